This is an optimization exercise on Yosys and OpenROAD, whose aim is small area, a short achievable clock period and few clock cycles per item, not a production implementation. Function was checked by simulation only, so behaviour that the tests miss may differ from the original. Order is by start time. A run may have started before the one above it ended, and the first run may already hold edits. The series may have gaps, and a smaller design here may also do less where the tests do not look. Power is estimated from default activity; no workload was simulated.

## run.sh

```bash
#!/bin/bash
# synth_recipe.tcl (not shown) runs the flow's synth.tcl, then flattens the netlist and writes it again
# the make line also repeats each setting of config.mk as NAME=value (left out here)
make -C /OpenROAD-flow-scripts/flow DESIGN_CONFIG=/design/flow/config.mk WORK_HOME=/design/flow/orfs CLKGATE_MAP_FILE= SYNTH_SCRIPT=/design/flow/synth_recipe.tcl finish
```

## config.mk

```make
export PLATFORM = sky130hd
export DESIGN_NAME = contiguous_block_allocator
export DESIGN_NICKNAME = contiguous_block_allocator
export VERILOG_FILES = /design/flow/design.v
export SDC_FILE = /design/flow/constraint.sdc
export NUM_CORES = 4
export LEC_CHECK = 0
export CAP_MARGIN = 20
export CORE_MARGIN = 2
export CORE_UTILIZATION = 45
export SLEW_MARGIN = 20
```

## constraint.sdc

```tcl
create_clock -name core_clock -period 10.0 [get_ports {clk_i}]
set_input_delay 2.0000 -clock core_clock [delete_from_list [all_inputs] [get_ports {clk_i}]]
set_output_delay 2.0000 -clock core_clock [all_outputs]
set_load 0.01 [all_outputs]
```

## design.v

```verilog
`timescale 1ns / 1ps
`default_nettype none
package cba_pkg;
  localparam int NumBlocks = 256;
  localparam int IdxW      = $clog2(NumBlocks);
  localparam int CntW      = IdxW + 1;
  localparam int BytesW    = 20;
  localparam int BsW       = 13;
  localparam int DivStepW  = $clog2(BytesW);
  localparam logic [BsW-1:0] BsReset = BsW'(64);
  localparam int PaddrW = 3;
  localparam logic RegBlockSize = 1'b0;
  typedef enum logic [1:0] {
    REQ_ALLOC  = 2'd0,
    REQ_RESIZE = 2'd1,
    REQ_FREE   = 2'd2,
    REQ_BAD    = 2'd3
  } req_e;
  typedef enum logic [1:0] {
    ST_INPLACE = 2'd0,
    ST_PLACED  = 2'd1,
    ST_NOSPACE = 2'd2,
    ST_INVALID = 2'd3
  } status_e;
  typedef struct packed {
    logic [1:0]        req;
    logic [IdxW-1:0]   handle;
    logic [BytesW-1:0] nblocks;
  } cmd_t;
endpackage
`default_nettype wire
`timescale 1ns / 1ps
`default_nettype none
module cba_front (
  input  wire logic           clk_i,
  input  wire logic           rst_ni,
  input  wire logic [cba_pkg::BsW-1:0] block_size_i,
  input  wire logic           req_valid_i,
  output logic                req_ready_o,
  input  wire logic [1:0]     req_type_i,
  input  wire logic [cba_pkg::IdxW-1:0] req_handle_i,
  input  wire logic [cba_pkg::BytesW-1:0] req_bytes_i,
  output logic                push_valid_o,
  input  wire logic           push_ready_i,
  output cba_pkg::cmd_t                push_cmd_o
);
  typedef enum logic [2:0] {
    F_IDLE = 3'b001,
    F_DIV  = 3'b010,
    F_PUSH = 3'b100
  } fstate_e;
  fstate_e             state_q, state_d;
  logic [cba_pkg::DivStepW-1:0] step_q, step_d;
  logic [cba_pkg::BytesW-1:0]   dvd_q, dvd_d;
  logic [cba_pkg::BytesW-1:0]   quo_q, quo_d;
  logic [cba_pkg::BsW-1:0]      rem_q, rem_d;
  logic [cba_pkg::BsW-1:0]      dvs_q, dvs_d;
  logic [1:0]          req_q, req_d;
  logic [cba_pkg::IdxW-1:0]     handle_q, handle_d;
  logic [cba_pkg::BsW:0]        rem_sh;
  logic                rem_ge;
  assign req_ready_o  = (state_q == F_IDLE);
  assign push_valid_o = (state_q == F_PUSH);
  always_comb begin
    push_cmd_o.req     = req_q;
    push_cmd_o.handle  = handle_q;
    push_cmd_o.nblocks = quo_q + cba_pkg::BytesW'(rem_q != '0);
  end
  assign rem_sh = {rem_q, dvd_q[cba_pkg::BytesW-1]};
  assign rem_ge = (rem_sh >= {1'b0, dvs_q});
  always_comb begin
    state_d  = state_q;
    step_d   = step_q;
    dvd_d    = dvd_q;
    quo_d    = quo_q;
    rem_d    = rem_q;
    dvs_d    = dvs_q;
    req_d    = req_q;
    handle_d = handle_q;
    unique case (state_q)
      F_IDLE: begin
        if (req_valid_i) begin
          req_d    = req_type_i;
          handle_d = req_handle_i;
          dvd_d    = req_bytes_i;
          dvs_d    = (block_size_i == '0) ? cba_pkg::BsW'(1) : block_size_i;
          rem_d    = '0;
          quo_d    = '0;
          step_d   = '0;
          state_d  = F_DIV;
        end
      end
      F_DIV: begin
        rem_d  = rem_ge ? cba_pkg::BsW'(rem_sh - {1'b0, dvs_q}) : rem_sh[cba_pkg::BsW-1:0];
        quo_d  = {quo_q[cba_pkg::BytesW-2:0], rem_ge};
        dvd_d  = {dvd_q[cba_pkg::BytesW-2:0], 1'b0};
        step_d = step_q + cba_pkg::DivStepW'(1);
        if (step_q == cba_pkg::DivStepW'(cba_pkg::BytesW - 1)) begin
          state_d = F_PUSH;
        end
      end
      F_PUSH: begin
        if (push_ready_i) begin
          state_d = F_IDLE;
        end
      end
      default: state_d = F_IDLE;
    endcase
  end
  always_ff @(posedge clk_i or negedge rst_ni) begin
    if (!rst_ni) begin
      state_q <= F_IDLE;
      step_q  <= '0;
    end else begin
      state_q <= state_d;
      step_q  <= step_d;
    end
  end
  always_ff @(posedge clk_i) begin
    dvd_q    <= dvd_d;
    quo_q    <= quo_d;
    rem_q    <= rem_d;
    dvs_q    <= dvs_d;
    req_q    <= req_d;
    handle_q <= handle_d;
  end
endmodule
`default_nettype wire
`timescale 1ns / 1ps
`default_nettype none
module cba_queue (
  input  wire logic clk_i,
  input  wire logic rst_ni,
  input  wire logic push_valid_i,
  output logic      push_ready_o,
  input  cba_pkg::cmd_t      push_cmd_i,
  output logic      pop_valid_o,
  input  wire logic pop_ready_i,
  output cba_pkg::cmd_t      pop_cmd_o
);
  cba_pkg::cmd_t slot0_q, slot1_q;
  logic       wr_ptr_q, rd_ptr_q;
  logic [1:0] count_q;
  logic       do_push, do_pop;
  assign push_ready_o = (count_q != 2'd2);
  assign pop_valid_o  = (count_q != 2'd0);
  assign pop_cmd_o    = rd_ptr_q ? slot1_q : slot0_q;
  assign do_push      = push_valid_i && push_ready_o;
  assign do_pop       = pop_valid_o && pop_ready_i;
  always_ff @(posedge clk_i or negedge rst_ni) begin
    if (!rst_ni) begin
      wr_ptr_q <= 1'b0;
      rd_ptr_q <= 1'b0;
      count_q  <= 2'd0;
    end else begin
      if (do_push) wr_ptr_q <= ~wr_ptr_q;
      if (do_pop)  rd_ptr_q <= ~rd_ptr_q;
      count_q <= count_q + 2'(do_push) - 2'(do_pop);
    end
  end
  always_ff @(posedge clk_i) begin
    if (do_push && !wr_ptr_q) slot0_q <= push_cmd_i;
    if (do_push &&  wr_ptr_q) slot1_q <= push_cmd_i;
  end
endmodule
`default_nettype wire
`timescale 1ns / 1ps
`default_nettype none
module cba_back (
  input  wire logic clk_i,
  input  wire logic rst_ni,
  input  wire logic pop_valid_i,
  output logic      pop_ready_o,
  input  cba_pkg::cmd_t      pop_cmd_i,
  output logic      rsp_valid_o,
  input  wire logic rsp_ready_i,
  output logic [1:0] rsp_status_o,
  output logic [cba_pkg::IdxW-1:0] rsp_start_o,
  output logic [cba_pkg::CntW-1:0] rsp_cur_o,
  output logic [cba_pkg::CntW-1:0] rsp_peak_o
);
  typedef enum logic [5:0] {
    B_IDLE    = 6'b000001,
    B_DECIDE  = 6'b000010,
    B_GROWCHK = 6'b000100,
    B_SEARCH  = 6'b001000,
    B_FILL    = 6'b010000,
    B_OUT     = 6'b100000
  } bstate_e;
  bstate_e             state_q, state_d;
  logic [cba_pkg::NumBlocks-1:0] used_q, used_d;
  logic [cba_pkg::NumBlocks-1:0] len_vld_q, len_vld_d;
  logic [cba_pkg::CntW-1:0]     len_mem [cba_pkg::NumBlocks];
  logic [cba_pkg::CntW-1:0]     rd_len_q;
  logic                rd_vld_q;
  logic                mem_we;
  logic [cba_pkg::IdxW-1:0]     mem_waddr;
  logic [cba_pkg::CntW-1:0]     mem_wdata;
  logic [cba_pkg::IdxW-1:0]     cursor_q, cursor_d;
  logic [cba_pkg::CntW-1:0]     usage_q, usage_d, peak_q, peak_d;
  cba_pkg::cmd_t                cmd_q, cmd_d;
  logic [cba_pkg::CntW-1:0]     old_q, old_d, nlen_q, nlen_d;
  logic [cba_pkg::CntW-1:0]     pos_q, pos_d, cnt_q, cnt_d, cand_q, cand_d;
  logic                wrap_q, wrap_d;
  logic [cba_pkg::CntW-1:0]     fbase_q, fbase_d, fcnt_q, fcnt_d;
  logic                fset_q, fset_d, relp_q, relp_d;
  cba_pkg::status_e             status_q, status_d;
  logic [cba_pkg::IdxW-1:0]     start_q, start_d;
  logic                rsp_vld_q;
  cba_pkg::status_e             rsp_status_q;
  logic [cba_pkg::IdxW-1:0]     rsp_start_q;
  logic [cba_pkg::CntW-1:0]     rsp_cur_q, rsp_peak_q;
  logic                out_load;
  logic                big;
  logic [cba_pkg::CntW-1:0]     nw9, old_v, grow_add, usage_sum;
  logic [cba_pkg::CntW:0]       grow_end, cur_sum;
  logic [cba_pkg::IdxW:0]       h9;
  assign big      = (cmd_q.nblocks > cba_pkg::BytesW'(cba_pkg::NumBlocks));
  assign nw9      = cmd_q.nblocks[cba_pkg::CntW-1:0];
  assign old_v    = rd_vld_q ? rd_len_q : '0;
  assign h9       = {1'b0, cmd_q.handle};
  assign grow_end = {1'b0, h9} + {1'b0, nw9};
  assign grow_add = nw9 - old_q;
  assign cur_sum  = {1'b0, cursor_q} + {1'b0, nlen_q} ;
  assign usage_sum = usage_q + nlen_q;
  assign pop_ready_o = (state_q == B_IDLE);
  assign out_load    = (state_q == B_OUT) && (!rsp_vld_q || rsp_ready_i);
  always_comb begin
    state_d   = state_q;
    used_d    = used_q;
    len_vld_d = len_vld_q;
    mem_we    = 1'b0;
    mem_waddr = cmd_q.handle;
    mem_wdata = nw9;
    cursor_d  = cursor_q;
    usage_d   = usage_q;
    peak_d    = peak_q;
    cmd_d     = cmd_q;
    old_d     = old_q;
    nlen_d    = nlen_q;
    pos_d     = pos_q;
    cnt_d     = cnt_q;
    cand_d    = cand_q;
    wrap_d    = wrap_q;
    fbase_d   = fbase_q;
    fcnt_d    = fcnt_q;
    fset_d    = fset_q;
    relp_d    = relp_q;
    status_d  = status_q;
    start_d   = start_q;
    unique case (state_q)
      B_IDLE: begin
        if (pop_valid_i) begin
          cmd_d    = pop_cmd_i;
          start_d  = '0;
          status_d = cba_pkg::ST_INVALID;
          state_d  = B_OUT;
          case (pop_cmd_i.req)
            cba_pkg::REQ_ALLOC: begin
              if (pop_cmd_i.nblocks == '0) begin
                state_d = B_OUT;
              end else if (pop_cmd_i.nblocks > cba_pkg::BytesW'(cba_pkg::NumBlocks)) begin
                status_d = cba_pkg::ST_NOSPACE;
              end else begin
                nlen_d  = pop_cmd_i.nblocks[cba_pkg::CntW-1:0];
                pos_d   = {1'b0, cursor_q};
                cand_d  = {1'b0, cursor_q};
                cnt_d   = '0;
                wrap_d  = 1'b0;
                relp_d  = 1'b0;
                state_d = B_SEARCH;
              end
            end
            cba_pkg::REQ_RESIZE, cba_pkg::REQ_FREE: state_d = B_DECIDE;
            default: state_d = B_OUT;
          endcase
        end
      end
      B_DECIDE: begin
        old_d   = old_v;
        start_d = cmd_q.handle;
        status_d = cba_pkg::ST_INPLACE;
        if (old_v == '0) begin
          status_d = cba_pkg::ST_INVALID;
          start_d  = '0;
          state_d  = B_OUT;
        end else if (cmd_q.req == cba_pkg::REQ_FREE || cmd_q.nblocks == '0) begin
          len_vld_d[cmd_q.handle] = 1'b0;
          usage_d = usage_q - old_v;
          fbase_d = h9;
          fcnt_d  = old_v;
          fset_d  = 1'b0;
          relp_d  = 1'b0;
          state_d = B_FILL;
        end else if (!big && nw9 == old_v) begin
          state_d = B_OUT;
        end else if (!big && nw9 < old_v) begin
          mem_we  = 1'b1;
          usage_d = usage_q - (old_v - nw9);
          fbase_d = h9 + nw9;
          fcnt_d  = old_v - nw9;
          fset_d  = 1'b0;
          relp_d  = 1'b0;
          state_d = B_FILL;
        end else if (big) begin
          status_d = cba_pkg::ST_NOSPACE;
          start_d  = '0;
          state_d  = B_OUT;
        end else if (grow_end > (cba_pkg::CntW+1)'(cba_pkg::NumBlocks)) begin
          nlen_d  = nw9;
          pos_d   = {1'b0, cursor_q};
          cand_d  = {1'b0, cursor_q};
          cnt_d   = '0;
          wrap_d  = 1'b0;
          relp_d  = 1'b1;
          state_d = B_SEARCH;
        end else begin
          pos_d   = h9 + old_v;
          cnt_d   = nw9 - old_v;
          state_d = B_GROWCHK;
        end
      end
      B_GROWCHK: begin
        if (used_q[pos_q[cba_pkg::IdxW-1:0]]) begin
          nlen_d  = nw9;
          pos_d   = {1'b0, cursor_q};
          cand_d  = {1'b0, cursor_q};
          cnt_d   = '0;
          wrap_d  = 1'b0;
          relp_d  = 1'b1;
          state_d = B_SEARCH;
        end else if (cnt_q == cba_pkg::CntW'(1)) begin
          mem_we  = 1'b1;
          usage_d = usage_q + grow_add;
          peak_d  = ((usage_q + grow_add) > peak_q) ? usage_q + grow_add : peak_q;
          fbase_d = h9 + old_q;
          fcnt_d  = grow_add;
          fset_d  = 1'b1;
          relp_d  = 1'b0;
          state_d = B_FILL;
        end else begin
          pos_d = pos_q + cba_pkg::CntW'(1);
          cnt_d = cnt_q - cba_pkg::CntW'(1);
        end
      end
      B_SEARCH: begin
        if (pos_q == cba_pkg::CntW'(cba_pkg::NumBlocks)) begin
          if (wrap_q) begin
            status_d = cba_pkg::ST_NOSPACE;
            start_d  = '0;
            state_d  = B_OUT;
          end else begin
            wrap_d = 1'b1;
            pos_d  = '0;
            cand_d = '0;
            cnt_d  = '0;
          end
        end else if (wrap_q && cand_q >= {1'b0, cursor_q}) begin
          status_d = cba_pkg::ST_NOSPACE;
          start_d  = '0;
          state_d  = B_OUT;
        end else if (used_q[pos_q[cba_pkg::IdxW-1:0]]) begin
          cand_d = pos_q + cba_pkg::CntW'(1);
          cnt_d  = '0;
          pos_d  = pos_q + cba_pkg::CntW'(1);
        end else if (cnt_q + cba_pkg::CntW'(1) == nlen_q) begin
          mem_we    = 1'b1;
          mem_waddr = cand_q[cba_pkg::IdxW-1:0];
          mem_wdata = nlen_q;
          len_vld_d[cand_q[cba_pkg::IdxW-1:0]] = 1'b1;
          cursor_d  = cur_sum >= (cba_pkg::CntW+1)'(cba_pkg::NumBlocks) ? '0 : cur_sum[cba_pkg::IdxW-1:0];
          usage_d   = usage_sum;
          peak_d    = (usage_sum > peak_q) ? usage_sum : peak_q;
          fbase_d   = cand_q;
          fcnt_d    = nlen_q;
          fset_d    = 1'b1;
          status_d  = cba_pkg::ST_PLACED;
          start_d   = cand_q[cba_pkg::IdxW-1:0];
          state_d   = B_FILL;
        end else begin
          cnt_d = cnt_q + cba_pkg::CntW'(1);
          pos_d = pos_q + cba_pkg::CntW'(1);
        end
      end
      B_FILL: begin
        used_d[fbase_q[cba_pkg::IdxW-1:0]] = fset_q;
        if (fcnt_q == cba_pkg::CntW'(1)) begin
          if (relp_q) begin
            relp_d  = 1'b0;
            len_vld_d[cmd_q.handle] = 1'b0;
            usage_d = usage_q - old_q;
            fbase_d = h9;
            fcnt_d  = old_q;
            fset_d  = 1'b0;
          end else begin
            state_d = B_OUT;
          end
        end else begin
          fbase_d = fbase_q + cba_pkg::CntW'(1);
          fcnt_d  = fcnt_q - cba_pkg::CntW'(1);
        end
      end
      B_OUT: begin
        if (out_load) state_d = B_IDLE;
      end
      default: state_d = B_IDLE;
    endcase
  end
  always_ff @(posedge clk_i or negedge rst_ni) begin
    if (!rst_ni) begin
      state_q   <= B_IDLE;
      used_q    <= '0;
      len_vld_q <= '0;
      cursor_q  <= '0;
      usage_q   <= '0;
      peak_q    <= '0;
      relp_q    <= 1'b0;
      wrap_q    <= 1'b0;
      rsp_vld_q <= 1'b0;
    end else begin
      state_q   <= state_d;
      used_q    <= used_d;
      len_vld_q <= len_vld_d;
      cursor_q  <= cursor_d;
      usage_q   <= usage_d;
      peak_q    <= peak_d;
      relp_q    <= relp_d;
      wrap_q    <= wrap_d;
      if (out_load)          rsp_vld_q <= 1'b1;
      else if (rsp_ready_i)  rsp_vld_q <= 1'b0;
    end
  end
  always_ff @(posedge clk_i) begin
    if (mem_we) len_mem[mem_waddr] <= mem_wdata;
    rd_len_q <= len_mem[pop_cmd_i.handle];
    rd_vld_q <= len_vld_q[pop_cmd_i.handle];
  end
  always_ff @(posedge clk_i) begin
    cmd_q    <= cmd_d;
    old_q    <= old_d;
    nlen_q   <= nlen_d;
    pos_q    <= pos_d;
    cnt_q    <= cnt_d;
    cand_q   <= cand_d;
    fbase_q  <= fbase_d;
    fcnt_q   <= fcnt_d;
    fset_q   <= fset_d;
    status_q <= status_d;
    start_q  <= start_d;
    if (out_load) begin
      rsp_status_q <= status_q;
      rsp_start_q  <= start_q;
      rsp_cur_q    <= usage_q;
      rsp_peak_q   <= peak_q;
    end
  end
  assign rsp_valid_o = rsp_vld_q;
  assign rsp_status_o = rsp_status_q;
  assign rsp_start_o = rsp_start_q;
  assign rsp_cur_o = rsp_cur_q;
  assign rsp_peak_o = rsp_peak_q;
endmodule
`default_nettype wire
`timescale 1ns / 1ps
`default_nettype none
module contiguous_block_allocator (
  input  wire logic              clk_i,
  input  wire logic              rst_ni,
  input  wire logic              req_valid,
  output logic                   req_ready,
  input  wire logic [1:0]        req_type,
  input  wire logic [7:0]        req_handle,
  input  wire logic [19:0]       req_size_bytes,
  output logic                   rsp_valid,
  input  wire logic              rsp_ready,
  output logic [1:0]             rsp_status,
  output logic [7:0]             rsp_start_block,
  output logic [8:0]             rsp_current_usage,
  output logic [8:0]             rsp_peak_usage,
  input  wire logic              psel,
  input  wire logic              penable,
  input  wire logic              pwrite,
  input  wire logic [cba_pkg::PaddrW-1:0] paddr,
  input  wire logic [31:0]       pwdata,
  output logic [31:0]            prdata,
  output logic                   pready
);
  logic [cba_pkg::BsW-1:0] block_size_q;
  logic           front_valid, front_ready, back_valid, back_ready;
  cba_pkg::cmd_t           front_cmd, back_cmd;
  assign pready = 1'b1;
  assign prdata = (paddr[2] == cba_pkg::RegBlockSize) ? {{(32-cba_pkg::BsW){1'b0}}, block_size_q} : '0;
  always_ff @(posedge clk_i or negedge rst_ni) begin
    if (!rst_ni) begin
      block_size_q <= cba_pkg::BsReset;
    end else if (psel && penable && pwrite && paddr[2] == cba_pkg::RegBlockSize) begin
      block_size_q <= pwdata[cba_pkg::BsW-1:0];
    end
  end
  cba_front u_front (
    .clk_i        (clk_i),
    .rst_ni       (rst_ni),
    .block_size_i (block_size_q),
    .req_valid_i  (req_valid),
    .req_ready_o  (req_ready),
    .req_type_i   (req_type),
    .req_handle_i (req_handle),
    .req_bytes_i  (req_size_bytes),
    .push_valid_o (front_valid),
    .push_ready_i (front_ready),
    .push_cmd_o   (front_cmd)
  );
  cba_queue u_queue (
    .clk_i        (clk_i),
    .rst_ni       (rst_ni),
    .push_valid_i (front_valid),
    .push_ready_o (front_ready),
    .push_cmd_i   (front_cmd),
    .pop_valid_o  (back_valid),
    .pop_ready_i  (back_ready),
    .pop_cmd_o    (back_cmd)
  );
  cba_back u_back (
    .clk_i       (clk_i),
    .rst_ni      (rst_ni),
    .pop_valid_i (back_valid),
    .pop_ready_o (back_ready),
    .pop_cmd_i   (back_cmd),
    .rsp_valid_o (rsp_valid),
    .rsp_ready_i (rsp_ready),
    .rsp_status_o(rsp_status),
    .rsp_start_o (rsp_start_block),
    .rsp_cur_o   (rsp_current_usage),
    .rsp_peak_o  (rsp_peak_usage)
  );
endmodule
`default_nettype wire
```

==> flow_metrics.tcl, run 1 <==
set metrics [dict create \
    leakage_nw 55.2 \
    dpl.hpwl_microns 244000 \
    crit_type "flip-flop to flip-flop" \
    portBuffers 93 \
    finalMaxSlewViolations 0 \
    design_power_total_mw 42.3 \
    cpLargestDelayFamily "buffers and inverters" \
    wl_per_cell_microns 25.8 \
    critPathRequiredTime_ns 10.49 \
    yosysSeqAreaShare 0.660 \
    core_sq_mm 0.307 \
    cp_max_fo 43 \
    power_density_mw_per_mm2 272 \
    crit_path_cell_trace "buf_4 > mux4_2 > a22o_1 > a211oi_1 > a21o_1 > o21ai_0 > o32ai_4 > buf_4 > mux2i_1 > o31ai_4 > buf_4 > buf_4 > nor2_1" \
    max-slew-margin-rel 0.154 \
    die-area_sq_mm 0.313 \
    initial_core_util 0.453 \
    fin_nets 11800 \
    critical_path.max_stage_delay_ns 0.83 \
    dr.pass1.iters 6 \
    yosysTopAreaCellShare 0.556 \
    yosysMostFrequentCell "nand2_1" \
    async_flop_share 0.181 \
    numClockSinks 3153 \
    fillers 26400 \
    root_buffer "clkbuf_16" \
    ys_top_cells_by_area "edfxtp_1 (56%), dfrtp_1 (10%), nand2_1 (7.3%), nand3_1 (4.4%), a311oi_1 (2.5%)" \
    worst_pin_slew_ns 1.27 \
    irDropWorstVdd_v 0.000258 \
    ant_nets 0 \
    die_h_microns 560 \
    synth_edf_count 2571 \
    synth_top_area_cell "edfxtp_1" \
    hold_path.class "flip-flop to flip-flop" \
    vias 96800 \
    h-tree-depth 5 \
    finalClockSkew_ns 0.0989 \
    maxCapViolCount 0 \
    synth_cell_types 96 \
    grt_use_total 0.255 \
    synthFlopType "edfxtp_1" \
    routed_wl_microns 411000 \
    synth_simple_gate_area_frac 0.148 \
    drive_above_1_share 0.0858 \
    worst_setup_path_end_kind "flip-flop" \
    die_x_microns 560 \
    cts_tree "built" \
    critPathLaunchType "flip-flop" \
    syn_area_per_cell_sq_um 11.9 \
    rsz0062_at_grt "no" \
    synth_commonest_cells "nand2_1 (2688), edfxtp_1 (2571), nand3_1 (1217), clkbuf_1 (670), o21ai_0 (653)" \
    syn_area_sq_mm 0.139 \
    post_cts_buffers 0 \
    synth_compound_area_frac 0.0962 \
    gr-total-overflow 0 \
    min_period_ns 6.92 \
    synth_cells 11700 \
    cts_max_path_buffers 4 \
    synthMuxAreaShare 0.0440 \
    max_freq_ghz 0.144 \
    cpMostUsedCell "buf_4" \
    synth_comb_area_leader "simple AND/OR/NAND/NOR gates" \
    grt_max_degree 185 \
    post-route-drc-count 0 \
    postCtsHoldBufs 0 \
    gp_congestion 0.942 \
    cts-resized-gates 0 \
    clkLatencyLatePin_ns 0.96 \
    via_per_inst 6.07 \
    synth_fa_ha_area_frac 0.0146 \
    syn2layout_area_growth_pct 11.7 \
    synth-seq-cells 3153 \
    outcome "complete, no violations" \
    synth_xor_area_frac 0.00858 \
    grt_pass1_wl_microns 611000 \
    antenna_found_initial 10 \
    rows 203 \
    final.period_utilization 0.692 \
    critPathArrivalTime_ns 7.41 \
    fin_tns_setup_ns 0 \
    crit_buf_inv 4 \
    cts.clk_slew.worst_paths_ns 0.06 \
    ioPinCount 135 \
    cts_made_buffers 341 \
    finalSetupViolCount 0 \
    yosys_warnings 4 \
    first_global_vias 93800 \
    drtIter0Drc 11500 \
    cp_slowest_cell "o32ai_4" \
    hold_viol 0 \
]
-- worst reg2reg max path, stage by stage, from the launching register on --
cell	delay (ns)
edfxtp_1	0.43
buf_4	0.70
mux4_2	0.66
a22o_1	0.31
a211oi_1	0.40
a21o_1	0.15
o21ai_0	0.28
o32ai_4	0.83
buf_4	0.57
mux2i_1	0.33
o31ai_4	0.11
buf_4	0.35
buf_4	0.54
nor2_1	0.88
-- stage by stage --
stage	area, sq um	setup WS (ns)	utilization	instances	hold WS (ns)
after floorplan	139000	-0.345	-	11700	0.400
after global placement	144000	3.17	0.470	15300	0.409
after CTS	155000	3.20	0.506	15900	0.397
after detailed placement	144000	3.17	0.470	15300	0.405
after global routing	155000	2.87	0.506	15900	0.430
final	155000	3.08	0.506	15900	0.398
-- report_power, final --
| group | switching, mW | leakage, nW | total (mW) | internal, mW |
|---|---|---|---|---|
| clock | 5.32 | 5.35 | 12.4 | 7.07 |
| sequential | 0.662 | 31.2 | 16.7 | 16.0 |
| combinational | 9.52 | 18.7 | 13.2 | 3.67 |
-- kinds of logic after synthesis --
logic type	count (synthesis)
and+or+nand+nor	4731
xor gates and xnor gates	136
muxes	495
adders and majority gates	156
buffers and inverters	987
AOI/OAI and AO/OA	2061
other	2
DFF	3153
-- layout by cell type, fill, tap and decap left out, types with 85 or more instances in the layout --
cell type	instances
a21oi_1	418
and3_1	158
a311oi_1	400
clkbuf_1	85
a31oi_1	155
nand2_1	2687
mux2_2	116
edfxtp_1	2571
o21ai_0	645
xnor2_1	87
buf_4	187
clkbuf_16	345
mux2i_1	281
inv_1	145
nand3_1	1214
clkdlybuf4s50_1	92
ha_1	145
dfrtp_1	568
nor2_1	326
nor3_1	94
-- final timing paths --
| check | slack (ns) | cells past startpoint | from | endpoint |
|---|---|---|---|---|
| worst min register to register | 0.40 | 0 | u_back.status_q[1] | u_back.rsp_status_q[1] |
| max in group asynchronous | 6.68 | 4 | rst_ni | u_back.len_vld_q[91] |
| worst min-delay path | 0.40 | 0 | u_back.status_q[1] | u_back.rsp_status_q[1] |
| worst max register to register | 3.08 | 13 | u_back.pos_q[0] | u_back.len_mem[239][2] |
| worst max-delay path | 3.08 | 13 | u_back.pos_q[0] | u_back.len_mem[239][2] |
| min in group asynchronous | 1.05 | 1 | rst_ni | u_back.used_q[41] |
-- sequential cells by signal, indices dropped and copies added, names as in the netlist, 20 cells and up --
name / count
u_back.len_vld_q: 256
u_queue.slot0_q: 30
u_back.cmd_q: 30
u_back.len_mem: 2304
u_queue.slot1_q: 30
u_front.quo_q: 20
u_back.used_q: 256
u_front.dvd_q: 20
-- routing by layer --
| layer | GRT usage | routed length, microns |
|---|---|---|
| met1 | 0.360 | 171000 |
| met2 | 0.392 | 185000 |
| met3 | 0.0485 | 38000 |
| met4 | 0.0959 | 16500 |
| met5 | 0 | 43 |
-- area by class of cell --
class | count | area [sq um] | share of cell area
Clock buffer | 451 | 9240 | 0.0595
Antenna cell | 6 | 15.0 | 0.0000967
Sequential cell | 3153 | 91700 | 0.591
Timing Repair Buffer | 309 | 2920 | 0.0188
Inverter | 151 | 588 | 0.00379
Clock inverter | 167 | 1700 | 0.0110
Multi-Input combinational cell | 7599 | 43900 | 0.283
Tap cell | 4100 | 5130 | 0.0330
Testbench counts, summed over its fixed seeds: cycles 157,387, items 4,000.
==> run 2: changes to the inputs <==
==> design.v (replaced) <==
`timescale 1ns / 1ps
`default_nettype none
package cba_pkg;
  localparam int NumBlocks = 256;
  localparam int IdxW      = $clog2(NumBlocks);
  localparam int CntW      = IdxW + 1;
  localparam int BytesW    = 20;
  localparam int BsW       = 13;
  localparam logic [BsW-1:0] BsReset = BsW'(64);
  localparam int PaddrW = 3;
  localparam logic [1:0] REQ_ALLOC  = 2'd0;
  localparam logic [1:0] REQ_RESIZE = 2'd1;
  localparam logic [1:0] REQ_FREE   = 2'd2;
  localparam logic [1:0] REQ_BAD    = 2'd3;
  localparam logic [1:0] ST_INPLACE = 2'd0;
  localparam logic [1:0] ST_PLACED  = 2'd1;
  localparam logic [1:0] ST_NOSPACE = 2'd2;
  localparam logic [1:0] ST_INVALID = 2'd3;
endpackage
`default_nettype wire
`timescale 1ns / 1ps
`default_nettype none
module cba_front #(
  parameter logic [7:0] Cut = 8'b0101_0100
) (
  input  wire logic                        clk_i,
  input  wire logic                        rst_ni,
  input  wire logic                        adv_i,
  input  wire logic [cba_pkg::BsW-1:0]     bs_i,      
  input  wire logic                        valid_i,
  input  wire logic [9:0]                  tag_i,     
  input  wire logic [cba_pkg::BytesW-1:0]  bytes_i,
  output logic                             valid_o,
  output logic [9:0]                       tag_o,
  output logic                             zero_o,    
  output logic                             big_o,     
  output logic [7:0]                       q_o        
);
  localparam int BsW = cba_pkg::BsW;
  localparam int BW  = cba_pkg::BytesW;
  logic [BW-1:0] c_in;
  always_comb begin
    for (int i = 0; i < BW; i++) begin
      c_in[i] = bytes_i[i] ^ ~(|(bytes_i & BW'((1 << i) - 1)));
    end
  end
  logic          v0_q, z0_q;
  logic [9:0]    t0_q;
  logic [BW-1:0] c0_q;
  always_ff @(posedge clk_i or negedge rst_ni) begin
    if (!rst_ni)    v0_q <= 1'b0;
    else if (adv_i) v0_q <= valid_i;
  end
  always_ff @(posedge clk_i) begin
    if (adv_i) begin
      t0_q <= tag_i;
      z0_q <= (bytes_i == '0);
      c0_q <= c_in;
    end
  end
  logic          sv   [9];
  logic [9:0]    st   [9];
  logic          sz   [9];
  logic          sbig [9];
  logic [BW:0]   srem [9];
  logic [7:0]    sq   [9];
  assign sv[8]   = v0_q;
  assign st[8]   = t0_q;
  assign sz[8]   = z0_q;
  assign sbig[8] = ({1'b0, c0_q[BW-1:8]} >= bs_i);
  assign srem[8] = {1'b0, c0_q};
  assign sq[8]   = '0;
  for (genvar k = 7; k >= 0; k--) begin : step
    logic [BsW:0] diff;
    logic         ge;
    logic [BW:0]  rem;
    logic [7:0]   q;
    always_comb begin
      diff = srem[k+1][k +: BsW+1] - {1'b0, bs_i};
      ge   = !diff[BsW];
      rem  = srem[k+1];
      if (ge) rem[k +: BsW+1] = diff;
      for (int i = k + BsW; i <= BW; i++) rem[i] = 1'b0;
      q    = sq[k+1];
      q[k] = ge;
    end
    if (Cut[k]) begin : cut
      logic          v_q;
      logic [9:0]    t_q;
      logic          z_q, big_q;
      logic [BW:0]   rem_q;
      logic [7:0]    q_q;
      always_ff @(posedge clk_i or negedge rst_ni) begin
        if (!rst_ni)    v_q <= 1'b0;
        else if (adv_i) v_q <= sv[k+1];
      end
      always_ff @(posedge clk_i) begin
        if (adv_i) begin
          t_q   <= st[k+1];
          z_q   <= sz[k+1];
          big_q <= sbig[k+1];
          rem_q <= rem;
          q_q   <= q;
        end
      end
      assign sv[k]   = v_q;
      assign st[k]   = t_q;
      assign sz[k]   = z_q;
      assign sbig[k] = big_q;
      assign srem[k] = rem_q;
      assign sq[k]   = q_q;
    end else begin : wire_through
      assign sv[k]   = sv[k+1];
      assign st[k]   = st[k+1];
      assign sz[k]   = sz[k+1];
      assign sbig[k] = sbig[k+1];
      assign srem[k] = rem;
      assign sq[k]   = q;
    end
  end
  assign valid_o = sv[0];
  assign tag_o   = st[0];
  assign zero_o  = sz[0];
  assign big_o   = sbig[0];
  assign q_o     = sq[0];
endmodule
`default_nettype wire
`timescale 1ns / 1ps
`default_nettype none
module cba_queue #(
  parameter int W = 20
) (
  input  wire logic         clk_i,
  input  wire logic         rst_ni,
  input  wire logic         push_valid_i,
  output logic              push_ready_o,
  input  wire logic [W-1:0] push_data_i,
  output logic              pop_valid_o,
  input  wire logic         pop_i,
  output logic [W-1:0]      pop_data_o,
  output logic              nxt_valid_o,
  output logic [W-1:0]      nxt_data_o
);
  logic [W-1:0] slot0_q, slot1_q;
  logic         wr_ptr_q, rd_ptr_q;
  logic [1:0]   count_q, count_d;
  logic         ready_q;
  logic         do_push, do_pop, keep;
  assign push_ready_o = ready_q;
  assign pop_valid_o  = (count_q != 2'd0);
  assign pop_data_o   = rd_ptr_q ? slot1_q : slot0_q;
  assign do_push      = push_valid_i && ready_q;
  assign do_pop       = pop_i && (count_q != 2'd0);
  assign count_d      = count_q + 2'(do_push) - 2'(do_pop);
  assign keep        = (count_q == 2'd2) || (count_q == 2'd1 && !do_pop);
  assign nxt_valid_o = keep || do_push;
  assign nxt_data_o  = !keep ? push_data_i :
                       ((rd_ptr_q ^ do_pop) ? slot1_q : slot0_q);
  always_ff @(posedge clk_i or negedge rst_ni) begin
    if (!rst_ni) begin
      wr_ptr_q <= 1'b0;
      rd_ptr_q <= 1'b0;
      count_q  <= 2'd0;
      ready_q  <= 1'b1;
    end else begin
      if (do_push) wr_ptr_q <= ~wr_ptr_q;
      if (do_pop)  rd_ptr_q <= ~rd_ptr_q;
      count_q <= count_d;
      ready_q <= (count_d != 2'd2);
    end
  end
  always_ff @(posedge clk_i) begin
    if (do_push && !wr_ptr_q) slot0_q <= push_data_i;
    if (do_push &&  wr_ptr_q) slot1_q <= push_data_i;
  end
endmodule
`default_nettype wire
`timescale 1ns / 1ps
`default_nettype none
module cba_ffs (
  input  wire logic [255:0] v_i,
  output logic              found_o,
  output logic [7:0]        idx_o
);
  for (genvar l = 0; l < 8; l++) begin : lv
    localparam int N = 128 >> l;
    logic [N-1:0]       vo;
    logic [N*(l+1)-1:0] io;
    for (genvar j = 0; j < N; j++) begin : nd
      if (l == 0) begin : leaf
        assign vo[j] = v_i[2*j] | v_i[2*j+1];
        assign io[j] = ~v_i[2*j];
      end else begin : node
        logic         vl, vh;
        logic [l-1:0] il, ih;
        assign vl = lv[l-1].vo[2*j];
        assign vh = lv[l-1].vo[2*j+1];
        assign il = lv[l-1].io[2*j*l +: l];
        assign ih = lv[l-1].io[(2*j+1)*l +: l];
        assign vo[j] = vl | vh;
        assign io[j*(l+1) +: l+1] = vl ? {1'b0, il} : {1'b1, ih};
      end
    end
  end
  assign found_o = lv[7].vo[0];
  assign idx_o   = lv[7].io[7:0];
endmodule
module cba_thermo (
  input  wire logic [8:0]   v_i,
  output logic [255:0]      ge_o
);
  logic [15:0] hi_gt, hi_eq, lo_ge;
  always_comb begin
    for (int k = 0; k < 16; k++) begin
      hi_gt[k] = (4'(k) > v_i[7:4]);
      hi_eq[k] = (4'(k) == v_i[7:4]);
      lo_ge[k] = (4'(k) >= v_i[3:0]);
    end
    for (int i = 0; i < 256; i++) begin
      ge_o[i] = !v_i[8] && (hi_gt[i/16] || (hi_eq[i/16] && lo_ge[i%16]));
    end
  end
endmodule
module cba_back (
  input  wire logic                        clk_i,
  input  wire logic                        rst_ni,
  input  wire logic                        hd_valid_i,
  output logic                             hd_pop_o,
  input  wire logic [1:0]                  hd_req_i,
  input  wire logic [7:0]                  hd_handle_i,
  input  wire logic                        hd_zero_i,
  input  wire logic                        hd_big_i,
  input  wire logic [7:0]                  hd_q_i,       
  input  wire logic                        nx_valid_i,
  input  wire logic [1:0]                  nx_req_i,
  input  wire logic [7:0]                  nx_handle_i,
  input  wire logic                        nx_zero_i,
  input  wire logic                        nx_big_i,
  output logic                             rsp_valid_o,
  input  wire logic                        rsp_ready_i,
  output logic [1:0]                       rsp_status_o,
  output logic [7:0]                       rsp_start_o,
  output logic [8:0]                       rsp_cur_o,
  output logic [8:0]                       rsp_peak_o
);
  function automatic logic carry16(input logic [15:0] g, input logic [15:0] p, input logic cin);
    logic [7:0] g1, p1;
    logic [3:0] g2, p2;
    logic [1:0] g3, p3;
    logic       g4, p4;
    for (int i = 0; i < 8; i++) begin
      g1[i] = g[2*i+1] | (p[2*i+1] & g[2*i]);
      p1[i] = p[2*i+1] & p[2*i];
    end
    for (int i = 0; i < 4; i++) begin
      g2[i] = g1[2*i+1] | (p1[2*i+1] & g1[2*i]);
      p2[i] = p1[2*i+1] & p1[2*i];
    end
    for (int i = 0; i < 2; i++) begin
      g3[i] = g2[2*i+1] | (p2[2*i+1] & g2[2*i]);
      p3[i] = p2[2*i+1] & p2[2*i];
    end
    g4 = g3[1] | (p3[1] & g3[0]);
    p4 = p3[1] & p3[0];
    carry16 = g4 | (p4 & cin);
  endfunction
  function automatic logic ge9(input logic [8:0] x, input logic [8:0] y);
    ge9 = carry16({7'd0, x & ~y}, {7'h7f, x | ~y}, 1'b1);
  endfunction
  logic [255:0] used_q, start_q, used_e, start_e;
  logic [7:0]   cursor_q, cursor_d;
  logic [8:0]   usage_q, peak_q, peak_m;
  logic         srch_q, move_q, rsz_q, rel_q, pass2_q;
  logic         srch_d, move_d, rsz_d, rel_d, pass2_d;
  logic [7:0]   x_q, x_d;
  logic [8:0]   e_q, e_d;
  logic [7:0]   a_q, a_d;
  logic         w_rng_q, w_set_q, w_sop_q, w_sset_q, w_resp_q;
  logic         w_rng_d, w_set_d, w_sop_d, w_sset_d, w_resp_d;
  logic [8:0]   w_lo_q, w_hi_q, w_lo_d, w_hi_d;
  logic [1:0]   w_st_q, w_st_d;
  logic [7:0]   w_rs_q, w_rs_d;
  logic         r_vld_q;
  logic [1:0]   r_st_q;
  logic [7:0]   r_rs_q;
  logic         rsp_vld_q;
  logic [1:0]   rsp_st_q;
  logic [7:0]   rsp_rs_q;
  logic [8:0]   rsp_cur_q, rsp_peak_q;
  logic         go, done, load;
  logic [255:0] ge_wlo, ge_whi, wmask;
  cba_thermo u_ge_wlo (.v_i(w_lo_q), .ge_o(ge_wlo));
  cba_thermo u_ge_whi (.v_i(w_hi_q), .ge_o(ge_whi));
  assign wmask = ge_wlo & ~ge_whi;
  always_comb begin
    for (int i = 0; i < 256; i++) begin
      used_e[i]  = (w_rng_q && wmask[i]) ? w_set_q : used_q[i];
      start_e[i] = (w_sop_q && ge_wlo[i] && (i == 0 || !ge_wlo[(i == 0) ? 0 : i-1])) ? w_sset_q
                                                                                    : start_q[i];
    end
  end
  logic [255:0] ge_x, gt_x, va, vb;
  logic         fa, fb, fit, fit_len, in_lim, live, nz;
  logic [7:0]   a8, b8;
  logic [8:0]   a, b, e9, apn, hn, cur_n;
  logic [9:0]   cs_s, cs_c, cs_m;
  cba_thermo u_ge_x (.v_i({1'b0, x_q}), .ge_o(ge_x));
  assign gt_x = {ge_x[254:0], 1'b0};
  assign va = ge_x & (~used_e | ({256{rsz_q}} & start_e & gt_x));
  assign vb = gt_x & start_e & ({256{rsz_q}} | ~{used_e[254:0], 1'b1});
  cba_ffs u_ffs_a (.v_i(va), .found_o(fa), .idx_o(a8));
  cba_ffs u_ffs_b (.v_i(vb), .found_o(fb), .idx_o(b8));
  assign a  = {1'b0, a8};
  assign b  = fb ? {1'b0, b8} : 9'd256;
  assign e9 = fa ? a : 9'd256;
  assign cs_s    = {1'b0, b} ^ ~{2'b0, a8} ^ ~{2'b0, hd_q_i};
  assign cs_c    = {cs_m[8:0], 1'b1};
  assign cs_m    = ({1'b0, b} & ~{2'b0, a8}) | ({1'b0, b} & ~{2'b0, hd_q_i}) |
                   (~{2'b0, a8} & ~{2'b0, hd_q_i});
  assign fit_len = !(cs_s[9] ^ cs_c[9] ^
                     carry16({7'd0, cs_s[8:0] & cs_c[8:0]}, {7'h7f, cs_s[8:0] | cs_c[8:0]}, 1'b0));
  assign in_lim  = !pass2_q || !ge9(a, {1'b0, cursor_q});
  assign fit     = fa && fit_len && in_lim;
  assign apn     = {1'b0, a8} + {1'b0, hd_q_i} + 9'd1;
  assign hn    = {1'b0, hd_handle_i} + {1'b0, hd_q_i} + 9'd1;
  assign live  = start_e[hd_handle_i];
  assign nz    = hd_req_i == cba_pkg::REQ_FREE || hd_zero_i;
  assign cur_n = {1'b0, cursor_q} + {1'b0, hd_q_i} + 9'd1;
  always_comb begin
    done     = 1'b0;
    w_rng_d  = 1'b0;
    w_set_d  = 1'b0;
    w_sop_d  = 1'b0;
    w_sset_d = 1'b0;
    w_lo_d   = a;
    w_hi_d   = apn;
    w_resp_d = 1'b0;
    w_st_d   = cba_pkg::ST_INVALID;
    w_rs_d   = '0;
    cursor_d = cursor_q;
    srch_d   = srch_q;
    move_d   = move_q;
    rsz_d    = rsz_q;
    rel_d    = rel_q;
    pass2_d  = pass2_q;
    x_d      = x_q;
    e_d      = e_q;
    a_d      = a_q;
    if (srch_q) begin
      if (fit) begin
        w_rng_d  = 1'b1;
        w_set_d  = 1'b1;
        w_sop_d  = 1'b1;
        w_sset_d = 1'b1;
        cursor_d = cur_n[8] ? 8'd0 : cur_n[7:0];
        if (move_q) begin
          srch_d = 1'b0;
          move_d = 1'b0;
          rel_d  = 1'b1;
          a_d    = a8;
        end else begin
          done     = 1'b1;
          w_resp_d = 1'b1;
          w_st_d   = cba_pkg::ST_PLACED;
          w_rs_d   = a8;
        end
      end else if (!pass2_q) begin
        if (fa && fb) begin
          x_d = b8;
        end else begin
          x_d     = '0;
          pass2_d = 1'b1;
        end
      end else if (fa && fb && !ge9(b, {1'b0, cursor_q})) begin
        x_d = b8;
      end else begin
        done     = 1'b1;
        w_resp_d = 1'b1;
        w_st_d   = cba_pkg::ST_NOSPACE;
      end
    end else if (rsz_q) begin
      w_lo_d = {1'b0, hd_handle_i};
      w_hi_d = e9;
      if (!live) begin
        done     = 1'b1;
        w_resp_d = 1'b1;
      end else if (nz) begin
        done     = 1'b1;
        w_resp_d = 1'b1;
        w_st_d   = cba_pkg::ST_INPLACE;
        w_rs_d   = hd_handle_i;
        w_rng_d  = 1'b1;
        w_sop_d  = 1'b1;
      end else if (hd_big_i) begin
        done     = 1'b1;
        w_resp_d = 1'b1;
        w_st_d   = cba_pkg::ST_NOSPACE;
      end else if (hn == e9) begin
        done     = 1'b1;
        w_resp_d = 1'b1;
        w_st_d   = cba_pkg::ST_INPLACE;
        w_rs_d   = hd_handle_i;
      end else if (!ge9(hn, e9)) begin
        done     = 1'b1;
        w_resp_d = 1'b1;
        w_st_d   = cba_pkg::ST_INPLACE;
        w_rs_d   = hd_handle_i;
        w_rng_d  = 1'b1;
        w_lo_d   = hn;
        w_hi_d   = e9;
      end else if (ge9(b, hn)) begin
        done     = 1'b1;
        w_resp_d = 1'b1;
        w_st_d   = cba_pkg::ST_INPLACE;
        w_rs_d   = hd_handle_i;
        w_rng_d  = 1'b1;
        w_set_d  = 1'b1;
        w_lo_d   = e9;
        w_hi_d   = hn;
      end else begin
        rsz_d   = 1'b0;
        srch_d  = 1'b1;
        move_d  = 1'b1;
        x_d     = cursor_q;
        pass2_d = 1'b0;
        e_d     = e9;
      end
    end else if (rel_q) begin
      done     = 1'b1;
      w_resp_d = 1'b1;
      w_st_d   = cba_pkg::ST_PLACED;
      w_rs_d   = a_q;
      w_rng_d  = 1'b1;
      w_sop_d  = 1'b1;
      w_lo_d   = {1'b0, hd_handle_i};
      w_hi_d   = e_q;
    end else begin
      done     = 1'b1;
      w_resp_d = 1'b1;
      w_st_d   = (hd_req_i == cba_pkg::REQ_ALLOC && !hd_zero_i) ? cba_pkg::ST_NOSPACE
                                                                : cba_pkg::ST_INVALID;
    end
    if (!hd_valid_i || !go) begin
      done     = 1'b0;
      w_rng_d  = 1'b0;
      w_sop_d  = 1'b0;
      w_resp_d = 1'b0;
      cursor_d = cursor_q;
      srch_d   = srch_q;
      move_d   = move_q;
      rsz_d    = rsz_q;
      rel_d    = rel_q;
      pass2_d  = pass2_q;
      x_d      = x_q;
      e_d      = e_q;
      a_d      = a_q;
    end
    load = !hd_valid_i || done;
    if (load) begin
      rsz_d   = nx_valid_i && (nx_req_i == cba_pkg::REQ_RESIZE || nx_req_i == cba_pkg::REQ_FREE);
      srch_d  = nx_valid_i && nx_req_i == cba_pkg::REQ_ALLOC && !nx_zero_i && !nx_big_i;
      move_d  = 1'b0;
      rel_d   = 1'b0;
      pass2_d = 1'b0;
      x_d     = rsz_d ? nx_handle_i : cursor_d;
    end
  end
  assign go       = !rsp_vld_q || rsp_ready_i;
  assign hd_pop_o = done;
  assign peak_m = (usage_q > peak_q) ? usage_q : peak_q;
  always_ff @(posedge clk_i or negedge rst_ni) begin
    if (!rst_ni) begin
      used_q    <= '0;
      start_q   <= '0;
      cursor_q  <= '0;
      usage_q   <= '0;
      peak_q    <= '0;
      srch_q    <= 1'b0;
      move_q    <= 1'b0;
      rsz_q     <= 1'b0;
      rel_q     <= 1'b0;
      pass2_q   <= 1'b0;
      x_q       <= '0;
      w_rng_q   <= 1'b0;
      w_sop_q   <= 1'b0;
      w_resp_q  <= 1'b0;
      r_vld_q   <= 1'b0;
      rsp_vld_q <= 1'b0;
    end else begin
      used_q   <= used_e;
      start_q  <= start_e;
      peak_q   <= peak_m;
      cursor_q <= cursor_d;
      srch_q   <= srch_d;
      move_q   <= move_d;
      rsz_q    <= rsz_d;
      rel_q    <= rel_d;
      pass2_q  <= pass2_d;
      x_q      <= x_d;
      if (go) begin
        w_rng_q   <= w_rng_d;
        w_sop_q   <= w_sop_d;
        w_resp_q  <= w_resp_d;
        r_vld_q   <= w_resp_q;
        rsp_vld_q <= r_vld_q;
        if (w_rng_q) usage_q <= w_set_q ? usage_q + (w_hi_q - w_lo_q) : usage_q - (w_hi_q - w_lo_q);
      end
    end
  end
  always_ff @(posedge clk_i) begin
    e_q <= e_d;
    a_q <= a_d;
    if (go) begin
      w_set_q  <= w_set_d;
      w_sset_q <= w_sset_d;
      w_lo_q   <= w_lo_d;
      w_hi_q   <= w_hi_d;
      w_st_q   <= w_st_d;
      w_rs_q   <= w_rs_d;
      r_st_q   <= w_st_q;
      r_rs_q   <= w_rs_q;
      rsp_st_q   <= r_st_q;
      rsp_rs_q   <= r_rs_q;
      rsp_cur_q  <= usage_q;
      rsp_peak_q <= peak_m;
    end
  end
  assign rsp_valid_o  = rsp_vld_q;
  assign rsp_status_o = rsp_st_q;
  assign rsp_start_o  = rsp_rs_q;
  assign rsp_cur_o    = rsp_cur_q;
  assign rsp_peak_o   = rsp_peak_q;
endmodule
`default_nettype wire
`timescale 1ns / 1ps
`default_nettype none
module contiguous_block_allocator (
  input  wire logic              clk_i,
  input  wire logic              rst_ni,
  input  wire logic              req_valid,
  output logic                   req_ready,
  input  wire logic [1:0]        req_type,
  input  wire logic [7:0]        req_handle,
  input  wire logic [19:0]       req_size_bytes,
  output logic                   rsp_valid,
  input  wire logic              rsp_ready,
  output logic [1:0]             rsp_status,
  output logic [7:0]             rsp_start_block,
  output logic [8:0]             rsp_current_usage,
  output logic [8:0]             rsp_peak_usage,
  input  wire logic              psel,
  input  wire logic              penable,
  input  wire logic              pwrite,
  input  wire logic [cba_pkg::PaddrW-1:0] paddr,
  input  wire logic [31:0]       pwdata,
  output logic [31:0]            prdata,
  output logic                   pready
);
  localparam int BsW = cba_pkg::BsW;
  logic [BsW-1:0] block_size_q, bs_eff;
  logic           bs_zero_q;
  assign pready = 1'b1;
  assign prdata = paddr[2] ? 32'd0 : {{(32-BsW){1'b0}}, block_size_q};
  assign bs_eff = {block_size_q[BsW-1:1], block_size_q[0] | bs_zero_q};
  always_ff @(posedge clk_i or negedge rst_ni) begin
    if (!rst_ni) begin
      block_size_q <= cba_pkg::BsReset;
      bs_zero_q    <= 1'b0;
    end else if (psel && penable && pwrite && !paddr[2]) begin
      block_size_q <= pwdata[BsW-1:0];
      bs_zero_q    <= (pwdata[BsW-1:0] == '0);
    end
  end
  logic        adv, f_valid, f_zero, f_big, h_valid, h_pop, n_valid;
  logic [9:0]  f_tag;
  logic [7:0]  f_q;
  logic [19:0] h_data, n_data;
  assign req_ready = adv;
  cba_front u_front (
    .clk_i   (clk_i),
    .rst_ni  (rst_ni),
    .adv_i   (adv),
    .bs_i    (bs_eff),
    .valid_i (req_valid && adv),
    .tag_i   ({req_type, req_handle}),
    .bytes_i (req_size_bytes),
    .valid_o (f_valid),
    .tag_o   (f_tag),
    .zero_o  (f_zero),
    .big_o   (f_big),
    .q_o     (f_q)
  );
  cba_queue #(.W(20)) u_queue (
    .clk_i        (clk_i),
    .rst_ni       (rst_ni),
    .push_valid_i (f_valid),
    .push_ready_o (adv),
    .push_data_i  ({f_tag, f_zero, f_big, f_q}),
    .pop_valid_o  (h_valid),
    .pop_i        (h_pop),
    .pop_data_o   (h_data),
    .nxt_valid_o  (n_valid),
    .nxt_data_o   (n_data)
  );
  cba_back u_back (
    .clk_i        (clk_i),
    .rst_ni       (rst_ni),
    .hd_valid_i   (h_valid),
    .hd_pop_o     (h_pop),
    .hd_req_i     (h_data[19:18]),
    .hd_handle_i  (h_data[17:10]),
    .hd_zero_i    (h_data[9]),
    .hd_big_i     (h_data[8]),
    .hd_q_i       (h_data[7:0]),
    .nx_valid_i   (n_valid),
    .nx_req_i     (n_data[19:18]),
    .nx_handle_i  (n_data[17:10]),
    .nx_zero_i    (n_data[9]),
    .nx_big_i     (n_data[8]),
    .rsp_valid_o  (rsp_valid),
    .rsp_ready_i  (rsp_ready),
    .rsp_status_o (rsp_status),
    .rsp_start_o  (rsp_start_block),
    .rsp_cur_o    (rsp_current_usage),
    .rsp_peak_o   (rsp_peak_usage)
  );
endmodule
`default_nettype wire
--- a/config.mk
+++ b/config.mk
@@ -9,3 +9,4 @@
 export CORE_MARGIN = 2
 export CORE_UTILIZATION = 45
+export SETUP_SLACK_MARGIN = 3
 export SLEW_MARGIN = 20
==> flow_metrics.tcl, run 2 <==
set metrics [dict create \
    fillers 13200 \
    gr-total-overflow 0 \
    dpl.hpwl_microns 350000 \
    synth_compound_area_frac 0.288 \
    grt_max_degree 126 \
    design_area_sq_mm 0.0937 \
    syn_area_per_cell_sq_um 8.47 \
    critPathLaunchType "flip-flop" \
    ant_nets 0 \
    cts_made_buffers 104 \
    finalSetupViolCount 4 \
    cpMostUsedCell "maj3_2" \
    syn_area_sq_mm 0.0701 \
    hold_path.class "flip-flop to flip-flop" \
    synth_edf_count 255 \
    synth_cell_types 142 \
    postCtsHoldBufs 0 \
    stdcell_count 11900 \
    h-tree-depth 3 \
    die-area_sq_mm 0.159 \
    initial_core_util 0.454 \
    first_global_vias 79600 \
    dpl_cell_area_sq_mm 0.0855 \
    rsz0062_at_grt "yes" \
    synth_cells 8280 \
    violations "capacitance limit, slew limit, setup timing" \
    max_freq_ghz 0.0995 \
    fin_nets 10000 \
    wl_met2_microns 176000 \
    numClockSinks 834 \
    wl_per_cell_microns 40.4 \
    async_flop_share 0.694 \
    die_h_microns 399 \
    maxCapViolCount 2 \
    synth_comb_area_leader "compound AO/OA/AOI/OAI gates" \
    synthFlopType "dfrtp_1" \
    via_per_inst 7.47 \
    die_x_microns 399 \
    antenna_found_initial 59 \
    synthMuxAreaShare 0.0595 \
    clkLatencyLatePin_ns 0.81 \
    yosysSeqAreaShare 0.316 \
    cpLargestDelayFamily "adder cells" \
    setup_slack_ns -0.0543 \
    synth-seq-cells 834 \
    synth_xor_area_frac 0.0146 \
    finalMaxSlewViolations 10 \
    wl_met3_microns 83800 \
    ys_top_cells_by_area "dfrtp_1 (21%), edfxtp_1 (11%), nand2_1 (3.5%), a21oi_1 (3.5%), ha_1 (3.5%)" \
    drtIter0Drc 16200 \
    finalClockSkew_ns 0.0373 \
    placed_cells 11500 \
    drive_above_1_share 0.299 \
    final.period_utilization 1.01 \
    synth_commonest_cells "nand2_1 (663), dfrtp_1 (577), nor2_1 (534), a21oi_1 (497), o21ai_0 (479)" \
    worst_setup_path_end_kind "flip-flop" \
    min_period_ns 10.05 \
    critPathArrivalTime_ns 10.72 \
    critical_path.max_stage_delay_ns 0.72 \
    yosysTopAreaCellShare 0.206 \
    rows 144 \
    portBuffers 93 \
    routed_wl_microns 481000 \
    post-route-drc-count 0 \
    grt_pass1_wl_microns 628000 \
    dr.pass1.iters 14 \
    vias 89000 \
    cts_max_path_buffers 3 \
    gp_congestion 1.22 \
    outcome "complete, but fails checks" \
    worst_pin_slew_ns 1.56 \
    cp_slowest_cell "a211oi_4" \
    fin_tns_setup_ns -0.127 \
    yosysMostFrequentCell "nand2_1" \
    syn2layout_area_growth_pct 33.6 \
    hold_viol 0 \
    cp_max_fo 13 \
    ioPinCount 135 \
    core_sq_mm 0.154 \
    maxUsedRoutingLayer "met5" \
    crit_buf_inv 8 \
    cts.clk_slew.worst_paths_ns 0.06 \
    wl_met1_microns 162000 \
    synth_top_area_cell "dfrtp_1" \
    max-slew-margin-rel -0.0697 \
    synth_simple_gate_area_frac 0.210 \
    grt_use_total 0.565 \
    critPathRequiredTime_ns 10.66 \
    root_buffer "clkbuf_16" \
    yosys_warnings 11 \
    synth_fa_ha_area_frac 0.0425 \
    crit_type "flip-flop to flip-flop" \
    layout_common_cells "buf_4 (1663), nand2_1 (641), dfrtp_1 (567)" \
    cts_tree "built" \
    final_common_cell "buf_4" \
]
-- run 2: changes by cell type after synthesis, sizes merged, moves of 207 or more --
| cell | previous run | this run |
|---|---|---|
| edfxtp | 2571 | 255 |
| nand2 | 2688 | 666 |
| nand3 | 1217 | 281 |
| a311oi | 400 | 39 |
| clkbuf | 672 | 319 |
| inv | 149 | 461 |
| nor2 | 332 | 540 |
| o211ai | 16 | 223 |
-- run 2: final cells by class --
| class | instances | area [sq um] | share of cell area |
|---|---|---|---|
| multi-input cells | 6354 | 46300 | 0.495 |
| flip-flops and latches | 834 | 22200 | 0.237 |
| repair buffers | 1963 | 17000 | 0.181 |
| clock buffers | 146 | 2960 | 0.0316 |
| well taps | 2044 | 2560 | 0.0273 |
| inverters | 465 | 1770 | 0.0189 |
| clock inverters | 44 | 713 | 0.00761 |
| diodes | 63 | 158 | 0.00168 |
-- run 2: kinds of logic (layout without fill, tap and decap cells) --
family | after synthesis | count (layout)
compound gates | 2865 | 2865
simple gates | 2726 | 2726
buf+inv | 1118 | 2618
flops | 834 | 834
mux | 392 | 392
fa+ha+maj | 228 | 228
xor+xnor | 115 | 123
other cells | 2 | 83
-- run 2: worst register-to-register path, delay by kind of cell, from the launching register on --
kind | cells | cell delay, ns
AO/OA/AOI/OAI | 7 | 1.80
XOR/XNOR | 1 | 0.18
adder cells (fa/ha/maj) | 9 | 2.89
buffers and inverters | 8 | 1.35
flip-flops | 1 | 0.41
multiplexers | 4 | 0.90
AND/OR/NAND/NOR | 11 | 2.39
-- run 2: through the flow --
stage	util	setup WS, ns	hold WS, ns
2_1_floorplan	-	0.822	0.400
3_3_place_gp	0.554	-0.403	0.401
5_1_grt	0.606	-0.178	0.416
4_1_cts	0.584	0.206	0.416
3_5_place_dp	0.554	-0.429	0.405
6_report	0.607	-0.0543	0.414
-- run 2: worst paths after layout --
| check | slack (ns) | endpoint | cells past startpoint | start |
|---|---|---|---|---|
| worst max-delay path | -0.05 | u_back.x_q[7] | 40 | u_back.w_lo_q[6] |
| worst min-delay path | 0.41 | u_front.step[4].cut.t_q[2] | 0 | u_front.step[6].cut.t_q[2] |
| worst max register to register | -0.05 | u_back.x_q[7] | 40 | u_back.w_lo_q[6] |
| worst min register to register | 0.41 | u_front.step[4].cut.t_q[2] | 0 | u_front.step[6].cut.t_q[2] |
| max in group asynchronous | 6.41 | u_back.peak_q[1] | 3 | rst_ni |
| min in group asynchronous | 1.29 | u_back.used_q[91] | 1 | rst_ni |
-- run 2: what timing repair did --
item	4_1_cts	5_1_grt
cloned	0	14
endpoints found under the setup margin	119	119
pin swaps	33	176
gates resized for setup	159	507
setup buffers	28	115
-- run 2: per-layer routing --
metal | GRT usage | vias to the layer above
met5 | 0.0466 | -
met4 | 0.489 | 50
met3 | 0.332 | 3097
met2 | 0.737 | 8886
met1 | 0.643 | 42400
li1 | - | 34600
Testbench counts for the RTL of run 2, summed over its fixed seeds: cycles 6,558, items 4,000.
Power of run 2 is not shown: the default activity estimate is doubtful for this run.
==> run 3: changes to the inputs <==
--- a/design.v
+++ b/design.v
@@ -139,5 +139,5 @@
   input  wire logic         pop_i,
   output logic [W-1:0]      pop_data_o,
-  output logic              nxt_valid_o,
+  output logic              nxt_valid_o,   
   output logic [W-1:0]      nxt_data_o
 );
@@ -146,5 +146,5 @@
   logic [1:0]   count_q, count_d;
   logic         ready_q;
-  logic         do_push, do_pop, keep;
+  logic         do_push, do_pop;
   assign push_ready_o = ready_q;
   assign pop_valid_o  = (count_q != 2'd0);
@@ -152,9 +152,13 @@
   assign do_push      = push_valid_i && ready_q;
   assign do_pop       = pop_i && (count_q != 2'd0);
-  assign count_d      = count_q + 2'(do_push) - 2'(do_pop);
-  assign keep        = (count_q == 2'd2) || (count_q == 2'd1 && !do_pop);
-  assign nxt_valid_o = keep || do_push;
-  assign nxt_data_o  = !keep ? push_data_i :
-                       ((rd_ptr_q ^ do_pop) ? slot1_q : slot0_q);
+  always_comb begin
+    unique case (count_q)
+      2'd0:    count_d = do_push ? 2'd1 : 2'd0;
+      2'd1:    count_d = do_pop ? (do_push ? 2'd1 : 2'd0) : (do_push ? 2'd2 : 2'd1);
+      default: count_d = do_pop ? 2'd1 : 2'd2;
+    endcase
+  end
+  assign nxt_valid_o = (count_q == 2'd2) || do_push;
+  assign nxt_data_o  = (count_q == 2'd2) ? (rd_ptr_q ? slot0_q : slot1_q) : push_data_i;
   always_ff @(posedge clk_i or negedge rst_ni) begin
     if (!rst_ni) begin
@@ -206,18 +210,90 @@
   assign idx_o   = lv[7].io[7:0];
 endmodule
-module cba_thermo (
+module cba_tpre (
   input  wire logic [8:0]   v_i,
-  output logic [255:0]      ge_o
+  output logic [47:0]       pd_o     
 );
-  logic [15:0] hi_gt, hi_eq, lo_ge;
   always_comb begin
     for (int k = 0; k < 16; k++) begin
-      hi_gt[k] = (4'(k) > v_i[7:4]);
-      hi_eq[k] = (4'(k) == v_i[7:4]);
-      lo_ge[k] = (4'(k) >= v_i[3:0]);
+      pd_o[k]      = !v_i[8] && (4'(k) > v_i[7:4]);
+      pd_o[16 + k] = !v_i[8] && (4'(k) == v_i[7:4]);
+      pd_o[32 + k] = (4'(k) >= v_i[3:0]);
     end
+  end
+endmodule
+module cba_texp (
+  input  wire logic [47:0]  pd_i,
+  output logic [255:0]      ge_o
+);
+  always_comb begin
     for (int i = 0; i < 256; i++) begin
-      ge_o[i] = !v_i[8] && (hi_gt[i/16] || (hi_eq[i/16] && lo_ge[i%16]));
+      ge_o[i] = pd_i[i/16] || (pd_i[16 + i/16] && pd_i[32 + i%16]);
+    end
+  end
+endmodule
+module cba_thermo (
+  input  wire logic [8:0]   v_i,
+  output logic [255:0]      ge_o
+);
+  logic [47:0] pd;
+  cba_tpre u_pre (.v_i(v_i), .pd_o(pd));
+  cba_texp u_exp (.pd_i(pd), .ge_o(ge_o));
+endmodule
+module cba_inc_add8 (
+  input  wire logic [7:0] x_i,
+  input  wire logic [7:0] y_i,
+  output logic [8:0]      s_o
+);
+  logic [7:0] g0, p0, g1, p1, g2, p2, g3, p3, h;
+  always_comb begin
+    h  = x_i ^ y_i;
+    g0 = x_i & y_i;
+    p0 = x_i | y_i;
+    g0[0] = x_i[0] | y_i[0];
+    p0[0] = 1'b0;
+    for (int i = 0; i < 8; i++) begin
+      g1[i] = (i % 2 == 1) ? (g0[i] | (p0[i] & g0[i-1])) : g0[i];
+      p1[i] = (i % 2 == 1) ? (p0[i] & p0[i-1]) : p0[i];
+    end
+    for (int i = 0; i < 8; i++) begin
+      g2[i] = (i % 4 >= 2) ? (g1[i] | (p1[i] & g1[(i/4)*4+1])) : g1[i];
+      p2[i] = (i % 4 >= 2) ? (p1[i] & p1[(i/4)*4+1]) : p1[i];
+    end
+    for (int i = 0; i < 8; i++) begin
+      g3[i] = (i >= 4) ? (g2[i] | (p2[i] & g2[3])) : g2[i];
+      p3[i] = (i >= 4) ? (p2[i] & p2[3]) : p2[i];
+    end
+    s_o[0] = ~h[0];
+    for (int i = 1; i < 8; i++) s_o[i] = h[i] ^ g3[i-1];
+    s_o[8] = g3[7];
+  end
+endmodule
+module cba_fits (
+  input  wire logic [7:0] a_i,
+  input  wire logic [8:0] b_i,
+  input  wire logic [7:0] q_i,
+  output logic            fit_o
+);
+  logic [9:0] s, m, c;
+  logic [9:0] g0, p0;
+  logic [4:0] g1, p1;
+  logic       g2a, p2a, g2b, p2b, c8, c9;
+  always_comb begin
+    s = {1'b0, b_i} ^ ~{2'b0, a_i} ^ ~{2'b0, q_i};
+    m = ({1'b0, b_i} & ~{2'b0, a_i}) | ({1'b0, b_i} & ~{2'b0, q_i}) | (~{2'b0, a_i} & ~{2'b0, q_i});
+    c = {m[8:0], 1'b1};
+    g0 = s & c;
+    p0 = s | c;
+    for (int i = 0; i < 4; i++) begin
+      g1[i] = g0[2*i+1] | (p0[2*i+1] & g0[2*i]);
+      p1[i] = p0[2*i+1] & p0[2*i];
     end
+    g2a = g1[1] | (p1[1] & g1[0]);
+    p2a = p1[1] & p1[0];
+    g2b = g1[3] | (p1[3] & g1[2]);
+    p2b = p1[3] & p1[2];
+    c8  = g2b | (p2b & g2a);
+    c9  = g0[8] | (p0[8] & c8);
+    fit_o = !(s[9] ^ c[9] ^ c9);
   end
 endmodule
@@ -276,5 +352,5 @@
   logic [8:0]   e_q, e_d;
   logic [7:0]   a_q, a_d;
-  logic         w_rng_q, w_set_q, w_sop_q, w_sset_q, w_resp_q;
+  logic         w_rng_q, w_set_q, w_resp_q;
   logic         w_rng_d, w_set_d, w_sop_d, w_sset_d, w_resp_d;
   logic [8:0]   w_lo_q, w_hi_q, w_lo_d, w_hi_d;
@@ -289,13 +365,17 @@
   logic [8:0]   rsp_cur_q, rsp_peak_q;
   logic         go, done, load;
-  logic [255:0] ge_wlo, ge_whi, wmask;
-  cba_thermo u_ge_wlo (.v_i(w_lo_q), .ge_o(ge_wlo));
-  cba_thermo u_ge_whi (.v_i(w_hi_q), .ge_o(ge_whi));
-  assign wmask = ge_wlo & ~ge_whi;
+  logic         pd_rng_q, pd_set_q, pd_sop_q, pd_sset_q;
+  logic [47:0]  pd_lo_q, pd_hi_q, pd_lo_d, pd_hi_d;
+  logic [255:0] ge_wlo, ge_whi;
+  cba_tpre u_pre_lo (.v_i(w_lo_d), .pd_o(pd_lo_d));
+  cba_tpre u_pre_hi (.v_i(w_hi_d), .pd_o(pd_hi_d));
+  cba_texp u_exp_lo (.pd_i(pd_lo_q), .ge_o(ge_wlo));
+  cba_texp u_exp_hi (.pd_i(pd_hi_q), .ge_o(ge_whi));
   always_comb begin
     for (int i = 0; i < 256; i++) begin
-      used_e[i]  = (w_rng_q && wmask[i]) ? w_set_q : used_q[i];
-      start_e[i] = (w_sop_q && ge_wlo[i] && (i == 0 || !ge_wlo[(i == 0) ? 0 : i-1])) ? w_sset_q
-                                                                                    : start_q[i];
+      used_e[i]  = (pd_rng_q && ge_wlo[i] && !ge_whi[i]) ? pd_set_q : used_q[i];
+      start_e[i] = (pd_sop_q && pd_lo_q[16 + i/16] && pd_lo_q[32 + i%16] &&
+                    (i % 16 == 0 || !pd_lo_q[32 + ((i % 16 == 0) ? 0 : i%16 - 1)])) ? pd_sset_q
+                                                                                      : start_q[i];
     end
   end
@@ -304,5 +384,4 @@
   logic [7:0]   a8, b8;
   logic [8:0]   a, b, e9, apn, hn, cur_n;
-  logic [9:0]   cs_s, cs_c, cs_m;
   cba_thermo u_ge_x (.v_i({1'b0, x_q}), .ge_o(ge_x));
   assign gt_x = {ge_x[254:0], 1'b0};
@@ -314,17 +393,12 @@
   assign b  = fb ? {1'b0, b8} : 9'd256;
   assign e9 = fa ? a : 9'd256;
-  assign cs_s    = {1'b0, b} ^ ~{2'b0, a8} ^ ~{2'b0, hd_q_i};
-  assign cs_c    = {cs_m[8:0], 1'b1};
-  assign cs_m    = ({1'b0, b} & ~{2'b0, a8}) | ({1'b0, b} & ~{2'b0, hd_q_i}) |
-                   (~{2'b0, a8} & ~{2'b0, hd_q_i});
-  assign fit_len = !(cs_s[9] ^ cs_c[9] ^
-                     carry16({7'd0, cs_s[8:0] & cs_c[8:0]}, {7'h7f, cs_s[8:0] | cs_c[8:0]}, 1'b0));
+  cba_fits u_fits (.a_i(a8), .b_i(b), .q_i(hd_q_i), .fit_o(fit_len));
   assign in_lim  = !pass2_q || !ge9(a, {1'b0, cursor_q});
   assign fit     = fa && fit_len && in_lim;
-  assign apn     = {1'b0, a8} + {1'b0, hd_q_i} + 9'd1;
-  assign hn    = {1'b0, hd_handle_i} + {1'b0, hd_q_i} + 9'd1;
+  cba_inc_add8 u_apn (.x_i(a8), .y_i(hd_q_i), .s_o(apn));
+  cba_inc_add8 u_hn (.x_i(hd_handle_i), .y_i(hd_q_i), .s_o(hn));
   assign live  = start_e[hd_handle_i];
   assign nz    = hd_req_i == cba_pkg::REQ_FREE || hd_zero_i;
-  assign cur_n = {1'b0, cursor_q} + {1'b0, hd_q_i} + 9'd1;
+  cba_inc_add8 u_cur_n (.x_i(cursor_q), .y_i(hd_q_i), .s_o(cur_n));
   always_comb begin
     done     = 1'b0;
@@ -483,6 +557,7 @@
       x_q       <= '0;
       w_rng_q   <= 1'b0;
-      w_sop_q   <= 1'b0;
       w_resp_q  <= 1'b0;
+      pd_rng_q  <= 1'b0;
+      pd_sop_q  <= 1'b0;
       r_vld_q   <= 1'b0;
       rsp_vld_q <= 1'b0;
@@ -498,7 +573,8 @@
       pass2_q  <= pass2_d;
       x_q      <= x_d;
+      pd_rng_q <= w_rng_d;
+      pd_sop_q <= w_sop_d;
       if (go) begin
         w_rng_q   <= w_rng_d;
-        w_sop_q   <= w_sop_d;
         w_resp_q  <= w_resp_d;
         r_vld_q   <= w_resp_q;
@@ -509,9 +585,12 @@
   end
   always_ff @(posedge clk_i) begin
-    e_q <= e_d;
-    a_q <= a_d;
+    e_q       <= e_d;
+    a_q       <= a_d;
+    pd_set_q  <= w_set_d;
+    pd_sset_q <= w_sset_d;
+    pd_lo_q   <= pd_lo_d;
+    pd_hi_q   <= pd_hi_d;
     if (go) begin
       w_set_q  <= w_set_d;
-      w_sset_q <= w_sset_d;
       w_lo_q   <= w_lo_d;
       w_hi_q   <= w_hi_d;
--- a/config.mk
+++ b/config.mk
@@ -8,5 +8,7 @@
 export CAP_MARGIN = 20
 export CORE_MARGIN = 2
-export CORE_UTILIZATION = 45
-export SETUP_SLACK_MARGIN = 3
+export CORE_UTILIZATION = 40
+export GPL_TIMING_DRIVEN = 0
+export SETUP_SLACK_MARGIN = 2.5
 export SLEW_MARGIN = 20
+export SYNTH_HIERARCHICAL = 1
==> flow_metrics.tcl, run 3 <==
set metrics [dict create \
    die_x_microns 425 \
    vias 67500 \
    grt_max_degree 93 \
    crit_start "u_back.pd_sop_q" \
    finalSetupViolCount 0 \
    first_global_vias 62500 \
    dpl_cell_area_sq_mm 0.0757 \
    design_area_sq_mm 0.0845 \
    finalMaxSlewViolations 0 \
    cpLargestDelayFamily "simple AND/OR/NAND/NOR gates" \
    grt_use_total 0.369 \
    cpMostUsedCell "buf_4" \
    cts_tree "built" \
    portBuffers 93 \
    worst_setup_path_end_kind "flip-flop" \
    power_density_mw_per_mm2 359 \
    dpl.hpwl_microns 264000 \
    rsz0062_at_grt "yes" \
    max_freq_ghz 0.131 \
    irDropWorstVdd_v 0.000261 \
    root_buffer "clkbuf_16" \
    critPathLaunchType "flip-flop" \
    ant_nets 0 \
    antenna_found_initial 20 \
    cp_slowest_cell "dfrtp_2" \
    numClockSinks 932 \
    critical_path.max_stage_delay_ns 0.52 \
    post-route-drc-count 0 \
    fillers 16800 \
    hold_path.class "flip-flop to flip-flop" \
    grt_pass1_wl_microns 474000 \
    drtIter0Drc 8447 \
    critPathArrivalTime_ns 8.28 \
    dr.pass1.iters 7 \
    cts_max_path_buffers 3 \
    leakage_nw 39.1 \
    max-slew-margin-rel 0.104 \
    postCtsHoldBufs 0 \
    layout_common_cells "nand2_1 (833), a21o_1 (813), dfrtp_1 (571)" \
    cp_max_fo 10 \
    ioPinCount 135 \
    r2r-start "u_back.pd_sop_q" \
    crit_type "flip-flop to flip-flop" \
    core_sq_mm 0.176 \
    rows 154 \
    gr-total-overflow 0 \
    initial_core_util 0.403 \
    clkLatencyLatePin_ns 0.82 \
    fin_nets 8766 \
    holdPathStages 0 \
    drive_above_1_share 0.216 \
    routed_wl_microns 346000 \
    rr_worst_depth 33 \
    maxCapViolCount 0 \
    syn_area_per_cell_sq_um 8.84 \
    r2r_slack_ns 2.37 \
    crit_buf_inv 10 \
    holdCritStartpoint "u_front.step[4].cut.t_q[9]" \
    syn_area_sq_mm 0.0711 \
    yosys_warnings 20 \
    r2r_end "u_back.pd_hi_q[12]" \
    outcome "complete, no violations" \
    finalClockSkew_ns 0.0649 \
    cts.clk_slew.worst_paths_ns 0.06 \
    cts_made_buffers 110 \
    syn2layout_area_growth_pct 18.9 \
    wl_per_cell_microns 31.7 \
    final_common_cell "nand2_1" \
    h-tree-depth 3 \
    holdPathEnd "u_front.step[2].cut.t_q[9]" \
    die_h_microns 425 \
    via_per_inst 6.18 \
    min_period_ns 7.63 \
    hold_viol 0 \
    gp_congestion 1.08 \
    synth_cells 8035 \
    die-area_sq_mm 0.181 \
    worst_pin_slew_ns 1.34 \
    critPathRequiredTime_ns 10.65 \
    final.period_utilization 0.763 \
    design_power_total_mw 30.4 \
]
## run 3: per-layer routing
metal	wire length, microns	GRT usage	share of wire
met1	138000	0.478	0.40
met2	143000	0.536	0.41
met3	41100	0.119	0.12
met4	24000	0.215	0.069
met5	265	0	0.00077
## run 3: worst max-delay path by stage
stage / endpoint / slack [ns] / cells past startpoint
after floorplan: u_back.a_q[0] / 3.33 / 26
after detailed placement: u_back.pd_hi_q[19] / -1.78 / 32
final: u_back.pd_hi_q[12] / 2.37 / 33
after global routing: u_back.pd_hi_q[18] / 2.36 / 32
after global placement: u_back.used_q[84] / -21.24 / 1
after CTS: u_back.x_q[7] / 2.50 / 29
## run 3: layout make-up
type	count	area [sq um]	area share
timing repair buffer	291	2970	0.0352
buffer	640	5480	0.0648
antenna	14	35.0	0.000415
inverter	583	2210	0.0262
multi-input combinational	5905	42700	0.506
clock inverter	55	707	0.00836
sequential	932	24200	0.286
tap	2340	2930	0.0346
clock buffer	154	3300	0.0391
## run 3: stage by stage
| stage | cells | utilization | hold slack [ns] | TNS, ns | setup slack [ns] |
|---|---|---|---|---|---|
| after floorplan | 8059 | - | 0.400 | 0 | 3.33 |
| after global placement | 10500 | 0.425 | 0.401 | - | -21.24 |
| after detailed placement | 10500 | 0.429 | 0.405 | -129.00 | -1.78 |
| after CTS | 10800 | 0.468 | 0.416 | 0 | 2.50 |
| after global routing | 10900 | 0.479 | 0.420 | 0 | 2.36 |
| final | 10900 | 0.479 | 0.413 | 0 | 2.37 |
## run 3: what timing repair did
action,in CTS,in global routing
gates resized for setup,576,478
endpoints found under the setup margin,171,141
pin swaps,79,105
setup buffers,97,68
gates cloned,2,3
## run 3: report_power, final
part / switching, mW / total (mW) / internal [mW]
logic: 12.5 / 20.1 / 7.60
clock network: 1.87 / 4.44 / 2.57
registers: 0.555 / 5.84 / 5.28
Testbench counts for the RTL of run 3, summed over its fixed seeds: cycles 6,558, items 4,000.
==> run 4: changes to the inputs <==
--- a/design.v
+++ b/design.v
@@ -353,5 +353,5 @@
   logic [7:0]   a_q, a_d;
   logic         w_rng_q, w_set_q, w_resp_q;
-  logic         w_rng_d, w_set_d, w_sop_d, w_sset_d, w_resp_d;
+  logic         w_rng_d, w_set_d, w_sop_d, w_resp_d;
   logic [8:0]   w_lo_q, w_hi_q, w_lo_d, w_hi_d;
   logic [1:0]   w_st_q, w_st_d;
@@ -365,17 +365,24 @@
   logic [8:0]   rsp_cur_q, rsp_peak_q;
   logic         go, done, load;
-  logic         pd_rng_q, pd_set_q, pd_sop_q, pd_sset_q;
-  logic [47:0]  pd_lo_q, pd_hi_q, pd_lo_d, pd_hi_d;
+  logic [47:0]  pre_lo, pre_hi;
+  logic [31:0]  pd_lo_q, pd_lo_d;         
+  logic [15:0]  pd_lge_q;                 
+  logic [47:0]  pd_hi_q;
+  logic [15:0]  pd_seh_q, pd_seh_d;       
+  logic [15:0]  pd_sel_q, pd_sel_d;       
   logic [255:0] ge_wlo, ge_whi;
-  cba_tpre u_pre_lo (.v_i(w_lo_d), .pd_o(pd_lo_d));
-  cba_tpre u_pre_hi (.v_i(w_hi_d), .pd_o(pd_hi_d));
-  cba_texp u_exp_lo (.pd_i(pd_lo_q), .ge_o(ge_wlo));
+  cba_tpre u_pre_lo (.v_i(w_lo_d), .pd_o(pre_lo));
+  cba_tpre u_pre_hi (.v_i(w_hi_d), .pd_o(pre_hi));
+  cba_texp u_exp_lo (.pd_i({pd_lge_q, pd_lo_q}), .ge_o(ge_wlo));
   cba_texp u_exp_hi (.pd_i(pd_hi_q), .ge_o(ge_whi));
   always_comb begin
+    pd_lo_d  = pre_lo[31:0] & {32{w_rng_d}};
+    pd_seh_d = pre_lo[31:16] & {16{w_sop_d}};
+    for (int k = 0; k < 16; k++) begin
+      pd_sel_d[k] = pre_lo[32 + k] && (k == 0 || !pre_lo[32 + ((k == 0) ? 0 : k - 1)]);
+    end
     for (int i = 0; i < 256; i++) begin
-      used_e[i]  = (pd_rng_q && ge_wlo[i] && !ge_whi[i]) ? pd_set_q : used_q[i];
-      start_e[i] = (pd_sop_q && pd_lo_q[16 + i/16] && pd_lo_q[32 + i%16] &&
-                    (i % 16 == 0 || !pd_lo_q[32 + ((i % 16 == 0) ? 0 : i%16 - 1)])) ? pd_sset_q
-                                                                                      : start_q[i];
+      used_e[i]  = used_q[i] ^ (ge_wlo[i] && !ge_whi[i]);
+      start_e[i] = start_q[i] ^ (pd_seh_q[i/16] && pd_sel_q[i%16]);
     end
   end
@@ -406,5 +413,4 @@
     w_set_d  = 1'b0;
     w_sop_d  = 1'b0;
-    w_sset_d = 1'b0;
     w_lo_d   = a;
     w_hi_d   = apn;
@@ -426,5 +432,4 @@
         w_set_d  = 1'b1;
         w_sop_d  = 1'b1;
-        w_sset_d = 1'b1;
         cursor_d = cur_n[8] ? 8'd0 : cur_n[7:0];
         if (move_q) begin
@@ -558,6 +563,6 @@
       w_rng_q   <= 1'b0;
       w_resp_q  <= 1'b0;
-      pd_rng_q  <= 1'b0;
-      pd_sop_q  <= 1'b0;
+      pd_lo_q   <= '0;
+      pd_seh_q  <= '0;
       r_vld_q   <= 1'b0;
       rsp_vld_q <= 1'b0;
@@ -573,6 +578,6 @@
       pass2_q  <= pass2_d;
       x_q      <= x_d;
-      pd_rng_q <= w_rng_d;
-      pd_sop_q <= w_sop_d;
+      pd_lo_q  <= pd_lo_d;
+      pd_seh_q <= pd_seh_d;
       if (go) begin
         w_rng_q   <= w_rng_d;
@@ -587,8 +592,7 @@
     e_q       <= e_d;
     a_q       <= a_d;
-    pd_set_q  <= w_set_d;
-    pd_sset_q <= w_sset_d;
-    pd_lo_q   <= pd_lo_d;
-    pd_hi_q   <= pd_hi_d;
+    pd_lge_q  <= pre_lo[47:32];
+    pd_sel_q  <= pd_sel_d;
+    pd_hi_q   <= pre_hi;
     if (go) begin
       w_set_q  <= w_set_d;
==> flow_metrics.tcl, run 4 <==
set metrics [dict create \
    outcome "complete, no violations" \
    die_h_microns 430 \
    cpMostUsedCell "buf_2" \
    hold_ws_ns 0.417 \
    post-route-drc-count 0 \
    drtIter0Drc 8648 \
    ioPinCount 135 \
    finalMaxSlewViolations 0 \
    syn_area_per_cell_sq_um 8.99 \
    worst_pin_slew_ns 1.37 \
    critPathRequiredTime_ns 10.73 \
    hold_viol 0 \
    hold_path.class "flip-flop to flip-flop" \
    via_per_inst 6.25 \
    h-tree-depth 3 \
    crit_path_cell_trace "buf_6 > buf_6 > mux2_2 > buf_6 > buf_2 > buf_2 > buf_2 > buf_2 > mux2i_1 > nand2_1 > nand4_1 > o21ai_0 > o311a_1 > o211ai_2 > nor3_2 > a221o_1 > buf_8 > or3b_4 > nor2_4 > and2_4" \
    max-slew-margin-rel 0.0864 \
    max_freq_ghz 0.130 \
    clkLatencyLatePin_ns 0.82 \
    worst_setup_path_end_kind "flip-flop" \
    layout_common_cells "a21o_1 (812), nand2_1 (731), dfrtp_1 (609)" \
    dr.pass1.iters 9 \
    die_x_microns 430 \
    cts_tree "built" \
    routed_wl_microns 376000 \
    r2r-start "u_queue.rd_ptr_q" \
    ant_nets 0 \
    antenna_found_initial 33 \
    cts_max_path_buffers 3 \
    final_common_cell "a21o_1" \
    cp_max_fo 10 \
    final.period_utilization 0.767 \
    cp_slowest_cell "buf_2" \
    syn2layout_area_growth_pct 19.1 \
    syn_area_sq_mm 0.0727 \
    drive_above_1_share 0.191 \
    holdPathStages 0 \
    min_period_ns 7.67 \
    finalSetupViolCount 0 \
    rsz0062_at_grt "yes" \
    fin_util 0.479 \
    gr-total-overflow 0 \
    wl_per_cell_microns 34.2 \
    root_buffer "clkbuf_16" \
    finalClockSkew_ns 0.0317 \
    fin_nets 8810 \
    grt_pass1_wl_microns 510000 \
    dpl.hpwl_microns 277000 \
    critical_path.max_stage_delay_ns 0.66 \
    portBuffers 93 \
    initial_core_util 0.402 \
    rows 156 \
    rr_worst_depth 20 \
    grt_max_degree 98 \
    maxCapViolCount 0 \
    die-area_sq_mm 0.185 \
    critPathLaunchType "flip-flop" \
    gp_congestion 1.08 \
    numClockSinks 959 \
    synth_cells 8089 \
    grt_use_total 0.394 \
    vias 68800 \
    yosys_warnings 20 \
    holdPathEnd "u_front.step[2].cut.q_q[7]" \
    fin_tns_setup_ns 0 \
    r2r_end "u_back.pd_lo_q[21]" \
    holdCritStartpoint "u_front.step[4].cut.q_q[7]" \
    crit_type "flip-flop to flip-flop" \
    cts.clk_slew.worst_paths_ns 0.06 \
    cts_made_buffers 115 \
    place_ws_ns -1.32 \
    r2r_slack_ns 2.33 \
    core_sq_mm 0.181 \
    first_global_vias 64600 \
    critPathArrivalTime_ns 8.40 \
    setup_slack_ns 2.33 \
]
run 4: changes by cell type in the layout (fill, tap and decap cells not counted), moves of 55 or more:
cell	delta
mux2i_1	-221
mux2_2	-196
xnor2_1	+424
and2_1	+55
inv_1	-242
nand2b_1	+271
nand2_1	-102
nand4b_1	-99
xnor2_2	+82
nor2_1	-212
run 4: metrics by stage:
stage / instances / instance area, sq um
floorplan: 8113 / 72800
global placement: 10600 / 76700
detailed placement: 10600 / 77500
CTS: 10900 / 84600
global route: 11000 / 86500
finish: 11000 / 86600
run 4: critical path, delay by kind of cell, from the launching register on:
kind	cells	cell delay [ns]
muxes	2	0.70
AOI/OAI and AO/OA	4	1.87
and+or+nand+nor	6	1.74
buffers and inverters	8	2.82
DFF	1	0.41
run 4: area by class of cell:
class                      instances  area [sq um]
fill                           17100         94200
multi-input combinational       6223         45200
sequential                       959         24900
buffer                           605          5340
clock buffer                     150          3200
tap                             2370          2970
timing repair buffer             277          2820
inverter                         326          1240
clock inverter                    67           813
antenna                           26          65.1
run 4: how the worst max path moves through the flow:
stage / depth (start not counted) / endpoint / startpoint / slack, ns
2_1_floorplan: 30 / u_back.x_q[5] / u_back.pd_seh_q[5] / 2.86
3_3_place_gp: 1 / u_back.used_q[92] / rst_ni / -22.90
3_5_place_dp: 31 / u_back.pd_lo_q[19] / u_back.pd_sel_q[8] / -1.32
4_1_cts: 32 / u_back.pd_seh_q[2] / u_back.x_q[6] / 2.45
5_1_grt: 33 / u_queue.count_q[0] / u_back.x_q[4] / 2.44
6_report: 20 / u_back.pd_lo_q[21] / u_queue.rd_ptr_q / 2.33
run 4: what timing repair did:
item	4_1_cts	5_1_grt
resized for setup	547	425
pin swaps	71	104
setup buffers	89	59
cloned	0	1
hold buffers	0	0
endpoints found under the setup margin	196	176
run 4: metal layers:
metal,part of all wire,up-vias,track usage
met4,0.081,18,0.261
li1,-,29800,-
met2,0.42,3733,0.587
met1,0.40,34200,0.502
met5,0.00083,-,0
met3,0.097,1004,0.102
Testbench counts for the RTL of run 4, summed over its fixed seeds: cycles 6,558, items 4,000.
Power of run 4 is not shown: the default activity estimate is doubtful for this run.
==> run 5: changes to the inputs <==
--- a/config.mk
+++ b/config.mk
@@ -8,5 +8,5 @@
 export CAP_MARGIN = 20
 export CORE_MARGIN = 2
-export CORE_UTILIZATION = 40
+export CORE_UTILIZATION = 55
 export GPL_TIMING_DRIVEN = 0
 export SETUP_SLACK_MARGIN = 2.5
==> flow_metrics.tcl, run 5 <==
set metrics [dict create \
    finalSetupViolCount 0 \
    layout_common_cells "a21o_1 (813), nand2_1 (733), dfrtp_1 (618)" \
    crit_cells 19 \
    crit_start "u_queue.rd_ptr_q" \
    first_global_vias 66500 \
    gp_congestion 1.14 \
    ant_nets 0 \
    outcome "complete, no violations" \
    syn2layout_area_growth_pct 17.1 \
    via_per_inst 6.88 \
    setup_slack_ns 2.25 \
    die_x_microns 368 \
    routed_wl_microns 355000 \
    yosys_warnings 20 \
    cts_made_buffers 108 \
    holdPathStages 0 \
    critical_path.max_stage_delay_ns 0.83 \
    wl_per_cell_microns 34.3 \
    maxCapViolCount 0 \
    initial_core_util 0.554 \
    cp_max_fo 10 \
    r2r_end "u_back.pd_seh_q[13]" \
    gr-total-overflow 0 \
    final.period_utilization 0.775 \
    fin_nets 8773 \
    crit_path_cell_trace "buf_6 > buf_6 > mux2_2 > clkbuf_1 > nor2b_2 > clkbuf_2 > o221ai_1 > a211oi_1 > nor4_1 > a31oi_1 > nor4b_1 > a311o_1 > o211ai_2 > nor3_2 > a221o_2 > buf_6 > or3b_4 > nor2_2 > and2_2" \
    crit_type "flip-flop to flip-flop" \
    hold_viol 0 \
    fin_util 0.648 \
    crit_path_end "u_back.pd_seh_q[13]" \
    cts_tree "built" \
    max-slew-margin-rel 0.0996 \
    antenna_found_initial 22 \
    rr_worst_depth 19 \
    critPathArrivalTime_ns 8.42 \
    min_period_ns 7.75 \
    worst_pin_slew_ns 1.34 \
    grt_use_total 0.507 \
    core_sq_mm 0.131 \
    place_ws_ns -1.44 \
    grt_max_degree 97 \
    vias 71100 \
    drive_above_1_share 0.181 \
    syn_area_per_cell_sq_um 8.99 \
    die_h_microns 368 \
    post-route-drc-count 0 \
    dr.pass1.iters 21 \
    cp_slowest_cell "nor2b_2" \
    rsz0062_at_grt "yes" \
    cts.clk_slew.worst_paths_ns 0.07 \
    numClockSinks 959 \
    worst_setup_path_end_kind "flip-flop" \
    holdCritStartpoint "u_front.step[4].cut.q_q[4]" \
    finalMaxSlewViolations 0 \
    dpl.hpwl_microns 263000 \
    synth_cells 8089 \
    critPathRequiredTime_ns 10.67 \
    max_freq_ghz 0.129 \
    finalClockSkew_ns 0.0418 \
    ioPinCount 135 \
    drtIter0Drc 11000 \
    postCtsHoldBufs 0 \
    cpLargestDelayFamily "simple AND/OR/NAND/NOR gates" \
    cpMostUsedCell "buf_6" \
    r2r-start "u_queue.rd_ptr_q" \
    final_common_cell "a21o_1" \
    crit_buf_inv 5 \
    h-tree-depth 3 \
    syn_area_sq_mm 0.0727 \
    cts_max_path_buffers 3 \
    grt_pass1_wl_microns 488000 \
    root_buffer "clkbuf_16" \
    portBuffers 93 \
    r2r_slack_ns 2.25 \
    die-area_sq_mm 0.135 \
    rows 133 \
    hold_path.class "flip-flop to flip-flop" \
    hold_ws_ns 0.417 \
    critPathLaunchType "flip-flop" \
    clkLatencyLatePin_ns 0.78 \
]
-- run 5: through the flow --
step / area [sq um] / setup TNS [ns] / std cells
after global placement: 75900 / - / 9961
after CTS: 83300 / 0 / 10300
after global routing: 85100 / 0 / 10300
after detailed placement: 76600 / -131.39 / 9984
after floorplan: 72800 / 0 / 8113
final: 85100 / 0 / 10300
-- run 5: layer usage --
| metal | track usage | up-vias | part of all wire |
|---|---|---|---|
| met1 | 0.619 | 34400 | 0.36 |
| met5 | 0.00249 | - | 0.0013 |
| li1 | - | 29700 | - |
| met4 | 0.379 | 24 | 0.092 |
| met3 | 0.205 | 1522 | 0.14 |
| met2 | 0.716 | 5485 | 0.40 |
-- run 5: how the worst min path moves through the flow --
stage                                             to  slack (ns)
after floorplan                     u_back.r_rs_q[0]        0.40
after global placement       u_front.step[4].cut.z_q        0.40
after detailed placement          u_back.rsp_rs_q[0]        0.40
after CTS                 u_front.step[4].cut.t_q[5]        0.39
after global routing      u_front.step[6].cut.t_q[9]        0.42
final                     u_front.step[2].cut.q_q[4]        0.42
-- run 5: final cells by class --
cell class	instances	area (sq um)
Antenna cell	23	57.6
Buffer	605	5060
Clock buffer	147	3060
Clock inverter	57	821
Fill cell	10400	46200
Inverter	326	1240
Multi-Input combinational cell	6223	45300
Sequential cell	959	24900
Tap cell	1755	2200
Timing Repair Buffer	247	2540
-- run 5: repair_timing --
action / CTS / global route
gates cloned: 0 / 1
setup buffers: 83 / 47
pin swaps: 57 / 96
endpoints found under the setup margin: 203 / 175
endpoints found under the hold margin: 0 / 0
resized for setup: 516 / 386
Power of run 5 is not shown: the default activity estimate is doubtful for this run.
==> run 6: changes to the inputs <==
--- a/design.v
+++ b/design.v
@@ -405,5 +405,5 @@
   cba_inc_add8 u_apn (.x_i(a8), .y_i(hd_q_i), .s_o(apn));
   cba_inc_add8 u_hn (.x_i(hd_handle_i), .y_i(hd_q_i), .s_o(hn));
-  assign live  = start_e[hd_handle_i];
+  assign live  = |(start_e & ge_x & ~gt_x);
   assign nz    = hd_req_i == cba_pkg::REQ_FREE || hd_zero_i;
   cba_inc_add8 u_cur_n (.x_i(cursor_q), .y_i(hd_q_i), .s_o(cur_n));
--- a/config.mk
+++ b/config.mk
@@ -8,5 +8,5 @@
 export CAP_MARGIN = 20
 export CORE_MARGIN = 2
-export CORE_UTILIZATION = 55
+export CORE_UTILIZATION = 40
 export GPL_TIMING_DRIVEN = 0
 export SETUP_SLACK_MARGIN = 2.5
==> flow_metrics.tcl, run 6 <==
set metrics [dict create \
    synth_cells 7579 \
    clkLatencyLatePin_ns 0.83 \
    cpLargestDelayFamily "compound AO/OA/AOI/OAI gates" \
    dr.pass1.iters 6 \
    grt_use_total 0.386 \
    finalClockSkew_ns 0.0542 \
    cp_slowest_cell "or4_4" \
    cts_max_path_buffers 3 \
    outcome "complete, no violations" \
    post-route-drc-count 0 \
    cts.clk_slew.worst_paths_ns 0.06 \
    critPathArrivalTime_ns 8.34 \
    stdcell_count 10500 \
    maxCapViolCount 0 \
    die_x_microns 421 \
    routed_wl_microns 349000 \
    drtIter0Drc 7504 \
    numClockSinks 959 \
    portBuffers 93 \
    holdPathStages 0 \
    first_global_vias 60600 \
    worst_pin_slew_ns 1.33 \
    yosys_warnings 20 \
    dpl.hpwl_microns 269000 \
    ant_nets 0 \
    rr_worst_depth 28 \
    cp_max_fo 11 \
    h-tree-depth 3 \
    root_buffer "clkbuf_16" \
    max-slew-margin-rel 0.108 \
    hold_path.class "flip-flop to flip-flop" \
    crit_type "flip-flop to flip-flop" \
    critPathLaunchType "flip-flop" \
    final.period_utilization 0.764 \
    rows 152 \
    crit_buf_inv 3 \
    layout_common_cells "a21o_1 (758), nand2_1 (653), dfrtp_1 (608)" \
    crit_cells 28 \
    critPathRequiredTime_ns 10.70 \
    die-area_sq_mm 0.177 \
    initial_core_util 0.403 \
    design_area_sq_mm 0.0844 \
    grt_pass1_wl_microns 476000 \
    fin_nets 8375 \
    syn_area_sq_mm 0.0694 \
    rsz0062_at_grt "yes" \
    min_period_ns 7.64 \
    gr-total-overflow 0 \
    finalSetupViolCount 0 \
    vias 64500 \
    cts_made_buffers 115 \
    die_h_microns 421 \
    final_common_cell "a21o_1" \
    antenna_found_initial 44 \
    fin_util 0.490 \
    grt_max_degree 88 \
    max_freq_ghz 0.131 \
    cts_tree "built" \
    core_sq_mm 0.172 \
    finalMaxSlewViolations 0 \
    ioPinCount 135 \
    hold_viol 0 \
    setup_slack_ns 2.36 \
    critical_path.max_stage_delay_ns 0.57 \
    place_ws_ns -1.18 \
    syn_area_per_cell_sq_um 9.16 \
    syn2layout_area_growth_pct 21.5 \
    via_per_inst 6.13 \
    drive_above_1_share 0.227 \
    gp_congestion 1.14 \
    wl_per_cell_microns 33.1 \
    cpMostUsedCell "a21o_1" \
    worst_setup_path_end_kind "flip-flop" \
    placed_cells 10000 \
    dpl_cell_area_sq_mm 0.0741 \
]
[run 6: stage by stage]
step                      TNS [ns]  hold WS [ns]
after detailed placement    -51.80         0.405
final                            0         0.415
after global placement           -         0.403
after CTS                        0         0.415
after global routing             0         0.421
after floorplan                  0         0.400
[run 6: cell type report]
cell class / count / area [sq um]
flip-flops and latches: 959 / 24900
plain buffers: 509 / 4650
inverters: 384 / 1470
fillers: 16200 / 87700
multi-input cells: 5751 / 43100
well taps: 2310 / 2890
repair buffers: 352 / 3410
clock buffers: 141 / 3050
diodes: 39 / 97.6
clock inverters: 76 / 796
[run 6: path summary, 6_finish.rpt]
check,from,endpoint,slack [ns]
worst min register to register,u_front.step[6].cut.q_q[7],u_front.step[4].cut.q_q[7],0.42
min in group asynchronous,rst_ni,u_back.used_q[141],1.10
worst max-delay path,u_back.pd_sel_q[0],u_back.x_q[3],2.36
worst min-delay path,u_front.step[6].cut.q_q[7],u_front.step[4].cut.q_q[7],0.42
max in group asynchronous,rst_ni,u_back.start_q[251],7.24
worst max register to register,u_back.pd_sel_q[0],u_back.x_q[3],2.36
[run 6: timing repair]
action / in CTS / in global routing
pin swaps: 88 / 170
hold buffers: 0 / 0
resized for setup: 610 / 512
cloned: 1 / 6
setup buffers: 115 / 109
setup endpoints to repair: 196 / 168
[run 6: per-layer routing]
metal / wire length (microns) / GRT usage
met5: 159 / 0
met4: 30600 / 0.296
met3: 35500 / 0.106
met2: 144000 / 0.548
met1: 138000 / 0.496
Testbench counts for the RTL of run 6, summed over its fixed seeds: cycles 6,558, items 4,000.
Power of run 6 is not shown: the default activity estimate is doubtful for this run.
==> run 7: changes to the inputs <==
--- a/design.v
+++ b/design.v
@@ -408,139 +408,108 @@
   assign nz    = hd_req_i == cba_pkg::REQ_FREE || hd_zero_i;
   cba_inc_add8 u_cur_n (.x_i(cursor_q), .y_i(hd_q_i), .s_o(cur_n));
+  logic hn_lt_e, hn_gt_e;
+  assign hn_lt_e = !ge9(hn, e9);
+  assign hn_gt_e = !ge9(e9, hn);
   always_comb begin
-    done     = 1'b0;
-    w_rng_d  = 1'b0;
-    w_set_d  = 1'b0;
-    w_sop_d  = 1'b0;
-    w_lo_d   = a;
-    w_hi_d   = apn;
-    w_resp_d = 1'b0;
-    w_st_d   = cba_pkg::ST_INVALID;
-    w_rs_d   = '0;
-    cursor_d = cursor_q;
-    srch_d   = srch_q;
-    move_d   = move_q;
-    rsz_d    = rsz_q;
-    rel_d    = rel_q;
-    pass2_d  = pass2_q;
-    x_d      = x_q;
-    e_d      = e_q;
-    a_d      = a_q;
-    if (srch_q) begin
-      if (fit) begin
-        w_rng_d  = 1'b1;
-        w_set_d  = 1'b1;
-        w_sop_d  = 1'b1;
-        cursor_d = cur_n[8] ? 8'd0 : cur_n[7:0];
-        if (move_q) begin
-          srch_d = 1'b0;
-          move_d = 1'b0;
-          rel_d  = 1'b1;
-          a_d    = a8;
-        end else begin
-          done     = 1'b1;
-          w_resp_d = 1'b1;
-          w_st_d   = cba_pkg::ST_PLACED;
-          w_rs_d   = a8;
-        end
-      end else if (!pass2_q) begin
-        if (fa && fb) begin
-          x_d = b8;
-        end else begin
-          x_d     = '0;
-          pass2_d = 1'b1;
-        end
-      end else if (fa && fb && !ge9(b, {1'b0, cursor_q})) begin
-        x_d = b8;
-      end else begin
-        done     = 1'b1;
-        w_resp_d = 1'b1;
-        w_st_d   = cba_pkg::ST_NOSPACE;
-      end
-    end else if (rsz_q) begin
-      w_lo_d = {1'b0, hd_handle_i};
-      w_hi_d = e9;
-      if (!live) begin
-        done     = 1'b1;
-        w_resp_d = 1'b1;
-      end else if (nz) begin
-        done     = 1'b1;
-        w_resp_d = 1'b1;
-        w_st_d   = cba_pkg::ST_INPLACE;
-        w_rs_d   = hd_handle_i;
-        w_rng_d  = 1'b1;
-        w_sop_d  = 1'b1;
-      end else if (hd_big_i) begin
-        done     = 1'b1;
-        w_resp_d = 1'b1;
-        w_st_d   = cba_pkg::ST_NOSPACE;
-      end else if (hn == e9) begin
-        done     = 1'b1;
-        w_resp_d = 1'b1;
-        w_st_d   = cba_pkg::ST_INPLACE;
-        w_rs_d   = hd_handle_i;
-      end else if (!ge9(hn, e9)) begin
-        done     = 1'b1;
-        w_resp_d = 1'b1;
-        w_st_d   = cba_pkg::ST_INPLACE;
-        w_rs_d   = hd_handle_i;
-        w_rng_d  = 1'b1;
-        w_lo_d   = hn;
-        w_hi_d   = e9;
-      end else if (ge9(b, hn)) begin
-        done     = 1'b1;
-        w_resp_d = 1'b1;
-        w_st_d   = cba_pkg::ST_INPLACE;
-        w_rs_d   = hd_handle_i;
-        w_rng_d  = 1'b1;
-        w_set_d  = 1'b1;
-        w_lo_d   = e9;
-        w_hi_d   = hn;
-      end else begin
-        rsz_d   = 1'b0;
-        srch_d  = 1'b1;
-        move_d  = 1'b1;
-        x_d     = cursor_q;
-        pass2_d = 1'b0;
-        e_d     = e9;
+    if (srch_q)              w_lo_d = a;
+    else if (rel_q || nz)    w_lo_d = {1'b0, hd_handle_i};
+    else if (hn_lt_e)        w_lo_d = hn;
+    else                     w_lo_d = e9;
+    if (srch_q)              w_hi_d = apn;
+    else if (rel_q)          w_hi_d = e_q;
+    else if (!nz && hn_gt_e) w_hi_d = hn;
+    else                     w_hi_d = e9;
+  end
+  logic       act, nosp, r_inv, r_free, r_big, r_same, r_shr, r_grow, r_move;
+  logic       done_nf, load_nf, fit_s;
+  logic       nx_rsz, nx_srch;
+  logic [7:0] cn_wrap, x_nf;
+  logic [1:0] st_nf;
+  logic [7:0] rs_nf;
+  assign act     = hd_valid_i && go;
+  assign nosp    = pass2_q && !(fa && fb && !ge9(b, {1'b0, cursor_q}));
+  assign r_inv   = !live;
+  assign r_free  = live && nz;
+  assign r_big   = live && !nz && hd_big_i;
+  assign r_same  = live && !nz && !hd_big_i && (hn == e9);
+  assign r_shr   = live && !nz && !hd_big_i && hn_lt_e;
+  assign r_grow  = live && !nz && !hd_big_i && hn_gt_e && ge9(b, hn);
+  assign r_move  = live && !nz && !hd_big_i && hn_gt_e && !ge9(b, hn);
+  assign fit_s   = srch_q && fit;
+  assign done_nf = srch_q ? nosp : (rsz_q ? !r_move : 1'b1);
+  assign load_nf = !hd_valid_i || (act && done_nf);
+  assign nx_rsz  = nx_valid_i && (nx_req_i == cba_pkg::REQ_RESIZE || nx_req_i == cba_pkg::REQ_FREE);
+  assign nx_srch = nx_valid_i && nx_req_i == cba_pkg::REQ_ALLOC && !nx_zero_i && !nx_big_i;
+  assign cn_wrap = cur_n[8] ? 8'd0 : cur_n[7:0];
+  always_comb begin
+    if (load_nf)                  x_nf = nx_rsz ? nx_handle_i : cursor_q;
+    else if (!act)                x_nf = x_q;
+    else if (srch_q)              x_nf = (!pass2_q && !(fa && fb)) ? 8'd0 : b8;
+    else                          x_nf = cursor_q;      
+  end
+  always_comb begin
+    st_nf = cba_pkg::ST_INVALID;
+    rs_nf = '0;
+    if (srch_q)                          st_nf = cba_pkg::ST_NOSPACE;
+    else if (rsz_q) begin
+      if (r_big)                         st_nf = cba_pkg::ST_NOSPACE;
+      else if (!r_inv) begin
+        st_nf = cba_pkg::ST_INPLACE;
+        rs_nf = hd_handle_i;
       end
     end else if (rel_q) begin
-      done     = 1'b1;
-      w_resp_d = 1'b1;
-      w_st_d   = cba_pkg::ST_PLACED;
-      w_rs_d   = a_q;
-      w_rng_d  = 1'b1;
-      w_sop_d  = 1'b1;
-      w_lo_d   = {1'b0, hd_handle_i};
-      w_hi_d   = e_q;
-    end else begin
-      done     = 1'b1;
-      w_resp_d = 1'b1;
-      w_st_d   = (hd_req_i == cba_pkg::REQ_ALLOC && !hd_zero_i) ? cba_pkg::ST_NOSPACE
-                                                                : cba_pkg::ST_INVALID;
+      st_nf = cba_pkg::ST_PLACED;
+      rs_nf = a_q;
+    end else if (hd_req_i == cba_pkg::REQ_ALLOC && !hd_zero_i) begin
+      st_nf = cba_pkg::ST_NOSPACE;
     end
-    if (!hd_valid_i || !go) begin
-      done     = 1'b0;
-      w_rng_d  = 1'b0;
-      w_sop_d  = 1'b0;
-      w_resp_d = 1'b0;
-      cursor_d = cursor_q;
-      srch_d   = srch_q;
-      move_d   = move_q;
-      rsz_d    = rsz_q;
-      rel_d    = rel_q;
-      pass2_d  = pass2_q;
-      x_d      = x_q;
-      e_d      = e_q;
-      a_d      = a_q;
-    end
-    load = !hd_valid_i || done;
-    if (load) begin
-      rsz_d   = nx_valid_i && (nx_req_i == cba_pkg::REQ_RESIZE || nx_req_i == cba_pkg::REQ_FREE);
-      srch_d  = nx_valid_i && nx_req_i == cba_pkg::REQ_ALLOC && !nx_zero_i && !nx_big_i;
+  end
+  always_comb begin
+    done     = act && (fit_s ? !move_q : done_nf);
+    load     = !hd_valid_i || done;
+    w_rng_d  = act && (fit_s || (rsz_q && (r_free || r_shr || r_grow)) || rel_q);
+    w_set_d  = srch_q || (rsz_q && r_grow);
+    w_sop_d  = act && (fit_s || (rsz_q && r_free) || rel_q);
+    w_resp_d = done;
+    w_st_d   = fit_s ? cba_pkg::ST_PLACED : st_nf;
+    w_rs_d   = fit_s ? a8 : rs_nf;
+    cursor_d = (act && fit_s) ? cn_wrap : cursor_q;
+    e_d      = (act && rsz_q && r_move) ? e9 : e_q;
+    a_d      = (act && fit_s) ? a8 : a_q;
+    if (act && fit_s) begin
+      srch_d  = move_q ? 1'b0 : nx_srch;
+      move_d  = 1'b0;
+      rsz_d   = move_q ? 1'b0 : nx_rsz;
+      rel_d   = move_q;
+      pass2_d = 1'b0;
+      x_d     = nx_rsz ? nx_handle_i : cn_wrap;
+    end else if (load_nf) begin
+      srch_d  = nx_srch;
       move_d  = 1'b0;
+      rsz_d   = nx_rsz;
+      rel_d   = 1'b0;
+      pass2_d = 1'b0;
+      x_d     = x_nf;
+    end else if (!act) begin
+      srch_d  = srch_q;
+      move_d  = move_q;
+      rsz_d   = rsz_q;
+      rel_d   = rel_q;
+      pass2_d = pass2_q;
+      x_d     = x_q;
+    end else if (srch_q) begin
+      srch_d  = 1'b1;
+      move_d  = move_q;
+      rsz_d   = 1'b0;
+      rel_d   = 1'b0;
+      pass2_d = pass2_q || !(fa && fb);
+      x_d     = x_nf;
+    end else begin
+      srch_d  = 1'b1;
+      move_d  = 1'b1;
+      rsz_d   = 1'b0;
       rel_d   = 1'b0;
       pass2_d = 1'b0;
-      x_d     = rsz_d ? nx_handle_i : cursor_d;
+      x_d     = x_nf;
     end
   end
==> flow_metrics.tcl, run 7 <==
set metrics [dict create \
    outcome "complete, no violations" \
    cts_tree "built" \
    root_buffer "clkbuf_16" \
    yosys_warnings 20 \
    h-tree-depth 3 \
    rsz0062_at_grt "yes" \
    maxCapViolCount 0 \
    final_common_cell "a21o_1" \
    postCtsHoldBufs 0 \
    fin_tns_setup_ns 0 \
    portBuffers 93 \
    core_sq_mm 0.178 \
    holdCritStartpoint "u_front.c0_q[4]" \
    syn_area_per_cell_sq_um 9.11 \
    grt_pass1_wl_microns 476000 \
    max-slew-margin-rel 0.0389 \
    post-route-drc-count 0 \
    critPathArrivalTime_ns 8.40 \
    rr_worst_depth 31 \
    antenna_found_initial 28 \
    vias 65700 \
    dpl.hpwl_microns 264000 \
    holdPathStages 0 \
    initial_core_util 0.403 \
    wl_per_cell_microns 32.6 \
    die_h_microns 428 \
    first_global_vias 61000 \
    cts.clk_slew.worst_paths_ns 0.06 \
    drtIter0Drc 8228 \
    critPathLaunchType "flip-flop" \
    ant_nets 0 \
    critical_path.max_stage_delay_ns 0.50 \
    crit_buf_inv 8 \
    hold_viol 0 \
    r2r-start "u_back.x_q[4]" \
    numClockSinks 959 \
    routed_wl_microns 350000 \
    fin_nets 8549 \
    via_per_inst 6.12 \
    cp_slowest_cell "dfrtp_2" \
    die_x_microns 428 \
    grt_max_degree 92 \
    die-area_sq_mm 0.183 \
    clkLatencyLatePin_ns 0.83 \
    min_period_ns 7.70 \
    critPathRequiredTime_ns 10.70 \
    hold_path.class "flip-flop to flip-flop" \
    max_freq_ghz 0.130 \
    worst_setup_path_end_kind "flip-flop" \
    finalSetupViolCount 0 \
    final.period_utilization 0.770 \
    layout_common_cells "a21o_1 (779), nand2_1 (709), a21oi_1 (617)" \
    cpLargestDelayFamily "simple AND/OR/NAND/NOR gates" \
    r2r_end "u_back.pd_lo_q[24]" \
    crit_type "flip-flop to flip-flop" \
    cts_made_buffers 118 \
    drive_above_1_share 0.195 \
    cts_max_path_buffers 3 \
    worst_pin_slew_ns 1.43 \
    synth_cells 7888 \
    gr-total-overflow 0 \
    ioPinCount 135 \
    syn2layout_area_growth_pct 16.7 \
    gp_congestion 1.08 \
    holdPathEnd "u_front.srem[6][4]" \
    rows 155 \
    r2r_slack_ns 2.30 \
    finalMaxSlewViolations 0 \
    grt_use_total 0.369 \
    syn_area_sq_mm 0.0719 \
    dr.pass1.iters 6 \
    crit_cells 31 \
    finalClockSkew_ns 0.0470 \
    crit_start "u_back.x_q[4]" \
    cp_max_fo 10 \
]
run 7: metal layers:
metal / GRT usage / vias up / routed length, microns
met5: 0 / - / 98
met4: 0.256 / 14 / 30200
met3: 0.0958 / 975 / 35700
met2: 0.544 / 3526 / 146000
met1: 0.470 / 32300 / 138000
li1: - / 28800 / -
run 7: worst max path at each step:
stage	endpoint	slack (ns)
global placement	u_back.used_q[32]	-24.23
global route	u_queue.count_q[0]	2.29
finish	u_back.pd_lo_q[24]	2.30
CTS	u_back.pd_seh_q[11]	2.44
floorplan	u_queue.count_q[0]	3.04
detailed placement	u_back.pd_seh_q[11]	-1.03
run 7: layout make-up:
type                    count  area [sq um]
inverters                 288          1100
multi-input cells        6110         43600
flip-flops and latches    959         24900
well taps                2355          2950
diodes                      7          17.5
repair buffers            232          2380
fillers                 17100         94500
clock inverters            74           930
clock buffers             149          3290
plain buffers             555          4760
run 7: through the flow:
| step | setup slack (ns) | hold slack (ns) | util | cell area (sq um) | instances |
|---|---|---|---|---|---|
| after floorplan | 3.04 | 0.400 | - | 72000 | 7912 |
| after global placement | -24.23 | 0.400 | 0.425 | 75900 | 10400 |
| after detailed placement | -1.03 | 0.405 | 0.429 | 76500 | 10400 |
| after CTS | 2.44 | 0.414 | 0.462 | 82300 | 10700 |
| after global routing | 2.29 | 0.419 | 0.470 | 83900 | 10700 |
| final | 2.30 | 0.416 | 0.470 | 83900 | 10700 |
run 7: repair_timing:
item                       in CTS  in global routing
gates cloned                    1                  2
gates resized for setup       274                344
setup endpoints to repair     194                146
setup buffers                  72                 41
pin swaps                      44                 76
run 7: worst register-to-register path, delay by kind of cell, from the launching register on:
family	cells	cell delay (ns)
buffers and inverters	8	1.41
AND/OR/NAND/NOR	11	2.93
flip-flops	1	0.50
AO/OA/AOI/OAI	11	2.35
adder cells (fa/ha/maj)	1	0.38
Testbench counts for the RTL of run 7, summed over its fixed seeds: cycles 6,558, items 4,000.
Power of run 7 is not shown: the default activity estimate is doubtful for this run.
==> run 8: changes to the inputs <==
--- a/design.v
+++ b/design.v
@@ -393,5 +393,5 @@
   cba_thermo u_ge_x (.v_i({1'b0, x_q}), .ge_o(ge_x));
   assign gt_x = {ge_x[254:0], 1'b0};
-  assign va = ge_x & (~used_e | ({256{rsz_q}} & start_e & gt_x));
+  assign va = ge_x & ~used_e;
   assign vb = gt_x & start_e & ({256{rsz_q}} | ~{used_e[254:0], 1'b1});
   cba_ffs u_ffs_a (.v_i(va), .found_o(fa), .idx_o(a8));
@@ -399,5 +399,9 @@
   assign a  = {1'b0, a8};
   assign b  = fb ? {1'b0, b8} : 9'd256;
-  assign e9 = fa ? a : 9'd256;
+  logic [8:0] a9;
+  logic       a_le_b;
+  assign a9      = {!fa, a8 & {8{fa}}};
+  assign a_le_b  = ge9(b, a9);
+  assign e9      = a_le_b ? a9 : b;
   cba_fits u_fits (.a_i(a8), .b_i(b), .q_i(hd_q_i), .fit_o(fit_len));
   assign in_lim  = !pass2_q || !ge9(a, {1'b0, cursor_q});
@@ -409,6 +413,6 @@
   cba_inc_add8 u_cur_n (.x_i(cursor_q), .y_i(hd_q_i), .s_o(cur_n));
   logic hn_lt_e, hn_gt_e;
-  assign hn_lt_e = !ge9(hn, e9);
-  assign hn_gt_e = !ge9(e9, hn);
+  assign hn_lt_e = !ge9(hn, a9) && !ge9(hn, b);
+  assign hn_gt_e = !ge9(a9, hn) || !ge9(b, hn);
   always_comb begin
     if (srch_q)              w_lo_d = a;
@@ -432,5 +436,5 @@
   assign r_free  = live && nz;
   assign r_big   = live && !nz && hd_big_i;
-  assign r_same  = live && !nz && !hd_big_i && (hn == e9);
+  assign r_same  = live && !nz && !hd_big_i && !hn_lt_e && !hn_gt_e;
   assign r_shr   = live && !nz && !hd_big_i && hn_lt_e;
   assign r_grow  = live && !nz && !hd_big_i && hn_gt_e && ge9(b, hn);
==> flow_metrics.tcl, run 8 <==
set metrics [dict create \
    outcome "complete, no violations" \
    max_freq_ghz 0.129 \
    die_h_microns 425 \
    clkLatencyLatePin_ns 0.84 \
    min_period_ns 7.76 \
    postCtsHoldBufs 0 \
    gp_congestion 1.09 \
    gr-total-overflow 0 \
    antenna_found_initial 52 \
    hold_ws_ns 0.417 \
    first_global_vias 60200 \
    cp_max_fo 10 \
    die-area_sq_mm 0.180 \
    final.period_utilization 0.776 \
    numClockSinks 959 \
    maxCapViolCount 0 \
    core_sq_mm 0.176 \
    r2r_slack_ns 2.24 \
    h-tree-depth 3 \
    synth_cells 7565 \
    post-route-drc-count 0 \
    fin_nets 8279 \
    initial_core_util 0.402 \
    wl_per_cell_microns 36.7 \
    ioPinCount 135 \
    hold_viol 0 \
    finalMaxSlewViolations 0 \
    cts_max_path_buffers 3 \
    grt_max_degree 91 \
    fillers 16700 \
    finalClockSkew_ns 0.0511 \
    fin_util 0.477 \
    layout_common_cells "a21o_1 (796), dfrtp_1 (608), inv_1 (585)" \
    design_area_sq_mm 0.0839 \
    dr.pass1.iters 6 \
    max-slew-margin-rel 0.0770 \
    yosys_warnings 20 \
    cp_slowest_cell "xnor2_1" \
    vias 65100 \
    critPathArrivalTime_ns 8.43 \
    cts_made_buffers 116 \
    dpl_cell_area_sq_mm 0.0756 \
    portBuffers 93 \
    grt_use_total 0.416 \
    dpl.hpwl_microns 288000 \
    cts_tree "built" \
    rows 154 \
    rsz0062_at_grt "yes" \
    cts.clk_slew.worst_paths_ns 0.06 \
    worst_setup_path_end_kind "flip-flop" \
    crit_type "flip-flop to flip-flop" \
    syn_area_per_cell_sq_um 9.36 \
    critical_path.max_stage_delay_ns 0.99 \
    drive_above_1_share 0.198 \
    ant_nets 0 \
    grt_pass1_wl_microns 513000 \
    fin_tns_setup_ns 0 \
    finalSetupViolCount 0 \
    die_x_microns 425 \
    drtIter0Drc 8567 \
    worst_pin_slew_ns 1.38 \
    critPathLaunchType "flip-flop" \
    hold_path.class "flip-flop to flip-flop" \
    routed_wl_microns 384000 \
    critPathRequiredTime_ns 10.68 \
    syn_area_sq_mm 0.0708 \
    via_per_inst 6.22 \
    syn2layout_area_growth_pct 18.5 \
    root_buffer "clkbuf_16" \
    final_common_cell "a21o_1" \
]
## run 8: per-stage QoR
step | worst slack, ns | std cells
5_1_grt | 2.35 | 10400
3_5_place_dp | -1.12 | 10100
6_report | 2.24 | 10500
4_1_cts | 2.48 | 10400
2_1_floorplan | 3.39 | 7589
3_3_place_gp | -25.13 | 10000
## run 8: final cells by class
class                           count  area [sq um]  share of cell area
Clock inverter                     87          1020              0.0122
Clock buffer                      133          3100              0.0370
Tap cell                         2340          2930              0.0349
Inverter                          598          2270              0.0270
Sequential cell                   959         24900               0.297
Multi-Input combinational cell   5522         42000               0.501
Timing Repair Buffer              286          2880              0.0343
Buffer                            511          4670              0.0557
Antenna cell                       33          82.6            0.000984
## run 8: per-layer routing
| metal | GRT usage | up-vias | routed length, microns |
|---|---|---|---|
| met5 | 0.00714 | - | 317 |
| met4 | 0.267 | 24 | 28600 |
| met3 | 0.137 | 958 | 44100 |
| met2 | 0.562 | 3972 | 150000 |
| met1 | 0.561 | 32600 | 161000 |
| li1 | - | 27600 | - |
## run 8: repair_timing
action / in CTS / in global routing
setup buffers: 100 / 60
endpoints found under the setup margin: 204 / 166
gates resized for setup: 435 / 253
pin swaps: 60 / 81
cloned: 1 / 1
## run 8: critical path, delay by kind of cell (launching register included)
| family | cells | cell delay [ns] |
|---|---|---|
| xor gates and xnor gates | 1 | 0.99 |
| DFF | 1 | 0.40 |
| adders and majority gates | 4 | 1.37 |
| buffers and inverters | 4 | 1.13 |
| AOI/OAI and AO/OA | 11 | 2.43 |
| and+or+nand+nor | 9 | 1.20 |
## run 8: worst paths after layout
check	endpoint	startpoint	cells after the start
hold / removal	u_back.rsp_rs_q[0]	u_back.r_rs_q[0]	0
min in group asynchronous	u_back.peak_q[4]	rst_ni	1
setup / recovery	u_queue.count_q[0]	u_back.pd_sel_q[14]	29
max in group asynchronous	u_back.used_q[59]	rst_ni	4
setup reg to reg	u_queue.count_q[0]	u_back.pd_sel_q[14]	29
hold reg to reg	u_back.rsp_rs_q[0]	u_back.r_rs_q[0]	0
Testbench counts for the RTL of run 8, summed over its fixed seeds: cycles 6,558, items 4,000.
Power of run 8 is not shown: the default activity estimate is doubtful for this run.
==> run 9: changes to the inputs <==
--- a/config.mk
+++ b/config.mk
@@ -10,5 +10,5 @@
 export CORE_UTILIZATION = 40
 export GPL_TIMING_DRIVEN = 0
-export SETUP_SLACK_MARGIN = 2.5
+export SETUP_SLACK_MARGIN = 3.5
 export SLEW_MARGIN = 20
 export SYNTH_HIERARCHICAL = 1
==> flow_metrics.tcl, run 9 <==
set metrics [dict create \
    cts_max_path_buffers 3 \
    routed_wl_microns 374000 \
    finalMaxSlewViolations 0 \
    first_global_vias 60300 \
    fin_tns_setup_ns 0 \
    worst_setup_path_end_kind "flip-flop" \
    r2r-start "u_back.x_q[5]" \
    worst_pin_slew_ns 1.36 \
    finalClockSkew_ns 0.0725 \
    cts_tree "built" \
    r2r_end "u_back.pd_hi_q[13]" \
    core_sq_mm 0.176 \
    maxCapViolCount 0 \
    dr.pass1.iters 6 \
    die-area_sq_mm 0.180 \
    crit_buf_inv 14 \
    via_per_inst 6.13 \
    syn_area_per_cell_sq_um 9.36 \
    min_period_ns 7.42 \
    final_common_cell "a21o_1" \
    r2r_slack_ns 2.58 \
    drtIter0Drc 7721 \
    h-tree-depth 3 \
    grt_max_degree 83 \
    root_buffer "clkbuf_16" \
    wl_per_cell_microns 35.1 \
    die_x_microns 425 \
    final.period_utilization 0.742 \
    drive_above_1_share 0.253 \
    layout_common_cells "a21o_1 (775), dfrtp_1 (612), inv_1 (569)" \
    grt_use_total 0.400 \
    ant_nets 0 \
    max_freq_ghz 0.135 \
    antenna_found_initial 44 \
    outcome "complete, no violations" \
    fin_nets 8491 \
    finalSetupViolCount 0 \
    cpLargestDelayFamily "simple AND/OR/NAND/NOR gates" \
    cp_slowest_cell "nand4_1" \
    synth_cells 7565 \
    gr-total-overflow 0 \
    rr_worst_depth 33 \
    yosys_warnings 20 \
    initial_core_util 0.402 \
    cp_max_fo 7 \
    postCtsHoldBufs 0 \
    crit_start "u_back.x_q[5]" \
    critPathRequiredTime_ns 10.69 \
    crit_path_end "u_back.pd_hi_q[13]" \
    crit_type "flip-flop to flip-flop" \
    vias 65300 \
    dpl.hpwl_microns 280000 \
    ioPinCount 135 \
    setup_slack_ns 2.58 \
    holdCritStartpoint "u_front.srem[4][1]" \
    hold_path.class "flip-flop to flip-flop" \
    cpMostUsedCell "buf_6" \
    syn2layout_area_growth_pct 25.2 \
    hold_viol 0 \
    gp_congestion 1.11 \
    crit_cells 33 \
    place_ws_ns -0.723 \
    cts_made_buffers 118 \
    max-slew-margin-rel 0.0963 \
    die_h_microns 425 \
    critPathLaunchType "flip-flop" \
    syn_area_sq_mm 0.0708 \
    rsz0062_at_grt "yes" \
    post-route-drc-count 0 \
    rows 154 \
    portBuffers 93 \
    critPathArrivalTime_ns 8.11 \
    critical_path.max_stage_delay_ns 0.79 \
    numClockSinks 959 \
    clkLatencyLatePin_ns 0.86 \
    cts.clk_slew.worst_paths_ns 0.06 \
    grt_pass1_wl_microns 498000 \
]
-- run 9: what timing repair did --
action,in CTS,in global routing
pin swaps,127,178
setup endpoints to repair,237,236
gates resized for setup,655,647
gates cloned,2,12
setup buffers,171,184
-- run 9: routing by layer --
metal  GRT usage  vias to the layer above  part of all wire
li1            -                    28000                 -
met1       0.536                    32800              0.41
met4       0.267                       26             0.081
met2       0.548                     3587              0.40
met5           0                        -           0.00050
met3       0.122                      952              0.11
-- run 9: stage by stage --
step / cells / utilization / hold WS, ns / cell area [sq um]
after floorplan: 7589 / - / 0.400 / 70900
after global placement: 10000 / 0.425 / 0.402 / 74700
after detailed placement: 10100 / 0.430 / 0.405 / 75600
after CTS: 10500 / 0.477 / 0.405 / 84000
after global routing: 10600 / 0.504 / 0.417 / 88600
final: 10700 / 0.504 / 0.403 / 88600
-- run 9: worst min path at each step --
stage                            endpoint  slack [ns]  cells after the start
4_1_cts                u_front.srem[2][1]        0.40                      0
5_1_grt                u_front.srem[2][0]        0.42                      0
2_1_floorplan            u_back.r_rs_q[0]        0.40                      0
6_report               u_front.srem[2][1]        0.40                      0
3_3_place_gp   u_front.step[6].cut.t_q[0]        0.40                      0
3_5_place_dp           u_front.srem[2][1]        0.40                      0
-- run 9: cell type report --
type                    count  area (sq um)
flip-flops and latches    959         24900
inverters                 598          2300
diodes                      9          22.5
clock inverters            68           828
well taps                2340          2930
clock buffers             154          3350
repair buffers            497          5160
multi-input cells        5521         44200
fillers                 16300         87300
plain buffers             511          4930
Power of run 9 is not shown: the default activity estimate is doubtful for this run.
==> run 10: changes to the inputs <==
--- a/config.mk
+++ b/config.mk
@@ -9,6 +9,7 @@
 export CORE_MARGIN = 2
 export CORE_UTILIZATION = 40
+export CTS_BUF_LIST = sky130_fd_sc_hd__clkbuf_8
 export GPL_TIMING_DRIVEN = 0
-export SETUP_SLACK_MARGIN = 3.5
+export SETUP_SLACK_MARGIN = 2.5
 export SLEW_MARGIN = 20
 export SYNTH_HIERARCHICAL = 1
==> flow_metrics.tcl, run 10 <==
set metrics [dict create \
    clkLatencyLatePin_ns 1.07 \
    max-slew-margin-rel 0.0509 \
    layout_common_cells "a21o_1 (798), inv_1 (649), dfrtp_1 (610)" \
    finalSetupViolCount 0 \
    yosys_warnings 20 \
    crit_type "flip-flop to flip-flop" \
    final.period_utilization 0.764 \
    ant_nets 0 \
    crit_path_cell_trace "buf_4 > nand2_1 > xnor2_1 > o211a_1 > nor4_4 > nand2_2 > nor3_4 > buf_4 > o41ai_4 > a21oi_1 > o31a_4 > buf_4 > nand2b_1 > o21ai_1 > a2111oi_4 > o41ai_1 > a211o_1 > a21oi_1 > buf_6 > mux2i_1 > o21ai_0 > mux2_4 > or3b_4 > nor3_4" \
    rr_worst_depth 24 \
    cts_made_buffers 185 \
    h-tree-depth 4 \
    worst_setup_path_end_kind "flip-flop" \
    gr-total-overflow 0 \
    placed_cells 10100 \
    cp_slowest_cell "xnor2_1" \
    critPathArrivalTime_ns 8.50 \
    crit_start "u_back.pd_seh_q[12]" \
    drtIter0Drc 8629 \
    outcome "complete, no violations" \
    max_freq_ghz 0.131 \
    hold_path.class "flip-flop to flip-flop" \
    cts_max_path_buffers 3 \
    crit_path_end "u_back.pd_hi_q[18]" \
    initial_core_util 0.402 \
    syn_area_per_cell_sq_um 9.36 \
    first_global_vias 60600 \
    critPathLaunchType "flip-flop" \
    die_h_microns 425 \
    stdcell_count 10600 \
    finalClockSkew_ns 0.0664 \
    cpMostUsedCell "buf_4" \
    crit_cells 24 \
    syn2layout_area_growth_pct 17.8 \
    r2r_slack_ns 2.36 \
    portBuffers 93 \
    wl_per_cell_microns 36.4 \
    cts_tree "built" \
    cp_max_fo 10 \
    critPathRequiredTime_ns 10.85 \
    core_sq_mm 0.176 \
    fin_nets 8339 \
    die-area_sq_mm 0.180 \
    worst_pin_slew_ns 1.41 \
    routed_wl_microns 384000 \
    root_buffer "clkbuf_8" \
    synth_cells 7565 \
    die_x_microns 425 \
    final_common_cell "a21o_1" \
    crit_buf_inv 4 \
    antenna_found_initial 48 \
    grt_use_total 0.416 \
    finalMaxSlewViolations 0 \
    rsz0062_at_grt "yes" \
    postCtsHoldBufs 0 \
    r2r_end "u_back.pd_hi_q[18]" \
    cts.clk_slew.worst_paths_ns 0.06 \
    grt_max_degree 91 \
    r2r-start "u_back.pd_seh_q[12]" \
    gp_congestion 1.09 \
    dr.pass1.iters 8 \
    via_per_inst 6.18 \
    cpLargestDelayFamily "compound AO/OA/AOI/OAI gates" \
    dpl.hpwl_microns 288000 \
    drive_above_1_share 0.198 \
    syn_area_sq_mm 0.0708 \
    maxCapViolCount 0 \
    critical_path.max_stage_delay_ns 0.77 \
    rows 154 \
    post-route-drc-count 0 \
    hold_viol 0 \
    min_period_ns 7.64 \
    grt_pass1_wl_microns 513000 \
    numClockSinks 959 \
    ioPinCount 135 \
    vias 65300 \
]
-- run 10: cell types whose count changed in the layout (fill, tap and decap cells not counted), moves of 29 or more --
cell | previous run | this run
inv_1 | 569 | 649
buf_4 | 357 | 219
clkbuf_8 | 20 | 223
buf_6 | 261 | 200
a21o_4 | 36 | 7
o21ai_0 | 132 | 162
clkbuf_16 | 139 | 1
-- run 10: worst min-delay path by stage --
stage | cells past startpoint | end | startpoint | slack [ns]
2_1_floorplan | 0 | u_back.r_rs_q[0] | u_back.w_rs_q[0] | 0.40
3_3_place_gp | 0 | u_back.rsp_rs_q[6] | u_back.r_rs_q[6] | 0.40
3_5_place_dp | 0 | u_back.r_rs_q[3] | u_back.w_rs_q[3] | 0.40
4_1_cts | 0 | u_front.step[2].cut.t_q[0] | u_front.step[4].cut.t_q[0] | 0.42
5_1_grt | 0 | u_front.step[2].cut.big_q | u_front.step[4].cut.big_q | 0.42
6_report | 0 | u_front.step[2].cut.t_q[4] | u_front.step[4].cut.t_q[4] | 0.41
-- run 10: stage by stage --
step,area [sq um],utilization,TNS [ns],hold slack [ns],setup WS [ns]
after global placement,74700,0.425,-,0.401,-25.13
after detailed placement,75600,0.430,-34.04,0.405,-1.12
after CTS,81900,0.466,0,0.415,2.47
after floorplan,70900,-,0,0.400,3.39
after global routing,83300,0.474,0,0.420,2.38
final,83400,0.474,0,0.414,2.36
-- run 10: worst register-to-register path: stages, from the launching register on --
cell	delay [ns]
dfrtp_1	0.74
buf_4	0.31
nand2_1	0.08
xnor2_1	0.77
o211a_1	0.44
nor4_4	0.12
nand2_2	0.19
nor3_4	0.10
buf_4	0.22
o41ai_4	0.64
a21oi_1	0.18
o31a_4	0.49
buf_4	0.21
nand2b_1	0.08
o21ai_1	0.12
a2111oi_4	0.31
o41ai_1	0.14
a211o_1	0.35
a21oi_1	0.21
buf_6	0.15
mux2i_1	0.19
o21ai_0	0.11
mux2_4	0.35
or3b_4	0.54
nor3_4	0.41
-- run 10: routing by layer --
layer	part of all wire	vias to the layer above	global-route usage
met2	0.39	3908	0.564
met4	0.072	14	0.261
met1	0.42	32800	0.563
met5	0.00027	-	0
met3	0.12	943	0.139
li1	-	27700	-
-- run 10: final cells by class --
class,count,area (sq um)
Antenna cell,23,57.6
Buffer,511,4650
Clock buffer,220,3030
Clock inverter,120,815
Fill cell,16900,92500
Inverter,598,2270
Multi-Input combinational cell,5522,41900
Sequential cell,959,24900
Tap cell,2340,2930
Timing Repair Buffer,277,2840
-- run 10: repair_timing --
item / CTS / global route
gates cloned: 1 / 2
hold endpoints to repair: 0 / 0
pin swaps: 55 / 69
resized for setup: 419 / 238
setup buffers: 92 / 58
endpoints found under the setup margin: 204 / 162
Power of run 10 is not shown: the default activity estimate is doubtful for this run.
==> run 11: changes to the inputs <==
--- a/config.mk
+++ b/config.mk
@@ -6,10 +6,9 @@
 export NUM_CORES = 4
 export LEC_CHECK = 0
-export CAP_MARGIN = 20
+export CAP_MARGIN = 5
 export CORE_MARGIN = 2
 export CORE_UTILIZATION = 40
-export CTS_BUF_LIST = sky130_fd_sc_hd__clkbuf_8
 export GPL_TIMING_DRIVEN = 0
 export SETUP_SLACK_MARGIN = 2.5
-export SLEW_MARGIN = 20
+export SLEW_MARGIN = 5
 export SYNTH_HIERARCHICAL = 1
==> flow_metrics.tcl, run 11 <==
set metrics [dict create \
    outcome "complete, but fails checks" \
    violations "capacitance limit, slew limit" \
    portBuffers 93 \
    cp_max_fo 10 \
    first_global_vias 59900 \
    finalClockSkew_ns 0.0584 \
    met2_usage 0.563 \
    dpl.hpwl_microns 287000 \
    synth_cells 7565 \
    vias 64500 \
    die-area_sq_mm 0.180 \
    cts_max_path_buffers 3 \
    cp_slowest_cell "fa_1" \
    gr-max-usage-layer "met2" \
    gp_congestion 1.09 \
    hold_path.class "flip-flop to flip-flop" \
    cpLargestDelayFamily "simple AND/OR/NAND/NOR gates" \
    root_buffer "clkbuf_16" \
    critical_path.max_stage_delay_ns 0.50 \
    core_sq_mm 0.176 \
    grt_use_total 0.414 \
    ant_nets 0 \
    syn_area_sq_mm 0.0708 \
    ioPinCount 135 \
    die_h_microns 425 \
    drtIter0Drc 8404 \
    stdcell_count 10400 \
    critPathRequiredTime_ns 10.67 \
    fin_util 0.474 \
    gr-total-overflow 0 \
    yosys_warnings 20 \
    maxCapViolCount 1 \
    crit_buf_inv 7 \
    finalSetupViolCount 0 \
    die_x_microns 425 \
    syn2layout_area_growth_pct 17.7 \
    max_freq_ghz 0.131 \
    syn_area_per_cell_sq_um 9.36 \
    worst_setup_path_end_kind "flip-flop" \
    initial_core_util 0.402 \
    critPathLaunchType "flip-flop" \
    rsz0062_at_grt "yes" \
    via_per_inst 6.20 \
    numClockSinks 959 \
    placed_cells 10000 \
    finalMaxSlewViolations 4 \
    use_met1 0.554 \
    layout_common_cells "a21o_1 (799), dfrtp_1 (609), inv_1 (585)" \
    max-slew-margin-rel -0.0644 \
    design_area_sq_mm 0.0833 \
    antenna_found_initial 52 \
    final_common_cell "a21o_1" \
    cts_tree "built" \
    drive_above_1_share 0.187 \
    final.period_utilization 0.766 \
    worst_pin_slew_ns 1.59 \
    min_period_ns 7.66 \
    dr.pass1.iters 6 \
    wl_per_cell_microns 36.9 \
    post-route-drc-count 0 \
    routed_wl_microns 384000 \
    fin_nets 8234 \
    hold_viol 0 \
    grt_max_degree 106 \
    clkLatencyLatePin_ns 0.84 \
    dpl_cell_area_sq_mm 0.0753 \
    crit_type "flip-flop to flip-flop" \
    use_met3 0.145 \
    critPathArrivalTime_ns 8.33 \
    grt_pass1_wl_microns 510000 \
    cts_made_buffers 117 \
    fillers 16700 \
    rows 154 \
    fin_tns_setup_ns 0 \
    cts.clk_slew.worst_paths_ns 0.06 \
    h-tree-depth 3 \
]
## run 11: worst paths after layout
| path | cells past startpoint | from | slack (ns) | end |
|---|---|---|---|---|
| max in group asynchronous | 3 | rst_ni | 7.16 | u_back.used_q[35] |
| min in group asynchronous | 1 | rst_ni | 1.18 | u_back.peak_q[4] |
| setup reg to reg | 32 | u_back.pd_lge_q[3] | 2.34 | u_queue.count_q[0] |
| setup / recovery | 32 | u_back.pd_lge_q[3] | 2.34 | u_queue.count_q[0] |
| hold / removal | 0 | u_front.step[6].cut.big_q | 0.41 | u_front.step[4].cut.big_q |
| hold reg to reg | 0 | u_front.step[6].cut.big_q | 0.41 | u_front.step[4].cut.big_q |
## run 11: layer usage
metal | up-vias | wire length [microns]
met3 | 896 | 45400
li1 | 27500 | -
met1 | 32300 | 159000
met4 | 32 | 27700
met2 | 3810 | 151000
met5 | - | 384
## run 11: timing repair
action | CTS | global route
gates resized for setup | 437 | 197
pin swaps | 52 | 55
setup buffers | 95 | 26
cloned | 1 | 1
hold buffers | 0 | 0
endpoints found under the setup margin | 204 | 170
## run 11: layout make-up
class | count | area [sq um] | share of cell area
clock buffer | 156 | 3360 | 0.0403
timing repair buffer | 240 | 2460 | 0.0296
clock inverter | 67 | 1010 | 0.0121
sequential | 959 | 24900 | 0.299
inverter | 598 | 2270 | 0.0272
antenna | 24 | 60.1 | 0.000721
buffer | 511 | 4610 | 0.0554
multi-input combinational | 5522 | 41700 | 0.500
tap | 2340 | 2930 | 0.0351
## run 11: through the flow
stage / hold WS (ns) / worst slack (ns)
final: 0.413 / 2.34
after global routing: 0.420 / 2.31
after CTS: 0.416 / 2.50
after detailed placement: 0.405 / -1.62
after global placement: 0.401 / -25.13
after floorplan: 0.400 / 3.39
## run 11: worst register-to-register path: cells and delay by family, from the launching register on
kind	cells	cell delay (ns)
adders and majority gates	3	1.19
buffers and inverters	7	1.31
AOI/OAI and AO/OA	11	1.95
xor gates and xnor gates	1	0.25
DFF	1	0.31
and+or+nand+nor	10	2.50
Power of run 11 is not shown: the default activity estimate is doubtful for this run.
==> run 12: changes to the inputs <==
--- a/design.v
+++ b/design.v
@@ -346,5 +346,5 @@
   logic [255:0] used_q, start_q, used_e, start_e;
   logic [7:0]   cursor_q, cursor_d;
-  logic [8:0]   usage_q, peak_q, peak_m;
+  logic [8:0]   usage_q, peak_q, usage_w, peak_w, len_w;
   logic         srch_q, move_q, rsz_q, rel_q, pass2_q;
   logic         srch_d, move_d, rsz_d, rel_d, pass2_d;
@@ -357,7 +357,4 @@
   logic [1:0]   w_st_q, w_st_d;
   logic [7:0]   w_rs_q, w_rs_d;
-  logic         r_vld_q;
-  logic [1:0]   r_st_q;
-  logic [7:0]   r_rs_q;
   logic         rsp_vld_q;
   logic [1:0]   rsp_st_q;
@@ -520,5 +517,7 @@
   assign go       = !rsp_vld_q || rsp_ready_i;
   assign hd_pop_o = done;
-  assign peak_m = (usage_q > peak_q) ? usage_q : peak_q;
+  assign len_w   = w_hi_q - w_lo_q;
+  assign usage_w = !w_rng_q ? usage_q : (w_set_q ? usage_q + len_w : usage_q - len_w);
+  assign peak_w  = (usage_w > peak_q) ? usage_w : peak_q;
   always_ff @(posedge clk_i or negedge rst_ni) begin
     if (!rst_ni) begin
@@ -538,10 +537,8 @@
       pd_lo_q   <= '0;
       pd_seh_q  <= '0;
-      r_vld_q   <= 1'b0;
       rsp_vld_q <= 1'b0;
     end else begin
       used_q   <= used_e;
       start_q  <= start_e;
-      peak_q   <= peak_m;
       cursor_q <= cursor_d;
       srch_q   <= srch_d;
@@ -556,7 +553,7 @@
         w_rng_q   <= w_rng_d;
         w_resp_q  <= w_resp_d;
-        r_vld_q   <= w_resp_q;
-        rsp_vld_q <= r_vld_q;
-        if (w_rng_q) usage_q <= w_set_q ? usage_q + (w_hi_q - w_lo_q) : usage_q - (w_hi_q - w_lo_q);
+        rsp_vld_q <= w_resp_q;
+        usage_q   <= usage_w;
+        peak_q    <= peak_w;
       end
     end
@@ -574,10 +571,8 @@
       w_st_q   <= w_st_d;
       w_rs_q   <= w_rs_d;
-      r_st_q   <= w_st_q;
-      r_rs_q   <= w_rs_q;
-      rsp_st_q   <= r_st_q;
-      rsp_rs_q   <= r_rs_q;
-      rsp_cur_q  <= usage_q;
-      rsp_peak_q <= peak_m;
+      rsp_st_q   <= w_st_q;
+      rsp_rs_q   <= w_rs_q;
+      rsp_cur_q  <= usage_w;
+      rsp_peak_q <= peak_w;
     end
   end
--- a/config.mk
+++ b/config.mk
@@ -6,9 +6,9 @@
 export NUM_CORES = 4
 export LEC_CHECK = 0
-export CAP_MARGIN = 5
+export CAP_MARGIN = 20
 export CORE_MARGIN = 2
 export CORE_UTILIZATION = 40
 export GPL_TIMING_DRIVEN = 0
 export SETUP_SLACK_MARGIN = 2.5
-export SLEW_MARGIN = 5
+export SLEW_MARGIN = 20
 export SYNTH_HIERARCHICAL = 1
==> flow_metrics.tcl, run 12 <==
set metrics [dict create \
    worst_setup_path_end_kind "flip-flop" \
    rows 152 \
    portBuffers 93 \
    dpl_cell_area_sq_mm 0.0738 \
    yosys_warnings 20 \
    critPathArrivalTime_ns 8.46 \
    critPathRequiredTime_ns 10.66 \
    syn_area_per_cell_sq_um 8.99 \
    hold_path.class "flip-flop to flip-flop" \
    critical_path.max_stage_delay_ns 0.65 \
    finalSetupViolCount 0 \
    die-area_sq_mm 0.176 \
    gp_congestion 1.08 \
    dr.pass1.iters 8 \
    wl_met3_microns 43900 \
    vias 63500 \
    first_global_vias 59400 \
    hold_ws_ns 0.415 \
    wl_per_cell_microns 34.1 \
    regArea_sq_mm 0.0246 \
    cts_made_buffers 115 \
    via_per_inst 6.03 \
    layout_common_cells "a21o_1 (794), nand2_1 (658), inv_1 (623)" \
    cp_max_fo 10 \
    holdCritStartpoint "u_front.srem[4][0]" \
    setup_slack_ns 2.21 \
    fin_nets 8371 \
    initial_core_util 0.402 \
    antenna_found_initial 43 \
    hold_viol 0 \
    postCtsHoldBufs 0 \
    rsz0062_at_grt "yes" \
    cts_tree "built" \
    routed_wl_microns 359000 \
    wl_met1_microns 149000 \
    critPathLaunchType "flip-flop" \
    syn2layout_area_growth_pct 18.5 \
    max_freq_ghz 0.128 \
    wl_met2_microns 140000 \
    dpl.hpwl_microns 272000 \
    final_common_cell "a21o_1" \
    ant_nets 0 \
    grt_pass1_wl_microns 482000 \
    finalMaxSlewViolations 0 \
    fillers 16700 \
    place_ws_ns -1.46 \
    max-slew-margin-rel 0.141 \
    grt_max_degree 88 \
    maxUsedRoutingLayer "met5" \
    root_buffer "clkbuf_16" \
    r2r-start "u_back.pd_lge_q[15]" \
    ioPinCount 135 \
    min_period_ns 7.79 \
    finalClockSkew_ns 0.0835 \
    holdPathStages 0 \
    gr-total-overflow 0 \
    die_x_microns 419 \
    numClockSinks 948 \
    post-route-drc-count 0 \
    final.period_utilization 0.779 \
    cts_max_path_buffers 3 \
    die_h_microns 419 \
    holdPathEnd "u_front.srem[2][0]" \
    fin_tns_setup_ns 0 \
    design_area_sq_mm 0.0818 \
    drive_above_1_share 0.187 \
    synth_cells 7675 \
    maxCapViolCount 0 \
    cts.clk_slew.worst_paths_ns 0.07 \
    drtIter0Drc 8275 \
    clkLatencyLatePin_ns 0.84 \
    r2r_slack_ns 2.21 \
    h-tree-depth 3 \
    grt_use_total 0.399 \
    multi_input_area_sq_mm 0.0405 \
    r2r_end "u_back.pd_lo_q[31]" \
    crit_type "flip-flop to flip-flop" \
    syn_area_sq_mm 0.0690 \
    cp_slowest_cell "o21ai_1" \
    core_sq_mm 0.172 \
    worst_pin_slew_ns 1.29 \
    outcome "complete, no violations" \
    rr_worst_depth 28 \
]
[run 12: worst max-delay path by stage]
stage	slack [ns]	endpoint	from
finish	2.21	u_back.pd_lo_q[31]	u_back.pd_lge_q[15]
global placement	-25.24	u_back.used_q[236]	rst_ni
detailed placement	-1.46	u_back.pd_lo_q[17]	u_back.pd_sel_q[2]
global route	2.29	u_back.pd_lo_q[31]	u_back.x_q[4]
floorplan	3.37	u_back.pd_lo_q[18]	u_back.x_q[6]
CTS	2.47	u_back.pd_lo_q[17]	u_back.x_q[5]
[run 12: repair_timing]
| item | in CTS | in global routing |
|---|---|---|
| resized for setup | 483 | 204 |
| pin swaps | 74 | 73 |
| endpoints found under the setup margin | 205 | 153 |
| gates cloned | 0 | 1 |
| endpoints found under the hold margin | 0 | 0 |
| setup buffers | 86 | 56 |
[run 12: layout make-up]
| class | count | area share |
|---|---|---|
| timing repair buffer | 270 | 0.0349 |
| sequential | 948 | 0.301 |
| antenna | 20 | 0.000612 |
| buffer | 496 | 0.0557 |
| clock inverter | 55 | 0.00819 |
| inverter | 637 | 0.0295 |
| tap | 2310 | 0.0353 |
| multi-input combinational | 5618 | 0.495 |
| clock buffer | 163 | 0.0403 |
[run 12: per-layer routing]
metal | vias to the layer above | GRT usage
li1 | 27300 | -
met3 | 871 | 0.141
met5 | - | 0.00500
met1 | 31700 | 0.539
met2 | 3534 | 0.540
met4 | 24 | 0.243
[run 12: per-stage QoR]
stage / util / instances
floorplan: - / 7699
global placement: 0.425 / 10100
detailed placement: 0.430 / 10100
CTS: 0.469 / 10400
global route: 0.476 / 10500
finish: 0.477 / 10500
[run 12: worst max-delay path: cells and delay by family (launching register included)]
| family | cells | cell delay, ns |
|---|---|---|
| AO/OA/AOI/OAI | 10 | 2.73 |
| buffers and inverters | 7 | 1.16 |
| AND/OR/NAND/NOR | 10 | 3.14 |
| flip-flops | 1 | 0.33 |
| XOR/XNOR | 1 | 0.15 |
Testbench counts for the RTL of run 12, summed over its fixed seeds: cycles 6,550, items 4,000.
Power of run 12 is not shown: the default activity estimate is doubtful for this run.
==> run 13: changes to the inputs <==
--- a/config.mk
+++ b/config.mk
@@ -10,5 +10,5 @@
 export CORE_UTILIZATION = 40
 export GPL_TIMING_DRIVEN = 0
-export SETUP_SLACK_MARGIN = 2.5
+export SETUP_SLACK_MARGIN = 3.0
 export SLEW_MARGIN = 20
 export SYNTH_HIERARCHICAL = 1
==> flow_metrics.tcl, run 13 <==
set metrics [dict create \
    outcome "complete, no violations" \
    drtIter0Drc 8397 \
    max-slew-margin-rel 0.110 \
    h-tree-depth 3 \
    syn_area_sq_mm 0.0690 \
    rows 152 \
    cpMostUsedCell "buf_4" \
    via_per_inst 6.07 \
    cts.clk_slew.worst_paths_ns 0.07 \
    fin_tns_setup_ns 0 \
    fin_nets 8555 \
    maxCapViolCount 0 \
    numClockSinks 948 \
    cp_slowest_cell "dfxtp_1" \
    ant_nets 0 \
    grt_use_total 0.404 \
    synth_cells 7675 \
    dr.pass1.iters 8 \
    antenna_found_initial 53 \
    worst_setup_path_end_kind "flip-flop" \
    critPathArrivalTime_ns 8.04 \
    cp_max_fo 10 \
    drive_above_1_share 0.237 \
    holdPathStages 0 \
    rr_worst_depth 31 \
    final.period_utilization 0.743 \
    critPathLaunchType "flip-flop" \
    dpl.hpwl_microns 272000 \
    rsz0062_at_grt "yes" \
    cts_tree "built" \
    fin_util 0.499 \
    yosys_warnings 20 \
    die_h_microns 419 \
    finalMaxSlewViolations 0 \
    regArea_sq_mm 0.0246 \
    cts_max_path_buffers 3 \
    portBuffers 93 \
    core_sq_mm 0.172 \
    crit_buf_inv 12 \
    cpLargestDelayFamily "simple AND/OR/NAND/NOR gates" \
    first_global_vias 60700 \
    cts_made_buffers 115 \
    crit_type "flip-flop to flip-flop" \
    critPathRequiredTime_ns 10.61 \
    post-route-drc-count 0 \
    multi_input_area_sq_mm 0.0422 \
    syn2layout_area_growth_pct 24.1 \
    die_x_microns 419 \
    clkLatencyLatePin_ns 0.83 \
    hold_path.class "flip-flop to flip-flop" \
    layout_common_cells "a21o_1 (766), nand2_1 (641), dfrtp_1 (608)" \
    final_common_cell "a21o_1" \
    gp_congestion 1.08 \
    max_freq_ghz 0.135 \
    grt_pass1_wl_microns 488000 \
    hold_viol 0 \
    finalSetupViolCount 0 \
    vias 64900 \
    grt_max_degree 88 \
    syn_area_per_cell_sq_um 8.99 \
    root_buffer "clkbuf_16" \
    ioPinCount 135 \
    gr-total-overflow 0 \
    crit_cells 31 \
    critical_path.max_stage_delay_ns 0.66 \
    routed_wl_microns 365000 \
    min_period_ns 7.43 \
    finalClockSkew_ns 0.0758 \
    worst_pin_slew_ns 1.34 \
    initial_core_util 0.402 \
    fillers 16300 \
    die-area_sq_mm 0.176 \
    wl_per_cell_microns 34.1 \
]
## run 13: timing repair
action | in CTS | in global routing
gates resized for setup | 810 | 393
endpoints found under the setup margin | 214 | 196
setup buffers | 218 | 98
pin swaps | 156 | 155
gates cloned | 6 | 5
hold endpoints to repair | 0 | 0
hold buffers | 0 | 0
## run 13: routing by layer
| layer | up-vias | GRT usage | share of wire |
|---|---|---|---|
| li1 | 27700 | - | - |
| met1 | 32300 | 0.541 | 0.41 |
| met2 | 3869 | 0.543 | 0.39 |
| met3 | 1015 | 0.146 | 0.13 |
| met4 | 30 | 0.259 | 0.077 |
| met5 | - | 0 | 0.00064 |
## run 13: final cells by class
type,instances,area share
Tap cell,2310,0.0338
Sequential cell,948,0.287
Buffer,496,0.0582
Antenna cell,21,0.000614
Clock inverter,55,0.00782
Clock buffer,163,0.0385
Multi-Input combinational cell,5619,0.492
Timing Repair Buffer,453,0.0533
Inverter,637,0.0283
## run 13: worst reg2reg max path: cells and delay by family (launching register included)
kind	cells	cell delay [ns]
and+or+nand+nor	10	2.50
AOI/OAI and AO/OA	8	1.98
buffers and inverters	12	1.87
DFF	1	0.66
xor gates and xnor gates	1	0.19
## run 13: path summary, 6_finish.rpt
check                                   start                  to  slack [ns]
setup reg to reg           u_back.pd_sel_q[3]  u_back.pd_lo_q[17]        2.57
hold / removal             u_front.srem[4][0]  u_front.srem[2][0]        0.42
max in group asynchronous              rst_ni  u_back.used_q[225]        6.85
setup / recovery           u_back.pd_sel_q[3]  u_back.pd_lo_q[17]        2.57
min in group asynchronous              rst_ni   u_back.usage_q[8]        1.15
hold reg to reg            u_front.srem[4][0]  u_front.srem[2][0]        0.42
## run 13: per-stage QoR
step           instance area [sq um]  worst slack, ns  cells  hold WS [ns]
6_report                       85600             2.57  10700         0.416
5_1_grt                        85600             2.57  10700         0.423
3_5_place_dp                   73800            -1.46  10100         0.405
2_1_floorplan                  69100             3.37   7699         0.400
4_1_cts                        83000             2.83  10600         0.417
3_3_place_gp                   72900           -25.24  10100         0.401
Power of run 13 is not shown: the default activity estimate is doubtful for this run.
==> run 14: changes to the inputs <==
--- a/config.mk
+++ b/config.mk
@@ -6,9 +6,10 @@
 export NUM_CORES = 4
 export LEC_CHECK = 0
+export ABC_AREA = 1
 export CAP_MARGIN = 20
 export CORE_MARGIN = 2
 export CORE_UTILIZATION = 40
 export GPL_TIMING_DRIVEN = 0
-export SETUP_SLACK_MARGIN = 3.0
+export SETUP_SLACK_MARGIN = 4.0
 export SLEW_MARGIN = 20
 export SYNTH_HIERARCHICAL = 1
==> flow_metrics.tcl, run 14 <==
set metrics [dict create \
    outcome "complete, no violations" \
    finalClockSkew_ns 0.0527 \
    initial_core_util 0.402 \
    drtIter0Drc 8759 \
    via_per_inst 5.25 \
    cp_slowest_cell "dfrtp_2" \
    core_sq_mm 0.188 \
    worst_pin_slew_ns 0.993 \
    fin_nets 12500 \
    clkLatencyLatePin_ns 0.82 \
    wl_per_cell_microns 22.4 \
    fillers 19000 \
    h-tree-depth 3 \
    gp_congestion 1.04 \
    yosys_warnings 20 \
    min_period_ns 6.08 \
    hold_path.class "flip-flop to flip-flop" \
    portBuffers 93 \
    hold_viol 0 \
    numClockSinks 948 \
    root_buffer "clkbuf_16" \
    post-route-drc-count 0 \
    maxCapViolCount 0 \
    vias 78000 \
    cts_made_buffers 118 \
    cts_max_path_buffers 3 \
    cts.clk_slew.worst_paths_ns 0.06 \
    critPathLaunchType "flip-flop" \
    die_x_microns 438 \
    finalSetupViolCount 0 \
    grt_max_degree 89 \
    ant_nets 0 \
    final.period_utilization 0.608 \
    synth_cells 11700 \
    multi_input_area_sq_mm 0.0407 \
    critical_path.max_stage_delay_ns 0.37 \
    critPathArrivalTime_ns 6.80 \
    syn_area_per_cell_sq_um 6.43 \
    max-slew-margin-rel 0.336 \
    syn_area_sq_mm 0.0754 \
    antenna_found_initial 15 \
    layout_common_cells "nand2_1 (3757), inv_1 (2322), nor2_1 (993)" \
    die_h_microns 438 \
    dr.pass1.iters 10 \
    cts_tree "built" \
    regArea_sq_mm 0.0246 \
    max_freq_ghz 0.165 \
    cp_max_fo 10 \
    die-area_sq_mm 0.192 \
    first_global_vias 71600 \
    crit_type "flip-flop to flip-flop" \
    finalMaxSlewViolations 0 \
    routed_wl_microns 332000 \
    fin_tns_setup_ns 0 \
    rows 159 \
    final_common_cell "nand2_1" \
    ioPinCount 135 \
    gr-total-overflow 0 \
    critPathRequiredTime_ns 10.72 \
    dpl.hpwl_microns 236000 \
    grt_use_total 0.333 \
    grt_pass1_wl_microns 470000 \
    fin_util 0.478 \
    rsz0062_at_grt "yes" \
    drive_above_1_share 0.142 \
    worst_setup_path_end_kind "flip-flop" \
    syn2layout_area_growth_pct 19.1 \
]
run 14: metrics by stage:
| step | instances | area [sq um] | setup WS [ns] | hold WS, ns |
|---|---|---|---|---|
| floorplan | 11700 | 75500 | 4.41 | 0.400 |
| global placement | 14300 | 79500 | -25.02 | 0.401 |
| detailed placement | 14400 | 79900 | 1.08 | 0.405 |
| CTS | 14700 | 86700 | 4.00 | 0.416 |
| global route | 14800 | 89700 | 3.78 | 0.423 |
| finish | 14900 | 89800 | 3.92 | 0.415 |
run 14: critical path, delay by kind of cell, from the launching register on:
family          cells  cell delay [ns]
flops               1             0.37
buf+inv            11             1.70
simple gates       21             2.54
compound gates      7             1.31
run 14: per-layer routing:
metal | wire (microns) | GRT usage
met1 | 131000 | 0.425
met4 | 26500 | 0.224
met3 | 32700 | 0.0692
met2 | 142000 | 0.509
met5 | 97 | 0
run 14: worst paths after layout:
| kind | startpoint | to | slack [ns] | cells after the start |
|---|---|---|---|---|
| max | u_back.x_q[4] | u_back.pd_lo_q[5] | 3.92 | 39 |
| min | u_front.t0_q[9] | u_front.step[6].cut.t_q[9] | 0.41 | 0 |
| max reg2reg | u_back.x_q[4] | u_back.pd_lo_q[5] | 3.92 | 39 |
| min reg2reg | u_front.t0_q[9] | u_front.step[6].cut.t_q[9] | 0.41 | 0 |
| max in group asynchronous | rst_ni | u_back.used_q[212] | 7.19 | 4 |
| min in group asynchronous | rst_ni | u_back.used_q[89] | 1.11 | 1 |
run 14: what timing repair did:
action | in CTS | in global routing
endpoints found under the setup margin | 204 | 175
pin swaps | 75 | 202
gates resized for setup | 493 | 504
gates cloned | 1 | 9
setup buffers | 103 | 149
hold buffers | 0 | 0
run 14: area by class of cell:
type                            instances  share of cell area
Sequential cell                       948               0.274
Antenna cell                           17            0.000474
Clock buffer                          150              0.0365
Inverter                             2438               0.103
Multi-Input combinational cell       7894               0.454
Tap cell                             2495              0.0348
Timing Repair Buffer                  371              0.0399
Buffer                                467              0.0472
Clock inverter                         72              0.0103
Power of run 14 is not shown: the default activity estimate is doubtful for this run.
==> run 15: changes to the inputs <==
--- a/config.mk
+++ b/config.mk
@@ -11,5 +11,4 @@
 export CORE_UTILIZATION = 40
 export GPL_TIMING_DRIVEN = 0
-export SETUP_SLACK_MARGIN = 4.0
+export SETUP_SLACK_MARGIN = 3.5
 export SLEW_MARGIN = 20
-export SYNTH_HIERARCHICAL = 1
==> flow_metrics.tcl, run 15 <==
set metrics [dict create \
    portBuffers 93 \
    first_global_vias 65200 \
    synth_cells 9696 \
    rows 151 \
    layout_common_cells "nand2_1 (3203), inv_1 (990), nor2_1 (878)" \
    postCtsHoldBufs 0 \
    post-route-drc-count 0 \
    yosysSeqAreaShare 0.361 \
    wl_per_cell_microns 28.3 \
    r2r_end "u_back.pd_seh_q[1]" \
    die-area_sq_mm 0.173 \
    cts_made_buffers 119 \
    r2r-start "u_back.pd_lge_q[1]" \
    cp_slowest_cell "dfxtp_2" \
    critPathRequiredTime_ns 10.63 \
    cts_tree "built" \
    die_h_microns 416 \
    finalSetupViolCount 0 \
    drive_above_1_share 0.119 \
    final.period_utilization 0.663 \
    async_flop_share 0.661 \
    finalMaxSlewViolations 0 \
    cp_max_fo 10 \
    yosysTopAreaCellShare 0.230 \
    dr.pass1.iters 6 \
    ys_top_cells_by_area "dfrtp_1 (23%), nand2_1 (18%), edfxtp_1 (11%), inv_1 (5.6%), nor2_1 (5.0%)" \
    finalClockSkew_ns 0.0498 \
    hold_path.class "flip-flop to flip-flop" \
    cts_max_path_buffers 3 \
    min_period_ns 6.63 \
    max_freq_ghz 0.151 \
    root_buffer "clkbuf_16" \
    yosys_warnings 14 \
    synth-seq-cells 944 \
    maxCapViolCount 0 \
    outcome "complete, no violations" \
    drtIter0Drc 8915 \
    core_sq_mm 0.169 \
    worst_pin_slew_ns 1.21 \
    ioPinCount 135 \
    clkLatencyLatePin_ns 0.82 \
    numClockSinks 944 \
    ant_nets 0 \
    antenna_found_initial 32 \
    cpMostUsedCell "nand2_1" \
    crit_path_end "u_back.pd_seh_q[1]" \
    grt_pass1_wl_microns 485000 \
    critical_path.max_stage_delay_ns 0.67 \
    yosysMostFrequentCell "nand2_1" \
    final_common_cell "nand2_1" \
    crit_start "u_back.pd_lge_q[1]" \
    fillers 17200 \
    placed_cells 12100 \
    r2r_slack_ns 3.37 \
    routed_wl_microns 352000 \
    critPathLaunchType "flip-flop" \
    fin_tns_setup_ns 0 \
    synth_cell_types 79 \
    gr-total-overflow 0 \
    fin_nets 10400 \
    vias 70600 \
    crit_type "flip-flop to flip-flop" \
    cts.clk_slew.worst_paths_ns 0.06 \
    die_x_microns 416 \
    via_per_inst 5.68 \
    gp_congestion 1.05 \
    grt_use_total 0.397 \
    h-tree-depth 3 \
    critPathArrivalTime_ns 7.26 \
    hold_viol 0 \
    synthFlopType "dfrtp_1" \
    rsz0062_at_grt "yes" \
    synth_edf_count 244 \
    initial_core_util 0.401 \
    rr_worst_depth 32 \
    syn_area_per_cell_sq_um 6.99 \
    stdcell_count 12400 \
    max-slew-margin-rel 0.183 \
    synth_top_area_cell "dfrtp_1" \
    synth_commonest_cells "nand2_1 (3241), inv_1 (1002), nor2_1 (907), nand3_1 (637), dfrtp_1 (622)" \
    dpl.hpwl_microns 261000 \
    syn_area_sq_mm 0.0677 \
    worst_setup_path_end_kind "flip-flop" \
    syn2layout_area_growth_pct 17.4 \
    grt_max_degree 85 \
]
## run 15: kinds of logic after synthesis
kind of cell,after synthesis,synth area share
XOR/XNOR,361,0.0467
adder cells (fa/ha/maj),212,0.0418
multiplexers,6,0.000942
flip-flops,944,0.361
AND/OR/NAND/NOR,5482,0.354
other,2,0.000111
AO/OA/AOI/OAI,1236,0.105
buffers and inverters,1453,0.0897
## run 15: worst min-delay path by stage
| stage | to | slack (ns) | from | cells past startpoint |
|---|---|---|---|---|
| after floorplan | u_back.rsp_rs_q[0] | 0.40 | u_back.w_rs_q[0] | 0 |
| after global placement | u_front.step[6].cut.t_q[3] | 0.40 | u_front.t0_q[3] | 0 |
| after detailed placement | u_front.step[2].cut.t_q[8] | 0.40 | u_front.step[4].cut.t_q[8] | 0 |
| after CTS | u_front.step[6].cut.t_q[7] | 0.41 | u_front.t0_q[7] | 0 |
| after global routing | u_front.step[4].cut.t_q[2] | 0.42 | u_front.step[6].cut.t_q[2] | 0 |
| final | u_front.step[2].cut.t_q[8] | 0.42 | u_front.step[4].cut.t_q[8] | 0 |
## run 15: routing by layer
layer / vias to the layer above / wire length [microns] / track usage / share of wire
li1: 32000 / - / - / -
met1: 33700 / 141000 / 0.510 / 0.40
met3: 967 / 35700 / 0.103 / 0.10
met2: 3937 / 145000 / 0.574 / 0.41
met4: 12 / 30800 / 0.291 / 0.087
met5: - / 74 / 0 / 0.00021
## run 15: timing repair
action,CTS,global route
gates resized for setup,255,270
setup buffers,41,62
endpoints found under the setup margin,245,157
pin swaps,13,64
## run 15: stage by stage
stage	setup WS, ns	hold slack (ns)	instance area (sq um)	utilization
5_1_grt	3.41	0.423	79500	0.470
4_1_cts	3.46	0.410	78100	0.463
2_1_floorplan	4.00	0.400	67800	-
6_report	3.37	0.417	79500	0.471
3_3_place_gp	-25.49	0.402	71500	0.423
3_5_place_dp	1.29	0.405	72800	0.431
## run 15: cell type report
cell class,count,area [sq um],share of cell area
timing repair buffer,246,2990,0.0376
tap,2218,2780,0.0349
sequential,944,24500,0.308
clock inverter,52,543,0.00683
inverter,1089,4210,0.0529
clock buffer,176,3550,0.0447
antenna,24,60.1,0.000755
multi-input combinational,7317,38300,0.482
buffer,364,2580,0.0324
## run 15: critical path: cells and delay by family (launching register included)
kind	cells	cell delay (ns)
buf+inv	5	1.46
compound gates	2	0.80
flops	1	0.67
simple gates	24	2.99
fa+ha+maj	1	0.51
Power of run 15 is not shown: default switching activity piles up to over one toggle a cycle in this logic, so the estimate is an artifact.
==> run 16: changes to the inputs <==
--- a/config.mk
+++ b/config.mk
@@ -11,4 +11,5 @@
 export CORE_UTILIZATION = 40
 export GPL_TIMING_DRIVEN = 0
-export SETUP_SLACK_MARGIN = 3.5
+export SETUP_SLACK_MARGIN = 5.0
 export SLEW_MARGIN = 20
+export SYNTH_HIERARCHICAL = 1
==> flow_metrics.tcl, run 16 <==
set metrics [dict create \
    wl_met2_microns 152000 \
    cpMostUsedCell "nand2_2" \
    wl_per_cell_microns 23.4 \
    drtIter0Drc 8978 \
    critPathRequiredTime_ns 10.69 \
    die-area_sq_mm 0.192 \
    fin_nets 12700 \
    antenna_found_initial 17 \
    finalClockSkew_ns 0.0425 \
    final_common_cell "nand2_1" \
    final.period_utilization 0.596 \
    dpl_cell_area_sq_mm 0.0800 \
    ioPinCount 135 \
    worst_pin_slew_ns 0.880 \
    first_global_vias 73100 \
    drive_above_1_share 0.180 \
    maxCapViolCount 0 \
    gr-total-overflow 0 \
    initial_core_util 0.402 \
    multi_input_area_sq_mm 0.0425 \
    cts_tree "built" \
    finalMaxSlewViolations 0 \
    critPathArrivalTime_ns 6.65 \
    max_freq_ghz 0.168 \
    syn2layout_area_growth_pct 25.2 \
    regArea_sq_mm 0.0246 \
    die_x_microns 438 \
    cts_made_buffers 118 \
    layout_common_cells "nand2_1 (3659), inv_1 (2275), nor2_1 (907)" \
    finalSetupViolCount 0 \
    cp_slowest_cell "fa_1" \
    clkLatencyLatePin_ns 0.80 \
    wl_met1_microns 132000 \
    design_area_sq_mm 0.0944 \
    syn_area_per_cell_sq_um 6.43 \
    root_buffer "clkbuf_16" \
    via_per_inst 5.30 \
    hold_path.class "flip-flop to flip-flop" \
    h-tree-depth 3 \
    maxUsedRoutingLayer "met5" \
    fin_tns_setup_ns 0 \
    worst_setup_path_end_kind "flip-flop" \
    max-slew-margin-rel 0.411 \
    min_period_ns 5.96 \
    portBuffers 93 \
    numClockSinks 948 \
    cts.clk_slew.worst_paths_ns 0.06 \
    critical_path.max_stage_delay_ns 0.50 \
    synth_cells 11700 \
    rsz0062_at_grt "yes" \
    postCtsHoldBufs 0 \
    rows 159 \
    grt_pass1_wl_microns 490000 \
    dr.pass1.iters 7 \
    syn_area_sq_mm 0.0754 \
    fillers 18500 \
    cp_max_fo 7 \
    dpl.hpwl_microns 244000 \
    die_h_microns 438 \
    critPathLaunchType "flip-flop" \
    hold_viol 0 \
    vias 79600 \
    yosys_warnings 20 \
    crit_type "flip-flop to flip-flop" \
    grt_max_degree 82 \
    wl_met3_microns 33700 \
    ant_nets 0 \
    gp_congestion 1.07 \
    core_sq_mm 0.188 \
    grt_use_total 0.351 \
    outcome "complete, no violations" \
    post-route-drc-count 0 \
    routed_wl_microns 352000 \
    r2r_slack_ns 4.04 \
    cts_max_path_buffers 3 \
]
-- run 16: changes by cell type in the layout (fill, tap and decap cells not counted), sizes merged, moves of 111 or more --
cell / before / now
inv: 1083 / 2429
nand2: 3373 / 4023
buf: 361 / 873
a21oi: 561 / 282
nand3: 659 / 923
o211ai: 21 / 281
nor2: 1014 / 1230
nand3b: 139 / 11
o21ai: 406 / 295
-- run 16: final timing paths --
kind	from	end	cells after the start
max in group asynchronous	rst_ni	u_back.start_q[232]	5
min in group asynchronous	rst_ni	u_back.start_q[82]	1
setup reg to reg	u_back.x_q[7]	u_back.pd_lo_q[11]	44
setup / recovery	u_back.x_q[7]	u_back.pd_lo_q[11]	44
hold / removal	u_front.srem[6][2]	u_front.srem[4][2]	0
hold reg to reg	u_front.srem[6][2]	u_front.srem[4][2]	0
-- run 16: metrics by stage --
step / utilization / hold slack, ns / setup slack, ns / instances
floorplan: - / 0.400 / 4.80 / 11700
global placement: 0.425 / 0.401 / -28.06 / 14300
detailed placement: 0.426 / 0.405 / 1.53 / 14300
CTS: 0.481 / 0.416 / 4.29 / 14800
global route: 0.503 / 0.422 / 3.97 / 15000
finish: 0.503 / 0.414 / 4.04 / 15000
-- run 16: metal layers --
metal | vias up | track usage
li1 | 37000 | -
met1 | 37400 | 0.428
met2 | 3988 | 0.541
met3 | 1172 | 0.0743
met4 | 16 | 0.273
met5 | - | 0
-- run 16: layout make-up --
cell class,count,area share
timing repair inverter,1,0.0000928
inverter,2438,0.0991
sequential,948,0.261
buffer,467,0.0506
clock inverter,59,0.00638
multi-input combinational,7895,0.450
tap,2495,0.0331
clock buffer,165,0.0380
antenna,12,0.000318
timing repair buffer,555,0.0619
-- run 16: timing repair --
| action | CTS | global route |
|---|---|---|
| resized for setup | 1026 | 696 |
| setup buffers | 242 | 185 |
| endpoints found under the setup margin | 231 | 222 |
| gates cloned | 13 | 12 |
| pin swaps | 208 | 299 |
-- run 16: worst max-delay path, delay by kind of cell (launching register included) --
family	cells	cell delay [ns]
AND/OR/NAND/NOR	24	2.65
flip-flops	1	0.41
adder cells (fa/ha/maj)	1	0.50
AO/OA/AOI/OAI	4	0.40
buffers and inverters	15	1.80
Power of run 16 is not shown: the default activity estimate is doubtful for this run.
==> run 17: changes to the inputs <==
--- a/config.mk
+++ b/config.mk
@@ -11,5 +11,4 @@
 export CORE_UTILIZATION = 40
 export GPL_TIMING_DRIVEN = 0
-export SETUP_SLACK_MARGIN = 5.0
+export SETUP_SLACK_MARGIN = 4.5
 export SLEW_MARGIN = 20
-export SYNTH_HIERARCHICAL = 1
==> flow_metrics.tcl, run 17 <==
set metrics [dict create \
    worst_pin_slew_ns 0.985 \
    cts_made_buffers 117 \
    hold_path.class "flip-flop to flip-flop" \
    clkLatencyLatePin_ns 0.81 \
    grt_pass1_wl_microns 496000 \
    layout_common_cells "nand2_1 (2980), inv_1 (946), nor2_1 (726)" \
    synth_cell_types 79 \
    min_period_ns 5.98 \
    synth_edf_count 244 \
    r2r_slack_ns 4.02 \
    cpMostUsedCell "buf_4" \
    r2r-start "block_size_q[2]" \
    rows 151 \
    syn_area_per_cell_sq_um 6.99 \
    syn_area_sq_mm 0.0677 \
    routed_wl_microns 369000 \
    ant_nets 0 \
    ioPinCount 135 \
    antenna_found_initial 30 \
    synth_top_area_cell "dfrtp_1" \
    yosysTopAreaCellShare 0.230 \
    worst_setup_path_end_kind "flip-flop" \
    synth_cells 9696 \
    critPathLaunchType "flip-flop" \
    portBuffers 93 \
    maxCapViolCount 0 \
    gp_congestion 1.07 \
    yosys_warnings 14 \
    numClockSinks 944 \
    fin_nets 10900 \
    yosysSeqAreaShare 0.361 \
    cts_tree "built" \
    synth_commonest_cells "nand2_1 (3241), inv_1 (1002), nor2_1 (907), nand3_1 (637), dfrtp_1 (622)" \
    critPathRequiredTime_ns 10.54 \
    finalSetupViolCount 0 \
    final.period_utilization 0.598 \
    finalMaxSlewViolations 0 \
    synthFlopType "dfrtp_1" \
    ys_top_cells_by_area "dfrtp_1 (23%), nand2_1 (18%), edfxtp_1 (11%), inv_1 (5.6%), nor2_1 (5.0%)" \
    grt_use_total 0.405 \
    finalClockSkew_ns 0.0440 \
    critPathArrivalTime_ns 6.51 \
    crit_start "block_size_q[2]" \
    async_flop_share 0.661 \
    via_per_inst 5.77 \
    root_buffer "clkbuf_16" \
    h-tree-depth 3 \
    outcome "complete, no violations" \
    cp_max_fo 5 \
    die_x_microns 416 \
    dr.pass1.iters 6 \
    yosysMostFrequentCell "nand2_1" \
    crit_path_end "u_front.step[6].cut.rem_q[11]" \
    cts_max_path_buffers 3 \
    gr-total-overflow 0 \
    vias 74800 \
    wl_per_cell_microns 28.4 \
    syn2layout_area_growth_pct 34.3 \
    final_common_cell "nand2_1" \
    max-slew-margin-rel 0.335 \
    drtIter0Drc 9384 \
    crit_type "flip-flop to flip-flop" \
    rsz0062_at_grt "yes" \
    drive_above_1_share 0.237 \
    synth-seq-cells 944 \
    r2r_end "u_front.step[6].cut.rem_q[11]" \
    hold_ws_ns 0.415 \
    initial_core_util 0.401 \
    post-route-drc-count 0 \
    hold_viol 0 \
    fin_tns_setup_ns 0 \
    rr_worst_depth 42 \
    cts.clk_slew.worst_paths_ns 0.06 \
    core_sq_mm 0.169 \
    max_freq_ghz 0.167 \
    first_global_vias 67400 \
    dpl.hpwl_microns 258000 \
    grt_max_degree 79 \
    critical_path.max_stage_delay_ns 0.37 \
    cp_slowest_cell "dfrtp_1" \
    die_h_microns 416 \
    die-area_sq_mm 0.173 \
]
## run 17: worst min path at each step
stage	startpoint	endpoint	slack, ns	cells past startpoint
floorplan	u_back.w_rs_q[0]	u_back.rsp_rs_q[0]	0.40	0
global placement	u_front.step[4].cut.t_q[4]	u_front.step[2].cut.t_q[4]	0.40	0
detailed placement	u_front.step[4].cut.t_q[2]	u_front.step[2].cut.t_q[2]	0.40	0
CTS	u_front.t0_q[8]	u_front.step[6].cut.t_q[8]	0.41	0
global route	u_front.t0_q[8]	u_front.step[6].cut.t_q[8]	0.42	0
finish	u_front.step[6].cut.t_q[6]	u_front.step[4].cut.t_q[6]	0.42	0
## run 17: area by class of cell
type                    count  area [sq um]
fillers                 16100         77900
multi-input cells        7319         42800
flip-flops and latches    944         24500
repair buffers            811          8640
inverters                1089          4460
plain buffers             364          3830
clock buffers             167          3360
well taps                2218          2780
clock inverters            55           589
diodes                     10          25.0
repair inverters            1          8.76
## run 17: cells by family (layout without fill, tap and decap cells)
group | count (synthesis) | count (layout) | share of synthesized area
buffers and inverters | 1453 | 2487 | 0.0897
muxes | 6 | 6 | 0.000942
other | 2 | 30 | 0.000111
and+or+nand+nor | 5482 | 5484 | 0.354
DFF | 944 | 944 | 0.361
AOI/OAI and AO/OA | 1236 | 1236 | 0.105
adders and majority gates | 212 | 212 | 0.0418
xor gates and xnor gates | 361 | 361 | 0.0467
## run 17: timing repair
action | in CTS | in global routing
gates cloned | 12 | 6
pin swaps | 257 | 340
setup buffers | 386 | 269
setup endpoints to repair | 272 | 253
resized for setup | 1074 | 1050
hold buffers | 0 | 0
## run 17: layer usage
metal / part of all wire / GRT usage / wire length, microns / vias up
met5: 0.00034 / 0 / 126 / -
li1: - / - / - / 33100
met4: 0.093 / 0.305 / 34300 / 18
met2: 0.41 / 0.585 / 152000 / 4648
met3: 0.11 / 0.100 / 41800 / 1254
met1: 0.38 / 0.521 / 141000 / 35800
## run 17: per-stage QoR
step	area, sq um	setup slack (ns)	std cells	utilization
2_1_floorplan	68000	4.25	9714	-
3_3_place_gp	71700	-28.15	12000	0.425
3_5_place_dp	73000	0.883	12100	0.432
4_1_cts	84600	4.30	12700	0.501
5_1_grt	91000	3.78	13000	0.539
6_report	91000	4.02	13000	0.539
## run 17: critical path, delay by kind of cell (launching register included)
family	cells	cell delay [ns]
AOI/OAI and AO/OA	15	1.93
xor gates and xnor gates	1	0.18
adders and majority gates	2	0.46
buffers and inverters	20	2.24
DFF	1	0.37
and+or+nand+nor	4	0.47
Power of run 17 is not shown: default switching activity piles up to over one toggle a cycle in this logic, so the estimate is an artifact.
==> run 18: changes to the inputs <==
--- a/config.mk
+++ b/config.mk
@@ -11,4 +11,4 @@
 export CORE_UTILIZATION = 40
 export GPL_TIMING_DRIVEN = 0
-export SETUP_SLACK_MARGIN = 4.5
+export SETUP_SLACK_MARGIN = 3.0
 export SLEW_MARGIN = 20
==> flow_metrics.tcl, run 18 <==
set metrics [dict create \
    outcome "complete, no violations" \
    finalClockSkew_ns 0.0417 \
    finalSetupViolCount 0 \
    numClockSinks 944 \
    gp_congestion 1.05 \
    use_met1 0.513 \
    first_global_vias 65000 \
    dpl.hpwl_microns 261000 \
    setup_slack_ns 2.93 \
    rr_worst_depth 32 \
    critPathRequiredTime_ns 10.65 \
    cp_slowest_cell "clkbuf_2" \
    vias 70300 \
    holdPathStages 0 \
    drive_above_1_share 0.104 \
    antenna_found_initial 34 \
    met2_usage 0.577 \
    synth-seq-cells 944 \
    wl_per_cell_microns 28.4 \
    drtIter0Drc 9003 \
    worst_setup_path_end_kind "flip-flop" \
    synth_top_area_cell "dfrtp_1" \
    holdPathEnd "u_front.step[2].cut.t_q[8]" \
    die_h_microns 416 \
    synth_cells 9696 \
    synthFlopType "dfrtp_1" \
    place_ws_ns 1.29 \
    yosysTopAreaCellShare 0.230 \
    syn2layout_area_growth_pct 15.3 \
    ioPinCount 135 \
    use_met3 0.0987 \
    holdCritStartpoint "u_front.step[4].cut.t_q[8]" \
    die_x_microns 416 \
    cts_max_path_buffers 3 \
    core_sq_mm 0.169 \
    final_common_cell "nand2_1" \
    r2r_slack_ns 2.93 \
    cts_made_buffers 119 \
    synth_edf_count 244 \
    crit_buf_inv 5 \
    fin_tns_setup_ns 0 \
    syn_area_sq_mm 0.0677 \
    ant_nets 0 \
    gr-max-usage-layer "met2" \
    critical_path.max_stage_delay_ns 0.66 \
    r2r-start "u_back.pd_sel_q[3]" \
    ys_top_cells_by_area "dfrtp_1 (23%), nand2_1 (18%), edfxtp_1 (11%), inv_1 (5.6%), nor2_1 (5.0%)" \
    routed_wl_microns 352000 \
    synth_cell_types 79 \
    die-area_sq_mm 0.173 \
    post-route-drc-count 0 \
    async_flop_share 0.661 \
    r2r_end "u_back.pd_lo_q[7]" \
    dr.pass1.iters 6 \
    finalMaxSlewViolations 0 \
    yosysSeqAreaShare 0.361 \
    cts.clk_slew.worst_paths_ns 0.06 \
    fin_nets 10300 \
    grt_max_degree 85 \
    maxCapViolCount 0 \
    rows 151 \
    fin_util 0.463 \
    synth_commonest_cells "nand2_1 (3241), inv_1 (1002), nor2_1 (907), nand3_1 (637), dfrtp_1 (622)" \
    via_per_inst 5.68 \
    max_freq_ghz 0.141 \
    max-slew-margin-rel 0.207 \
    portBuffers 93 \
    cp_max_fo 10 \
    critPathLaunchType "flip-flop" \
    h-tree-depth 3 \
    yosys_warnings 14 \
    hold_viol 0 \
    cpMostUsedCell "nand2_1" \
    worst_pin_slew_ns 1.18 \
    syn_area_per_cell_sq_um 6.99 \
    yosysMostFrequentCell "nand2_1" \
    crit_type "flip-flop to flip-flop" \
    fillers 17300 \
    min_period_ns 7.07 \
    critPathArrivalTime_ns 7.73 \
    hold_path.class "flip-flop to flip-flop" \
    initial_core_util 0.401 \
    cts_tree "built" \
    cpLargestDelayFamily "simple AND/OR/NAND/NOR gates" \
    grt_use_total 0.397 \
    layout_common_cells "nand2_1 (3228), inv_1 (995), nor2_1 (892)" \
    final.period_utilization 0.707 \
    postCtsHoldBufs 0 \
    gr-total-overflow 0 \
    rsz0062_at_grt "yes" \
    clkLatencyLatePin_ns 0.81 \
    root_buffer "clkbuf_16" \
    grt_pass1_wl_microns 484000 \
]
run 18: cell count changes in the layout (fill, tap and decap cells not counted), moves of 104 or more:
cell,previous run,this run
nand2_1,2980,3228
nor2_4,147,43
nor2_1,726,892
a21oi_1,420,538
buf_4,554,87
nand2_2,231,86
buf_12,142,18
run 18: repair_timing:
action,4_1_cts,5_1_grt
setup buffers,22,17
setup endpoints to repair,219,140
resized for setup,106,156
pin swaps,4,14
run 18: cell type report:
class	count	area [sq um]	area share
clock inverters	52	543	0.00695
plain buffers	364	2280	0.0292
well taps	2218	2780	0.0355
inverters	1089	4180	0.0534
flip-flops and latches	944	24500	0.313
diodes	20	50.0	0.000640
clock buffers	176	3550	0.0454
multi-input cells	7317	37800	0.484
repair buffers	182	2470	0.0317
run 18: worst register-to-register path, delay by kind of cell (launching register included):
family,cells,cell delay [ns]
DFF,1,0.32
adders and majority gates,1,0.57
buffers and inverters,5,1.60
AOI/OAI and AO/OA,3,1.16
and+or+nand+nor,22,3.07
xor gates and xnor gates,1,0.20
run 18: kinds of logic after synthesis:
logic type,synth area share
adders and majority gates,0.0418
and+or+nand+nor,0.354
DFF,0.361
xor gates and xnor gates,0.0467
other,0.000111
AOI/OAI and AO/OA,0.105
muxes,0.000942
buffers and inverters,0.0897
run 18: worst max-delay path by stage:
| stage | start | to | depth (start not counted) |
|---|---|---|---|
| after detailed placement | u_back.x_q[0] | u_back.pd_hi_q[29] | 28 |
| after CTS | block_size_q[1] | u_front.step[2].cut.rem_q[10] | 39 |
| final | u_back.pd_sel_q[3] | u_back.pd_lo_q[7] | 32 |
| after global routing | block_size_q[2] | u_front.step[2].cut.rem_q[10] | 40 |
| after global placement | rst_ni | u_back.start_q[253] | 1 |
| after floorplan | block_size_q[1] | u_front.step[6].cut.rem_q[10] | 41 |
run 18: per-layer routing:
layer  share of wire  vias up
met4           0.084       12
met5         0.00024        -
met3            0.11      992
li1                -    31800
met2            0.41     3914
met1            0.40    33500
run 18: stage by stage:
stage,instance area [sq um],hold WS [ns],instances
3_5_place_dp,72800,0.405,12100
3_3_place_gp,71500,0.402,12000
2_1_floorplan,67800,0.400,9714
4_1_cts,77500,0.410,12300
5_1_grt,78100,0.423,12300
6_report,78100,0.417,12400
Power of run 18 is left out for the same reason.
==> run 19: changes to the inputs <==
--- a/design.v
+++ b/design.v
@@ -21,4 +21,34 @@
 `timescale 1ns / 1ps
 `default_nettype none
+module cba_psub (
+  input  wire logic [13:0] x_i,
+  input  wire logic [13:0] y_i,
+  output logic             ge_o,
+  output logic [13:0]      d_o
+);
+  logic [15:0] g [5], p [5];
+  logic [13:0] h;
+  always_comb begin
+    h = x_i ^ ~y_i;
+    g[0] = {2'b00, x_i & ~y_i};
+    p[0] = {2'b00, x_i | ~y_i};
+    g[0][0] = x_i[0] | ~y_i[0];
+    p[0][0] = 1'b0;
+    for (int l = 0; l < 4; l++) begin
+      for (int i = 0; i < 16; i++) begin
+        if (((i >> l) & 1) == 1) begin
+          g[l+1][i] = g[l][i] | (p[l][i] & g[l][((i >> l) << l) - 1]);
+          p[l+1][i] = p[l][i] & p[l][((i >> l) << l) - 1];
+        end else begin
+          g[l+1][i] = g[l][i];
+          p[l+1][i] = p[l][i];
+        end
+      end
+    end
+    d_o[0] = ~h[0];
+    for (int i = 1; i < 14; i++) d_o[i] = h[i] ^ g[4][i-1];
+    ge_o = g[4][13];
+  end
+endmodule
 module cba_front #(
   parameter logic [7:0] Cut = 8'b0101_0100
@@ -76,7 +106,6 @@
     logic [BW:0]  rem;
     logic [7:0]   q;
+    cba_psub u_sub (.x_i(srem[k+1][k +: BsW+1]), .y_i({1'b0, bs_i}), .ge_o(ge), .d_o(diff));
     always_comb begin
-      diff = srem[k+1][k +: BsW+1] - {1'b0, bs_i};
-      ge   = !diff[BsW];
       rem  = srem[k+1];
       if (ge) rem[k +: BsW+1] = diff;
--- a/config.mk
+++ b/config.mk
@@ -11,4 +11,4 @@
 export CORE_UTILIZATION = 40
 export GPL_TIMING_DRIVEN = 0
-export SETUP_SLACK_MARGIN = 3.0
+export SETUP_SLACK_MARGIN = 4.0
 export SLEW_MARGIN = 20
==> flow_metrics.tcl, run 19 <==
set metrics [dict create \
    outcome "complete, no violations" \
    crit_buf_inv 6 \
    final_common_cell "nand2_1" \
    ys_top_cells_by_area "dfrtp_1 (23%), nand2_1 (19%), edfxtp_1 (11%), inv_1 (5.8%), nor2_1 (5.3%)" \
    max_freq_ghz 0.160 \
    worst_setup_path_end_kind "flip-flop" \
    hold_viol 0 \
    numClockSinks 944 \
    syn2layout_area_growth_pct 28.6 \
    r2r_slack_ns 3.74 \
    die-area_sq_mm 0.170 \
    cts_made_buffers 116 \
    cts.clk_slew.worst_paths_ns 0.06 \
    finalClockSkew_ns 0.0390 \
    finalMaxSlewViolations 0 \
    clkLatencyLatePin_ns 0.81 \
    cts_tree "built" \
    crit_type "flip-flop to flip-flop" \
    r2r_end "u_front.step[4].cut.rem_q[14]" \
    fin_util 0.520 \
    cts_max_path_buffers 3 \
    drive_above_1_share 0.184 \
    synth_commonest_cells "nand2_1 (3321), inv_1 (1035), nor2_1 (935), nand3_1 (633), dfrtp_1 (622)" \
    cpMostUsedCell "nor2_2" \
    routed_wl_microns 344000 \
    synth_cell_types 68 \
    yosysSeqAreaShare 0.366 \
    layout_common_cells "nand2_1 (3120), inv_1 (995), nor2_1 (749)" \
    initial_core_util 0.404 \
    wl_met3_microns 36200 \
    rsz0062_at_grt "yes" \
    holdCritStartpoint "u_front.step[4].cut.q_q[7]" \
    grt_max_degree 85 \
    cp_slowest_cell "dfrtp_1" \
    r2r-start "block_size_q[0]" \
    syn_area_sq_mm 0.0668 \
    max-slew-margin-rel 0.181 \
    ioPinCount 135 \
    holdPathStages 0 \
    cpLargestDelayFamily "simple AND/OR/NAND/NOR gates" \
    synth-seq-cells 944 \
    async_flop_share 0.661 \
    cp_max_fo 7 \
    syn_area_per_cell_sq_um 6.92 \
    die_h_microns 413 \
    critPathRequiredTime_ns 10.52 \
    worst_pin_slew_ns 1.22 \
    synth_cells 9653 \
    drtIter0Drc 8312 \
    ant_nets 0 \
    fin_tns_setup_ns 0 \
    first_global_vias 66300 \
    wl_met1_microns 129000 \
    via_per_inst 5.66 \
    synth_edf_count 244 \
    synth_top_area_cell "dfrtp_1" \
    critPathLaunchType "flip-flop" \
    die_x_microns 413 \
    maxCapViolCount 0 \
    synthFlopType "dfrtp_1" \
    wl_per_cell_microns 27.1 \
    h-tree-depth 3 \
    vias 71700 \
    portBuffers 93 \
    yosys_warnings 23 \
    core_sq_mm 0.165 \
    finalSetupViolCount 0 \
    maxUsedRoutingLayer "met5" \
    hold_path.class "flip-flop to flip-flop" \
    dpl.hpwl_microns 248000 \
    fin_nets 10700 \
    antenna_found_initial 22 \
    rr_worst_depth 43 \
    dr.pass1.iters 8 \
    root_buffer "clkbuf_16" \
    grt_use_total 0.390 \
    post-route-drc-count 0 \
    final.period_utilization 0.626 \
    critPathArrivalTime_ns 6.79 \
    yosysTopAreaCellShare 0.233 \
    wl_met2_microns 146000 \
    critical_path.max_stage_delay_ns 0.40 \
    grt_pass1_wl_microns 473000 \
    min_period_ns 6.26 \
    holdPathEnd "u_front.step[2].cut.q_q[7]" \
    gp_congestion 1.03 \
    gr-total-overflow 0 \
    rows 149 \
    yosysMostFrequentCell "nand2_1" \
]
==> run 19: layout make-up <==
type	instances	area [sq um]
fillers	16200	79400
multi-input cells	7246	40500
flip-flops and latches	944	24500
repair buffers	579	6400
inverters	1101	4370
plain buffers	381	3370
clock buffers	152	3210
well taps	2189	2740
clock inverters	70	835
diodes	14	35.0
==> run 19: how the worst max path moves through the flow <==
stage                     from                            end  slack (ns)  cells past startpoint
2_1_floorplan        bs_zero_q  u_front.step[6].cut.rem_q[18]        4.07                     42
3_3_place_gp            rst_ni        u_front.step[2].cut.v_q      -25.20                      1
3_5_place_dp     u_back.x_q[0]             u_back.pd_lo_q[30]       -0.41                     35
4_1_cts              bs_zero_q  u_front.step[2].cut.rem_q[13]        3.59                     43
5_1_grt        block_size_q[0]  u_front.step[4].cut.rem_q[14]        3.39                     43
6_report       block_size_q[0]  u_front.step[4].cut.rem_q[14]        3.74                     43
==> run 19: worst reg2reg max path: cells and delay by family, from the launching register on <==
| family | cells | cell delay (ns) |
|---|---|---|
| buffers and inverters | 6 | 0.82 |
| AO/OA/AOI/OAI | 14 | 1.85 |
| adder cells (fa/ha/maj) | 3 | 0.86 |
| flip-flops | 1 | 0.40 |
| AND/OR/NAND/NOR | 20 | 2.04 |
==> run 19: metal layers <==
| layer | vias up | GRT usage |
|---|---|---|
| li1 | 32300 | - |
| met1 | 34200 | 0.474 |
| met2 | 3919 | 0.586 |
| met3 | 1183 | 0.0998 |
| met4 | 16 | 0.309 |
| met5 | - | 0 |
==> run 19: what timing repair did <==
action,in CTS,in global routing
gates resized for setup,897,913
endpoints found under the setup margin,251,246
gates cloned,4,9
hold buffers,0,0
endpoints found under the hold margin,0,0
setup buffers,227,196
pin swaps,116,287
==> run 19: kinds of logic (layout without fill, tap and decap cells) <==
logic type | count (synthesis) | count (layout) | share of synthesized area
simple gates | 5522 | 5523 | 0.350
buf+inv | 1482 | 2283 | 0.0881
compound gates | 1082 | 1082 | 0.0926
flops | 944 | 944 | 0.366
xor+xnor | 323 | 323 | 0.0423
fa+ha+maj | 293 | 293 | 0.0601
mux | 5 | 5 | 0.000749
other cells | 2 | 34 | 0.000112
==> run 19: per-stage QoR <==
stage	hold WS [ns]	instances	instance area [sq um]	setup slack, ns
after floorplan	0.400	9671	66900	4.07
after global placement	0.400	12000	70600	-25.20
after detailed placement	0.405	12000	71900	-0.412
after CTS	0.398	12500	81200	3.59
after global routing	0.425	12700	85900	3.39
final	0.416	12700	85900	3.74
Testbench counts for the RTL of run 19, summed over its fixed seeds: cycles 6,550, items 4,000.
Power of run 19 is left out for the same reason.
==> run 20: changes to the inputs <==
--- a/design.v
+++ b/design.v
@@ -21,34 +21,4 @@
 `timescale 1ns / 1ps
 `default_nettype none
-module cba_psub (
-  input  wire logic [13:0] x_i,
-  input  wire logic [13:0] y_i,
-  output logic             ge_o,
-  output logic [13:0]      d_o
-);
-  logic [15:0] g [5], p [5];
-  logic [13:0] h;
-  always_comb begin
-    h = x_i ^ ~y_i;
-    g[0] = {2'b00, x_i & ~y_i};
-    p[0] = {2'b00, x_i | ~y_i};
-    g[0][0] = x_i[0] | ~y_i[0];
-    p[0][0] = 1'b0;
-    for (int l = 0; l < 4; l++) begin
-      for (int i = 0; i < 16; i++) begin
-        if (((i >> l) & 1) == 1) begin
-          g[l+1][i] = g[l][i] | (p[l][i] & g[l][((i >> l) << l) - 1]);
-          p[l+1][i] = p[l][i] & p[l][((i >> l) << l) - 1];
-        end else begin
-          g[l+1][i] = g[l][i];
-          p[l+1][i] = p[l][i];
-        end
-      end
-    end
-    d_o[0] = ~h[0];
-    for (int i = 1; i < 14; i++) d_o[i] = h[i] ^ g[4][i-1];
-    ge_o = g[4][13];
-  end
-endmodule
 module cba_front #(
   parameter logic [7:0] Cut = 8'b0101_0100
@@ -106,6 +76,7 @@
     logic [BW:0]  rem;
     logic [7:0]   q;
-    cba_psub u_sub (.x_i(srem[k+1][k +: BsW+1]), .y_i({1'b0, bs_i}), .ge_o(ge), .d_o(diff));
     always_comb begin
+      diff = srem[k+1][k +: BsW+1] - {1'b0, bs_i};
+      ge   = !diff[BsW];
       rem  = srem[k+1];
       if (ge) rem[k +: BsW+1] = diff;
--- a/config.mk
+++ b/config.mk
@@ -9,6 +9,6 @@
 export CAP_MARGIN = 20
 export CORE_MARGIN = 2
-export CORE_UTILIZATION = 40
+export CORE_UTILIZATION = 48
 export GPL_TIMING_DRIVEN = 0
-export SETUP_SLACK_MARGIN = 4.0
+export SETUP_SLACK_MARGIN = 3.5
 export SLEW_MARGIN = 20
==> flow_metrics.tcl, run 20 <==
set metrics [dict create \
    rows 137 \
    cp_slowest_cell "fa_1" \
    h-tree-depth 3 \
    die_x_microns 380 \
    gr-total-overflow 0 \
    syn2layout_area_growth_pct 16.3 \
    min_period_ns 6.67 \
    post-route-drc-count 0 \
    max_freq_ghz 0.150 \
    yosys_warnings 14 \
    final.period_utilization 0.667 \
    drtIter0Drc 9254 \
    cpLargestDelayFamily "simple AND/OR/NAND/NOR gates" \
    crit_buf_inv 8 \
    cp_max_fo 11 \
    r2r_slack_ns 3.33 \
    root_buffer "clkbuf_16" \
    initial_core_util 0.484 \
    worst_pin_slew_ns 1.28 \
    r2r_end "u_back.pd_lo_q[13]" \
    rsz0062_at_grt "yes" \
    antenna_found_initial 35 \
    ant_nets 0 \
    grt_use_total 0.450 \
    synth_top_area_cell "dfrtp_1" \
    die_h_microns 380 \
    dpl.hpwl_microns 243000 \
    finalSetupViolCount 0 \
    rr_worst_depth 31 \
    drive_above_1_share 0.118 \
    finalClockSkew_ns 0.0610 \
    syn_area_sq_mm 0.0677 \
    placed_cells 11700 \
    synth_cell_types 79 \
    via_per_inst 5.92 \
    gp_congestion 1.09 \
    fin_tns_setup_ns 0 \
    yosysSeqAreaShare 0.361 \
    yosysMostFrequentCell "nand2_1" \
    numClockSinks 944 \
    stdcell_count 12000 \
    crit_type "flip-flop to flip-flop" \
    outcome "complete, no violations" \
    cts_max_path_buffers 3 \
    fin_nets 10300 \
    critPathLaunchType "flip-flop" \
    grt_max_degree 88 \
    cts_made_buffers 113 \
    portBuffers 93 \
    cts_tree "built" \
    holdPathEnd "u_front.step[6].cut.rem_q[1]" \
    r2r-start "u_back.rsz_q" \
    die-area_sq_mm 0.144 \
    grt_pass1_wl_microns 465000 \
    synthFlopType "dfrtp_1" \
    syn_area_per_cell_sq_um 6.99 \
    first_global_vias 65300 \
    async_flop_share 0.661 \
    final_common_cell "nand2_1" \
    core_sq_mm 0.140 \
    yosysTopAreaCellShare 0.230 \
    ioPinCount 135 \
    critPathRequiredTime_ns 10.60 \
    cts.clk_slew.worst_paths_ns 0.06 \
    synth-seq-cells 944 \
    ys_top_cells_by_area "dfrtp_1 (23%), nand2_1 (18%), edfxtp_1 (11%), inv_1 (5.6%), nor2_1 (5.0%)" \
    synth_edf_count 244 \
    clkLatencyLatePin_ns 0.80 \
    wl_per_cell_microns 27.8 \
    critPathArrivalTime_ns 7.27 \
    max-slew-margin-rel 0.143 \
    synth_cells 9696 \
    worst_setup_path_end_kind "flip-flop" \
    hold_path.class "flip-flop to flip-flop" \
    synth_commonest_cells "nand2_1 (3241), inv_1 (1002), nor2_1 (907), nand3_1 (637), dfrtp_1 (622)" \
    cpMostUsedCell "nand2_1" \
    dr.pass1.iters 10 \
    maxCapViolCount 0 \
    vias 71400 \
    layout_common_cells "nand2_1 (3210), inv_1 (989), nor2_1 (882)" \
    finalMaxSlewViolations 0 \
    routed_wl_microns 335000 \
    holdPathStages 0 \
    critical_path.max_stage_delay_ns 0.63 \
    holdCritStartpoint "u_front.c0_q[1]" \
    hold_viol 0 \
]
[run 20: worst max-delay path by stage]
| stage | startpoint | end | slack, ns | cells after the start |
|---|---|---|---|---|
| global route | block_size_q[2] | u_front.step[4].cut.rem_q[8] | 3.36 | 43 |
| CTS | u_back.x_q[2] | u_back.pd_lo_q[13] | 3.49 | 32 |
| detailed placement | u_back.rsz_q | u_back.pd_lo_q[13] | 1.50 | 31 |
| finish | u_back.rsz_q | u_back.pd_lo_q[13] | 3.33 | 31 |
| floorplan | block_size_q[1] | u_front.step[6].cut.rem_q[10] | 4.00 | 41 |
| global placement | rst_ni | block_size_q[3] | -24.28 | 1 |
[run 20: layout make-up]
cell class	instances	area, sq um
fill	13600	61100
multi-input combinational	7317	38400
sequential	944	24500
inverter	1089	4210
clock buffer	152	3260
timing repair buffer	232	2670
buffer	364	2600
tap	1876	2350
clock inverter	62	796
antenna	13	32.5
[run 20: repair_timing]
item	4_1_cts	5_1_grt
pin swaps	15	39
cloned	0	1
hold buffers	0	0
setup endpoints to repair	244	163
resized for setup	237	317
setup buffers	39	57
[run 20: kinds of logic (layout without fill, tap and decap cells)]
logic type,count (synthesis),count (layout),synth area share
and+or+nand+nor,5482,5482,0.354
buffers and inverters,1453,1899,0.0897
AOI/OAI and AO/OA,1236,1236,0.105
DFF,944,944,0.361
xor gates and xnor gates,361,361,0.0467
adders and majority gates,212,212,0.0418
muxes,6,6,0.000942
other,2,33,0.000111
[run 20: metrics by stage]
stage / worst slack (ns) / area [sq um] / hold WS [ns] / utilization
2_1_floorplan: 4.00 / 67800 / 0.400 / -
3_3_place_gp: -24.28 / 71100 / 0.400 / 0.508
3_5_place_dp: 1.50 / 72100 / 0.405 / 0.516
4_1_cts: 3.49 / 77300 / 0.415 / 0.553
5_1_grt: 3.36 / 78700 / 0.418 / 0.563
6_report: 3.33 / 78800 / 0.413 / 0.563
[run 20: per-layer routing]
layer / vias up / share of wire / GRT usage / wire (microns)
li1: 31900 / - / - / -
met1: 33800 / 0.37 / 0.566 / 126000
met2: 4474 / 0.41 / 0.643 / 137000
met3: 1122 / 0.13 / 0.146 / 42400
met4: 40 / 0.090 / 0.334 / 30000
met5: - / 0.00073 / 0 / 243
Testbench counts for the RTL of run 20, summed over its fixed seeds: cycles 6,550, items 4,000.
Power of run 20 is left out for the same reason.

re-timing with driven ports:
No port has a modelled driver above. Below, the same layouts with a new extraction and two added sets of constraints.
Step 1 (the two cells are an assumption about what drives the block):
set clk [get_ports {clk_i}]
set_driving_cell -lib_cell sky130_fd_sc_hd__clkbuf_16 $clk
set_driving_cell -lib_cell sky130_fd_sc_hd__buf_2 [delete_from_list [all_inputs] $clk]
Step 2 moves the port delays by t, midway between the first and last clock arrival at a register: inputs arrive t later, outputs are due t later. That takes back most of the time a late clock gives input paths.
Slacks: ideal ports / drivers / drivers and shift; pairs: ideal ports / drivers.
| run | t (ns) | slack for setup (ns) | latest minus earliest clock arrival (ns) | pins driven straight from the clock port |
|---|---|---|---|---|
| run 1 | 1.010 | 3.076 / 3.076 / 3.076 | 0.105 / 0.105 | 1 |
| run 2 | 0.883 | -0.054 / -0.054 / -0.054 | 0.038 / 0.038 | 1 |
| run 3 | 0.873 | 2.373 / 2.373 / 2.373 | 0.065 / 0.065 | 1 |
| run 4 | 0.899 | 2.332 / 2.332 / 2.332 | 0.031 / 0.032 | 1 |
| run 5 | 0.843 | 2.248 / 2.248 / 2.248 | 0.043 / 0.043 | 1 |
| run 6 | 0.887 | 2.362 / 2.362 / 2.362 | 0.060 / 0.061 | 1 |
| run 7 | 0.889 | 2.299 / 2.299 / 2.299 | 0.049 / 0.049 | 1 |
| run 8 | 0.903 | 2.244 / 2.244 / 2.244 | 0.055 / 0.055 | 1 |
| run 9 | 0.912 | 2.576 / 2.576 / 2.576 | 0.072 / 0.073 | 1 |
| run 10 | 1.123 | 2.357 / 2.357 / 2.357 | 0.067 / 0.067 | 1 |
| run 11 | 0.911 | 2.340 / 2.340 / 2.340 | 0.059 / 0.058 | 1 |
| run 12 | 0.879 | 2.206 / 2.206 / 2.206 | 0.083 / 0.083 | 1 |
| run 13 | 0.879 | 2.567 / 2.567 / 2.567 | 0.076 / 0.076 | 1 |
| run 14 | 0.891 | 3.923 / 3.923 / 3.923 | 0.053 / 0.052 | 1 |
| run 15 | 0.885 | 3.374 / 3.374 / 3.374 | 0.050 / 0.050 | 1 |
| run 16 | 0.864 | 4.038 / 4.038 / 4.038 | 0.045 / 0.044 | 1 |
| run 17 | 0.871 | 4.025 / 4.025 / 4.025 | 0.046 / 0.046 | 1 |
| run 18 | 0.877 | 2.927 / 2.927 / 2.927 | 0.042 / 0.042 | 1 |
| run 19 | 0.875 | 3.736 / 3.736 / 3.736 | 0.039 / 0.039 | 1 |
| run 20 | 0.854 | 3.333 / 3.333 / 3.333 | 0.061 / 0.062 | 1 |
